From an optimization exercise on the open Yosys and OpenROAD flow, aimed at small area, a short achievable clock period and few clock cycles; shortcuts taken in it are not production practice. In this exercise RTL edits were held to simulation tests only and were not proved equivalent to the original. The runs stand in the order in which they began. Some may have run side by side, so a run need not build on the results above it, and the first need not be the original design. Some runs may be left out. An edit can pass the tests and still lose a function that they never use. No activity file was given, so power comes from the tool's default toggle rates.

`flow/design.v`:
```
package swt_pkg;
  localparam int TABLE_DEPTH_DEF = 16;
  localparam int WORD_CHARS_DEF  = 8;
  localparam int CHAR_W      = 8;
  localparam int WORD_W      = 64;
  localparam int INDEX_W     = 4;
  localparam int COUNT_W     = 5;
  localparam int IN_TDATA_W  = 72;    
  localparam int OUT_TDATA_W = 8;     
  localparam logic [COUNT_W-1:0] ENTRY_COUNT_RST = 5'd10;
  localparam logic CMD_LOAD   = 1'b0;
  localparam logic CMD_SEARCH = 1'b1;
  localparam int QDEPTH = 4;
endpackage
module swt_table #(
  parameter int DEPTH = 16,
  parameter int WIDTH = 64,
  localparam int AW   = $clog2(DEPTH)
) (
  input  logic             clk,
  input  logic             wr_en,
  input  logic [AW-1:0]    wr_addr,
  input  logic [WIDTH-1:0] wr_data,    
  output logic [DEPTH-1:0] eq,
  output logic [DEPTH-1:0] lt
);
  logic [DEPTH-1:0][WIDTH-1:0] mem;
  for (genvar i = 0; i < DEPTH; i++) begin : g_ent
    always_ff @(posedge clk) begin
      if (wr_en && (wr_addr == AW'(i))) begin
        mem[i] <= wr_data;
      end
    end
    swt_digit_cmp #(.W(WIDTH)) u_cmp (
      .a  (mem[i]),
      .b  (wr_data),
      .eq (eq[i]),
      .lt (lt[i])
    );
  end
endmodule
module swt_digit_cmp #(
  parameter int W = 64
) (
  input  logic [W-1:0] a,
  input  logic [W-1:0] b,
  output logic         eq,
  output logic         lt
);
  assign eq = (a == b);
  assign lt = (a < b);
endmodule
module sorted_word_table_binary_search_top #(
  parameter int TABLE_DEPTH = swt_pkg::TABLE_DEPTH_DEF,
  parameter int WORD_CHARS  = swt_pkg::WORD_CHARS_DEF
) (
  input  logic                              clk,
  input  logic                              rst_n,
  input  logic                              in_tvalid,
  output logic                              in_tready,
  input  logic                              in_tuser,    
  input  logic [swt_pkg::IN_TDATA_W-1:0]    in_tdata,    
  output logic                              out_tvalid,
  input  logic                              out_tready,
  output logic [swt_pkg::OUT_TDATA_W-1:0]   out_tdata,   
  input  logic                              cfg_valid,
  output logic                              cfg_ready,
  input  logic [swt_pkg::COUNT_W-1:0]       cfg_data
);
  localparam int CW = swt_pkg::CHAR_W;
  localparam int NC = WORD_CHARS;
  localparam int W  = CW * NC;
  localparam int D  = TABLE_DEPTH;
  localparam int AW = $clog2(TABLE_DEPTH);
  localparam int QD = swt_pkg::QDEPTH;
  localparam int OW = 1 + AW;                  
  function automatic logic [D:0] anc_tab(input int i, input int a);
    logic [D:0] r;
    int lo, hi, mid;
    bit done;
    r = '0;
    for (int n = 0; n <= D; n++) begin
      lo = 0;
      hi = n;
      done = 1'b0;
      for (int s = 0; s <= D; s++) begin
        if (!done && lo < hi) begin
          mid = lo + (hi - lo - 1) / 2;
          if (mid == i) begin
            done = 1'b1;
          end else begin
            if (mid == a) r[n] = 1'b1;
            if (i > mid) lo = mid + 1;
            else         hi = mid;
          end
        end
      end
    end
    anc_tab = r;
  endfunction
  logic [swt_pkg::COUNT_W-1:0] n_r;
  assign cfg_ready = 1'b1;
  always_ff @(posedge clk) begin
    if (!rst_n) begin
      n_r <= swt_pkg::ENTRY_COUNT_RST;
    end else if (cfg_valid) begin
      n_r <= (cfg_data > swt_pkg::COUNT_W'(D)) ? swt_pkg::COUNT_W'(D) : cfg_data;
    end
  end
  logic            rdy_r;
  logic            accept;
  logic [NC-1:0]   nz, keep;
  logic [W-1:0]    canon;
  assign in_tready = rdy_r;
  assign accept    = in_tvalid && rdy_r;
  always_comb begin
    for (int c = 0; c < NC; c++) begin
      nz[c] = |in_tdata[swt_pkg::INDEX_W + c*CW +: CW];
    end
    keep[NC-1] = nz[NC-1];
    for (int c = NC-2; c >= 0; c--) begin
      keep[c] = keep[c+1] && nz[c];
    end
    for (int c = 0; c < NC; c++) begin
      canon[c*CW +: CW] = keep[c] ? in_tdata[swt_pkg::INDEX_W + c*CW +: CW] : '0;
    end
  end
  logic            q_v, q_cmd;
  logic [AW-1:0]   q_idx;
  logic [W-1:0]    q_w;
  always_ff @(posedge clk) begin
    if (!rst_n) q_v <= 1'b0;
    else        q_v <= accept;
    q_cmd <= in_tuser;
    q_idx <= in_tdata[AW-1:0];
    q_w   <= canon;
  end
  logic [D-1:0] eq, lt;
  swt_table #(
    .DEPTH (D),
    .WIDTH (W)
  ) u_table (
    .clk     (clk),
    .wr_en   (q_v && (q_cmd == swt_pkg::CMD_LOAD)),
    .wr_addr (q_idx),
    .wr_data (q_w),
    .eq      (eq),
    .lt      (lt)
  );
  logic            c_v, c_cmd;
  logic [D-1:0]    c_eq, c_lt;
  always_ff @(posedge clk) begin
    if (!rst_n) c_v <= 1'b0;
    else        c_v <= q_v;
    c_cmd <= q_cmd;
    c_eq  <= eq;
    c_lt  <= lt;
  end
  logic [D-1:0]    hit;
  logic [OW-1:0]   res;
  logic [D-1:0][D-1:0] ok;       
  for (genvar i = 0; i < D; i++) begin : g_hit
    for (genvar a = 0; a < D; a++) begin : g_anc
      localparam logic [D:0] T = anc_tab(i, a);
      if (a == i || T == '0) begin : g_none
        assign ok[i][a] = 1'b1;
      end else if (a > i) begin : g_left
        assign ok[i][a] = !T[n_r] || (!c_lt[a] && !c_eq[a]);
      end else begin : g_right
        assign ok[i][a] = !T[n_r] || c_lt[a];
      end
    end
    assign hit[i] = c_eq[i] && (n_r > swt_pkg::COUNT_W'(i)) && (&ok[i]);
  end
  always_comb begin
    res = '0;
    for (int i = 0; i < D; i++) begin
      if (hit[i]) res = res | OW'({AW'(i), 1'b1});
    end
    if (c_cmd == swt_pkg::CMD_LOAD) res = '0;
  end
  logic [QD-1:0]           qv_r;
  logic [QD-1:0][OW-1:0]   qd_r;
  logic                    pop;
  logic [$clog2(QD+1)-1:0] occ_r, occ_nxt;
  assign pop = out_tready && qv_r[0];
  logic [QD-1:0]           sv, ins;
  always_comb begin
    for (int k = 0; k < QD; k++) begin
      if (k + 1 < QD) sv[k] = pop ? qv_r[(k + 1) % QD] : qv_r[k];
      else            sv[k] = pop ? 1'b0 : qv_r[k];
    end
    for (int k = 0; k < QD; k++) begin
      ins[k] = c_v && !sv[k] && ((k == 0) || sv[(k + QD - 1) % QD]);
    end
  end
  always_ff @(posedge clk) begin
    if (!rst_n) qv_r <= '0;
    else        qv_r <= sv | ins;
  end
  always_ff @(posedge clk) begin
    for (int k = 0; k < QD; k++) begin
      if (!sv[k]) begin
        qd_r[k] <= res;
      end else if (pop && k + 1 < QD) begin
        qd_r[k] <= qd_r[(k + 1) % QD];
      end
    end
  end
  assign occ_nxt = occ_r + (accept ? 1'b1 : 1'b0) - (pop ? 1'b1 : 1'b0);
  always_ff @(posedge clk) begin
    if (!rst_n) begin
      occ_r <= '0;
      rdy_r <= 1'b1;
    end else begin
      occ_r <= occ_nxt;
      rdy_r <= (occ_nxt < QD);
    end
  end
  assign out_tvalid = qv_r[0];
  assign out_tdata  = swt_pkg::OUT_TDATA_W'(qd_r[0]);
endmodule
```
`flow/run.sh`:
```
#!/bin/bash
# synth_recipe.tcl (not shown) runs the flow's synth.tcl, then flattens the netlist and writes it again
# the make line also repeats each setting of config.mk as NAME=value (left out here)
make -C /OpenROAD-flow-scripts/flow DESIGN_CONFIG=/design/flow/config.mk WORK_HOME=/design/flow/orfs CLKGATE_MAP_FILE= SYNTH_SCRIPT=/design/flow/synth_recipe.tcl finish
```
`flow/config.mk`:
```
export PLATFORM = sky130hd
export DESIGN_NAME = sorted_word_table_binary_search_top
export DESIGN_NICKNAME = sorted_word_table_binary_search_top
export VERILOG_FILES = /design/flow/design.v
export SDC_FILE = /design/flow/constraint.sdc
export NUM_CORES = 4
export LEC_CHECK = 0
export CAP_MARGIN = 20
export CORE_MARGIN = 2
export CORE_UTILIZATION = 40
export SLEW_MARGIN = 20
```
`flow/constraint.sdc`:
```
create_clock -name core_clock -period 5.0 [get_ports {clk}]
set_input_delay 1.0000 -clock core_clock [delete_from_list [all_inputs] [get_ports {clk}]]
set_output_delay 1.0000 -clock core_clock [all_outputs]
set_load 0.01 [all_outputs]
```
==> results of run 1 <==
metrics by stage:
step / setup slack, ns / instance area [um^2]
4_1_cts: 0.8195 / 66700
5_1_grt: 0.5357 / 66730
3_3_place_gp: 0.6775 / 62530
2_1_floorplan: 0.9840 / 58060
6_report: 0.7618 / 66740
3_5_place_dp: 0.6313 / 62540
kinds of logic (layout without fill, tap and decap cells):
kind of cell	after synthesis	count (layout)	synth area share
muxes	16	16	0.003040
DFF	1160	1160	0.5803
buffers and inverters	154	618	0.01121
xor gates and xnor gates	67	67	0.01011
adders and majority gates	971	971	0.2095
other	2	6	0.0001294
and+or+nand+nor	916	916	0.08515
AOI/OAI and AO/OA	917	917	0.1006
synthesized netlist by cell type, drive strengths merged, types with 6 or more instances:
library cell,count
and3,10
nand2,112
dfxtp,116
o31ai,6
o21a,36
nor4,62
o2111ai,11
o21bai,14
o22ai,11
clkbuf,19
a221oi,7
xor2,64
nand3,45
or2,10
a2111oi,16
edfxtp,1044
o211ai,38
a21boi,11
o21ai,218
nand2b,18
nand4,204
mux2,13
a21o,176
a211o,9
nor3,73
a211oi,47
a31oi,15
nor2,189
o221ai,7
a21oi,255
ha,970
nor2b,78
and4,10
and2,63
or4,8
or3,15
buf,21
inv,113
o211a,6
flip-flops by register name, summed over array words and instances (netlist names), 3 cells and up:
| signal | flops |
|---|---|
| qv_r | 4 |
| q_idx | 4 |
| qd_r | 20 |
| c_eq | 16 |
| occ_r | 3 |
| q_w | 64 |
| c_lt | 15 |
| u_table.mem | 1024 |
| n_r | 5 |
final cells by class:
| type | instances | area [um^2] | area share |
|---|---|---|---|
| tap | 1903 | 2381 | 0.03568 |
| inverter | 114 | 427.9 | 0.006412 |
| antenna | 2 | 5.005 | 0.00007499 |
| clock inverter | 51 | 499.2 | 0.007480 |
| clock buffer | 190 | 3660 | 0.05484 |
| timing repair buffer | 263 | 2232 | 0.03345 |
| sequential | 1160 | 33670 | 0.5045 |
| multi-input combinational | 2891 | 23860 | 0.3575 |
per-layer routing:
layer,vias up,share of wire,GRT usage
li1,17400,-,-
met1,18390,0.44,0.3028
met2,1089,0.47,0.3616
met3,229,0.058,0.03454
met4,2,0.030,0.06865
met5,-,0.000080,0
report_power, final:
group	internal, W	switching, W	total [W]
clock	0.00531	0.00405	0.00936
sequential	0.0107	0.0000775	0.0108
combinational	0.000685	0.00119	0.00187
total	0.0167	0.00531	0.0220
how the worst min path moves through the flow:
stage                    end     startpoint
3_5_place_dp   c_cmd$_DFF_P_  q_cmd$_DFF_P_
2_1_floorplan  c_cmd$_DFF_P_  q_cmd$_DFF_P_
3_3_place_gp   c_cmd$_DFF_P_  q_cmd$_DFF_P_
5_1_grt        c_cmd$_DFF_P_  q_cmd$_DFF_P_
6_report       c_cmd$_DFF_P_  q_cmd$_DFF_P_
4_1_cts        c_cmd$_DFF_P_  q_cmd$_DFF_P_
critical path: stages (launching register included):
cell      delay (ns)
dfxtp_1         0.80
inv_1           0.28
ha_1            0.54
or4b_4          0.52
o32ai_2         0.23
a2111o_1        0.20
or3_1           0.31
o22ai_2         0.14
nor4b_4         0.42
a41oi_2         0.23
mux2_2          0.32
==> results.cfg, run 1 <==
[worst_setup_path]
rr_startpoint = n_r[1]$_SDFFE_PN1P_
reg2reg_depth = 10
start_kind = flop
cp.required_ns = 5.51
arrival_ns = 4.75
reg2reg_to = qd_r[10]$_DFFE_PP_
r2r_setup_slack_ns = 0.76
endpoint_kind = flop
worstSetupEndpoint = qd_r[10]$_DFFE_PP_
critPathKind = reg2reg
startpoint = n_r[1]$_SDFFE_PN1P_
crit_fanout = 18

[power_and_ir_drop]
power_w = 0.02198
leakagePower_nw = 25.88
ir_drop_mv = 0.3574
p_per_area_nw_per_um2 = 329.4

[logic_synthesis]
yosys_warnings = 2
synth.distinct_cells = 85
synth.avg_cell_area_um2 = 13.81
yosysTopAreaCellShare = 0.5402
ys_seq_area_frac = 0.5803
synth_edf_count = 1044
syn_inst = 4203
yosysTopAreaCell = edfxtp_1
synthTopCellsByArea = edfxtp_1 54%, ha_1 21%, dfxtp_1 4.0%
syn_area_um2 = 58030
async_reset_ff_frac = 0
synth_flop_cell = edfxtp_1
synth-seq-cells = 1160

[global_routing]
grt_antenna_before_repair = 3
track_usage = 0.2215
grt_max_degree = 65
grt_pass1_wl_mm = 240.5
grt-ovfl-total = 0
grt_pass1_vias = 36880

[final_layout]
drive_gt1_frac = 0.08910
final_cell_mix = 1044 x edfxtp_1, 970 x ha_1, 253 x a21oi_1
area_growth_pct = 15.01
post-route-util = 0.4640
nNetsFinal = 5614
final_common_cell = edfxtp_1
fillers = 12600
fin_cells = 6574

[placement]
gp_congestion = 0.9027
portBuffers = 85
dp_hpwl_mm = 111.7
dp_cells = 6329

[route]
wl_mm = 163.2
vias_per_cell = 5.645
drc = 0
drt_iter0_drc = 3081
wl_per_cell_um = 24.83
final_antenna_net_count = 0
firstDrtPassIters = 6
via_count = 37110

[timing]
rsz0062_at_grt = no
finalHoldViolCount = 0
clock_skew_ns = 0.03613
fin_crit_ns = 4.238
setup_viol = 0
tightest_slew_ns = 1.131
fin_tns_setup_ns = 0
drv_slew = 0
post-route-period-util = 0.8476
fmax_mhz = 236.0
holdWs_ns = 0.3968
slew_headroom = 0.2458

[run]
max-cap-violations = 0

[clocking]
clkSinkCount = 1160
cts_root_buf = clkbuf_16
cts_tree = built
clkTransAtPathRegs_ns = 0.06
numCtsBuffers = 130
holdBufCountCts = 0
post_cts_resized = 0
clock_latency_ns = 0.79
htreeDepth = 4
post_cts_buffers = 0
cts.path.max_buffers = 3

[floorplan]
io_pins = 94
core_area_um2 = 143800
dieArea_um2 = 148100
rows = 139
die-width_um = 384.9
chipHeight_um = 384.9
start_util = 0.4035

[worst_hold_path]
hold_class = reg2reg
min_path_cells = 0

[outcome]
status = finished clean
Testbench counts, summed over its fixed seeds: cycles 2,072.
==> run 2, diff against run 1 <==
--- a/flow/config.mk
+++ b/flow/config.mk
@@ -7,2 +7,3 @@
 export LEC_CHECK = 0
+export ABC_CLOCK_PERIOD_IN_PS = 2200
 export CAP_MARGIN = 20
@@ -10,2 +11,4 @@
 export CORE_UTILIZATION = 40
+export SETUP_SLACK_MARGIN = 2.6
 export SLEW_MARGIN = 20
+export TNS_END_PERCENT = 100
==> results.cfg, run 2 <==
[clocking]
clkSinkCount = 1160
cts.path.max_buffers = 3
clock_latency_ns = 0.77
cts_tree = built
numCtsBuffers = 131
cts_root_buf = clkbuf_16
clkTransAtPathRegs_ns = 0.06
htreeDepth = 4

[global_routing]
grt_max_degree = 65
grt-ovfl-total = 0
grt_antenna_before_repair = 5
track_usage = 0.2287
grt_pass1_vias = 38230
grt_pass1_wl_mm = 249.2

[worst_setup_path]
cp_top_family = simple AND/OR/NAND/NOR gates
critical_path_buf_inv_count = 1
crit_slowest_cell = or4b_4
start_kind = flop
crit_fanout = 5
cp.required_ns = 5.52
max_stage_delay_ns = 0.48
arrival_ns = 3.56
rr_startpoint = n_r[0]$_SDFFE_PN0P_
startpoint = n_r[0]$_SDFFE_PN0P_
critPathKind = reg2reg
crit_chain = clkinvlp_4 > ha_4 > or4b_4 > o32ai_4 > a2111o_1 > or3_4 > o2bb2ai_4 > nor4b_4 > a41oi_2 > mux2_4
endpoint_kind = flop

[timing]
clock_skew_ns = 0.03024
rsz0062_at_grt = yes
drv_slew = 0
timing.final.ws_setup_ns = 1.958
fin_tns_setup_ns = 0
setup_viol = 0
fin_crit_ns = 3.042
finalHoldViolCount = 0
post-route-period-util = 0.6083
fmax_mhz = 328.8
tightest_slew_ns = 0.9560
slew_headroom = 0.3626

[placement]
dp_hpwl_mm = 109.5
place_area_um2 = 62500
portBuffers = 85
dp_slack_ns = 0.4792
gp_congestion = 0.9210

[route]
vias_per_cell = 5.702
via_count = 38930
drc = 0
final_antenna_net_count = 0
firstDrtPassIters = 5
drt_iter0_drc = 3228
wl_mm = 171.1
wl_per_cell_um = 25.06

[logic_synthesis]
synth-seq-cells = 1160
yosysTopAreaCell = edfxtp_1
synth_most_common_cell = edfxtp_1
synth.distinct_cells = 85
synth_flop_cell = edfxtp_1
ys_seq_area_frac = 0.5803
async_reset_ff_frac = 0
syn_area_um2 = 58030
yosys_warnings = 2
syn_inst = 4203
synth_edf_count = 1044
synth_top_cells_by_count = 1044 x edfxtp_1, 970 x ha_1, 253 x a21oi_1, 216 x o21ai_0, 204 x nand4_1
synthTopCellsByArea = edfxtp_1 54%, ha_1 21%, dfxtp_1 4.0%
yosysTopAreaCellShare = 0.5402
synth.avg_cell_area_um2 = 13.81

[final_layout]
regMostFlops = u_table.mem
drive_gt1_frac = 0.2266
final_common_cell = edfxtp_1
stdcell_area_um2 = 72660
reg_top3 = u_table.mem x1024, q_w x64, qd_r x20
nNetsFinal = 5870
largest_register_ffs = 1024
area_growth_pct = 25.21
final_cell_mix = 1044 x edfxtp_1, 895 x ha_1, 295 x buf_4

[floorplan]
start_util = 0.4035
io_pins = 94
dieArea_um2 = 148100
chipHeight_um = 384.9
rows = 139
core_area_um2 = 143800
die-width_um = 384.9

[worst_hold_path]
min-delay-start = in_tdata[62]
hold_class = in2reg

[run]
max-cap-violations = 0

[power_and_ir_drop]
power_w = 0.02250
leakagePower_nw = 28.05
p_per_area_nw_per_um2 = 309.7
ir_drop_mv = 0.3508

[outcome]
status = finished clean
run 2: cell counts after synthesis:
No cell type changed its count.
run 2: metal layers:
layer / part of all wire / vias up / wire (um) / global-route usage
met2: 0.47 / 1203 / 80240 / 0.3753
met5: 0.000076 / - / 13 / 0
li1: - / 17960 / - / -
met3: 0.060 / 241 / 10210 / 0.03287
met4: 0.026 / 2 / 4378 / 0.06011
met1: 0.45 / 19520 / 76300 / 0.3170
run 2: per-stage QoR:
stage	util	hold WS [ns]	std cells
after floorplan	-	0.3436	4205
after global placement	0.4345	0.3662	6319
after detailed placement	0.4345	0.3694	6319
after CTS	0.4944	0.2810	6773
after global routing	0.5052	0.2954	6828
final	0.5052	0.3341	6828
run 2: where the power goes:
part | total, W | internal (W) | switching, W
clock | 0.00943 | 0.00543 | 0.00400
sequential | 0.0108 | 0.0107 | 0.0000878
combinational | 0.00230 | 0.000944 | 0.00136
total | 0.0225 | 0.0171 | 0.00545
run 2: worst register-to-register path, stage by stage, from the launching register on:
cell and delay, ns:
dfxtp_4 0.37, clkinvlp_4 0.16, ha_4 0.32, or4b_4 0.48, o32ai_4 0.18, a2111o_1 0.19, or3_4 0.21, o2bb2ai_4 0.09
nor4b_4 0.32, a41oi_2 0.20, mux2_4 0.30
run 2: path summary, 6_finish.rpt:
check | end | slack [ns] | cells after the start
worst min register to register | c_cmd$_DFF_P_ | 0.39 | 0
worst max-delay path | qd_r[5]$_DFFE_PP_ | 1.96 | 10
worst min-delay path | q_w[58]$_SDFF_PN0_ | 0.33 | 1
worst max register to register | qd_r[5]$_DFFE_PP_ | 1.96 | 10
run 2: repair_timing:
item | 4_1_cts | 5_1_grt
pin swaps | 197 | 111
hold buffers | 0 | 0
endpoints found under the setup margin | 485 | 376
gates cloned | 5 | 1
gates resized for setup | 636 | 184
setup buffers | 208 | 53
run 2: cell type report:
| class | instances | area, um^2 |
|---|---|---|
| fillers | 12010 | 71170 |
| flip-flops and latches | 1160 | 33740 |
| multi-input cells | 2894 | 26850 |
| repair buffers | 515 | 4951 |
| clock buffers | 190 | 3777 |
| well taps | 1903 | 2381 |
| inverters | 114 | 550.5 |
| clock inverters | 51 | 405.4 |
| diodes | 1 | 2.502 |
run 2: kinds of logic after synthesis:
family | share of synthesized area
fa+ha+maj | 0.2095
mux | 0.003040
simple gates | 0.08515
xor+xnor | 0.01011
other cells | 0.0001294
compound gates | 0.1006
buf+inv | 0.01121
flops | 0.5803
==> run 3, diff against run 2 <==
--- a/flow/design.v
+++ b/flow/design.v
@@ -12,3 +12,3 @@
   localparam logic CMD_SEARCH = 1'b1;
-  localparam int QDEPTH = 4;
+  localparam int QDEPTH = 5;
 endpackage
@@ -17,3 +17,4 @@
   parameter int WIDTH = 64,
-  localparam int AW   = $clog2(DEPTH)
+  localparam int AW   = $clog2(DEPTH),
+  localparam int HW   = WIDTH / 2
 ) (
@@ -23,4 +24,6 @@
   input  logic [WIDTH-1:0] wr_data,    
-  output logic [DEPTH-1:0] eq,
-  output logic [DEPTH-1:0] lt
+  output logic [DEPTH-1:0] eq_hi,      
+  output logic [DEPTH-1:0] lt_hi,      
+  output logic [DEPTH-1:0] eq_lo,
+  output logic [DEPTH-1:0] lt_lo
 );
@@ -33,7 +36,13 @@
     end
-    swt_digit_cmp #(.W(WIDTH)) u_cmp (
-      .a  (mem[i]),
-      .b  (wr_data),
-      .eq (eq[i]),
-      .lt (lt[i])
+    swt_digit_cmp #(.W(HW)) u_cmp_hi (
+      .a  (mem[i][WIDTH-1:HW]),
+      .b  (wr_data[WIDTH-1:HW]),
+      .eq (eq_hi[i]),
+      .lt (lt_hi[i])
+    );
+    swt_digit_cmp #(.W(HW)) u_cmp_lo (
+      .a  (mem[i][HW-1:0]),
+      .b  (wr_data[HW-1:0]),
+      .eq (eq_lo[i]),
+      .lt (lt_lo[i])
     );
@@ -42,3 +51,3 @@
 module swt_digit_cmp #(
-  parameter int W = 64
+  parameter int W = 32
 ) (
@@ -76,26 +85,4 @@
   localparam int OW = 1 + AW;                  
-  function automatic logic [D:0] anc_tab(input int i, input int a);
-    logic [D:0] r;
-    int lo, hi, mid;
-    bit done;
-    r = '0;
-    for (int n = 0; n <= D; n++) begin
-      lo = 0;
-      hi = n;
-      done = 1'b0;
-      for (int s = 0; s <= D; s++) begin
-        if (!done && lo < hi) begin
-          mid = lo + (hi - lo - 1) / 2;
-          if (mid == i) begin
-            done = 1'b1;
-          end else begin
-            if (mid == a) r[n] = 1'b1;
-            if (i > mid) lo = mid + 1;
-            else         hi = mid;
-          end
-        end
-      end
-    end
-    anc_tab = r;
-  endfunction
+  localparam logic [D*D*(D+1)-1:0] ANC = 4352'h0000400020000000080000000000000000800000000000000000000000000000000000000000300000000c0000000000000000c00000000000000000000000000000000000000000000004000c0001000000000000c00010000000000000000000000000000000000000300000000d0001000040000000c0001800000000000000000000000000000000000000000400000001400040001000c00018000200000000000000000000000000000000000000000d0000000350001800c00018000300000000000000000000000000000000000000000c0001400000005c00c20018000300004000000000000000000000000000000000000c0001000340000000d300188003000060000000000000000000000000000000000000000100004000580000001ec0032000600008000000000000000000000000000000000000000000001800c200000033b000600c0c000000000000000000000000000000000000000000000000c2001880000006640c0c018100000000000000000000000000000000000000000000c0001800333000000ccd01e180000000000000000000000000000000000000000000c000180003000664000001f9c00c2000000000000000000000000000000000000000c0001800030000600c0c0000030f3000000000000000000000000000000000000000c0001800030000600c0c01e180000078640000000000000000000000000000000000c0001800030000600c0c01e1830f300000;
+  localparam logic [(D+1)*D-1:0] WIN = 272'hffff7fff3fff1fff0fff07ff03ff01ff00ff007f003f001f000f0007000300010000;
   logic [swt_pkg::COUNT_W-1:0] n_r;
@@ -137,3 +124,3 @@
   end
-  logic [D-1:0] eq, lt;
+  logic [D-1:0] eq_hi, lt_hi, eq_lo, lt_lo;
   swt_table #(
@@ -146,20 +133,27 @@
     .wr_data (q_w),
-    .eq      (eq),
-    .lt      (lt)
+    .eq_hi   (eq_hi),
+    .lt_hi   (lt_hi),
+    .eq_lo   (eq_lo),
+    .lt_lo   (lt_lo)
   );
-  logic            c_v, c_cmd;
-  logic [D-1:0]    c_eq, c_lt;
-  always_ff @(posedge clk) begin
-    if (!rst_n) c_v <= 1'b0;
-    else        c_v <= q_v;
-    c_cmd <= q_cmd;
-    c_eq  <= eq;
-    c_lt  <= lt;
-  end
-  logic [D-1:0]    hit;
-  logic [OW-1:0]   res;
+  logic            k_v, k_cmd;
+  logic [D-1:0]    k_eq_hi, k_lt_hi, k_eq_lo, k_lt_lo;
+  always_ff @(posedge clk) begin
+    if (!rst_n) k_v <= 1'b0;
+    else        k_v <= q_v;
+    k_cmd   <= q_cmd;
+    k_eq_hi <= eq_hi;
+    k_lt_hi <= lt_hi;
+    k_eq_lo <= eq_lo;
+    k_lt_lo <= lt_lo;
+  end
+  logic [D-1:0]        eq, lt, gt, win, hit;
   logic [D-1:0][D-1:0] ok;       
+  assign eq  = k_eq_hi & k_eq_lo;
+  assign lt  = k_lt_hi | (k_eq_hi & k_lt_lo);
+  assign gt  = ~lt & ~eq;
+  assign win = WIN[n_r*D +: D];
   for (genvar i = 0; i < D; i++) begin : g_hit
     for (genvar a = 0; a < D; a++) begin : g_anc
-      localparam logic [D:0] T = anc_tab(i, a);
+      localparam logic [D:0] T = ANC[(i*D + a)*(D+1) +: D+1];
       if (a == i || T == '0) begin : g_none
@@ -167,8 +161,16 @@
       end else if (a > i) begin : g_left
-        assign ok[i][a] = !T[n_r] || (!c_lt[a] && !c_eq[a]);
+        assign ok[i][a] = !T[n_r] || gt[a];
       end else begin : g_right
-        assign ok[i][a] = !T[n_r] || c_lt[a];
+        assign ok[i][a] = !T[n_r] || lt[a];
       end
     end
-    assign hit[i] = c_eq[i] && (n_r > swt_pkg::COUNT_W'(i)) && (&ok[i]);
+    assign hit[i] = (k_cmd == swt_pkg::CMD_SEARCH) && win[i] && eq[i] && (&ok[i]);
+  end
+  logic            h_v;
+  logic [D-1:0]    h_hit;
+  logic [OW-1:0]   res;
+  always_ff @(posedge clk) begin
+    if (!rst_n) h_v <= 1'b0;
+    else        h_v <= k_v;
+    h_hit <= hit;
   end
@@ -177,8 +179,7 @@
     for (int i = 0; i < D; i++) begin
-      if (hit[i]) res = res | OW'({AW'(i), 1'b1});
-    end
-    if (c_cmd == swt_pkg::CMD_LOAD) res = '0;
-  end
-  logic [QD-1:0]           qv_r;
-  logic [QD-1:0][OW-1:0]   qd_r;
+      if (h_hit[i]) res = res | OW'({AW'(i), 1'b1});
+    end
+  end
+  logic [QD-1:0]           qv_r, qv_nxt;
+  logic [QD-1:0][OW-1:0]   qd_r, qd_nxt;
   logic                    pop;
@@ -186,10 +187,17 @@
   assign pop = out_tready && qv_r[0];
-  logic [QD-1:0]           sv, ins;
   always_comb begin
     for (int k = 0; k < QD; k++) begin
-      if (k + 1 < QD) sv[k] = pop ? qv_r[(k + 1) % QD] : qv_r[k];
-      else            sv[k] = pop ? 1'b0 : qv_r[k];
-    end
-    for (int k = 0; k < QD; k++) begin
-      ins[k] = c_v && !sv[k] && ((k == 0) || sv[(k + QD - 1) % QD]);
+      logic up_v, below_v, below_pop_v;
+      logic [OW-1:0] up_d;
+      up_v        = (k + 1 < QD) ? qv_r[(k + 1) % QD] : 1'b0;
+      up_d        = qd_r[(k + 1) % QD];
+      below_v     = (k == 0) || qv_r[(k + QD - 1) % QD];
+      below_pop_v = (k == 0) || qv_r[k];
+      if (pop) begin
+        qv_nxt[k] = up_v || (h_v && below_pop_v);
+        qd_nxt[k] = up_v ? up_d : res;
+      end else begin
+        qv_nxt[k] = qv_r[k] || (h_v && below_v);
+        qd_nxt[k] = qv_r[k] ? qd_r[k] : res;
+      end
     end
@@ -198,12 +206,4 @@
     if (!rst_n) qv_r <= '0;
-    else        qv_r <= sv | ins;
-  end
-  always_ff @(posedge clk) begin
-    for (int k = 0; k < QD; k++) begin
-      if (!sv[k]) begin
-        qd_r[k] <= res;
-      end else if (pop && k + 1 < QD) begin
-        qd_r[k] <= qd_r[(k + 1) % QD];
-      end
-    end
+    else        qv_r <= qv_nxt;
+    qd_r <= qd_nxt;
   end
--- a/flow/config.mk
+++ b/flow/config.mk
@@ -7,3 +7,2 @@
 export LEC_CHECK = 0
-export ABC_CLOCK_PERIOD_IN_PS = 2200
 export CAP_MARGIN = 20
==> results.cfg, run 3 <==
[clocking]
clkSinkCount = 1214
cts.path.max_buffers = 3
numCtsBuffers = 138
htreeDepth = 4
cts_tree = built
cts_root_buf = clkbuf_16
holdBufCountCts = 0
clkTransAtPathRegs_ns = 0.06
clock_latency_ns = 0.78

[logic_synthesis]
synth-seq-cells = 1214
synth_most_common_cell = edfxtp_1
synth.distinct_cells = 65
syn_inst = 4317
synthTopCellsByArea = edfxtp_1 52%, ha_1 21%, dfxtp_1 6.3%
synth_top_cells_by_count = 1029 x edfxtp_1, 971 x ha_1, 486 x a21oi_1, 229 x nand4_1, 185 x dfxtp_1
yosysTopAreaCellShare = 0.5230
yosysTopAreaCell = edfxtp_1
synth_flop_cell = edfxtp_1
ys_seq_area_frac = 0.5857
yosys_warnings = 2
synth.avg_cell_area_um2 = 13.69
syn_area_um2 = 59080
synth_edf_count = 1029
async_reset_ff_frac = 0

[timing]
finalHoldViolCount = 0
fmax_mhz = 405.5
drv_slew = 0
clock_skew_ns = 0.02708
rsz0062_at_grt = yes
tightest_slew_ns = 1.079
setup_viol = 0
fin_tns_setup_ns = 0
fin_crit_ns = 2.466
slew_headroom = 0.2802
post-route-period-util = 0.4932

[floorplan]
rows = 141
core_area_um2 = 147100
dieArea_um2 = 150800
chipHeight_um = 388.3
start_util = 0.4015
io_pins = 94
die-width_um = 388.3

[global_routing]
grt_pass1_vias = 39140
grt.busiest_layer = met2
grt_antenna_before_repair = 10
grt_use_met2 = 0.3698
grt_use_met1 = 0.3196
grt_pass1_wl_mm = 254.1
track_usage = 0.2294
grt-ovfl-total = 0
met3_usage = 0.03697
grt_max_degree = 65

[power_and_ir_drop]
seqPwrFrac = 0.483
clkPwrFrac = 0.427
intPower_w = 0.01769
p_per_area_nw_per_um2 = 323.4
power_frac_comb = 0.090
ir_drop_mv = 0.2487
switching_share = 0.2374
p_switching_w = 0.005508
leakagePower_nw = 27.26

[final_layout]
fillers = 12680
seqCellArea_um2 = 34640
multi_input_area_um2 = 25250
post-route-util = 0.4876
regMostFlops = u_table.mem
reg_top3 = u_table.mem x1024, q_w x64, qd_r x25
final_common_cell = edfxtp_1
area_growth_pct = 21.42
largest_register_ffs = 1024
nNetsFinal = 5933
final_cell_mix = 1029 x edfxtp_1, 959 x ha_1, 457 x a21oi_1
drive_gt1_frac = 0.1677

[route]
final_antenna_net_count = 0
wl_per_cell_um = 25.25
drc = 0
via_count = 39470
firstDrtPassIters = 7
wl_mm = 174.8
drt_iter0_drc = 3566
vias_per_cell = 5.700

[worst_setup_path]
cp.required_ns = 5.65
start_kind = flop
arrival_ns = 3.11
endpoint_kind = flop
critPathKind = reg2reg
r2r_setup_slack_ns = 2.53
crit_fanout = 4

[outcome]
status = finished clean

[worst_hold_path]
hold_class = reg2reg

[placement]
gp_congestion = 0.9112
dp_hpwl_mm = 114.4
portBuffers = 85

[run]
max-cap-violations = 0
[run 3: cell types whose count changed after synthesis, sizes merged, moves of 26 or more]
cell / change
a21oi: +231
nor2: -113
o21ai: -90
nand3: +82
a21o: -71
dfxtp: +69
nand2: +62
a211oi: -33
nor3: -26
o31a: +26
[run 3: metal layers]
metal  part of all wire  routed length, um  up-vias
li1                   -                  -    18170
met1               0.44              76880    19780
met2               0.46              80820     1240
met3              0.071              12410      275
met4              0.027               4705        4
met5            0.00014                 24        -
[run 3: area by class of cell]
type / count / share of cell area
Clock buffer: 184 / 0.05316
Multi-Input combinational cell: 2958 / 0.3519
Sequential cell: 1214 / 0.4830
Inverter: 111 / 0.008372
Clock inverter: 69 / 0.007988
Tap cell: 1930 / 0.03366
Timing Repair Buffer: 455 / 0.06180
Antenna cell: 4 / 0.0001395
[run 3: final timing paths]
check | to | startpoint | cells past startpoint
setup / recovery | k_lt_hi[9]$_DFF_P_ | q_w[57]$_SDFF_PN0_ | 10
hold / removal | h_v$_SDFF_PN0_ | k_v$_SDFF_PN0_ | 1
setup reg to reg | k_lt_hi[9]$_DFF_P_ | q_w[57]$_SDFF_PN0_ | 10
hold reg to reg | h_v$_SDFF_PN0_ | k_v$_SDFF_PN0_ | 1
[run 3: stage by stage]
| step | setup WS [ns] | hold slack (ns) | power [W] | area [um^2] | cells |
|---|---|---|---|---|---|
| final | 2.534 | 0.4328 | 0.02320 | 71740 | 6925 |
| after global routing | 2.458 | 0.4566 | 0.02396 | 71730 | 6921 |
| after CTS | 2.416 | 0.4365 | 0.02325 | 70660 | 6873 |
| after detailed placement | 1.070 | 0.4232 | 0.01317 | 63390 | 6434 |
| after global placement | 0.7161 | 0.4228 | 0.01313 | 63380 | 6434 |
| after floorplan | 2.016 | 0.3436 | 0.01240 | 59180 | 4319 |
[run 3: cell families (layout without fill, tap and decap cells)]
group	Yosys count	after routing	synth area share
other	2	8	0.0001271
muxes	24	24	0.004278
buffers and inverters	152	819	0.01089
DFF	1214	1214	0.5857
adders and majority gates	972	972	0.2060
AOI/OAI and AO/OA	926	926	0.09255
xor gates and xnor gates	66	66	0.009784
and+or+nand+nor	961	966	0.09071
[run 3: what timing repair did]
| item | 4_1_cts | 5_1_grt |
|---|---|---|
| setup endpoints to repair | 502 | 490 |
| gates cloned | 5 | 0 |
| pin swaps | 64 | 50 |
| setup buffers | 181 | 48 |
| gates resized for setup | 258 | 127 |
[run 3: worst max-delay path, cell delays in order (launching register included)]
cell	delay [ns]
dfxtp_2	0.34
buf_12	0.10
clkinvlp_4	0.12
buf_4	0.17
ha_1	0.29
nand4_1	0.25
nor4_4	0.47
buf_4	0.19
nand2_2	0.12
a21oi_4	0.21
nor4b_1	0.08
[run 3: power groups by stage]
stage / clock network, W / registers [W] / logic, W
after global placement: 0 / 0.0114 / 0.00173
after global routing: 0.0105 / 0.0112 / 0.00229
after CTS: 0.0101 / 0.0112 / 0.00200
after detailed placement: 0 / 0.0114 / 0.00177
after floorplan: 0 / 0.0114 / 0.000966
final: 0.00991 / 0.0112 / 0.00209
Testbench counts for the RTL of run 3, summed over its fixed seeds: cycles 2,080.
==> run 4, diff against run 3 <==
--- a/flow/config.mk
+++ b/flow/config.mk
@@ -9,3 +9,4 @@
 export CORE_MARGIN = 2
-export CORE_UTILIZATION = 40
+export CORE_UTILIZATION = 60
+export PLACE_DENSITY = 0.7
 export SETUP_SLACK_MARGIN = 2.6
==> results.cfg, run 4 <==
[placement]
dp_cells = 5800
portBuffers = 85
gp_congestion = 0.9487
dp_hpwl_mm = 106.7
dp_slack_ns = 1.278

[logic_synthesis]
yosysTopAreaCell = edfxtp_1
syn_area_um2 = 59080
yosysTopAreaCellShare = 0.5230
synth.distinct_cells = 65
synth_flop_cell = edfxtp_1
ys_seq_area_frac = 0.5857
synthTopCellsByArea = edfxtp_1 52%, ha_1 21%, dfxtp_1 6.3%
synth_edf_count = 1029
synth_top_cells_by_count = 1029 x edfxtp_1, 971 x ha_1, 486 x a21oi_1, 229 x nand4_1, 185 x dfxtp_1
async_reset_ff_frac = 0
synth.avg_cell_area_um2 = 13.69
synth_most_common_cell = edfxtp_1
yosys_warnings = 2
synth-seq-cells = 1214
syn_inst = 4317

[worst_setup_path]
crit_fanout = 6
endpoint_kind = flop
cp_common_cell = buf_4
arrival_ns = 3.11
r2r_setup_slack_ns = 2.50
max_stage_delay_ns = 0.35
critPathKind = reg2reg
crit_slowest_cell = dfxtp_2
crit_chain = buf_12 > clkinvlp_4 > buf_4 > buf_4 > ha_1 > a21oi_1 > o21ai_0 > o31ai_4 > nor4b_1
start_kind = flop
cp.required_ns = 5.61

[timing]
timing.final.ws_setup_ns = 2.498
fmax_mhz = 399.7
tightest_slew_ns = 0.9898
fin_tns_setup_ns = 0
slew_headroom = 0.3341
setup_viol = 0
rsz0062_at_grt = yes
clock_skew_ns = 0.02720
fin_crit_ns = 2.502
finalHoldViolCount = 0
post-route-period-util = 0.5004
drv_slew = 0

[global_routing]
grt-ovfl-total = 0
track_usage = 0.3234
grt_pass1_vias = 38950
grt_pass1_wl_mm = 240.5
grt_max_degree = 65
grt_antenna_before_repair = 4

[run]
max-cap-violations = 0

[route]
firstDrtPassIters = 5
drc = 0
wl_per_cell_um = 26.29
via_count = 39860
vias_per_cell = 6.358
final_antenna_net_count = 0
drt_iter0_drc = 4052
wl_mm = 164.8

[floorplan]
dieArea_um2 = 101000
start_util = 0.6029
chipHeight_um = 317.8
io_pins = 94
core_area_um2 = 97990
die-width_um = 317.8
rows = 115

[final_layout]
n_antenna_cell = 0
nNetsFinal = 5936
largest_register_ffs = 1024
regMostFlops = u_table.mem
drive_gt1_frac = 0.1626
fillers = 6383
area_growth_pct = 19.48
reg_top3 = u_table.mem x1024, q_w x64, qd_r x25
multi_input_area_um2 = 25130
seqCellArea_um2 = 34630
final_cell_mix = 1029 x edfxtp_1, 963 x ha_1, 454 x a21oi_1
final_common_cell = edfxtp_1
fin_cells = 6269
post-route-util = 0.7204

[power_and_ir_drop]
p_per_area_nw_per_um2 = 323.6
leakagePower_nw = 27.12
ir_drop_mv = 0.2986

[outcome]
status = finished clean

[clocking]
cts.path.max_buffers = 3
cts_tree = built
holdBufCountCts = 0
clock_latency_ns = 0.73
cts_root_buf = clkbuf_16
clkSinkCount = 1214
htreeDepth = 4
clkTransAtPathRegs_ns = 0.06
numCtsBuffers = 133

[worst_hold_path]
hold_class = reg2reg
[run 4: changes by cell type in the layout (fill, tap and decap cells not counted), sizes merged, moves of 4 or more]
cell | previous run | this run
diode | 4 | 0
nor2 | 81 | 77
buf | 374 | 381
clkdlybuf4s15 | 2 | 6
clkinv | 47 | 27
inv | 71 | 59
clkbuf | 185 | 202
[run 4: cell type report]
type                    instances  share of cell area
well taps                    1287             0.02281
clock buffers                 200             0.05399
repair buffers                467             0.06230
flip-flops and latches       1214              0.4906
multi-input cells            2954              0.3561
clock inverters                36            0.005548
inverters                     111            0.008721
[run 4: report_power, final]
group          leakage (nW)  total, W  switching, W  internal [W]
clock                  2.04   0.00956       0.00390       0.00566
combinational          14.3   0.00208       0.00127      0.000814
sequential             10.8    0.0112     0.0000946        0.0111
total                  27.1    0.0228       0.00527        0.0176
[run 4: final timing paths]
check | start | to | depth (start not counted)
worst max register to register | q_w[59]$_SDFF_PN0_ | k_lt_hi[1]$_DFF_P_ | 9
worst min register to register | k_v$_SDFF_PN0_ | h_v$_SDFF_PN0_ | 1
worst min-delay path | k_v$_SDFF_PN0_ | h_v$_SDFF_PN0_ | 1
worst max-delay path | q_w[59]$_SDFF_PN0_ | k_lt_hi[1]$_DFF_P_ | 9
[run 4: per-stage QoR]
step / power (W) / instance area, um^2 / hold WS (ns)
after global routing: 0.02352 / 70590 / 0.4624
after global placement: 0.01310 / 62610 / 0.4168
after floorplan: 0.01240 / 59180 / 0.3436
final: 0.02284 / 70590 / 0.4381
after detailed placement: 0.01315 / 62630 / 0.4294
after CTS: 0.02280 / 69380 / 0.4464
[run 4: per-layer routing]
layer / part of all wire / GRT usage / vias up / routed length, um
met5: 0.000079 / 0 / - / 13
li1: - / - / 18170 / -
met4: 0.044 / 0.1430 / 2 / 7177
met1: 0.41 / 0.4410 / 19770 / 67790
met3: 0.086 / 0.05980 / 330 / 14170
met2: 0.46 / 0.5093 / 1593 / 75660
[run 4: critical path: cells and delay by family, from the launching register on]
family,cells,cell delay (ns)
adder cells (fa/ha/maj),1,0.33
flip-flops,1,0.35
buffers and inverters,4,0.61
AND/OR/NAND/NOR,1,0.31
AO/OA/AOI/OAI,3,0.78
[run 4: cells by family (layout without fill, tap and decap cells)]
| group | count (synthesis) | in the layout | share of synthesized area |
|---|---|---|---|
| mux | 24 | 24 | 0.004278 |
| simple gates | 961 | 962 | 0.09071 |
| fa+ha+maj | 972 | 972 | 0.2060 |
| xor+xnor | 66 | 66 | 0.009784 |
| buf+inv | 152 | 814 | 0.01089 |
| other cells | 2 | 4 | 0.0001271 |
| compound gates | 926 | 926 | 0.09255 |
| flops | 1214 | 1214 | 0.5857 |
[run 4: what timing repair did]
action                                  in CTS  in global routing
gates resized for setup                    228                135
endpoints found under the hold margin        0                  0
setup buffers                              164                 68
endpoints found under the setup margin     485                467
pin swaps                                   42                 54
gates cloned                                 1                  0
==> run 5, diff against run 4 <==
--- a/flow/config.mk
+++ b/flow/config.mk
@@ -9,4 +9,5 @@
 export CORE_MARGIN = 2
-export CORE_UTILIZATION = 60
-export PLACE_DENSITY = 0.7
+export CORE_UTILIZATION = 40
+export CTS_CLUSTER_DIAMETER = 100
+export CTS_CLUSTER_SIZE = 30
 export SETUP_SLACK_MARGIN = 2.6
==> results.cfg, run 5 <==
[route]
firstDrtPassIters = 6
drc = 0
final_antenna_net_count = 0
wl_mm = 173.0
wl_per_cell_um = 25.62
vias_per_cell = 5.761
via_count = 38900
drt_iter0_drc = 3822

[final_layout]
reg_top3 = u_table.mem x1024, q_w x64, qd_r x25
n_antenna_cell = 0
nNetsFinal = 5836
largest_register_ffs = 1024
fin_cells = 6752
final_common_cell = edfxtp_1
area_growth_pct = 16.76
drive_gt1_frac = 0.1466
final_cell_mix = 1029 x edfxtp_1, 960 x ha_1, 454 x a21oi_1
stdcell_area_um2 = 68980
regMostFlops = u_table.mem

[worst_setup_path]
cp.required_ns = 5.61
start_kind = flop
r2r_setup_slack_ns = 2.57
rr_startpoint = q_w[57]$_SDFF_PN0_
endpoint_kind = flop
arrival_ns = 3.04
startpoint = q_w[57]$_SDFF_PN0_
critPathKind = reg2reg
crit_fanout = 6

[worst_hold_path]
hold_class = reg2reg
min-delay-start = k_v$_SDFF_PN0_

[timing]
fin_crit_ns = 2.434
finalHoldViolCount = 0
setup_viol = 0
fin_tns_setup_ns = 0
fmax_mhz = 410.9
clock_skew_ns = 0.04529
tightest_slew_ns = 1.023
slew_headroom = 0.3170
rsz0062_at_grt = yes
post-route-period-util = 0.4867
drv_slew = 0

[logic_synthesis]
ys_seq_area_frac = 0.5857
yosysTopAreaCellShare = 0.5230
synth_flop_cell = edfxtp_1
syn_area_um2 = 59080
yosysTopAreaCell = edfxtp_1
synth_top_cells_by_count = 1029 x edfxtp_1, 971 x ha_1, 486 x a21oi_1, 229 x nand4_1, 185 x dfxtp_1
synthTopCellsByArea = edfxtp_1 52%, ha_1 21%, dfxtp_1 6.3%
synth.distinct_cells = 65
yosys_warnings = 2
synth-seq-cells = 1214
syn_inst = 4317
synth_edf_count = 1029
async_reset_ff_frac = 0
synth_most_common_cell = edfxtp_1
synth.avg_cell_area_um2 = 13.69

[floorplan]
rows = 141
start_util = 0.4015
core_area_um2 = 147100
io_pins = 94
die-width_um = 388.3
chipHeight_um = 388.3
dieArea_um2 = 150800

[run]
max-cap-violations = 0

[placement]
dp_cells = 6434
dp_hpwl_mm = 114.4
place_area_um2 = 63390
portBuffers = 85
gp_congestion = 0.9112

[power_and_ir_drop]
ir_drop_mv = 0.2429
leakagePower_nw = 25.96
p_per_area_nw_per_um2 = 270.3

[global_routing]
grt_pass1_vias = 38110
grt-ovfl-total = 0
grt_max_degree = 65
grt_pass1_wl_mm = 249.7
track_usage = 0.2246
grt_antenna_before_repair = 12

[clocking]
cts_tree = built
cts_root_buf = clkbuf_16
cts.path.max_buffers = 3
clkSinkCount = 1214
htreeDepth = 2
clock_latency_ns = 0.72
clkTransAtPathRegs_ns = 0.12
holdBufCountCts = 0
numCtsBuffers = 50

[outcome]
status = finished clean
## run 5: cell counts after synthesis
Identical to the previous run, type by type.
## run 5: path summary, 6_finish.rpt
kind / cells after the start / end
worst max-delay path: 11 / k_lt_hi[11]$_DFF_P_
worst min-delay path: 1 / h_v$_SDFF_PN0_
worst max register to register: 11 / k_lt_hi[11]$_DFF_P_
worst min register to register: 1 / h_v$_SDFF_PN0_
## run 5: area by class of cell
cell class / instances / area [um^2]
Inverter: 111 / 604.3
Fill cell: 12940 / 78150
Multi-Input combinational cell: 2959 / 25300
Clock buffer: 78 / 1409
Timing Repair Buffer: 445 / 4413
Sequential cell: 1214 / 34640
Tap cell: 1930 / 2415
Clock inverter: 15 / 197.7
## run 5: logic make-up (layout without fill, tap and decap cells)
kind of cell    Yosys count  in the layout  synth area share
other cells               2              4         0.0001271
buf+inv                 152            649           0.01089
fa+ha+maj               972            972            0.2060
compound gates          926            926           0.09255
mux                      24             24          0.004278
simple gates            961            967           0.09071
xor+xnor                 66             66          0.009784
flops                  1214           1214            0.5857
## run 5: metal layers
| metal | global-route usage | share of wire |
|---|---|---|
| met1 | 0.3200 | 0.45 |
| met2 | 0.3652 | 0.46 |
| met3 | 0.02933 | 0.064 |
| met4 | 0.05037 | 0.025 |
| met5 | 0 | 0.00036 |
## run 5: repair_timing
action / CTS / global route
cloned: 7 / 0
gates resized for setup: 242 / 141
pin swaps: 67 / 50
setup buffers: 172 / 46
setup endpoints to repair: 506 / 477
## run 5: report_power, final
part | total [W] | switching (W) | internal (W) | leakage, nW
clock network | 0.00537 | 0.00328 | 0.00209 | 0.768
logic | 0.00209 | 0.00128 | 0.000811 | 14.4
registers | 0.0112 | 0.000101 | 0.0111 | 10.8
total | 0.0186 | 0.00466 | 0.0140 | 26.0
## run 5: worst max-delay path, stage by stage, from the launching register on
cell and delay (ns):
dfxtp_2 0.36, buf_12 0.10, clkinvlp_4 0.17, buf_12 0.19, buf_8 0.13, ha_1 0.29, nand4_1 0.16, nor4_2 0.30
buf_4 0.21, nand2_4 0.10, a21oi_4 0.23, nor4b_2 0.08
## run 5: through the flow
stage | hold slack [ns] | worst slack, ns | total power (W) | util
after detailed placement | 0.4232 | 1.070 | 0.01317 | 0.4308
after global placement | 0.4228 | 0.7161 | 0.01313 | 0.4308
after floorplan | 0.3436 | 2.016 | 0.01240 | -
after global routing | 0.4619 | 2.470 | 0.01929 | 0.4688
final | 0.4436 | 2.566 | 0.01864 | 0.4688
after CTS | 0.4470 | 2.427 | 0.01867 | 0.4611
==> run 6, diff against run 5 <==
--- a/flow/config.mk
+++ b/flow/config.mk
@@ -12,3 +12,3 @@
 export CTS_CLUSTER_SIZE = 30
-export SETUP_SLACK_MARGIN = 2.6
+export SETUP_SLACK_MARGIN = 3.0
 export SLEW_MARGIN = 20
==> results.cfg, run 6 <==
[outcome]
status = finished clean

[logic_synthesis]
synth_top_cells_by_count = 1029 x edfxtp_1, 971 x ha_1, 486 x a21oi_1, 229 x nand4_1, 185 x dfxtp_1
syn_inst = 4317
synth.avg_cell_area_um2 = 13.69
async_reset_ff_frac = 0
ys_seq_area_frac = 0.5857
yosys_warnings = 2
synth_flop_cell = edfxtp_1
syn_area_um2 = 59080
synth.distinct_cells = 65
synth-seq-cells = 1214
yosysTopAreaCell = edfxtp_1
yosysTopAreaCellShare = 0.5230
synthTopCellsByArea = edfxtp_1 52%, ha_1 21%, dfxtp_1 6.3%
synth_most_common_cell = edfxtp_1
synth_edf_count = 1029

[run]
max-cap-violations = 0

[clocking]
clkSinkCount = 1214
holdBufCountCts = 0
clock_latency_ns = 0.72
numCtsBuffers = 49
cts.path.max_buffers = 3
cts_tree = built
htreeDepth = 2
clkTransAtPathRegs_ns = 0.12
cts_root_buf = clkbuf_16

[final_layout]
fin_cells = 6852
area_growth_pct = 22.48
nNetsFinal = 5934
reg_top3 = u_table.mem x1024, q_w x64, qd_r x25
drive_gt1_frac = 0.2108
final_cell_mix = 1029 x edfxtp_1, 873 x ha_1, 429 x a21oi_1
largest_register_ffs = 1024
final_common_cell = edfxtp_1
regMostFlops = u_table.mem
post-route-util = 0.4918

[worst_setup_path]
crit_chain = clkinvlp_4 > buf_12 > ha_1 > nand4_1 > nor4_1 > buf_4 > nand2_8 > a21oi_4 > nor4b_4 > buf_4
arrival_ns = 3.00
crit_fanout = 6
start_kind = flop
cp_common_cell = buf_4
crit_slowest_cell = dfxtp_2
cp.required_ns = 5.61
endpoint_kind = flop
critPathKind = reg2reg
max_stage_delay_ns = 0.38
cp_top_family = simple AND/OR/NAND/NOR gates
critical_path_buf_inv_count = 4

[timing]
setup_viol = 0
fin_crit_ns = 2.388
rsz0062_at_grt = yes
clock_skew_ns = 0.04472
fin_tns_setup_ns = 0
post-route-period-util = 0.4776
drv_slew = 0
fmax_mhz = 418.8
finalHoldViolCount = 0
tightest_slew_ns = 0.7225
slew_headroom = 0.5139

[global_routing]
grt_pass1_vias = 38210
grt-ovfl-total = 0
grt_antenna_before_repair = 7
grt_pass1_wl_mm = 248.7
grt_max_degree = 65
track_usage = 0.2229

[placement]
gp_congestion = 0.9174
dp_hpwl_mm = 110.5
dp_cells = 6431
portBuffers = 85

[power_and_ir_drop]
power_w = 0.01875
ir_drop_mv = 0.2691
leakagePower_nw = 27.36
p_per_area_nw_per_um2 = 259.2

[worst_hold_path]
hold_class = in2reg

[floorplan]
start_util = 0.4015
rows = 141
chipHeight_um = 388.3
io_pins = 94
dieArea_um2 = 150800
die-width_um = 388.3
core_area_um2 = 147100

[route]
wl_per_cell_um = 25.10
vias_per_cell = 5.681
wl_mm = 172.0
firstDrtPassIters = 5
via_count = 38930
final_antenna_net_count = 0
drt_iter0_drc = 3310
drc = 0
-- run 6: cell counts after synthesis --
Identical to the previous run, type by type.
-- run 6: cell families (layout without fill, tap and decap cells) --
logic type | after synthesis | after routing | synth area share
simple gates | 961 | 965 | 0.09071
xor+xnor | 66 | 66 | 0.009784
other cells | 2 | 7 | 0.0001271
buf+inv | 152 | 748 | 0.01089
compound gates | 926 | 926 | 0.09255
fa+ha+maj | 972 | 972 | 0.2060
mux | 24 | 24 | 0.004278
flops | 1214 | 1214 | 0.5857
-- run 6: final timing paths --
check             slack, ns                 end          startpoint  cells after the start
setup / recovery       2.61  k_lt_hi[0]$_DFF_P_  q_w[60]$_SDFF_PN0_                     10
hold reg to reg        0.44       k_cmd$_DFF_P_       q_cmd$_DFF_P_                      0
setup reg to reg       2.61  k_lt_hi[0]$_DFF_P_  q_w[60]$_SDFF_PN0_                     10
hold / removal         0.37  q_w[60]$_SDFF_PN0_        in_tdata[64]                      1
-- run 6: metrics by stage --
step	setup slack (ns)	instance area, um^2	hold slack [ns]
after global routing	2.586	72350	0.3451
after global placement	1.271	63410	0.4518
final	2.612	72360	0.3736
after floorplan	2.103	59250	0.3436
after CTS	2.657	71050	0.3274
after detailed placement	1.238	63410	0.4582
-- run 6: cell type report --
| type | count | area, um^2 |
|---|---|---|
| antenna | 3 | 7.507 |
| clock buffer | 79 | 1391 |
| clock inverter | 12 | 153.9 |
| fill | 12560 | 74770 |
| inverter | 111 | 639.4 |
| multi-input combinational | 2957 | 27260 |
| sequential | 1214 | 34690 |
| tap | 1930 | 2415 |
| timing repair buffer | 546 | 5803 |
-- run 6: report_power, final --
group	internal (W)	switching, W	total, W
Combinational	0.000929	0.00135	0.00227
Sequential	0.0111	0.0000991	0.0112
Clock	0.00205	0.00324	0.00529
Total	0.0141	0.00469	0.0188
-- run 6: per-layer routing --
layer,vias up,global-route usage,wire length [um]
met5,-,0,10
met3,180,0.02426,9925
met1,19560,0.3182,77970
met4,2,0.05299,4212
li1,18100,-,-
met2,1085,0.3638,79860
-- run 6: worst reg2reg max path, cell delays in order (launching register included) --
cell and delay [ns]:
dfxtp_2 0.38, clkinvlp_4 0.12, buf_12 0.16, ha_1 0.27
nand4_1 0.22, nor4_1 0.37, buf_4 0.25, nand2_8 0.08
a21oi_4 0.20, nor4b_4 0.07, buf_4 0.16
-- run 6: timing repair --
item / in CTS / in global routing
setup endpoints to repair: 1068 / 315
pin swaps: 193 / 83
gates resized for setup: 700 / 157
gates cloned: 12 / 1
setup buffers: 267 / 47
==> run 7, diff against run 6 <==
--- a/flow/design.v
+++ b/flow/design.v
@@ -21,4 +21,4 @@
   input  logic             clk,
-  input  logic             wr_en,
-  input  logic [AW-1:0]    wr_addr,
+  input  logic [DEPTH-1:0] we,         
+  input  logic [DEPTH-1:0] keep,       
   input  logic [WIDTH-1:0] wr_data,    
@@ -32,5 +32,3 @@
     always_ff @(posedge clk) begin
-      if (wr_en && (wr_addr == AW'(i))) begin
-        mem[i] <= wr_data;
-      end
+      mem[i] <= ({WIDTH{we[i]}} & wr_data) | ({WIDTH{keep[i]}} & mem[i]);
     end
@@ -115,9 +113,17 @@
   logic            q_v, q_cmd;
-  logic [AW-1:0]   q_idx;
+  logic [D-1:0]    q_we, q_keep;
   logic [W-1:0]    q_w;
   always_ff @(posedge clk) begin
-    if (!rst_n) q_v <= 1'b0;
-    else        q_v <= accept;
+    if (!rst_n) begin
+      q_v    <= 1'b0;
+      q_we   <= '0;
+      q_keep <= '1;
+    end else begin
+      q_v <= accept;
+      for (int i = 0; i < D; i++) begin
+        q_we[i]   <=   accept && (in_tuser == swt_pkg::CMD_LOAD) && (in_tdata[AW-1:0] == AW'(i));
+        q_keep[i] <= !(accept && (in_tuser == swt_pkg::CMD_LOAD) && (in_tdata[AW-1:0] == AW'(i)));
+      end
+    end
     q_cmd <= in_tuser;
-    q_idx <= in_tdata[AW-1:0];
     q_w   <= canon;
@@ -130,4 +136,4 @@
     .clk     (clk),
-    .wr_en   (q_v && (q_cmd == swt_pkg::CMD_LOAD)),
-    .wr_addr (q_idx),
+    .we      (q_we),
+    .keep    (q_keep),
     .wr_data (q_w),
--- a/flow/config.mk
+++ b/flow/config.mk
@@ -12,3 +12,3 @@
 export CTS_CLUSTER_SIZE = 30
-export SETUP_SLACK_MARGIN = 3.0
+export SETUP_SLACK_MARGIN = 2.6
 export SLEW_MARGIN = 20
==> results.cfg, run 7 <==
[clocking]
cts_root_buf = clkbuf_16
cts.path.max_buffers = 3
clock_latency_ns = 0.72
clkTransAtPathRegs_ns = 0.11
holdBufCountCts = 0
htreeDepth = 2
cts_tree = built
numCtsBuffers = 49
clkSinkCount = 1242

[route]
wl_mm = 194.5
wl_per_cell_um = 25.21
via_count = 46850
vias_per_cell = 6.072
drc = 0
final_antenna_net_count = 0
drt_iter0_drc = 4112
firstDrtPassIters = 8

[floorplan]
die-width_um = 390.5
dieArea_um2 = 152500
chipHeight_um = 390.5
core_area_um2 = 148000
start_util = 0.4037
rows = 141
io_pins = 94

[global_routing]
grt-ovfl-total = 0
grt_max_degree = 65
grt_antenna_before_repair = 5
grt_pass1_wl_mm = 289.1
track_usage = 0.2486
grt_pass1_vias = 44610

[timing]
fin_tns_setup_ns = 0
setup_viol = 0
fin_crit_ns = 2.409
post-route-period-util = 0.4817
rsz0062_at_grt = yes
finalHoldViolCount = 0
tightest_slew_ns = 1.139
drv_slew = 0
fmax_mhz = 415.2
slew_headroom = 0.2405
clock_skew_ns = 0.03235

[logic_synthesis]
synth_edf_count = 5
synth-seq-cells = 1242
synthTopCellsByArea = dfxtp_1 41%, ha_1 20%, a22o_1 15%
syn_inst = 5744
yosysTopAreaCell = dfxtp_1
ys_seq_area_frac = 0.4169
syn_area_um2 = 59760
synth_flop_cell = dfxtp_1
async_reset_ff_frac = 0
synth.avg_cell_area_um2 = 10.40
synth_most_common_cell = dfxtp_1
synth_top_cells_by_count = 1237 x dfxtp_1, 1038 x a22o_1, 971 x ha_1, 454 x a21oi_1, 250 x nand2_1
yosysTopAreaCellShare = 0.4144
synth.distinct_cells = 75
yosys_warnings = 2

[worst_hold_path]
hold_class = reg2reg

[final_layout]
regMostFlops = u_table.mem
post-route-util = 0.4522
reg_top3 = u_table.mem x1024, q_w x64, qd_r x25
final_common_cell = dfxtp_1
nNetsFinal = 6824
area_growth_pct = 12.00
largest_register_ffs = 1024
fillers = 13680
drive_gt1_frac = 0.1210
final_cell_mix = 1170 x dfxtp_1, 1038 x a22o_1, 960 x ha_1

[worst_setup_path]
endpoint_kind = flop
cp.required_ns = 5.58
crit_fanout = 5
start_kind = flop
critPathKind = reg2reg
arrival_ns = 2.99

[placement]
dp_hpwl_mm = 128.2
gp_congestion = 0.9063
portBuffers = 85

[power_and_ir_drop]
power_frac_comb = 0.245
p_per_area_nw_per_um2 = 353.6
seqPwrFrac = 0.528
clkPwrFrac = 0.227
p_switching_w = 0.007325
switching_share = 0.3095
leakagePower_nw = 30.03
intPower_w = 0.01634
ir_drop_mv = 0.4499

[run]
max-cap-violations = 0

[outcome]
status = finished clean
run 7: layer usage:
layer  part of all wire  vias up  GRT usage
li1                   -    21900          -
met1               0.47    23370     0.3572
met2               0.44     1349     0.3876
met3              0.059      231    0.02679
met4              0.034        0    0.08143
met5                  0        -          0
run 7: path summary, 6_finish.rpt:
path,from,end,slack (ns),depth (start not counted)
min,q_cmd$_DFF_P_,k_cmd$_DFF_P_,0.34,0
max reg2reg,q_w[27]$_SDFF_PN0_,k_lt_lo[4]$_DFF_P_,2.59,8
min reg2reg,q_cmd$_DFF_P_,k_cmd$_DFF_P_,0.34,0
max,q_w[27]$_SDFF_PN0_,k_lt_lo[4]$_DFF_P_,2.59,8
run 7: logic make-up (layout without fill, tap and decap cells):
family / count (synthesis) / count (layout) / synth area share
multiplexers: 25 / 25 / 0.004397
other: 2 / 5 / 0.0001257
AND/OR/NAND/NOR: 970 / 971 / 0.08840
buffers and inverters: 531 / 569 / 0.03461
XOR/XNOR: 67 / 67 / 0.009820
AO/OA/AOI/OAI: 1935 / 1935 / 0.2421
adder cells (fa/ha/maj): 972 / 972 / 0.2036
flip-flops: 1242 / 1242 / 0.4169
run 7: repair_timing:
| item | in CTS | in global routing |
|---|---|---|
| setup buffers | 106 | 34 |
| gates resized for setup | 235 | 152 |
| setup endpoints to repair | 77 | 96 |
| pin swaps | 30 | 47 |
| cloned | 1 | 0 |
run 7: power groups by stage:
stage	logic [W]	clock network, W	registers [W]
finish	0.00580	0.00537	0.0125
global route	0.00654	0.00578	0.0126
CTS	0.00563	0.00547	0.0124
detailed placement	0.00538	0	0.0126
global placement	0.00517	0	0.0126
floorplan	0.00399	0	0.0123
run 7: layout make-up:
class | count | area, um^2 | area share
Clock inverter | 11 | 148.9 | 0.002225
Inverter | 137 | 709.4 | 0.01060
Antenna cell | 1 | 2.502 | 0.00003739
Clock buffer | 56 | 1325 | 0.01980
Timing Repair Buffer | 365 | 3293 | 0.04920
Multi-Input combinational cell | 3974 | 34030 | 0.5084
Tap cell | 1930 | 2415 | 0.03608
Sequential cell | 1242 | 25010 | 0.3736
run 7: metrics by stage:
stage | power [W] | setup WS (ns) | hold slack (ns) | instance area, um^2 | instances
4_1_cts | 0.02353 | 2.451 | 0.3396 | 66070 | 7681
3_3_place_gp | 0.01780 | 1.591 | 0.3100 | 62630 | 7507
3_5_place_dp | 0.01800 | 1.550 | 0.3143 | 62630 | 7507
5_1_grt | 0.02496 | 2.532 | 0.3512 | 66930 | 7716
2_1_floorplan | 0.01631 | 2.541 | 0.3096 | 59840 | 5746
6_report | 0.02367 | 2.591 | 0.3435 | 66930 | 7716
run 7: worst max-delay path, stage by stage (launching register included):
cell	delay [ns]
dfxtp_4	0.39
clkinvlp_4	0.19
buf_4	0.21
ha_1	0.31
nand4_1	0.23
nor4_4	0.41
nand2_2	0.19
a21oi_4	0.24
nor4b_2	0.11
Testbench counts for the RTL of run 7, summed over its fixed seeds: cycles 2,080.
==> run 8, diff against run 7 <==
--- a/flow/design.v
+++ b/flow/design.v
@@ -21,4 +21,4 @@
   input  logic             clk,
-  input  logic [DEPTH-1:0] we,         
-  input  logic [DEPTH-1:0] keep,       
+  input  logic             wr_en,
+  input  logic [AW-1:0]    wr_addr,
   input  logic [WIDTH-1:0] wr_data,    
@@ -32,3 +32,5 @@
     always_ff @(posedge clk) begin
-      mem[i] <= ({WIDTH{we[i]}} & wr_data) | ({WIDTH{keep[i]}} & mem[i]);
+      if (wr_en && (wr_addr == AW'(i))) begin
+        mem[i] <= wr_data;
+      end
     end
@@ -113,17 +115,9 @@
   logic            q_v, q_cmd;
-  logic [D-1:0]    q_we, q_keep;
+  logic [AW-1:0]   q_idx;
   logic [W-1:0]    q_w;
   always_ff @(posedge clk) begin
-    if (!rst_n) begin
-      q_v    <= 1'b0;
-      q_we   <= '0;
-      q_keep <= '1;
-    end else begin
-      q_v <= accept;
-      for (int i = 0; i < D; i++) begin
-        q_we[i]   <=   accept && (in_tuser == swt_pkg::CMD_LOAD) && (in_tdata[AW-1:0] == AW'(i));
-        q_keep[i] <= !(accept && (in_tuser == swt_pkg::CMD_LOAD) && (in_tdata[AW-1:0] == AW'(i)));
-      end
-    end
+    if (!rst_n) q_v <= 1'b0;
+    else        q_v <= accept;
     q_cmd <= in_tuser;
+    q_idx <= in_tdata[AW-1:0];
     q_w   <= canon;
@@ -136,4 +130,4 @@
     .clk     (clk),
-    .we      (q_we),
-    .keep    (q_keep),
+    .wr_en   (q_v && (q_cmd == swt_pkg::CMD_LOAD)),
+    .wr_addr (q_idx),
     .wr_data (q_w),
--- a/flow/config.mk
+++ b/flow/config.mk
@@ -11,4 +11,4 @@
 export CTS_CLUSTER_DIAMETER = 100
-export CTS_CLUSTER_SIZE = 30
-export SETUP_SLACK_MARGIN = 2.6
+export CTS_CLUSTER_SIZE = 25
+export SETUP_SLACK_MARGIN = 2.3
 export SLEW_MARGIN = 20
==> results.cfg, run 8 <==
[worst_setup_path]
reg2reg_to = h_hit[1]$_DFF_P_
cp_top_family = adder cells
r2r_setup_slack_ns = 2.33
start_kind = flop
cp_common_cell = ha_1
arrival_ns = 3.21
critical_path_buf_inv_count = 1
crit_fanout = 9
max_stage_delay_ns = 0.54
endpoint_kind = flop
critPathKind = reg2reg
cp.required_ns = 5.55
crit_chain = ha_1 > inv_1 > ha_1 > nand2b_1 > a21oi_1 > o21ai_0 > o221ai_1 > nor4_1
rr_startpoint = n_r[0]$_SDFFE_PN0P_
crit_slowest_cell = nor4_1
reg2reg_depth = 8

[final_layout]
final_common_cell = edfxtp_1
post-route-util = 0.4532
area_growth_pct = 12.87
largest_register_ffs = 1024
fillers = 13100
nNetsFinal = 5713
reg_top3 = u_table.mem x1024, q_w x64, qd_r x25
final_cell_mix = 1029 x edfxtp_1, 970 x ha_1, 479 x a21oi_1
drive_gt1_frac = 0.08971
regMostFlops = u_table.mem

[logic_synthesis]
yosysTopAreaCell = edfxtp_1
syn_area_um2 = 59080
synth_flop_cell = edfxtp_1
synth_top_cells_by_count = 1029 x edfxtp_1, 971 x ha_1, 486 x a21oi_1, 229 x nand4_1, 185 x dfxtp_1
yosys_warnings = 2
synth_edf_count = 1029
ys_seq_area_frac = 0.5857
synth_most_common_cell = edfxtp_1
synth-seq-cells = 1214
synth.distinct_cells = 65
synthTopCellsByArea = edfxtp_1 52%, ha_1 21%, dfxtp_1 6.3%
syn_inst = 4317
async_reset_ff_frac = 0
yosysTopAreaCellShare = 0.5230
synth.avg_cell_area_um2 = 13.69

[route]
wl_mm = 166.3
drc = 0
wl_per_cell_um = 25.05
firstDrtPassIters = 5
via_count = 38020
drt_iter0_drc = 3468
vias_per_cell = 5.728
final_antenna_net_count = 0

[floorplan]
start_util = 0.4015
rows = 141
dieArea_um2 = 150800
core_area_um2 = 147100
chipHeight_um = 388.3
die-width_um = 388.3
io_pins = 94

[global_routing]
track_usage = 0.2161
grt_pass1_vias = 36510
grt-ovfl-total = 0
grt_max_degree = 65
grt_antenna_before_repair = 11
grt_pass1_wl_mm = 239.9

[clocking]
clkSinkCount = 1214
numCtsBuffers = 55
holdBufCountCts = 0
cts_tree = built
clkTransAtPathRegs_ns = 0.10
clock_latency_ns = 0.71
htreeDepth = 2
cts_root_buf = clkbuf_16
cts.path.max_buffers = 3

[worst_hold_path]
hold_class = reg2reg
min-delay-start = k_v$_SDFF_PN0_
hold_end = h_v$_SDFF_PN0_
min_path_cells = 1

[placement]
dp_hpwl_mm = 113.2
gp_congestion = 0.9158
portBuffers = 85

[power_and_ir_drop]
ir_drop_mv = 0.2607
p_per_area_nw_per_um2 = 277.9
power_w = 0.01853
leakagePower_nw = 24.94

[timing]
fin_tns_setup_ns = 0
fin_crit_ns = 2.667
rsz0062_at_grt = yes
post-route-period-util = 0.5334
clock_skew_ns = 0.04101
drv_slew = 0
holdWs_ns = 0.4526
finalHoldViolCount = 0
tightest_slew_ns = 1.114
slew_headroom = 0.2576
setup_viol = 0
fmax_mhz = 374.9

[run]
max-cap-violations = 0

[outcome]
status = finished clean
[run 8: changes by cell type in the layout (fill, tap and decap cells not counted), sizes merged, moves of 28 or more]
cell and delta:
dfxtp -1052, a22o -1038, edfxtp +1024, nand2 -77, nand4 +49, buf -46
clkbuf +43, a21oi +31, nor2b +28
[run 8: report_power, final]
| part | internal, W | total, W | switching, W |
|---|---|---|---|
| registers | 0.0111 | 0.0112 | 0.0000884 |
| logic | 0.000707 | 0.00193 | 0.00122 |
| clock network | 0.00222 | 0.00543 | 0.00321 |
| total | 0.0140 | 0.0185 | 0.00452 |
[run 8: routing by layer]
layer  share of wire  vias to the layer above  track usage  routed length [um]
met1            0.45                    19040       0.3125               75570
met2            0.45                     1157       0.3410               74710
met3           0.069                      192      0.02784               11450
met4           0.027                        2      0.06028                4496
li1                -                    17630            -                   -
met5         0.00011                        -            0                  19
[run 8: timing repair]
action,in CTS,in global routing
hold endpoints to repair,0,0
pin swaps,2,5
resized for setup,67,42
setup buffers,60,29
endpoints found under the setup margin,86,120
cloned,0,0
[run 8: kinds of logic after synthesis]
logic type	share of synthesized area
DFF	0.5857
xor gates and xnor gates	0.009784
other	0.0001271
AOI/OAI and AO/OA	0.09255
and+or+nand+nor	0.09071
muxes	0.004278
buffers and inverters	0.01089
adders and majority gates	0.2060
[run 8: per-stage QoR]
step / instance area [um^2] / instances / worst slack (ns)
2_1_floorplan: 59200 / 4319 / 2.010
3_3_place_gp: 63470 / 6441 / 1.262
3_5_place_dp: 63470 / 6441 / 1.247
4_1_cts: 66170 / 6604 / 2.208
5_1_grt: 66680 / 6634 / 2.269
6_report: 66690 / 6637 / 2.333
[run 8: how the worst max path moves through the flow]
stage                     slack (ns)  depth (start not counted)                         end                start
after CTS                       2.21                          8         k_eq_hi[10]$_DFF_P_   q_w[61]$_SDFF_PN0_
final                           2.33                          8            h_hit[1]$_DFF_P_  n_r[0]$_SDFFE_PN0P_
after global routing            2.27                          9          k_lt_hi[1]$_DFF_P_   q_w[49]$_SDFF_PN0_
after global placement          1.26                         11            rdy_r$_SDFF_PN1_           out_tready
after floorplan                 2.01                          3  u_table.mem[384]$_DFFE_PP_        q_cmd$_DFF_P_
after detailed placement        1.25                         11            rdy_r$_SDFF_PN1_           out_tready
[run 8: layout make-up]
type | count | area, um^2 | area share
Sequential cell | 1214 | 34600 | 0.5189
Timing Repair Buffer | 323 | 3085 | 0.04627
Clock buffer | 99 | 1617 | 0.02424
Inverter | 111 | 526.8 | 0.007899
Tap cell | 1930 | 2415 | 0.03621
Antenna cell | 3 | 7.507 | 0.0001126
Clock inverter | 4 | 36.28 | 0.0005441
Multi-Input combinational cell | 2953 | 24390 | 0.3658
[run 8: worst register-to-register path, delay by kind of cell (launching register included)]
family | cells | cell delay [ns]
simple gates | 2 | 0.66
fa+ha+maj | 2 | 0.73
flops | 1 | 0.50
compound gates | 3 | 0.41
buf+inv | 1 | 0.22
Testbench counts for the RTL of run 8, summed over its fixed seeds: cycles 2,080.
==> run 9, diff against run 8 <==
--- a/flow/design.v
+++ b/flow/design.v
@@ -21,4 +21,4 @@
   input  logic             clk,
-  input  logic             wr_en,
-  input  logic [AW-1:0]    wr_addr,
+  input  logic [DEPTH-1:0] we,         
+  input  logic [DEPTH-1:0] keep,       
   input  logic [WIDTH-1:0] wr_data,    
@@ -32,5 +32,3 @@
     always_ff @(posedge clk) begin
-      if (wr_en && (wr_addr == AW'(i))) begin
-        mem[i] <= wr_data;
-      end
+      mem[i] <= ({WIDTH{we[i]}} & wr_data) | ({WIDTH{keep[i]}} & mem[i]);
     end
@@ -51,3 +49,3 @@
 module swt_digit_cmp #(
-  parameter int W = 32
+  parameter int W = 32           
 ) (
@@ -58,4 +56,25 @@
 );
-  assign eq = (a == b);
-  assign lt = (a < b);
+  localparam int N = W / 2;
+  localparam int L = $clog2(N);
+  logic [2*N-2:0] e, l;
+  function automatic logic [1:0] digit_cmp(input logic [1:0] x, input logic [1:0] y);
+    unique case ({x, y})
+      4'b0000, 4'b0101, 4'b1010, 4'b1111:                 digit_cmp = 2'b10;
+      4'b0001, 4'b0010, 4'b0011, 4'b0110, 4'b0111, 4'b1011: digit_cmp = 2'b01;
+      default:                                             digit_cmp = 2'b00;
+    endcase
+  endfunction
+  for (genvar j = 0; j < N; j++) begin : g_digit
+    assign {e[j], l[j]} = digit_cmp(a[2*j+1 -: 2], b[2*j+1 -: 2]);
+  end
+  for (genvar s = 1; s <= L; s++) begin : g_level
+    localparam int O  = 2*N - ((2*N) >> s);         
+    localparam int OP = 2*N - ((2*N) >> (s - 1));   
+    for (genvar j = 0; j < (N >> s); j++) begin : g_node
+      assign e[O+j] = e[OP+2*j+1] && e[OP+2*j];
+      assign l[O+j] = l[OP+2*j+1] || (e[OP+2*j+1] && l[OP+2*j]);
+    end
+  end
+  assign eq = e[2*N-2];
+  assign lt = l[2*N-2];
 endmodule
@@ -115,9 +134,17 @@
   logic            q_v, q_cmd;
-  logic [AW-1:0]   q_idx;
+  logic [D-1:0]    q_we, q_keep;
   logic [W-1:0]    q_w;
   always_ff @(posedge clk) begin
-    if (!rst_n) q_v <= 1'b0;
-    else        q_v <= accept;
+    if (!rst_n) begin
+      q_v    <= 1'b0;
+      q_we   <= '0;
+      q_keep <= '1;
+    end else begin
+      q_v <= accept;
+      for (int i = 0; i < D; i++) begin
+        q_we[i]   <=   accept && (in_tuser == swt_pkg::CMD_LOAD) && (in_tdata[AW-1:0] == AW'(i));
+        q_keep[i] <= !(accept && (in_tuser == swt_pkg::CMD_LOAD) && (in_tdata[AW-1:0] == AW'(i)));
+      end
+    end
     q_cmd <= in_tuser;
-    q_idx <= in_tdata[AW-1:0];
     q_w   <= canon;
@@ -130,4 +157,4 @@
     .clk     (clk),
-    .wr_en   (q_v && (q_cmd == swt_pkg::CMD_LOAD)),
-    .wr_addr (q_idx),
+    .we      (q_we),
+    .keep    (q_keep),
     .wr_data (q_w),
--- a/flow/config.mk
+++ b/flow/config.mk
@@ -12,3 +12,3 @@
 export CTS_CLUSTER_SIZE = 25
-export SETUP_SLACK_MARGIN = 2.3
+export SETUP_SLACK_MARGIN = 2.6
 export SLEW_MARGIN = 20
==> results.cfg, run 9 <==
[logic_synthesis]
synthTopCellsByArea = dfxtp_1 42%, a22o_1 15%, xor2_1 6.7%
synth-seq-cells = 1242
synth_most_common_cell = dfxtp_1
synth_edf_count = 5
async_reset_ff_frac = 0
syn_inst = 6226
synth_flop_cell = dfxtp_1
syn_area_um2 = 59500
synth_top_cells_by_count = 1237 x dfxtp_1, 1028 x a22o_1, 455 x xor2_1, 347 x clkbuf_1, 334 x maj3_1
yosysTopAreaCell = dfxtp_1
synth.avg_cell_area_um2 = 9.557
ys_seq_area_frac = 0.4187
yosys_warnings = 3
yosysTopAreaCellShare = 0.4162
synth.distinct_cells = 80

[final_layout]
post-route-util = 0.4605
final_cell_mix = 1142 x dfxtp_1, 1028 x a22o_1, 455 x xor2_1
largest_register_ffs = 1024
final_common_cell = dfxtp_1
seqCellArea_um2 = 25160
area_growth_pct = 14.27
reg_top3 = u_table.mem x1024, q_w x64, qd_r x25
drive_gt1_frac = 0.1323
fillers = 13800
regMostFlops = u_table.mem
nNetsFinal = 6290
stdcell_area_um2 = 67990
multi_input_area_um2 = 33140

[timing]
post-route-period-util = 0.4902
rsz0062_at_grt = yes
timing.final.ws_setup_ns = 2.549
tightest_slew_ns = 1.090
clock_skew_ns = 0.04340
setup_viol = 0
slew_headroom = 0.2731
fin_crit_ns = 2.451
fin_tns_setup_ns = 0
finalHoldViolCount = 0
fmax_mhz = 408.0
drv_slew = 0

[worst_setup_path]
max_stage_delay_ns = 0.39
start_kind = flop
cp_top_family = simple AND/OR/NAND/NOR gates
critPathKind = reg2reg
critical_path_buf_inv_count = 4
cp.required_ns = 5.64
endpoint_kind = flop
cp_common_cell = buf_4
crit_slowest_cell = dfxtp_4
crit_chain = buf_12 > buf_6 > xor2_1 > a211oi_1 > nor4bb_2 > buf_4 > nand4_1 > buf_4 > nor4_1
arrival_ns = 3.09
r2r_setup_slack_ns = 2.55
crit_fanout = 15

[floorplan]
io_pins = 94
core_area_um2 = 147700
start_util = 0.4030
dieArea_um2 = 151900
rows = 141
chipHeight_um = 389.7
die-width_um = 389.7

[route]
final_antenna_net_count = 0
firstDrtPassIters = 6
wl_per_cell_um = 25.05
drt_iter0_drc = 4922
via_count = 48970
vias_per_cell = 6.015
wl_mm = 204.0
drc = 0

[clocking]
cts_tree = built
cts_root_buf = clkbuf_16
htreeDepth = 2
holdBufCountCts = 0
clkSinkCount = 1242
clock_latency_ns = 0.73
numCtsBuffers = 57
cts.path.max_buffers = 3
clkTransAtPathRegs_ns = 0.10

[run]
max-cap-violations = 0

[placement]
gp_congestion = 0.8987
dp_slack_ns = 0.9437
portBuffers = 85
dp_hpwl_mm = 123.0
place_area_um2 = 61680

[power_and_ir_drop]
intPower_w = 0.01686
seqPwrFrac = 0.527
leakagePower_nw = 26.01
p_switching_w = 0.007777
p_per_area_nw_per_um2 = 362.4
switching_share = 0.3156
ir_drop_mv = 0.3174
clkPwrFrac = 0.225
power_frac_comb = 0.248

[global_routing]
grt_pass1_wl_mm = 295.0
track_usage = 0.2529
grt-ovfl-total = 0
grt_max_degree = 65
grt_antenna_before_repair = 4
grt_pass1_vias = 44810

[worst_hold_path]
hold_class = reg2reg

[outcome]
status = finished clean
-- run 9: cells by family (layout without fill, tap and decap cells) --
family                   Yosys count  after routing  synth area share
flip-flops                      1242           1242            0.4187
AO/OA/AOI/OAI                   1881           1882            0.2451
XOR/XNOR                         748            748            0.1101
AND/OR/NAND/NOR                 1244           1246            0.1138
other                              2              8         0.0001262
multiplexers                      24             24          0.004269
adder cells (fa/ha/maj)          347            347           0.05905
buffers and inverters            738            714           0.04885
-- run 9: timing repair --
item,CTS,global route
setup buffers,149,82
gates cloned,15,9
resized for setup,411,170
pin swaps,51,54
endpoints found under the setup margin,114,86
-- run 9: worst paths after layout --
kind	startpoint	to	cells past startpoint
max	q_w[63]$_SDFF_PN0_	k_eq_hi[7]$_DFF_P_	9
min	q_cmd$_DFF_P_	k_cmd$_DFF_P_	0
max reg2reg	q_w[63]$_SDFF_PN0_	k_eq_hi[7]$_DFF_P_	9
min reg2reg	q_cmd$_DFF_P_	k_cmd$_DFF_P_	0
-- run 9: metal layers --
metal,wire [um],GRT usage
met5,10,0
met4,6002,0.06660
met3,16750,0.04910
met2,87420,0.3829
met1,93760,0.3653
-- run 9: power groups by stage --
stage | Sequential [W] | Combinational [W] | Clock (W)
3_3_place_gp | 0.0132 | 0.00525 | 0
2_1_floorplan | 0.0127 | 0.00436 | 0
6_report | 0.0130 | 0.00610 | 0.00556
3_5_place_dp | 0.0132 | 0.00533 | 0
5_1_grt | 0.0132 | 0.00665 | 0.00600
4_1_cts | 0.0129 | 0.00581 | 0.00566
-- run 9: through the flow --
stage                     hold slack [ns]  cells  total power (W)
after global placement             0.3137   7810          0.01841
after CTS                          0.3397   8046          0.02440
after global routing               0.3612   8137          0.02582
final                              0.3360   8141          0.02464
after detailed placement           0.3185   7810          0.01852
after floorplan                    0.3096   6228          0.01708
-- run 9: final cells by class --
class,instances,area share
Multi-Input combinational cell,4251,0.4874
Sequential cell,1242,0.3701
Timing Repair Buffer,461,0.07100
Tap cell,1930,0.03552
Clock buffer,65,0.02234
Inverter,176,0.01204
Clock inverter,7,0.001031
Timing Repair inverter,5,0.0004785
Antenna cell,4,0.0001472
-- run 9: worst reg2reg max path, stage by stage, from the launching register on --
cell and delay, ns:
dfxtp_4 0.39, buf_12 0.13, buf_6 0.15, xor2_1 0.17, a211oi_1 0.25, nor4bb_2 0.28, buf_4 0.21, nand4_1 0.27
buf_4 0.26, nor4_1 0.25
Testbench counts for the RTL of run 9, summed over its fixed seeds: cycles 2,080.
==> run 10, diff against run 9 <==
--- a/flow/design.v
+++ b/flow/design.v
@@ -17,13 +17,11 @@
   parameter int WIDTH = 64,
-  localparam int AW   = $clog2(DEPTH),
-  localparam int HW   = WIDTH / 2
+  parameter int NCH   = 4,
+  localparam int CHW  = WIDTH / NCH
 ) (
-  input  logic             clk,
-  input  logic [DEPTH-1:0] we,         
-  input  logic [DEPTH-1:0] keep,       
-  input  logic [WIDTH-1:0] wr_data,    
-  output logic [DEPTH-1:0] eq_hi,      
-  output logic [DEPTH-1:0] lt_hi,      
-  output logic [DEPTH-1:0] eq_lo,
-  output logic [DEPTH-1:0] lt_lo
+  input  logic                   clk,
+  input  logic [DEPTH-1:0]       we,         
+  input  logic [DEPTH-1:0]       keep,       
+  input  logic [WIDTH-1:0]       wr_data,    
+  output logic [DEPTH*NCH-1:0]   eq,         
+  output logic [DEPTH*NCH-1:0]   lt          
 );
@@ -34,14 +32,10 @@
     end
-    swt_digit_cmp #(.W(HW)) u_cmp_hi (
-      .a  (mem[i][WIDTH-1:HW]),
-      .b  (wr_data[WIDTH-1:HW]),
-      .eq (eq_hi[i]),
-      .lt (lt_hi[i])
-    );
-    swt_digit_cmp #(.W(HW)) u_cmp_lo (
-      .a  (mem[i][HW-1:0]),
-      .b  (wr_data[HW-1:0]),
-      .eq (eq_lo[i]),
-      .lt (lt_lo[i])
-    );
+    for (genvar c = 0; c < NCH; c++) begin : g_part
+      swt_digit_cmp #(.W(CHW)) u_cmp (
+        .a  (mem[i][c*CHW +: CHW]),
+        .b  (wr_data[c*CHW +: CHW]),
+        .eq (eq[i*NCH + c]),
+        .lt (lt[i*NCH + c])
+      );
+    end
   end
@@ -151,6 +145,8 @@
   end
-  logic [D-1:0] eq_hi, lt_hi, eq_lo, lt_lo;
+  localparam int NCH = 4;                      
+  logic [D*NCH-1:0] eq_p, lt_p;
   swt_table #(
     .DEPTH (D),
-    .WIDTH (W)
+    .WIDTH (W),
+    .NCH   (NCH)
   ) u_table (
@@ -160,9 +156,7 @@
     .wr_data (q_w),
-    .eq_hi   (eq_hi),
-    .lt_hi   (lt_hi),
-    .eq_lo   (eq_lo),
-    .lt_lo   (lt_lo)
+    .eq      (eq_p),
+    .lt      (lt_p)
   );
-  logic            k_v, k_cmd;
-  logic [D-1:0]    k_eq_hi, k_lt_hi, k_eq_lo, k_lt_lo;
+  logic              k_v, k_cmd;
+  logic [D*NCH-1:0]  k_eq, k_lt;
   always_ff @(posedge clk) begin
@@ -170,7 +164,5 @@
     else        k_v <= q_v;
-    k_cmd   <= q_cmd;
-    k_eq_hi <= eq_hi;
-    k_lt_hi <= lt_hi;
-    k_eq_lo <= eq_lo;
-    k_lt_lo <= lt_lo;
+    k_cmd <= q_cmd;
+    k_eq  <= eq_p;
+    k_lt  <= lt_p;
   end
@@ -178,4 +170,12 @@
   logic [D-1:0][D-1:0] ok;       
-  assign eq  = k_eq_hi & k_eq_lo;
-  assign lt  = k_lt_hi | (k_eq_hi & k_lt_lo);
+  always_comb begin
+    for (int i = 0; i < D; i++) begin
+      eq[i] = 1'b1;
+      lt[i] = 1'b0;
+      for (int c = NCH - 1; c >= 0; c--) begin
+        lt[i] = lt[i] || (eq[i] && k_lt[i*NCH + c]);
+        eq[i] = eq[i] && k_eq[i*NCH + c];
+      end
+    end
+  end
   assign gt  = ~lt & ~eq;
==> results.cfg, run 10 <==
[placement]
gp_congestion = 0.9233
dp_hpwl_mm = 121.6
dp_slack_ns = 1.153
portBuffers = 85

[timing]
clock_skew_ns = 0.03745
holdWs_ns = 0.3389
post-route-period-util = 0.4814
timing.final.ws_setup_ns = 2.593
fin_tns_setup_ns = 0
fmax_mhz = 415.5
drv_slew = 0
finalHoldViolCount = 0
rsz0062_at_grt = yes
tightest_slew_ns = 1.063
fin_crit_ns = 2.407
setup_viol = 0
slew_headroom = 0.2855

[final_layout]
regMostFlops = u_table.mem
final_cell_mix = 1224 x dfxtp_1, 1042 x a22o_1, 447 x xor2_1
final_common_cell = dfxtp_1
fillers = 14600
largest_register_ffs = 1024
reg_top3 = u_table.mem x1024, k_eq x64, q_w x64
nNetsFinal = 6227
area_growth_pct = 8.213
drive_gt1_frac = 0.07541

[power_and_ir_drop]
ir_drop_mv = 0.3217
intPower_w = 0.01722
p_switching_w = 0.007605
p_per_area_nw_per_um2 = 376.7
clkPwrFrac = 0.230
seqPwrFrac = 0.547
switching_share = 0.3064
leakagePower_nw = 25.12
power_frac_comb = 0.223

[logic_synthesis]
synth.distinct_cells = 78
synth-seq-cells = 1304
syn_area_um2 = 60890
yosysTopAreaCell = dfxtp_1
ys_seq_area_frac = 0.4295
synthTopCellsByArea = dfxtp_1 43%, a22o_1 15%, xor2_1 6.4%
async_reset_ff_frac = 0
yosys_warnings = 3
synth_flop_cell = dfxtp_1
syn_inst = 6358
synth_edf_count = 5
synth.avg_cell_area_um2 = 9.577
synth_most_common_cell = dfxtp_1
synth_top_cells_by_count = 1299 x dfxtp_1, 1042 x a22o_1, 447 x xor2_1, 353 x clkbuf_1, 312 x maj3_1
yosysTopAreaCellShare = 0.4271

[route]
vias_per_cell = 5.856
drt_iter0_drc = 3828
firstDrtPassIters = 6
wl_met1_mm = 87.02
wl_per_cell_um = 23.40
final_antenna_net_count = 0
routed.top_layer = met4
via_count = 47860
wl_mm = 191.2
drc = 0
route.met2.wl_mm = 87.64
dr_wl_met3_mm = 10.16

[worst_setup_path]
arrival_ns = 2.91
critPathKind = reg2reg
max_stage_delay_ns = 0.91
crit_chain = nor4_2 > nand4_1 > mux2_2
cp.required_ns = 5.51
crit_fanout = 6
endpoint_kind = flop
start_kind = flop
crit_slowest_cell = nor4_2

[floorplan]
start_util = 0.4018
rows = 143
die-width_um = 394.2
chipHeight_um = 394.2
core_area_um2 = 151500
io_pins = 94
dieArea_um2 = 155400

[clocking]
holdBufCountCts = 0
cts_root_buf = clkbuf_16
numCtsBuffers = 59
cts_tree = built
cts.path.max_buffers = 3
htreeDepth = 2
clkSinkCount = 1304
clock_latency_ns = 0.74
clkTransAtPathRegs_ns = 0.10

[outcome]
status = finished clean

[global_routing]
grt_pass1_wl_mm = 285.0
grt-ovfl-total = 0
grt_max_degree = 65
grt_antenna_before_repair = 3
grt_pass1_vias = 45470
track_usage = 0.2344

[worst_hold_path]
hold_class = reg2reg

[run]
max-cap-violations = 0
-- run 10: cell types whose count changed after synthesis, sizes merged, moves of 29 or more --
| cell | before | now |
|---|---|---|
| nand3 | 90 | 137 |
| dfxtp | 1237 | 1299 |
| o2111ai | 15 | 49 |
| nand4 | 106 | 77 |
| nand2 | 158 | 242 |
| and3 | 17 | 46 |
| nor3 | 69 | 37 |
-- run 10: cell type report --
class / count / area (um^2) / area share
multi-input combinational: 4302 / 32100 / 0.4872
sequential: 1304 / 26310 / 0.3993
tap: 2030 / 2540 / 0.03855
timing repair buffer: 278 / 2511 / 0.03811
clock buffer: 62 / 1509 / 0.02290
inverter: 183 / 792.0 / 0.01202
clock inverter: 8 / 103.9 / 0.001576
timing repair inverter: 3 / 17.52 / 0.0002658
antenna: 2 / 5.005 / 0.00007595
-- run 10: cells by family after synthesis --
logic type      count (synthesis)  synth area share
xor+xnor                      739            0.1063
compound gates               1844            0.2364
flops                        1304            0.4295
other cells                     2         0.0001233
fa+ha+maj                     335           0.05593
buf+inv                       755           0.04948
simple gates                 1354            0.1179
mux                            25          0.004335
-- run 10: path summary, 6_finish.rpt --
kind               startpoint                 to  slack, ns  cells after the start
max          h_hit[6]$_DFF_P_  qd_r[0]$_DFFE_PP_       2.59                      3
min             q_cmd$_DFF_P_      k_cmd$_DFF_P_       0.34                      0
max reg2reg  h_hit[6]$_DFF_P_  qd_r[0]$_DFFE_PP_       2.59                      3
min reg2reg     q_cmd$_DFF_P_      k_cmd$_DFF_P_       0.34                      0
-- run 10: critical path, delay by kind of cell, from the launching register on --
family	cells	cell delay, ns
DFF	1	0.32
muxes	1	0.42
and+or+nand+nor	2	1.42
-- run 10: layer usage --
layer / vias to the layer above / global-route usage
li1: 22490 / -
met1: 23710 / 0.3242
met2: 1400 / 0.3815
met3: 249 / 0.02232
met4: 0 / 0.07957
met5: - / 0
-- run 10: power by group through the flow --
| stage | clock, W | sequential (W) | combinational [W] |
|---|---|---|---|
| finish | 0.00571 | 0.0136 | 0.00552 |
| global route | 0.00620 | 0.0138 | 0.00609 |
| CTS | 0.00586 | 0.0135 | 0.00544 |
| detailed placement | 0 | 0.0138 | 0.00534 |
| global placement | 0 | 0.0137 | 0.00525 |
| floorplan | 0 | 0.0133 | 0.00440 |
-- run 10: through the flow --
step	utilization	cells	area, um^2	total power [W]
global placement	0.4164	8029	63100	0.01898
global route	0.4348	8170	65890	0.02608
finish	0.4348	8172	65890	0.02482
detailed placement	0.4164	8029	63100	0.01910
floorplan	-	6360	61020	0.01768
CTS	0.4312	8135	65340	0.02484
-- run 10: repair_timing --
action                                  4_1_cts  5_1_grt
setup buffers                                33       33
endpoints found under the setup margin      140       72
hold endpoints to repair                      0        0
resized for setup                           115       70
gates cloned                                  3        2
pin swaps                                     3        1
Testbench counts for the RTL of run 10, summed over its fixed seeds: cycles 2,080.
==> run 11, diff against run 10 <==
--- a/flow/config.mk
+++ b/flow/config.mk
@@ -12,3 +12,3 @@
 export CTS_CLUSTER_SIZE = 25
-export SETUP_SLACK_MARGIN = 2.6
+export SETUP_SLACK_MARGIN = 2.8
 export SLEW_MARGIN = 20
==> results.cfg, run 11 <==
[clocking]
cts_tree = built
clkSinkCount = 1304
holdBufCountCts = 0
cts_root_buf = clkbuf_16
htreeDepth = 2
clock_latency_ns = 0.76
cts.path.max_buffers = 3
numCtsBuffers = 59
clkTransAtPathRegs_ns = 0.11

[logic_synthesis]
yosysTopAreaCellShare = 0.4271
async_reset_ff_frac = 0
synth_most_common_cell = dfxtp_1
synth_comb_area_leader = compound AO/OA/AOI/OAI gates
synth-simple-area-share = 0.1179
synth_compound_area_frac = 0.2364
synthTopCellsByArea = dfxtp_1 43%, a22o_1 15%, xor2_1 6.4%
synth_mux_area_frac = 0.004335
ys_seq_area_frac = 0.4295
synth_fa_ha_area_frac = 0.05593
synth_edf_count = 5
synth_flop_cell = dfxtp_1
synth.avg_cell_area_um2 = 9.577
syn_inst = 6358
synth_top_cells_by_count = 1299 x dfxtp_1, 1042 x a22o_1, 447 x xor2_1, 353 x clkbuf_1, 312 x maj3_1
yosysTopAreaCell = dfxtp_1
synth-seq-cells = 1304
syn_area_um2 = 60890
yosys_warnings = 3
synth.distinct_cells = 78
synth_xor_area_frac = 0.1063

[final_layout]
nNetsFinal = 6365
final_cell_mix = 1209 x dfxtp_1, 1042 x a22o_1, 447 x xor2_1
final_common_cell = dfxtp_1
drive_gt1_frac = 0.1100
largest_register_ffs = 1024
reg_top3 = u_table.mem x1024, k_eq x64, q_w x64
regMostFlops = u_table.mem
area_growth_pct = 12.10

[timing]
timing.final.ws_setup_ns = 2.645
holdWs_ns = 0.3310
drv_slew = 0
rsz0062_at_grt = yes
finalHoldViolCount = 0
slew_headroom = 0.1504
clock_skew_ns = 0.03524
fin_tns_setup_ns = 0
fmax_mhz = 424.6
setup_viol = 0
tightest_slew_ns = 1.263
post-route-period-util = 0.4710
fin_crit_ns = 2.355

[route]
via_count = 49620
wl_mm = 202.3
wl_per_cell_um = 24.33
drt_iter0_drc = 4723
vias_per_cell = 5.968
drc = 0
firstDrtPassIters = 6
final_antenna_net_count = 0

[floorplan]
die-width_um = 394.2
rows = 143
core_area_um2 = 151500
start_util = 0.4018
dieArea_um2 = 155400
io_pins = 94
chipHeight_um = 394.2

[worst_setup_path]
cp_top_family = simple AND/OR/NAND/NOR gates
crit_fanout = 5
critPathKind = reg2reg
cp_common_cell = nand2_1
start_kind = flop
cp.required_ns = 5.64
endpoint_kind = flop
critical_path_buf_inv_count = 0
max_stage_delay_ns = 1.06
crit_slowest_cell = nor4_1
crit_chain = nor4_1 > nand2_1 > mux2_2 > nand2_1 > o21ai_0
arrival_ns = 3.00
r2r_setup_slack_ns = 2.64

[placement]
dp_slack_ns = 1.153
dp_hpwl_mm = 123.1
portBuffers = 85
gp_congestion = 0.9352

[power_and_ir_drop]
p_per_area_nw_per_um2 = 369.1
ir_drop_mv = 0.2873
leakagePower_nw = 26.25

[global_routing]
grt_pass1_vias = 45820
grt_max_degree = 65
grt-ovfl-total = 0
grt_pass1_wl_mm = 294.4
track_usage = 0.2443
grt_antenna_before_repair = 6

[worst_hold_path]
hold_class = reg2reg

[outcome]
status = finished clean

[run]
max-cap-violations = 0
==> run 11: routing by layer <==
metal  global-route usage  up-vias  wire length [um]
met5                    0        -                13
met4              0.07635        2              6001
met3              0.02443      264             12100
met2               0.3973     1643             92870
met1               0.3399    24910             91290
li1                     -    22800                 -
==> run 11: area by class of cell <==
cell class | instances | area (um^2)
fill | 14420 | 83280
multi-input combinational | 4302 | 32550
sequential | 1304 | 26360
timing repair buffer | 413 | 4293
tap | 2030 | 2540
clock buffer | 66 | 1544
inverter | 183 | 849.6
clock inverter | 8 | 81.33
timing repair inverter | 6 | 40.04
antenna | 1 | 2.502
==> run 11: stage by stage <==
step | power, W | util | std cells | area (um^2)
finish | 0.02520 | 0.4504 | 8313 | 68260
global route | 0.02641 | 0.4504 | 8312 | 68260
CTS | 0.02506 | 0.4414 | 8227 | 66900
detailed placement | 0.01911 | 0.4161 | 8025 | 63060
global placement | 0.01899 | 0.4161 | 8025 | 63060
floorplan | 0.01768 | - | 6360 | 61020
==> run 11: repair_timing <==
item                                   CTS  global route
endpoints found under the hold margin    0             0
cloned                                  16             7
setup buffers                          112            78
gates resized for setup                284           134
pin swaps                               15            20
setup endpoints to repair              170           119
==> run 11: final timing paths <==
path,startpoint,end,cells after the start
max,h_hit[3]$_DFF_P_,qd_r[11]$_DFF_P_,5
min,q_cmd$_DFF_P_,k_cmd$_DFF_P_,0
max reg2reg,h_hit[3]$_DFF_P_,qd_r[11]$_DFF_P_,5
min reg2reg,q_cmd$_DFF_P_,k_cmd$_DFF_P_,0
==> run 11: logic make-up after synthesis <==
logic type	Yosys count
AOI/OAI and AO/OA	1844
xor gates and xnor gates	739
adders and majority gates	335
buffers and inverters	755
DFF	1304
muxes	25
other	2
and+or+nand+nor	1354
==> run 11: report_power, final <==
group,switching (W),total (W),internal [W]
Sequential,0.00154,0.0136,0.0120
Combinational,0.00276,0.00590,0.00314
Clock,0.00351,0.00573,0.00222
Total,0.00782,0.0252,0.0174
==> run 11: worst reg2reg max path, cell delays in order, from the launching register on <==
cell     delay (ns)
dfxtp_1        0.34
nor4_1         1.06
nand2_1        0.32
mux2_2         0.38
nand2_1        0.07
o21ai_0        0.07
==> run 12, diff against run 11 <==
--- a/flow/config.mk
+++ b/flow/config.mk
@@ -12,3 +12,3 @@
 export CTS_CLUSTER_SIZE = 25
-export SETUP_SLACK_MARGIN = 2.8
+export SETUP_SLACK_MARGIN = 3.0
 export SLEW_MARGIN = 20
==> results.cfg, run 12 <==
[route]
drt_iter0_drc = 5043
firstDrtPassIters = 6
wl_per_cell_um = 24.99
wl_mm = 212.5
vias_per_cell = 5.990
drc = 0
via_count = 50930
final_antenna_net_count = 0

[logic_synthesis]
synthTopCellsByArea = dfxtp_1 43%, a22o_1 15%, xor2_1 6.4%
ys_seq_area_frac = 0.4295
synth_edf_count = 5
synth_flop_cell = dfxtp_1
yosysTopAreaCellShare = 0.4271
yosysTopAreaCell = dfxtp_1
syn_inst = 6358
synth.avg_cell_area_um2 = 9.577
async_reset_ff_frac = 0
syn_area_um2 = 60890
synth-seq-cells = 1304
yosys_warnings = 3
synth_top_cells_by_count = 1299 x dfxtp_1, 1042 x a22o_1, 447 x xor2_1, 353 x clkbuf_1, 312 x maj3_1
synth_most_common_cell = dfxtp_1
synth.distinct_cells = 78

[timing]
fmax_mhz = 439.6
finalHoldViolCount = 0
fin_crit_ns = 2.275
drv_slew = 0
post-route-period-util = 0.4550
setup_viol = 0
tightest_slew_ns = 1.001
clock_skew_ns = 0.06190
rsz0062_at_grt = yes
slew_headroom = 0.3324
fin_tns_setup_ns = 0

[outcome]
status = finished clean

[clocking]
cts_tree = built
htreeDepth = 2
clkTransAtPathRegs_ns = 0.10
numCtsBuffers = 60
clkSinkCount = 1304
cts.path.max_buffers = 3
clock_latency_ns = 0.76
cts_root_buf = clkbuf_16

[worst_setup_path]
rr_startpoint = q_w[40]$_SDFF_PN0_
arrival_ns = 1.27
cp.required_ns = 4.00
start_kind = flop
reg2reg_depth = 7
cp.depth = 1
reg2reg_to = k_lt[18]$_DFF_P_
max_stage_delay_ns = 0.37
crit_chain = buf_2
cp_top_family = flip-flops
crit_fanout = 1
worstSetupEndpoint = out_tdata[0]
crit_slowest_cell = edfxtp_1
critPathKind = reg2out
critical_path_buf_inv_count = 1
r2r_setup_slack_ns = 2.86
startpoint = qd_r[0]$_DFFE_PP_
endpoint_kind = output port

[power_and_ir_drop]
leakagePower_nw = 27.88
p_per_area_nw_per_um2 = 360.3
ir_drop_mv = 0.3381

[floorplan]
core_area_um2 = 151500
chipHeight_um = 394.2
io_pins = 94
dieArea_um2 = 155400
rows = 143
start_util = 0.4018
die-width_um = 394.2

[final_layout]
final_common_cell = dfxtp_1
stdcell_area_um2 = 71840
area_growth_pct = 17.98
largest_register_ffs = 1024
reg_top3 = u_table.mem x1024, k_eq x64, q_w x64
regMostFlops = u_table.mem
final_cell_mix = 1196 x dfxtp_1, 1042 x a22o_1, 443 x xor2_1
drive_gt1_frac = 0.1762
nNetsFinal = 6553

[placement]
gp_congestion = 0.9336
place_area_um2 = 63110
portBuffers = 85
dp_hpwl_mm = 122.3

[global_routing]
grt-ovfl-total = 0
grt_max_degree = 65
track_usage = 0.2548
grt_antenna_before_repair = 3
grt_pass1_vias = 46680
grt_pass1_wl_mm = 305.6

[run]
max-cap-violations = 0

[worst_hold_path]
min-delay-start = q_cmd$_DFF_P_
hold_class = reg2reg
[run 12: cell families (layout without fill, tap and decap cells)]
| kind of cell | Yosys count | count (layout) | synth area share |
|---|---|---|---|
| AO/OA/AOI/OAI | 1844 | 1844 | 0.2364 |
| XOR/XNOR | 739 | 739 | 0.1063 |
| adder cells (fa/ha/maj) | 335 | 335 | 0.05593 |
| buffers and inverters | 755 | 862 | 0.04948 |
| flip-flops | 1304 | 1304 | 0.4295 |
| multiplexers | 25 | 25 | 0.004335 |
| other | 2 | 7 | 0.0001233 |
| AND/OR/NAND/NOR | 1354 | 1356 | 0.1179 |
[run 12: area by class of cell]
class                           instances  area (um^2)
Fill cell                           14000        79700
Multi-Input combinational cell       4303        33710
Sequential cell                      1304        26420
Timing Repair Buffer                  599         6569
Tap cell                             2030         2540
Clock buffer                           67         1569
Inverter                              183        887.1
Clock inverter                          7        97.59
Timing Repair inverter                  6        40.04
Antenna cell                            3        7.507
[run 12: what timing repair did]
action,in CTS,in global routing
cloned,34,12
endpoints found under the setup margin,222,149
resized for setup,519,373
pin swaps,49,148
setup buffers,215,136
hold buffers,0,0
endpoints found under the hold margin,0,0
[run 12: metal layers]
layer | routed length [um] | track usage | part of all wire
met5 | 27 | 0 | 0.00013
met4 | 7633 | 0.08853 | 0.036
met3 | 14020 | 0.02757 | 0.066
met2 | 96350 | 0.4057 | 0.45
met1 | 94470 | 0.3572 | 0.44
[run 12: how the worst min path moves through the flow]
stage | end | cells after the start | slack (ns)
2_1_floorplan | k_cmd$_DFF_P_ | 0 | 0.31
3_3_place_gp | k_cmd$_DFF_P_ | 0 | 0.32
3_5_place_dp | k_cmd$_DFF_P_ | 0 | 0.32
4_1_cts | k_cmd$_DFF_P_ | 0 | 0.34
5_1_grt | k_cmd$_DFF_P_ | 0 | 0.35
6_report | k_cmd$_DFF_P_ | 0 | 0.33
[run 12: per-stage QoR]
stage                       util  power (W)  hold slack (ns)  worst slack, ns  cells
after floorplan                -    0.01768           0.3096            2.483   6360
after global placement    0.4164    0.01899           0.3179            1.220   8028
after detailed placement  0.4164    0.01911           0.3157            1.207   8028
after CTS                 0.4565    0.02543           0.3383            2.675   8351
after global routing      0.4740    0.02706           0.3482            2.674   8499
final                     0.4741    0.02589           0.3334            2.725   8502
[run 12: where the power goes]
group	internal [W]	switching, W	leakage (nW)
sequential	0.0120	0.00157	10.8
combinational	0.00345	0.00302	16.3
clock	0.00226	0.00355	0.815
total	0.0177	0.00815	27.9
==> run 13, diff against run 12 <==
--- a/flow/design.v
+++ b/flow/design.v
@@ -231,6 +231,20 @@
   end
-  always_ff @(posedge clk) begin
-    if (!rst_n) qv_r <= '0;
-    else        qv_r <= qv_nxt;
-    qd_r <= qd_nxt;
+  logic          nv0_r;
+  logic          hold0, take0;
+  logic [OW-1:0] out_nxt;
+  assign hold0   = qv_r[0] && !out_tready;
+  assign take0   = nv0_r || out_tready;          
+  assign out_nxt = ({OW{hold0}} & qd_r[0]) | ({OW{take0}} & ((pop && qv_r[1]) ? qd_r[1] : res));
+  always_ff @(posedge clk) begin
+    if (!rst_n) begin
+      qv_r  <= '0;
+      nv0_r <= 1'b1;
+    end else begin
+      qv_r  <= qv_nxt;
+      nv0_r <= !qv_nxt[0];
+    end
+    qd_r[0] <= out_nxt;
+    for (int k = 1; k < QD; k++) begin
+      qd_r[k] <= qd_nxt[k];
+    end
   end
==> results.cfg, run 13 <==
[logic_synthesis]
ys_seq_area_frac = 0.4304
synth.avg_cell_area_um2 = 9.631
synth-seq-cells = 1305
async_reset_ff_frac = 0
synth.distinct_cells = 78
synth_comb_area_leader = compound AO/OA/AOI/OAI gates
synthTopCellsByArea = dfxtp_1 43%, a22o_1 15%, xor2_1 6.4%
synth_edf_count = 5
yosysTopAreaCell = dfxtp_1
synth_flop_cell = dfxtp_1
yosys_warnings = 3
syn_inst = 6314
synth_most_common_cell = dfxtp_1
synth_mux_area_frac = 0.003662
synth_fa_ha_area_frac = 0.05638
synth-simple-area-share = 0.1116
yosysTopAreaCellShare = 0.4280
synth_xor_area_frac = 0.1083
synth_compound_area_frac = 0.2400
synth_top_cells_by_count = 1300 x dfxtp_1, 1050 x a22o_1, 444 x xor2_1, 325 x maj3_1, 308 x xnor2_1
syn_area_um2 = 60810

[final_layout]
area_growth_pct = 16.31
final_cell_mix = 1197 x dfxtp_1, 1050 x a22o_1, 439 x xor2_1
regMostFlops = u_table.mem
nNetsFinal = 6414
reg_top3 = u_table.mem x1024, k_eq x64, q_w x64
final_common_cell = dfxtp_1
drive_gt1_frac = 0.1571
stdcell_area_um2 = 70730
largest_register_ffs = 1024

[floorplan]
rows = 143
chipHeight_um = 393.9
core_area_um2 = 151400
start_util = 0.4017
dieArea_um2 = 155200
die-width_um = 393.9
io_pins = 94

[worst_setup_path]
critical_path_buf_inv_count = 2
max_stage_delay_ns = 0.39
crit_chain = inv_4 > ha_4 > and4bb_4 > a21oi_4 > nand2b_4 > o211ai_1 > a211o_1 > buf_4 > a2111oi_4
critPathKind = reg2reg
cp_top_family = compound AO/OA/AOI/OAI gates
endpoint_kind = flop
cp.required_ns = 5.63
arrival_ns = 2.87
crit_fanout = 6
crit_slowest_cell = dfxtp_4
start_kind = flop

[timing]
finalHoldViolCount = 0
clock_skew_ns = 0.06150
fin_tns_setup_ns = 0
timing.final.ws_setup_ns = 2.754
drv_slew = 0
rsz0062_at_grt = yes
slew_headroom = 0.2947
fmax_mhz = 445.1
tightest_slew_ns = 1.058
fin_crit_ns = 2.247
setup_viol = 0
post-route-period-util = 0.4493
holdWs_ns = 0.3464

[route]
wl_per_cell_um = 24.37
via_count = 50070
drc = 0
wl_mm = 203.9
drt_iter0_drc = 4728
vias_per_cell = 5.984
final_antenna_net_count = 0
firstDrtPassIters = 6

[global_routing]
grt.busiest_layer = met2
grt_pass1_vias = 46590
grt_max_degree = 65
grt_pass1_wl_mm = 299.5
grt-ovfl-total = 0
grt_antenna_before_repair = 1
met3_usage = 0.02774
grt_use_met2 = 0.3886
track_usage = 0.2480
grt_use_met1 = 0.3558

[placement]
gp_congestion = 0.9381
dp_slack_ns = 1.275
place_area_um2 = 62870
dp_hpwl_mm = 118.6
portBuffers = 85

[clocking]
clkTransAtPathRegs_ns = 0.10
cts.path.max_buffers = 3
cts_tree = built
clkSinkCount = 1305
numCtsBuffers = 60
holdBufCountCts = 0
clock_latency_ns = 0.74
htreeDepth = 2
cts_root_buf = clkbuf_16

[run]
max-cap-violations = 0

[power_and_ir_drop]
ir_drop_mv = 0.3133
p_per_area_nw_per_um2 = 363.9
leakagePower_nw = 27.30

[outcome]
status = finished clean

[worst_hold_path]
hold_class = reg2reg
[run 13: layout make-up]
class	count	area, um^2
fillers	14170	80640
well taps	2030	2540
multi-input cells	4266	33470
repair buffers	511	5728
clock inverters	6	106.4
inverters	178	857.1
flip-flops and latches	1305	26440
clock buffers	66	1567
repair inverters	1	7.507
diodes	3	7.507
[run 13: layer usage]
layer,up-vias,share of wire
li1,22950,-
met1,25070,0.45
met2,1768,0.45
met3,281,0.065
met4,0,0.032
met5,-,0
[run 13: final timing paths]
kind	startpoint	to	slack, ns	cells after the start
worst max-delay path	n_r[1]$_SDFFE_PN1P_	h_hit[0]$_DFF_P_	2.75	9
worst min-delay path	q_cmd$_DFF_P_	k_cmd$_DFF_P_	0.35	0
worst max register to register	n_r[1]$_SDFFE_PN1P_	h_hit[0]$_DFF_P_	2.75	9
worst min register to register	q_cmd$_DFF_P_	k_cmd$_DFF_P_	0.35	0
[run 13: power breakdown]
part,leakage [nW],internal (W),switching (W),total [W]
registers,10.8,0.0120,0.00158,0.0136
logic,15.7,0.00339,0.00296,0.00634
clock network,0.811,0.00226,0.00353,0.00579
total,27.3,0.0177,0.00806,0.0257
[run 13: kinds of logic (layout without fill, tap and decap cells)]
logic type / Yosys count / in the layout
simple gates: 1280 / 1281
fa+ha+maj: 339 / 339
other cells: 2 / 7
mux: 21 / 21
compound gates: 1869 / 1869
buf+inv: 746 / 762
flops: 1305 / 1305
xor+xnor: 752 / 752
[run 13: repair_timing]
item / 4_1_cts / 5_1_grt
cloned: 22 / 7
setup endpoints to repair: 208 / 167
gates resized for setup: 508 / 285
pin swaps: 68 / 113
setup buffers: 194 / 100
endpoints found under the hold margin: 0 / 0
[run 13: per-stage QoR]
| step | cells | power [W] | util |
|---|---|---|---|
| after floorplan | 6316 | 0.01775 | - |
| after global placement | 7968 | 0.01903 | 0.4153 |
| after detailed placement | 7968 | 0.01915 | 0.4153 |
| after CTS | 8256 | 0.02546 | 0.4536 |
| after global routing | 8363 | 0.02698 | 0.4672 |
| final | 8366 | 0.02574 | 0.4673 |
Testbench counts for the RTL of run 13, summed over its fixed seeds: cycles 2,080.
==> run 14, diff against run 13 <==
--- a/flow/config.mk
+++ b/flow/config.mk
@@ -12,3 +12,3 @@
 export CTS_CLUSTER_SIZE = 25
-export SETUP_SLACK_MARGIN = 3.0
+export SETUP_SLACK_MARGIN = 2.9
 export SLEW_MARGIN = 20
==> results.cfg, run 14 <==
[timing]
slew_headroom = 0.2759
finalHoldViolCount = 0
holdWs_ns = 0.3919
tightest_slew_ns = 1.086
setup_viol = 0
timing.final.ws_setup_ns = 2.789
rsz0062_at_grt = yes
clock_skew_ns = 0.07247
fmax_mhz = 452.3
drv_slew = 0
fin_tns_setup_ns = 0
fin_crit_ns = 2.211
post-route-period-util = 0.4422

[worst_setup_path]
cp_top_family = flip-flops
endpoint_kind = output port
rr_startpoint = n_r[1]$_SDFFE_PN1P_
start_kind = flop
reg2reg_depth = 8
critical_path_buf_inv_count = 1
crit_chain = buf_6
crit_fanout = 2
worstSetupEndpoint = out_tvalid
cp.depth = 1
arrival_ns = 1.21
startpoint = qv_r[0]$_SDFF_PN0_
crit_slowest_cell = dfxtp_4
reg2reg_to = h_hit[11]$_DFF_P_
critPathKind = reg2out
max_stage_delay_ns = 0.36
r2r_setup_slack_ns = 2.86
cp.required_ns = 4.00

[clocking]
cts_root_buf = clkbuf_16
numCtsBuffers = 60
cts_tree = built
clkTransAtPathRegs_ns = 0.10
cts.path.max_buffers = 3
htreeDepth = 2
holdBufCountCts = 0
clock_latency_ns = 0.74
clkSinkCount = 1305

[worst_hold_path]
hold_class = reg2reg
min_path_cells = 0

[power_and_ir_drop]
ir_drop_mv = 0.3166
clkPwrFrac = 0.228
intPower_w = 0.01750
leakagePower_nw = 26.22
power_frac_comb = 0.236
p_per_area_nw_per_um2 = 370.3
switching_share = 0.3098
power_w = 0.02535
seqPwrFrac = 0.536
p_switching_w = 0.007855

[logic_synthesis]
async_reset_ff_frac = 0
synth_flop_cell = dfxtp_1
synthTopCellsByArea = dfxtp_1 43%, a22o_1 15%, xor2_1 6.4%
yosysTopAreaCell = dfxtp_1
syn_area_um2 = 60810
synth.distinct_cells = 78
yosysTopAreaCellShare = 0.4280
synth_most_common_cell = dfxtp_1
synth_edf_count = 5
ys_seq_area_frac = 0.4304
yosys_warnings = 3
synth_top_cells_by_count = 1300 x dfxtp_1, 1050 x a22o_1, 444 x xor2_1, 325 x maj3_1, 308 x xnor2_1
synth-seq-cells = 1305
syn_inst = 6314
synth.avg_cell_area_um2 = 9.631

[final_layout]
fillers = 14360
regMostFlops = u_table.mem
reg_top3 = u_table.mem x1024, k_eq x64, q_w x64
area_growth_pct = 12.58
final_cell_mix = 1197 x dfxtp_1, 1050 x a22o_1, 444 x xor2_1
drive_gt1_frac = 0.1155
nNetsFinal = 6312
final_common_cell = dfxtp_1
largest_register_ffs = 1024

[floorplan]
dieArea_um2 = 155200
chipHeight_um = 393.9
rows = 143
start_util = 0.4017
core_area_um2 = 151400
io_pins = 94
die-width_um = 393.9

[route]
drc = 0
drt_iter0_drc = 4340
wl_mm = 199.3
dr_wl_met3_mm = 12.45
via_count = 49310
vias_per_cell = 5.964
route.met2.wl_mm = 90.53
final_antenna_net_count = 0
routed.top_layer = met5
firstDrtPassIters = 6
wl_met1_mm = 91.35
wl_per_cell_um = 24.10

[placement]
portBuffers = 85
dp_hpwl_mm = 119.1
gp_congestion = 0.9516
dp_slack_ns = 1.284

[global_routing]
grt_antenna_before_repair = 5
track_usage = 0.2403
grt_pass1_wl_mm = 291.3
grt_max_degree = 65
grt-ovfl-total = 0
grt_pass1_vias = 45880

[outcome]
status = finished clean

[run]
max-cap-violations = 0
-- run 14: cell type report --
cell class | count | area, um^2 | area share
repair buffers | 408 | 4420 | 0.06457
clock inverters | 11 | 132.6 | 0.001937
repair inverters | 1 | 7.507 | 0.0001097
flip-flops and latches | 1305 | 26430 | 0.3860
well taps | 2030 | 2540 | 0.03710
multi-input cells | 4267 | 32600 | 0.4761
diodes | 3 | 7.507 | 0.0001097
inverters | 178 | 795.8 | 0.01162
clock buffers | 66 | 1534 | 0.02241
-- run 14: logic make-up (layout without fill, tap and decap cells) --
kind of cell	count (synthesis)	after routing	synth area share
AOI/OAI and AO/OA	1869	1869	0.2400
DFF	1305	1305	0.4304
and+or+nand+nor	1280	1282	0.1116
xor gates and xnor gates	752	752	0.1083
buffers and inverters	746	664	0.04942
adders and majority gates	339	339	0.05638
muxes	21	21	0.003663
other	2	7	0.0001235
-- run 14: what timing repair did --
action	in CTS	in global routing
setup buffers	109	85
resized for setup	374	113
endpoints found under the setup margin	184	137
hold endpoints to repair	0	0
pin swaps	29	33
gates cloned	13	11
-- run 14: worst min-delay path by stage --
| stage | start | to | slack, ns |
|---|---|---|---|
| 2_1_floorplan | q_cmd$_DFF_P_ | k_cmd$_DFF_P_ | 0.31 |
| 3_3_place_gp | q_cmd$_DFF_P_ | k_cmd$_DFF_P_ | 0.39 |
| 6_report | q_cmd$_DFF_P_ | k_cmd$_DFF_P_ | 0.39 |
| 3_5_place_dp | q_cmd$_DFF_P_ | k_cmd$_DFF_P_ | 0.37 |
| 5_1_grt | q_cmd$_DFF_P_ | k_cmd$_DFF_P_ | 0.40 |
| 4_1_cts | q_cmd$_DFF_P_ | k_cmd$_DFF_P_ | 0.39 |
-- run 14: per-layer routing --
metal	GRT usage	up-vias
li1	-	22750
met1	0.3403	24670
met2	0.3877	1653
met3	0.02592	243
met4	0.06411	2
met5	0	-
-- run 14: metrics by stage --
step	std cells	util	area (um^2)
finish	8269	0.4523	68460
global route	8266	0.4522	68450
CTS	8170	0.4436	67150
detailed placement	7971	0.4154	62890
global placement	7971	0.4154	62890
floorplan	6316	-	60950
-- run 14: power groups by stage --
stage / registers (W) / clock network (W) / logic [W]
3_3_place_gp: 0.0138 / 0 / 0.00526
5_1_grt: 0.0138 / 0.00625 / 0.00654
6_report: 0.0136 / 0.00577 / 0.00599
3_5_place_dp: 0.0138 / 0 / 0.00536
4_1_cts: 0.0135 / 0.00589 / 0.00577
2_1_floorplan: 0.0133 / 0 / 0.00444
-- run 14: worst register-to-register path: stages, from the launching register on --
cell        delay [ns]
dfxtp_4           0.38
clkinvlp_4        0.11
ha_4              0.20
and4bb_4          0.22
a21oi_4           0.16
o221ai_2          0.12
a31o_1            0.23
or4_4             0.49
a21oi_4           0.16
==> run 15, diff against run 14 <==
--- a/flow/config.mk
+++ b/flow/config.mk
@@ -9,5 +9,6 @@
 export CORE_MARGIN = 2
-export CORE_UTILIZATION = 40
+export CORE_UTILIZATION = 55
 export CTS_CLUSTER_DIAMETER = 100
 export CTS_CLUSTER_SIZE = 25
+export PLACE_DENSITY = 0.7
 export SETUP_SLACK_MARGIN = 2.9
==> results.cfg, run 15 <==
[route]
wl_per_cell_um = 25.00
final_antenna_net_count = 0
drc = 0
via_count = 49830
firstDrtPassIters = 6
vias_per_cell = 6.470
drt_iter0_drc = 5276
wl_mm = 192.5

[final_layout]
drive_gt1_frac = 0.1165
regMostFlops = u_table.mem
stdcell_area_um2 = 68010
final_common_cell = dfxtp_1
area_growth_pct = 11.84
final_cell_mix = 1205 x dfxtp_1, 1050 x a22o_1, 443 x xor2_1
largest_register_ffs = 1024
reg_top3 = u_table.mem x1024, k_eq x64, q_w x64
nNetsFinal = 6308

[global_routing]
grt-ovfl-total = 0
track_usage = 0.3243
grt_pass1_vias = 46080
grt_pass1_wl_mm = 284.1
grt_antenna_before_repair = 4
grt_max_degree = 65

[timing]
clock_skew_ns = 0.03553
finalHoldViolCount = 0
tightest_slew_ns = 1.075
fin_tns_setup_ns = 0
fmax_mhz = 459.2
fin_crit_ns = 2.178
drv_slew = 0
slew_headroom = 0.2834
setup_viol = 0
post-route-period-util = 0.4355
timing.final.ws_setup_ns = 2.822
rsz0062_at_grt = yes

[run]
max-cap-violations = 0

[logic_synthesis]
yosysTopAreaCellShare = 0.4280
yosysTopAreaCell = dfxtp_1
synth_edf_count = 5
synth_top_cells_by_count = 1300 x dfxtp_1, 1050 x a22o_1, 444 x xor2_1, 325 x maj3_1, 308 x xnor2_1
syn_area_um2 = 60810
synth-seq-cells = 1305
synth_flop_cell = dfxtp_1
syn_inst = 6314
synth.distinct_cells = 78
yosys_warnings = 3
ys_seq_area_frac = 0.4304
synth_most_common_cell = dfxtp_1
synth.avg_cell_area_um2 = 9.631
async_reset_ff_frac = 0
synthTopCellsByArea = dfxtp_1 43%, a22o_1 15%, xor2_1 6.4%

[clocking]
clkTransAtPathRegs_ns = 0.10
cts_root_buf = clkbuf_16
cts.path.max_buffers = 3
clkSinkCount = 1305
holdBufCountCts = 0
numCtsBuffers = 59
htreeDepth = 2
cts_tree = built
clock_latency_ns = 0.74

[worst_hold_path]
hold_class = in2reg
hold_end = q_w[62]$_SDFF_PN0_
min-delay-start = in_tdata[66]
min_path_cells = 1

[power_and_ir_drop]
ir_drop_mv = 0.3033
p_per_area_nw_per_um2 = 371.8
leakagePower_nw = 26.26
power_w = 0.02529

[floorplan]
dieArea_um2 = 113200
core_area_um2 = 109300
start_util = 0.5563
die-width_um = 336.5
chipHeight_um = 336.5
rows = 121
io_pins = 94

[placement]
dp_slack_ns = 0.9302
portBuffers = 85
dp_hpwl_mm = 112.9
gp_congestion = 0.9674
place_area_um2 = 62150

[worst_setup_path]
crit_chain = buf_6
cp_top_family = flip-flops
endpoint_kind = output port
reg2reg_to = k_lt[39]$_DFF_P_
max_stage_delay_ns = 0.36
arrival_ns = 1.18
r2r_setup_slack_ns = 2.83
critPathKind = reg2out
crit_slowest_cell = dfxtp_4
crit_fanout = 2
rr_startpoint = q_w[59]$_SDFF_PN0_
reg2reg_depth = 7
start_kind = flop
critical_path_buf_inv_count = 1
cp.required_ns = 4.00

[outcome]
status = finished clean
## run 15: cell counts after synthesis
No cell type changed its count.
## run 15: how the worst max path moves through the flow
| stage | end | depth (start not counted) | startpoint |
|---|---|---|---|
| after global routing | out_tvalid | 1 | qv_r[0]$_SDFF_PN0_ |
| final | out_tvalid | 1 | qv_r[0]$_SDFF_PN0_ |
| after detailed placement | q_w[15]$_SDFF_PN0_ | 7 | in_tdata[63] |
| after CTS | out_tvalid | 1 | qv_r[0]$_SDFF_PN0_ |
| after global placement | q_w[12]$_SDFF_PN0_ | 7 | in_tdata[62] |
| after floorplan | rdy_r$_SDFF_PN1_ | 11 | out_tready |
## run 15: metrics by stage
stage | instances | utilization | hold WS, ns
after floorplan | 6316 | - | 0.3096
after global placement | 7415 | 0.5686 | 0.4154
after detailed placement | 7415 | 0.5686 | 0.4211
after CTS | 7612 | 0.6083 | 0.4449
after global routing | 7701 | 0.6222 | 0.4173
final | 7702 | 0.6222 | 0.4248
## run 15: layout make-up
| class | count | area, um^2 |
|---|---|---|
| tap | 1476 | 1847 |
| inverter | 178 | 799.5 |
| timing repair buffer | 405 | 4538 |
| fill | 9111 | 41300 |
| antenna | 1 | 2.502 |
| clock buffer | 65 | 1540 |
| multi-input combinational | 4267 | 32790 |
| timing repair inverter | 1 | 7.507 |
| clock inverter | 4 | 75.07 |
| sequential | 1305 | 26410 |
## run 15: what timing repair did
action                                  in CTS  in global routing
gates resized for setup                    372                165
endpoints found under the setup margin     196                128
setup buffers                              109                 80
cloned                                      19                  9
pin swaps                                   33                 28
## run 15: kinds of logic after synthesis
family / after synthesis / synth area share
other: 2 / 0.0001235
DFF: 1305 / 0.4304
and+or+nand+nor: 1280 / 0.1116
adders and majority gates: 339 / 0.05638
AOI/OAI and AO/OA: 1869 / 0.2400
muxes: 21 / 0.003663
buffers and inverters: 746 / 0.04942
xor gates and xnor gates: 752 / 0.1083
## run 15: per-layer routing
metal	global-route usage	routed length, um	up-vias
met5	0	8	-
met4	0.1226	7497	2
met3	0.04923	15040	301
met2	0.5094	85300	2071
met1	0.4499	84680	24730
li1	-	-	22730
## run 15: power by group
| part | internal, W | switching, W | total [W] |
|---|---|---|---|
| logic | 0.00322 | 0.00285 | 0.00606 |
| clock network | 0.00221 | 0.00342 | 0.00563 |
| registers | 0.0120 | 0.00156 | 0.0136 |
==> run 16, diff against run 15 <==
--- a/flow/config.mk
+++ b/flow/config.mk
@@ -9,6 +9,5 @@
 export CORE_MARGIN = 2
-export CORE_UTILIZATION = 55
-export CTS_CLUSTER_DIAMETER = 100
-export CTS_CLUSTER_SIZE = 25
-export PLACE_DENSITY = 0.7
+export CORE_UTILIZATION = 40
+export CTS_CLUSTER_DIAMETER = 60
+export CTS_CLUSTER_SIZE = 20
 export SETUP_SLACK_MARGIN = 2.9
==> results.cfg, run 16 <==
[outcome]
status = finished clean

[timing]
clock_skew_ns = 0.05542
fmax_mhz = 448.3
drv_slew = 0
post-route-period-util = 0.4462
setup_viol = 0
tightest_slew_ns = 1.098
fin_crit_ns = 2.231
slew_headroom = 0.2680
fin_tns_setup_ns = 0
finalHoldViolCount = 0
rsz0062_at_grt = yes

[logic_synthesis]
synth_flop_cell = dfxtp_1
async_reset_ff_frac = 0
ys_seq_area_frac = 0.4304
synth_edf_count = 5
synth_top_cells_by_count = 1300 x dfxtp_1, 1050 x a22o_1, 444 x xor2_1, 325 x maj3_1, 308 x xnor2_1
synthTopCellsByArea = dfxtp_1 43%, a22o_1 15%, xor2_1 6.4%
syn_area_um2 = 60810
syn_inst = 6314
yosysTopAreaCellShare = 0.4280
synth-seq-cells = 1305
synth.distinct_cells = 78
synth_most_common_cell = dfxtp_1
yosysTopAreaCell = dfxtp_1
yosys_warnings = 3
synth.avg_cell_area_um2 = 9.631

[final_layout]
regMostFlops = u_table.mem
final_cell_mix = 1198 x dfxtp_1, 1050 x a22o_1, 444 x xor2_1
nNetsFinal = 6354
area_growth_pct = 16.52
drive_gt1_frac = 0.1320
fillers = 14100
reg_top3 = u_table.mem x1024, k_eq x64, q_w x64
fin_cells = 8397
largest_register_ffs = 1024
multi_input_area_um2 = 32560
seqCellArea_um2 = 26420
final_common_cell = dfxtp_1

[worst_setup_path]
cp_top_family = flip-flops
endpoint_kind = output port
crit_fanout = 2
start_kind = flop
critical_path_buf_inv_count = 1
crit_slowest_cell = dfxtp_4
critPathKind = reg2out
crit_chain = buf_6
max_stage_delay_ns = 0.35
arrival_ns = 1.23
cp.required_ns = 4.00

[clocking]
cts.path.max_buffers = 3
holdBufCountCts = 0
clock_latency_ns = 0.78
cts_tree = built
clkSinkCount = 1305
cts_root_buf = clkbuf_16
htreeDepth = 3
numCtsBuffers = 115
clkTransAtPathRegs_ns = 0.08

[power_and_ir_drop]
p_switching_w = 0.009123
leakagePower_nw = 27.39
power_w = 0.02953
p_per_area_nw_per_um2 = 416.7
power_frac_comb = 0.202
seqPwrFrac = 0.461
ir_drop_mv = 0.2946
clkPwrFrac = 0.338
switching_share = 0.3090
intPower_w = 0.02041

[route]
vias_per_cell = 5.932
wl_mm = 200.6
firstDrtPassIters = 8
final_antenna_net_count = 0
drc = 0
via_count = 49810
wl_per_cell_um = 23.89
drt_iter0_drc = 4401

[floorplan]
core_area_um2 = 151400
start_util = 0.4017
rows = 143
dieArea_um2 = 155200
chipHeight_um = 393.9
die-width_um = 393.9
io_pins = 94

[global_routing]
grt-ovfl-total = 0
track_usage = 0.2425
grt_antenna_before_repair = 4
grt_pass1_vias = 46420
grt_max_degree = 65
grt_pass1_wl_mm = 293.4

[placement]
dp_cells = 7971
dp_hpwl_mm = 119.1
gp_congestion = 0.9516
portBuffers = 85

[worst_hold_path]
hold_class = reg2reg

[run]
max-cap-violations = 0
-- run 16: repair_timing --
item,CTS,global route
setup buffers,105,76
pin swaps,24,30
setup endpoints to repair,182,132
endpoints found under the hold margin,0,0
cloned,13,11
gates resized for setup,352,130
-- run 16: power by group through the flow --
stage                     Sequential (W)  Combinational (W)  Clock, W
after detailed placement          0.0138            0.00536         0
after global routing              0.0138            0.00650    0.0105
final                             0.0136            0.00595   0.00997
after global placement            0.0138            0.00526         0
after CTS                         0.0136            0.00574    0.0101
after floorplan                   0.0133            0.00444         0
-- run 16: kinds of logic (layout without fill, tap and decap cells) --
group,Yosys count,count (layout),synth area share
xor+xnor,752,752,0.1083
mux,21,21,0.003663
buf+inv,746,793,0.04942
flops,1305,1305,0.4304
fa+ha+maj,339,339,0.05638
simple gates,1280,1281,0.1116
compound gates,1869,1869,0.2400
other cells,2,7,0.0001235
-- run 16: through the flow --
step	instance area [um^2]	utilization	setup WS (ns)	hold WS (ns)
floorplan	60950	-	2.415	0.3096
global route	70850	0.4681	2.751	0.3967
CTS	69570	0.4596	2.726	0.3923
global placement	62890	0.4154	1.307	0.3881
detailed placement	62890	0.4154	1.284	0.3695
finish	70860	0.4681	2.769	0.3942
-- run 16: final cells by class --
| type | instances | area share |
|---|---|---|
| timing repair inverter | 3 | 0.0002472 |
| sequential | 1305 | 0.3729 |
| clock buffer | 126 | 0.04250 |
| multi-input combinational | 4266 | 0.4596 |
| tap | 2030 | 0.03584 |
| inverter | 178 | 0.01118 |
| timing repair buffer | 394 | 0.06019 |
| clock inverter | 92 | 0.01748 |
| antenna | 3 | 0.0001059 |
-- run 16: worst reg2reg max path, stage by stage, from the launching register on --
cell        delay (ns)
dfxtp_4           0.37
clkinvlp_4        0.12
ha_4              0.20
buf_4             0.14
mux2_2            0.27
and2_1            0.19
nand2_1           0.10
nand3_1           0.11
a211o_1           0.32
a2111oi_4         0.27
-- run 16: worst paths after layout --
check	slack [ns]	end	startpoint	cells after the start
max	2.77	out_tvalid	qv_r[0]$_SDFF_PN0_	1
min	0.39	k_cmd$_DFF_P_	q_cmd$_DFF_P_	0
min reg2reg	0.39	k_cmd$_DFF_P_	q_cmd$_DFF_P_	0
max reg2reg	2.81	h_hit[0]$_DFF_P_	n_r[0]$_SDFFE_PN0P_	9
-- run 16: per-layer routing --
layer	vias up	global-route usage	wire (um)	share of wire
li1	22950	-	-	-
met1	24900	0.3392	91210	0.45
met2	1681	0.3887	90760	0.45
met3	272	0.03063	13140	0.066
met4	4	0.07348	5448	0.027
met5	-	0	27	0.00013
==> run 17, diff against run 16 <==
--- a/flow/design.v
+++ b/flow/design.v
@@ -43,3 +43,3 @@
 module swt_digit_cmp #(
-  parameter int W = 32           
+  parameter int W = 16
 ) (
@@ -50,25 +50,4 @@
 );
-  localparam int N = W / 2;
-  localparam int L = $clog2(N);
-  logic [2*N-2:0] e, l;
-  function automatic logic [1:0] digit_cmp(input logic [1:0] x, input logic [1:0] y);
-    unique case ({x, y})
-      4'b0000, 4'b0101, 4'b1010, 4'b1111:                 digit_cmp = 2'b10;
-      4'b0001, 4'b0010, 4'b0011, 4'b0110, 4'b0111, 4'b1011: digit_cmp = 2'b01;
-      default:                                             digit_cmp = 2'b00;
-    endcase
-  endfunction
-  for (genvar j = 0; j < N; j++) begin : g_digit
-    assign {e[j], l[j]} = digit_cmp(a[2*j+1 -: 2], b[2*j+1 -: 2]);
-  end
-  for (genvar s = 1; s <= L; s++) begin : g_level
-    localparam int O  = 2*N - ((2*N) >> s);         
-    localparam int OP = 2*N - ((2*N) >> (s - 1));   
-    for (genvar j = 0; j < (N >> s); j++) begin : g_node
-      assign e[O+j] = e[OP+2*j+1] && e[OP+2*j];
-      assign l[O+j] = l[OP+2*j+1] || (e[OP+2*j+1] && l[OP+2*j]);
-    end
-  end
-  assign eq = e[2*N-2];
-  assign lt = l[2*N-2];
+  assign eq = (a == b);
+  assign lt = (a < b);
 endmodule
--- a/flow/config.mk
+++ b/flow/config.mk
@@ -10,4 +10,4 @@
 export CORE_UTILIZATION = 40
-export CTS_CLUSTER_DIAMETER = 60
-export CTS_CLUSTER_SIZE = 20
+export CTS_CLUSTER_DIAMETER = 100
+export CTS_CLUSTER_SIZE = 25
 export SETUP_SLACK_MARGIN = 2.9
==> results.cfg, run 17 <==
[outcome]
status = finished clean

[logic_synthesis]
synthTopCellsByArea = dfxtp_1 42%, ha_1 20%, a22o_1 15%
yosysTopAreaCell = dfxtp_1
ys_seq_area_frac = 0.4254
synth_flop_cell = dfxtp_1
async_reset_ff_frac = 0
syn_inst = 5831
synth_edf_count = 5
synth_most_common_cell = dfxtp_1
synth-seq-cells = 1305
synth.distinct_cells = 76
yosys_warnings = 2
synth.avg_cell_area_um2 = 10.55
synth_top_cells_by_count = 1300 x dfxtp_1, 1024 x a22o_1, 967 x ha_1, 234 x a21o_1, 231 x clkbuf_1
yosysTopAreaCellShare = 0.4229
syn_area_um2 = 61540

[placement]
portBuffers = 85
place_area_um2 = 64300
gp_congestion = 0.8751
dp_hpwl_mm = 125.0

[timing]
rsz0062_at_grt = yes
fin_crit_ns = 2.159
clock_skew_ns = 0.07098
fmax_mhz = 463.1
setup_viol = 0
tightest_slew_ns = 0.9946
post-route-period-util = 0.4318
fin_tns_setup_ns = 0
slew_headroom = 0.3369
finalHoldViolCount = 0
drv_slew = 0

[worst_setup_path]
arrival_ns = 1.16
cp.required_ns = 4.00
critPathKind = reg2out
crit_slowest_cell = dfxtp_4
start_kind = flop
endpoint_kind = output port
crit_chain = buf_6
cp_top_family = flip-flops
crit_fanout = 2
max_stage_delay_ns = 0.35
critical_path_buf_inv_count = 1

[floorplan]
rows = 143
core_area_um2 = 152400
dieArea_um2 = 157000
io_pins = 94
start_util = 0.4037
die-width_um = 396.2
chipHeight_um = 396.2

[clocking]
cts_tree = built
cts_root_buf = clkbuf_16
htreeDepth = 2
clock_latency_ns = 0.75
holdBufCountCts = 0
clkSinkCount = 1305
clkTransAtPathRegs_ns = 0.09
numCtsBuffers = 59
cts.path.max_buffers = 3

[final_layout]
fillers = 14030
largest_register_ffs = 1024
multi_input_area_um2 = 34340
final_common_cell = dfxtp_1
area_growth_pct = 11.95
post-route-util = 0.4519
drive_gt1_frac = 0.1151
seqCellArea_um2 = 26320
nNetsFinal = 6871
final_cell_mix = 1223 x dfxtp_1, 1024 x a22o_1, 955 x ha_1
n_antenna_cell = 0
reg_top3 = u_table.mem x1024, k_eq x64, q_w x64
stdcell_area_um2 = 68890
regMostFlops = u_table.mem

[global_routing]
grt-ovfl-total = 0
grt_pass1_vias = 45100
track_usage = 0.2352
grt_pass1_wl_mm = 283.6
grt_antenna_before_repair = 7
grt_max_degree = 65

[power_and_ir_drop]
p_per_area_nw_per_um2 = 356.4
power_w = 0.02456
leakagePower_nw = 31.24
ir_drop_mv = 0.3009

[route]
vias_per_cell = 5.956
final_antenna_net_count = 0
drc = 0
via_count = 46810
wl_per_cell_um = 24.28
firstDrtPassIters = 5
drt_iter0_drc = 3508
wl_mm = 190.8

[worst_hold_path]
hold_class = reg2reg

[run]
max-cap-violations = 0
[run 17: where the power goes]
| group | internal (W) | total, W | switching, W |
|---|---|---|---|
| clock | 0.00219 | 0.00566 | 0.00346 |
| sequential | 0.0120 | 0.0131 | 0.00106 |
| combinational | 0.00298 | 0.00581 | 0.00283 |
| total | 0.0172 | 0.0246 | 0.00735 |
[run 17: per-stage QoR]
step	setup WS [ns]	instances	hold slack, ns
after floorplan	2.536	5833	0.3096
after global placement	1.715	7663	0.4170
after detailed placement	1.690	7663	0.4263
after CTS	2.797	7834	0.4496
after global routing	2.802	7859	0.4740
final	2.841	7859	0.4450
[run 17: cell families (layout without fill, tap and decap cells)]
family / count (synthesis) / after routing / share of synthesized area
XOR/XNOR: 67 / 67 / 0.009536
flip-flops: 1305 / 1305 / 0.4254
multiplexers: 16 / 16 / 0.002704
AO/OA/AOI/OAI: 1916 / 1916 / 0.2393
buffers and inverters: 602 / 598 / 0.03857
adder cells (fa/ha/maj): 968 / 968 / 0.1969
other: 2 / 4 / 0.0001220
AND/OR/NAND/NOR: 955 / 955 / 0.08747
[run 17: cell type report]
cell class,count,share of cell area
Clock buffer,64,0.02199
Clock inverter,6,0.001399
Inverter,207,0.01460
Multi-Input combinational cell,3926,0.4985
Sequential cell,1305,0.3821
Tap cell,2030,0.03687
Timing Repair Buffer,321,0.04461
[run 17: per-layer routing]
metal  wire length [um]  up-vias  global-route usage  share of wire
li1                   -    22030                   -              -
met1              87460    23210              0.3227           0.46
met2              87010     1296              0.3843           0.46
met3               9849      272             0.02343          0.052
met4               6502        2             0.08195          0.034
met5                 16        -                   0       0.000084
[run 17: timing repair]
action	4_1_cts	5_1_grt
pin swaps	52	39
resized for setup	397	130
gates cloned	0	0
setup buffers	101	25
setup endpoints to repair	187	98
[run 17: path summary, 6_finish.rpt]
kind	start	slack [ns]	endpoint	cells past startpoint
worst min register to register	q_v$_SDFF_PN0_	0.44	k_v$_SDFF_PN0_	1
worst max register to register	n_r[1]$_SDFFE_PN1P_	2.84	h_hit[7]$_DFF_P_	7
worst max-delay path	qv_r[0]$_SDFF_PN0_	2.84	out_tvalid	1
worst min-delay path	q_v$_SDFF_PN0_	0.44	k_v$_SDFF_PN0_	1
Testbench counts for the RTL of run 17, summed over its fixed seeds: cycles 2,080.
==> run 18, diff against run 17 <==
--- a/flow/design.v
+++ b/flow/design.v
@@ -43,3 +43,3 @@
 module swt_digit_cmp #(
-  parameter int W = 16
+  parameter int W = 32           
 ) (
@@ -50,4 +50,25 @@
 );
-  assign eq = (a == b);
-  assign lt = (a < b);
+  localparam int N = W / 2;
+  localparam int L = $clog2(N);
+  logic [2*N-2:0] e, l;
+  function automatic logic [1:0] digit_cmp(input logic [1:0] x, input logic [1:0] y);
+    unique case ({x, y})
+      4'b0000, 4'b0101, 4'b1010, 4'b1111:                 digit_cmp = 2'b10;
+      4'b0001, 4'b0010, 4'b0011, 4'b0110, 4'b0111, 4'b1011: digit_cmp = 2'b01;
+      default:                                             digit_cmp = 2'b00;
+    endcase
+  endfunction
+  for (genvar j = 0; j < N; j++) begin : g_digit
+    assign {e[j], l[j]} = digit_cmp(a[2*j+1 -: 2], b[2*j+1 -: 2]);
+  end
+  for (genvar s = 1; s <= L; s++) begin : g_level
+    localparam int O  = 2*N - ((2*N) >> s);         
+    localparam int OP = 2*N - ((2*N) >> (s - 1));   
+    for (genvar j = 0; j < (N >> s); j++) begin : g_node
+      assign e[O+j] = e[OP+2*j+1] && e[OP+2*j];
+      assign l[O+j] = l[OP+2*j+1] || (e[OP+2*j+1] && l[OP+2*j]);
+    end
+  end
+  assign eq = e[2*N-2];
+  assign lt = l[2*N-2];
 endmodule
--- a/flow/config.mk
+++ b/flow/config.mk
@@ -12,3 +12,3 @@
 export CTS_CLUSTER_SIZE = 25
-export SETUP_SLACK_MARGIN = 2.9
+export SETUP_SLACK_MARGIN = 2.85
 export SLEW_MARGIN = 20
==> results.cfg, run 18 <==
[logic_synthesis]
synth-simple-area-share = 0.1116
yosysTopAreaCell = dfxtp_1
synth_mux_area_frac = 0.003662
synth.avg_cell_area_um2 = 9.631
async_reset_ff_frac = 0
synth_most_common_cell = dfxtp_1
synth_flop_cell = dfxtp_1
synthTopCellsByArea = dfxtp_1 43%, a22o_1 15%, xor2_1 6.4%
synth.distinct_cells = 78
synth_xor_area_frac = 0.1083
yosysTopAreaCellShare = 0.4280
yosys_warnings = 3
syn_inst = 6314
ys_seq_area_frac = 0.4304
synth_top_cells_by_count = 1300 x dfxtp_1, 1050 x a22o_1, 444 x xor2_1, 325 x maj3_1, 308 x xnor2_1
synth-seq-cells = 1305
synth_fa_ha_area_frac = 0.05638
synth_compound_area_frac = 0.2400
syn_area_um2 = 60810
synth_edf_count = 5
synth_comb_area_leader = compound AO/OA/AOI/OAI gates

[timing]
clock_skew_ns = 0.06321
tightest_slew_ns = 1.034
holdWs_ns = 0.3576
finalHoldViolCount = 0
drv_slew = 0
post-route-period-util = 0.4502
fin_tns_setup_ns = 0
slew_headroom = 0.3109
setup_viol = 0
fin_crit_ns = 2.251
fmax_mhz = 444.3
rsz0062_at_grt = yes

[worst_hold_path]
hold_class = reg2reg

[power_and_ir_drop]
leakagePower_nw = 25.85
seqPwrFrac = 0.539
power_frac_comb = 0.233
ir_drop_mv = 0.3112
p_switching_w = 0.007833
clkPwrFrac = 0.229
switching_share = 0.3102
p_per_area_nw_per_um2 = 372.6
intPower_w = 0.01742

[final_layout]
area_growth_pct = 11.44
final_cell_mix = 1207 x dfxtp_1, 1050 x a22o_1, 444 x xor2_1
stdcell_area_um2 = 67770
regMostFlops = u_table.mem
fin_cells = 8208
largest_register_ffs = 1024
post-route-util = 0.4477
drive_gt1_frac = 0.1060
nNetsFinal = 6255
reg_top3 = u_table.mem x1024, k_eq x64, q_w x64
final_common_cell = dfxtp_1

[clocking]
cts_tree = built
clock_latency_ns = 0.73
cts_root_buf = clkbuf_16
htreeDepth = 2
clkSinkCount = 1305
clkTransAtPathRegs_ns = 0.10
numCtsBuffers = 60
cts.path.max_buffers = 3

[route]
via_count = 49050
drc = 0
wl_mm = 196.4
vias_per_cell = 5.976
firstDrtPassIters = 9
wl_per_cell_um = 23.93
final_antenna_net_count = 0
drt_iter0_drc = 4861

[worst_setup_path]
arrival_ns = 2.84
endpoint_kind = flop
cp_top_family = compound AO/OA/AOI/OAI gates
crit_chain = clkinvlp_4 > a222oi_1 > a222oi_1 > o21a_1 > o221ai_1
crit_fanout = 20
critical_path_buf_inv_count = 1
max_stage_delay_ns = 0.49
cp.required_ns = 5.59
critPathKind = reg2reg
start_kind = flop
cp_common_cell = a222oi_1
crit_slowest_cell = a222oi_1

[floorplan]
die-width_um = 393.9
core_area_um2 = 151400
dieArea_um2 = 155200
rows = 143
io_pins = 94
chipHeight_um = 393.9
start_util = 0.4017

[global_routing]
grt_pass1_wl_mm = 289.8
grt-ovfl-total = 0
grt_max_degree = 65
grt_pass1_vias = 45910
track_usage = 0.2389
grt_antenna_before_repair = 2

[placement]
gp_congestion = 0.9234
dp_hpwl_mm = 120.2
portBuffers = 85
dp_cells = 7969
place_area_um2 = 62840

[outcome]
status = finished clean

[run]
max-cap-violations = 0
[run 18: worst paths after layout]
| check | start | to | slack, ns | cells past startpoint |
|---|---|---|---|---|
| worst max-delay path | q_w[35]$_SDFF_PN0_ | k_lt[38]$_DFF_P_ | 2.75 | 5 |
| worst min-delay path | q_cmd$_DFF_P_ | k_cmd$_DFF_P_ | 0.36 | 0 |
| worst max register to register | q_w[35]$_SDFF_PN0_ | k_lt[38]$_DFF_P_ | 2.75 | 5 |
| worst min register to register | q_cmd$_DFF_P_ | k_cmd$_DFF_P_ | 0.36 | 0 |
[run 18: area by class of cell]
class	instances	area, um^2
Inverter	178	787.0
Tap cell	2030	2540
Clock buffer	67	1558
Fill cell	14400	83600
Timing Repair Buffer	353	3796
Clock inverter	8	106.4
Antenna cell	1	2.502
Multi-Input combinational cell	4266	32570
Sequential cell	1305	26400
[run 18: routing by layer]
metal  part of all wire  track usage  vias to the layer above
met5           0.000066            0                        -
met4              0.035      0.08210                        2
met3              0.061      0.02803                      268
met2               0.45       0.3786                     1596
met1               0.46       0.3356                    24550
li1                   -            -                    22640
[run 18: kinds of logic after synthesis]
kind of cell | Yosys count
AOI/OAI and AO/OA | 1869
xor gates and xnor gates | 752
adders and majority gates | 339
buffers and inverters | 746
DFF | 1305
muxes | 21
other | 2
and+or+nand+nor | 1280
[run 18: what timing repair did]
item,4_1_cts,5_1_grt
hold endpoints to repair,0,0
pin swaps,20,23
setup buffers,95,54
hold buffers,0,0
gates cloned,9,5
resized for setup,314,140
endpoints found under the setup margin,178,128
[run 18: stage by stage]
stage / setup WS (ns) / total power (W)
global placement: 1.313 / 0.01903
floorplan: 2.415 / 0.01775
detailed placement: 1.261 / 0.01915
finish: 2.749 / 0.02525
global route: 2.711 / 0.02646
CTS: 2.747 / 0.02515
[run 18: power by group through the flow]
stage	combinational [W]	sequential (W)	clock, W
after floorplan	0.00444	0.0133	0
after global placement	0.00525	0.0138	0
after detailed placement	0.00536	0.0138	0
after CTS	0.00570	0.0135	0.00591
after global routing	0.00644	0.0138	0.00623
final	0.00588	0.0136	0.00577
Testbench counts for the RTL of run 18, summed over its fixed seeds: cycles 2,080.
==> run 19, diff against run 18 <==
--- a/flow/config.mk
+++ b/flow/config.mk
@@ -12,3 +12,4 @@
 export CTS_CLUSTER_SIZE = 25
-export SETUP_SLACK_MARGIN = 2.85
+export GPL_ROUTABILITY_DRIVEN = 0
+export SETUP_SLACK_MARGIN = 2.9
 export SLEW_MARGIN = 20
==> results.cfg, run 19 <==
[logic_synthesis]
yosysTopAreaCellShare = 0.4280
synth_edf_count = 5
synth.distinct_cells = 78
synth_flop_cell = dfxtp_1
synth-seq-cells = 1305
async_reset_ff_frac = 0
syn_inst = 6314
synth_most_common_cell = dfxtp_1
synthTopCellsByArea = dfxtp_1 43%, a22o_1 15%, xor2_1 6.4%
ys_seq_area_frac = 0.4304
yosys_warnings = 3
syn_area_um2 = 60810
synth_top_cells_by_count = 1300 x dfxtp_1, 1050 x a22o_1, 444 x xor2_1, 325 x maj3_1, 308 x xnor2_1
synth.avg_cell_area_um2 = 9.631
yosysTopAreaCell = dfxtp_1

[worst_hold_path]
min-delay-start = q_cmd$_DFF_P_
hold_end = k_cmd$_DFF_P_
hold_class = reg2reg
min_path_cells = 0

[global_routing]
grt_pass1_wl_mm = 294.6
track_usage = 0.2434
grt_pass1_vias = 46410
grt_antenna_before_repair = 3
grt-ovfl-total = 0
grt_max_degree = 65

[timing]
holdWs_ns = 0.4293
drv_slew = 0
fmax_mhz = 445.0
slew_headroom = 0.3055
fin_crit_ns = 2.247
clock_skew_ns = 0.05540
setup_viol = 0
finalHoldViolCount = 0
tightest_slew_ns = 1.042
post-route-period-util = 0.4495
timing.final.ws_setup_ns = 2.753
fin_tns_setup_ns = 0
rsz0062_at_grt = yes

[power_and_ir_drop]
power_w = 0.02570
ir_drop_mv = 0.3301
switching_share = 0.3108
power_frac_comb = 0.236
leakagePower_nw = 26.44
seqPwrFrac = 0.529
p_switching_w = 0.007988
clkPwrFrac = 0.235
p_per_area_nw_per_um2 = 371.9
intPower_w = 0.01771

[final_layout]
largest_register_ffs = 1024
area_growth_pct = 13.63
final_cell_mix = 1200 x dfxtp_1, 1050 x a22o_1, 442 x xor2_1
reg_top3 = u_table.mem x1024, k_eq x64, q_w x64
post-route-util = 0.4565
regMostFlops = u_table.mem
final_common_cell = dfxtp_1
nNetsFinal = 6332
drive_gt1_frac = 0.1254

[worst_setup_path]
cp.required_ns = 4.00
r2r_setup_slack_ns = 2.79
critical_path_buf_inv_count = 1
start_kind = flop
arrival_ns = 1.25
max_stage_delay_ns = 0.40
reg2reg_to = h_hit[1]$_DFF_P_
critPathKind = reg2out
endpoint_kind = output port
reg2reg_depth = 8
rr_startpoint = n_r[1]$_SDFFE_PN1P_
crit_chain = buf_6
crit_slowest_cell = dfxtp_4
crit_fanout = 3
cp_top_family = flip-flops

[route]
wl_mm = 201.6
vias_per_cell = 5.996
drt_iter0_drc = 4913
wl_per_cell_um = 24.33
final_antenna_net_count = 0
firstDrtPassIters = 6
via_count = 49680
drc = 0

[clocking]
cts_tree = built
clkTransAtPathRegs_ns = 0.10
cts_root_buf = clkbuf_16
clkSinkCount = 1305
htreeDepth = 2
cts.path.max_buffers = 3
numCtsBuffers = 61
holdBufCountCts = 0
clock_latency_ns = 0.74

[placement]
dp_slack_ns = 1.269
portBuffers = 85
dp_hpwl_mm = 118.5

[outcome]
status = finished clean

[run]
max-cap-violations = 0

[floorplan]
core_area_um2 = 151400
die-width_um = 393.9
chipHeight_um = 393.9
dieArea_um2 = 155200
start_util = 0.4017
rows = 143
io_pins = 94
[run 19: area by class of cell]
| cell class | count | area [um^2] |
|---|---|---|
| fillers | 14220 | 82270 |
| inverters | 178 | 812.0 |
| clock inverters | 10 | 205.2 |
| clock buffers | 66 | 1577 |
| repair buffers | 428 | 4702 |
| repair inverters | 1 | 5.005 |
| diodes | 2 | 5.005 |
| well taps | 2030 | 2540 |
| flip-flops and latches | 1305 | 26430 |
| multi-input cells | 4266 | 32820 |
[run 19: cell families (layout without fill, tap and decap cells)]
| family | count (synthesis) | after routing | share of synthesized area |
|---|---|---|---|
| AO/OA/AOI/OAI | 1869 | 1869 | 0.2400 |
| XOR/XNOR | 752 | 752 | 0.1083 |
| adder cells (fa/ha/maj) | 339 | 339 | 0.05638 |
| buffers and inverters | 746 | 683 | 0.04942 |
| flip-flops | 1305 | 1305 | 0.4304 |
| multiplexers | 21 | 21 | 0.003663 |
| other | 2 | 6 | 0.0001235 |
| AND/OR/NAND/NOR | 1280 | 1281 | 0.1116 |
[run 19: routing by layer]
layer | wire length [um] | vias up | global-route usage
li1 | - | 22760 | -
met1 | 91620 | 24880 | 0.3432
met2 | 90300 | 1729 | 0.3878
met3 | 12990 | 306 | 0.02563
met4 | 6661 | 4 | 0.08067
met5 | 28 | - | 0
[run 19: power by group through the flow]
| stage | logic (W) | clock network [W] | registers [W] |
|---|---|---|---|
| global route | 0.00662 | 0.00645 | 0.0138 |
| CTS | 0.00579 | 0.00614 | 0.0135 |
| floorplan | 0.00444 | 0 | 0.0133 |
| global placement | 0.00524 | 0 | 0.0138 |
| detailed placement | 0.00535 | 0 | 0.0138 |
| finish | 0.00606 | 0.00603 | 0.0136 |
[run 19: worst max-delay path by stage]
| stage | startpoint | endpoint | slack, ns | cells after the start |
|---|---|---|---|---|
| after detailed placement | in_tdata[65] | q_w[4]$_SDFF_PN0_ | 1.27 | 7 |
| final | qv_r[0]$_SDFF_PN0_ | out_tvalid | 2.75 | 1 |
| after floorplan | out_tready | rdy_r$_SDFF_PN1_ | 2.42 | 11 |
| after global placement | in_tdata[61] | q_w[1]$_SDFF_PN0_ | 1.32 | 7 |
| after global routing | qv_r[0]$_SDFF_PN0_ | out_tvalid | 2.72 | 1 |
| after CTS | qv_r[0]$_SDFF_PN0_ | out_tvalid | 2.70 | 1 |
[run 19: metrics by stage]
| stage | cells | cell area (um^2) |
|---|---|---|
| floorplan | 6316 | 60950 |
| global placement | 7967 | 62860 |
| detailed placement | 7967 | 62860 |
| CTS | 8189 | 67540 |
| global route | 8284 | 69100 |
| finish | 8286 | 69100 |
[run 19: timing repair]
item | 4_1_cts | 5_1_grt
pin swaps | 29 | 47
cloned | 16 | 9
endpoints found under the setup margin | 191 | 122
setup buffers | 130 | 86
gates resized for setup | 382 | 163
==> run 20, diff against run 19 <==
--- a/flow/design.v
+++ b/flow/design.v
@@ -43,3 +43,3 @@
 module swt_digit_cmp #(
-  parameter int W = 32           
+  parameter int W = 16
 ) (
@@ -50,25 +50,4 @@
 );
-  localparam int N = W / 2;
-  localparam int L = $clog2(N);
-  logic [2*N-2:0] e, l;
-  function automatic logic [1:0] digit_cmp(input logic [1:0] x, input logic [1:0] y);
-    unique case ({x, y})
-      4'b0000, 4'b0101, 4'b1010, 4'b1111:                 digit_cmp = 2'b10;
-      4'b0001, 4'b0010, 4'b0011, 4'b0110, 4'b0111, 4'b1011: digit_cmp = 2'b01;
-      default:                                             digit_cmp = 2'b00;
-    endcase
-  endfunction
-  for (genvar j = 0; j < N; j++) begin : g_digit
-    assign {e[j], l[j]} = digit_cmp(a[2*j+1 -: 2], b[2*j+1 -: 2]);
-  end
-  for (genvar s = 1; s <= L; s++) begin : g_level
-    localparam int O  = 2*N - ((2*N) >> s);         
-    localparam int OP = 2*N - ((2*N) >> (s - 1));   
-    for (genvar j = 0; j < (N >> s); j++) begin : g_node
-      assign e[O+j] = e[OP+2*j+1] && e[OP+2*j];
-      assign l[O+j] = l[OP+2*j+1] || (e[OP+2*j+1] && l[OP+2*j]);
-    end
-  end
-  assign eq = e[2*N-2];
-  assign lt = l[2*N-2];
+  assign eq = (a == b);
+  assign lt = (a < b);
 endmodule
--- a/flow/config.mk
+++ b/flow/config.mk
@@ -12,4 +12,3 @@
 export CTS_CLUSTER_SIZE = 25
-export GPL_ROUTABILITY_DRIVEN = 0
-export SETUP_SLACK_MARGIN = 2.9
+export SETUP_SLACK_MARGIN = 3.0
 export SLEW_MARGIN = 20
==> results.cfg, run 20 <==
[outcome]
status = finished clean

[global_routing]
grt-ovfl-total = 0
track_usage = 0.2326
grt_max_degree = 65
grt_pass1_wl_mm = 280.6
grt_pass1_vias = 45040
grt_antenna_before_repair = 3

[floorplan]
start_util = 0.4037
core_area_um2 = 152400
chipHeight_um = 396.2
io_pins = 94
dieArea_um2 = 157000
rows = 143
die-width_um = 396.2

[worst_setup_path]
crit_fanout = 2
cp_top_family = flip-flops
start_kind = flop
arrival_ns = 1.16
r2r_setup_slack_ns = 2.92
cp.required_ns = 4.00
max_stage_delay_ns = 0.35
crit_slowest_cell = dfxtp_4
crit_chain = buf_6
endpoint_kind = output port
critical_path_buf_inv_count = 1
critPathKind = reg2out

[timing]
clock_skew_ns = 0.07053
fin_tns_setup_ns = 0
fin_crit_ns = 2.159
holdWs_ns = 0.4237
finalHoldViolCount = 0
setup_viol = 0
drv_slew = 0
tightest_slew_ns = 1.054
rsz0062_at_grt = yes
post-route-period-util = 0.4318
fmax_mhz = 463.2
slew_headroom = 0.2973

[logic_synthesis]
synth_top_cells_by_count = 1300 x dfxtp_1, 1024 x a22o_1, 967 x ha_1, 234 x a21o_1, 231 x clkbuf_1
synth_edf_count = 5
async_reset_ff_frac = 0
yosysTopAreaCellShare = 0.4229
yosysTopAreaCell = dfxtp_1
yosys_warnings = 2
synth_most_common_cell = dfxtp_1
syn_inst = 5831
synth.avg_cell_area_um2 = 10.55
ys_seq_area_frac = 0.4254
synthTopCellsByArea = dfxtp_1 42%, ha_1 20%, a22o_1 15%
synth_flop_cell = dfxtp_1
synth-seq-cells = 1305
synth.distinct_cells = 76
syn_area_um2 = 61540

[route]
vias_per_cell = 5.993
final_antenna_net_count = 0
drc = 0
via_count = 46870
firstDrtPassIters = 5
wl_mm = 190.0
drt_iter0_drc = 3628
wl_per_cell_um = 24.30

[placement]
portBuffers = 85
gp_congestion = 0.9007
dp_cells = 7655
place_area_um2 = 64240
dp_hpwl_mm = 124.4

[clocking]
cts.path.max_buffers = 3
cts_tree = built
clkTransAtPathRegs_ns = 0.10
clkSinkCount = 1305
clock_latency_ns = 0.76
cts_root_buf = clkbuf_16
numCtsBuffers = 58
htreeDepth = 2

[final_layout]
largest_register_ffs = 1024
final_common_cell = dfxtp_1
final_cell_mix = 1219 x dfxtp_1, 1024 x a22o_1, 946 x ha_1
regMostFlops = u_table.mem
nNetsFinal = 6835
drive_gt1_frac = 0.1151
fillers = 14110
area_growth_pct = 11.94
reg_top3 = u_table.mem x1024, k_eq x64, q_w x64
stdcell_area_um2 = 68890
fin_cells = 7820

[power_and_ir_drop]
seqPwrFrac = 0.534
ir_drop_mv = 0.2670
switching_share = 0.3000
clkPwrFrac = 0.229
p_per_area_nw_per_um2 = 356.6
intPower_w = 0.01720
power_frac_comb = 0.238
p_switching_w = 0.007370
leakagePower_nw = 31.31

[run]
max-cap-violations = 0

[worst_hold_path]
hold_class = in2reg
[run 20: changes by cell type after synthesis, sizes merged, moves of 105 or more]
cell    change
maj3      -331
buf       -105
a21o      +206
xnor2     -241
nand2b    -246
xor2      -444
ha        +960
nand2     -147
[run 20: worst paths after layout]
| check | startpoint | end | cells past startpoint |
|---|---|---|---|
| worst min register to register | q_v$_SDFF_PN0_ | k_v$_SDFF_PN0_ | 1 |
| worst max register to register | q_w[41]$_SDFF_PN0_ | k_lt[46]$_DFF_P_ | 8 |
| worst max-delay path | qv_r[0]$_SDFF_PN0_ | out_tvalid | 1 |
| worst min-delay path | in_tdata[65] | q_w[61]$_SDFF_PN0_ | 1 |
[run 20: logic make-up after synthesis]
group                      Yosys count  share of synthesized area
muxes                               16                   0.002704
AOI/OAI and AO/OA                 1916                     0.2393
xor gates and xnor gates            67                   0.009536
DFF                               1305                     0.4254
and+or+nand+nor                    955                    0.08747
other                                2                  0.0001220
buffers and inverters              602                    0.03857
adders and majority gates          968                     0.1969
[run 20: per-stage QoR]
stage / util / power, W / setup slack [ns]
global placement: 0.4214 / 0.01839 / 1.786
CTS: 0.4431 / 0.02441 / 2.794
detailed placement: 0.4214 / 0.01860 / 1.778
finish: 0.4519 / 0.02457 / 2.841
floorplan: - / 0.01698 / 2.536
global route: 0.4519 / 0.02591 / 2.796
[run 20: layout make-up]
cell class,count,area (um^2),area share
timing repair buffer,283,2716,0.03943
clock inverter,5,111.4,0.001617
clock buffer,59,1455,0.02112
multi-input combinational,3929,34680,0.5034
sequential,1305,26320,0.3821
antenna,2,5.005,0.00007265
tap,2030,2540,0.03687
inverter,207,1059,0.01537
[run 20: power groups by stage]
stage / registers [W] / logic, W / clock network [W]
2_1_floorplan: 0.0129 / 0.00407 / 0
4_1_cts: 0.0130 / 0.00562 / 0.00575
3_3_place_gp: 0.0132 / 0.00514 / 0
3_5_place_dp: 0.0132 / 0.00536 / 0
5_1_grt: 0.0133 / 0.00657 / 0.00608
6_report: 0.0131 / 0.00584 / 0.00562
[run 20: metal layers]
layer / GRT usage / up-vias / part of all wire
li1: - / 21950 / -
met1: 0.3206 / 23280 / 0.46
met2: 0.3750 / 1329 / 0.45
met3: 0.01874 / 307 / 0.046
met4: 0.09506 / 0 / 0.043
met5: 0 / - / 0
[run 20: timing repair]
item | in CTS | in global routing
endpoints found under the setup margin | 191 | 132
cloned | 0 | 4
hold buffers | 0 | 0
resized for setup | 435 | 208
setup buffers | 42 | 53
pin swaps | 53 | 80
Testbench counts for the RTL of run 20, summed over its fixed seeds: cycles 2,080.
==> run 21, diff against run 20 <==
--- a/flow/config.mk
+++ b/flow/config.mk
@@ -12,3 +12,3 @@
 export CTS_CLUSTER_SIZE = 25
-export SETUP_SLACK_MARGIN = 3.0
+export SETUP_SLACK_MARGIN = 3.1
 export SLEW_MARGIN = 20
==> results.cfg, run 21 <==
[worst_setup_path]
reg2reg_depth = 8
max_stage_delay_ns = 0.35
endpoint_kind = output port
startpoint = qv_r[0]$_SDFF_PN0_
critical_path_buf_inv_count = 1
crit_fanout = 2
start_kind = flop
r2r_setup_slack_ns = 2.94
reg2reg_to = k_lt[25]$_DFF_P_
cp.depth = 1
crit_chain = buf_6
arrival_ns = 1.17
crit_slowest_cell = dfxtp_4
critPathKind = reg2out
cp_top_family = flip-flops
rr_startpoint = q_w[25]$_SDFF_PN0_
cp.required_ns = 4.00

[global_routing]
grt-ovfl-total = 0
grt_max_degree = 65
grt_pass1_wl_mm = 285.8
grt_pass1_vias = 45310
track_usage = 0.2366
grt_antenna_before_repair = 8

[power_and_ir_drop]
clkPwrFrac = 0.230
p_per_area_nw_per_um2 = 353.9
seqPwrFrac = 0.525
p_switching_w = 0.007636
power_w = 0.02507
intPower_w = 0.01743
power_frac_comb = 0.245
leakagePower_nw = 31.70
ir_drop_mv = 0.3216
switching_share = 0.3046

[clocking]
clock_latency_ns = 0.74
htreeDepth = 2
clkSinkCount = 1305
numCtsBuffers = 59
cts.path.max_buffers = 3
cts_root_buf = clkbuf_16
cts_tree = built
holdBufCountCts = 0
clkTransAtPathRegs_ns = 0.10

[final_layout]
largest_register_ffs = 1024
final_common_cell = dfxtp_1
regMostFlops = u_table.mem
post-route-util = 0.4646
area_growth_pct = 15.10
final_cell_mix = 1208 x dfxtp_1, 1024 x a22o_1, 883 x ha_1
nNetsFinal = 6872
drive_gt1_frac = 0.1543
reg_top3 = u_table.mem x1024, k_eq x64, q_w x64

[worst_hold_path]
min_path_cells = 1
min-delay-start = in_tdata[63]
hold_end = q_w[59]$_SDFF_PN0_
hold_class = in2reg

[timing]
clock_skew_ns = 0.06199
drv_slew = 0
holdWs_ns = 0.4087
timing.final.ws_setup_ns = 2.832
post-route-period-util = 0.4336
fmax_mhz = 461.3
tightest_slew_ns = 1.035
finalHoldViolCount = 0
slew_headroom = 0.3101
fin_crit_ns = 2.168
fin_tns_setup_ns = 0
rsz0062_at_grt = yes
setup_viol = 0

[logic_synthesis]
async_reset_ff_frac = 0
yosys_warnings = 2
synth_top_cells_by_count = 1300 x dfxtp_1, 1024 x a22o_1, 967 x ha_1, 234 x a21o_1, 231 x clkbuf_1
synth-seq-cells = 1305
synth.avg_cell_area_um2 = 10.55
synth_most_common_cell = dfxtp_1
synth_flop_cell = dfxtp_1
yosysTopAreaCell = dfxtp_1
syn_area_um2 = 61540
yosysTopAreaCellShare = 0.4229
syn_inst = 5831
ys_seq_area_frac = 0.4254
synth_edf_count = 5
synth.distinct_cells = 76
synthTopCellsByArea = dfxtp_1 42%, ha_1 20%, a22o_1 15%

[route]
firstDrtPassIters = 5
vias_per_cell = 6.010
dr_wl_met3_mm = 10.47
wl_per_cell_um = 24.63
wl_met1_mm = 89.15
route.met2.wl_mm = 87.93
routed.top_layer = met5
via_count = 47230
drc = 0
drt_iter0_drc = 3654
wl_mm = 193.6
final_antenna_net_count = 0

[floorplan]
core_area_um2 = 152400
dieArea_um2 = 157000
rows = 143
start_util = 0.4037
chipHeight_um = 396.2
io_pins = 94
die-width_um = 396.2

[placement]
portBuffers = 85
dp_hpwl_mm = 124.4
gp_congestion = 0.8749
dp_slack_ns = 1.672

[outcome]
status = finished clean

[run]
max-cap-violations = 0
## run 21: kinds of logic (layout without fill, tap and decap cells)
family	count (synthesis)	after routing	share of synthesized area
adders and majority gates	968	968	0.1969
and+or+nand+nor	955	958	0.08747
DFF	1305	1305	0.4254
buffers and inverters	602	593	0.03857
other	2	6	0.0001220
xor gates and xnor gates	67	67	0.009536
AOI/OAI and AO/OA	1916	1916	0.2393
muxes	16	16	0.002704
## run 21: how the worst max path moves through the flow
stage                           endpoint  slack [ns]
floorplan               rdy_r$_SDFF_PN1_        2.54
CTS                           out_tvalid        2.78
detailed placement  q_keep[4]$_SDFF_PN1_        1.67
global placement    q_keep[4]$_SDFF_PN1_        1.65
global route                  out_tvalid        2.80
finish                        out_tvalid        2.83
## run 21: metrics by stage
| step | cells | instance area [um^2] |
|---|---|---|
| after detailed placement | 7655 | 64240 |
| after floorplan | 5833 | 61780 |
| after CTS | 7803 | 68810 |
| after global placement | 7655 | 64240 |
| final | 7859 | 70830 |
| after global routing | 7857 | 70820 |
## run 21: power groups by stage
stage | registers, W | clock network, W | logic [W]
global route | 0.0133 | 0.00621 | 0.00689
global placement | 0.0132 | 0 | 0.00516
floorplan | 0.0129 | 0 | 0.00408
finish | 0.0132 | 0.00577 | 0.00614
CTS | 0.0131 | 0.00588 | 0.00580
detailed placement | 0.0132 | 0 | 0.00537
## run 21: routing by layer
| metal | vias up | GRT usage |
|---|---|---|
| met5 | - | 0 |
| met4 | 4 | 0.07774 |
| met3 | 251 | 0.02145 |
| met2 | 1374 | 0.3820 |
| met1 | 23580 | 0.3315 |
| li1 | 22020 | - |
## run 21: layout make-up
type	count	area (um^2)
timing repair inverter	5	72.57
timing repair buffer	314	2979
fill	13960	81610
clock inverter	6	125.1
tap	2030	2540
clock buffer	61	1505
multi-input combinational	3929	36030
sequential	1305	26380
inverter	207	1190
antenna	2	5.005
## run 21: repair_timing
action,in CTS,in global routing
endpoints found under the setup margin,220,162
endpoints found under the hold margin,0,0
pin swaps,122,199
setup buffers,76,51
gates resized for setup,662,302
cloned,5,3
==> run 22, diff against run 21 <==
--- a/flow/config.mk
+++ b/flow/config.mk
@@ -9,6 +9,6 @@
 export CORE_MARGIN = 2
-export CORE_UTILIZATION = 40
+export CORE_UTILIZATION = 50
 export CTS_CLUSTER_DIAMETER = 100
 export CTS_CLUSTER_SIZE = 25
-export SETUP_SLACK_MARGIN = 3.1
+export SETUP_SLACK_MARGIN = 3.0
 export SLEW_MARGIN = 20
==> results.cfg, run 22 <==
[outcome]
status = finished clean

[worst_hold_path]
hold_class = reg2reg

[logic_synthesis]
yosysTopAreaCellShare = 0.4229
syn_inst = 5831
synthTopCellsByArea = dfxtp_1 42%, ha_1 20%, a22o_1 15%
synth_edf_count = 5
synth_compound_area_frac = 0.2393
async_reset_ff_frac = 0
yosysTopAreaCell = dfxtp_1
synth.distinct_cells = 76
synth_flop_cell = dfxtp_1
synth-seq-cells = 1305
syn_area_um2 = 61540
yosys_warnings = 2
synth_mux_area_frac = 0.002704
synth_comb_area_leader = compound AO/OA/AOI/OAI gates
synth_most_common_cell = dfxtp_1
synth_fa_ha_area_frac = 0.1969
synth_top_cells_by_count = 1300 x dfxtp_1, 1024 x a22o_1, 967 x ha_1, 234 x a21o_1, 231 x clkbuf_1
ys_seq_area_frac = 0.4254
synth.avg_cell_area_um2 = 10.55
synth-simple-area-share = 0.08747
synth_xor_area_frac = 0.009536

[timing]
fmax_mhz = 461.2
timing.final.ws_setup_ns = 2.832
fin_tns_setup_ns = 0
clock_skew_ns = 0.05038
setup_viol = 0
slew_headroom = 0.2340
tightest_slew_ns = 1.149
rsz0062_at_grt = yes
drv_slew = 0
fin_crit_ns = 2.168
finalHoldViolCount = 0
holdWs_ns = 0.4422
post-route-period-util = 0.4337

[route]
routed.top_layer = met5
dr_wl_met3_mm = 10.07
drc = 0
final_antenna_net_count = 0
drt_iter0_drc = 3545
via_count = 46680
vias_per_cell = 6.299
wl_met1_mm = 88.50
wl_mm = 189.3
firstDrtPassIters = 5
route.met2.wl_mm = 84.94
wl_per_cell_um = 25.55

[global_routing]
grt_max_degree = 65
grt_antenna_before_repair = 10
grt_pass1_vias = 44680
grt_pass1_wl_mm = 280.4
track_usage = 0.2913
grt-ovfl-total = 0

[final_layout]
final_cell_mix = 1222 x dfxtp_1, 1024 x a22o_1, 951 x ha_1
stdcell_area_um2 = 68230
drive_gt1_frac = 0.1127
largest_register_ffs = 1024
final_common_cell = dfxtp_1
reg_top3 = u_table.mem x1024, k_eq x64, q_w x64
nNetsFinal = 6829
area_growth_pct = 10.88
regMostFlops = u_table.mem
n_antenna_cell = 0

[floorplan]
io_pins = 94
start_util = 0.5043
dieArea_um2 = 125900
rows = 128
core_area_um2 = 122000
chipHeight_um = 354.8
die-width_um = 354.8

[worst_setup_path]
cp.required_ns = 4.00
start_kind = flop
critical_path_buf_inv_count = 1
crit_fanout = 2
cp_top_family = flip-flops
endpoint_kind = output port
max_stage_delay_ns = 0.36
crit_chain = buf_6
critPathKind = reg2out
crit_slowest_cell = dfxtp_4
arrival_ns = 1.17

[clocking]
clkSinkCount = 1305
clock_latency_ns = 0.74
clkTransAtPathRegs_ns = 0.10
cts_tree = built
numCtsBuffers = 58
cts_root_buf = clkbuf_16
htreeDepth = 2
cts.path.max_buffers = 3

[power_and_ir_drop]
power_frac_comb = 0.236
p_switching_w = 0.007297
clkPwrFrac = 0.229
leakagePower_nw = 31.23
switching_share = 0.2979
p_per_area_nw_per_um2 = 358.9
intPower_w = 0.01719
ir_drop_mv = 0.4175
seqPwrFrac = 0.536

[placement]
portBuffers = 85
gp_congestion = 0.9043
dp_hpwl_mm = 123.7
place_area_um2 = 63710
dp_slack_ns = 1.767

[run]
max-cap-violations = 0
## run 22: cell count changes in the layout (fill, tap and decap cells not counted), moves of 32 or more
cell / before / now
ha_4: 80 / 15
ha_1: 883 / 951
buf_4: 189 / 157
o21ai_0: 101 / 137
a211oi_2: 66 / 33
a211oi_1: 30 / 66
## run 22: metrics by stage
stage          std cells  power, W  utilization
6_report            7410   0.02449       0.5591
5_1_grt             7410   0.02583       0.5591
4_1_cts             7354   0.02438       0.5490
3_5_place_dp        7247   0.01858       0.5221
3_3_place_gp        7247   0.01841       0.5221
2_1_floorplan       5833   0.01698            -
## run 22: routing by layer
layer	GRT usage	vias up
met5	0	-
met4	0.09093	2
met3	0.02549	257
met2	0.4704	1317
met1	0.4126	23180
li1	-	21920
## run 22: layout make-up
| type | count | area, um^2 |
|---|---|---|
| tap | 1625 | 2033 |
| multi-input combinational | 3926 | 34570 |
| timing repair buffer | 279 | 2694 |
| timing repair inverter | 1 | 8.758 |
| inverter | 207 | 1030 |
| clock inverter | 5 | 80.08 |
| sequential | 1305 | 26330 |
| fill | 10550 | 53800 |
| clock buffer | 62 | 1488 |
## run 22: logic make-up (layout without fill, tap and decap cells)
family,after synthesis,after routing
buffers and inverters,602,554
DFF,1305,1305
AOI/OAI and AO/OA,1916,1916
adders and majority gates,968,968
other,2,4
xor gates and xnor gates,67,67
and+or+nand+nor,955,955
muxes,16,16
## run 22: power by group through the flow
stage	Combinational, W	Clock (W)	Sequential (W)
2_1_floorplan	0.00407	0	0.0129
3_3_place_gp	0.00514	0	0.0133
3_5_place_dp	0.00533	0	0.0133
4_1_cts	0.00558	0.00574	0.0131
5_1_grt	0.00650	0.00605	0.0133
6_report	0.00577	0.00560	0.0131
## run 22: path summary, 6_finish.rpt
| kind | start | end | slack [ns] | depth (start not counted) |
|---|---|---|---|---|
| worst max register to register | q_w[49]$_SDFF_PN0_ | k_lt[27]$_DFF_P_ | 2.88 | 8 |
| worst min-delay path | k_v$_SDFF_PN0_ | h_v$_SDFF_PN0_ | 0.44 | 1 |
| worst max-delay path | qv_r[0]$_SDFF_PN0_ | out_tvalid | 2.83 | 1 |
| worst min register to register | k_v$_SDFF_PN0_ | h_v$_SDFF_PN0_ | 0.44 | 1 |
## run 22: timing repair
action | in CTS | in global routing
hold buffers | 0 | 0
cloned | 0 | 1
setup buffers | 40 | 55
gates resized for setup | 431 | 187
endpoints found under the hold margin | 0 | 0
setup endpoints to repair | 209 | 146
pin swaps | 58 | 64

[afterwards: timing with drivers on the ports]
The results above use ideal ports. As a check the final layouts listed here were re-extracted and re-timed, cells and wires unchanged.
Step 1: set_driving_cell puts a clkbuf_16 on clk and a buf_2 on each other input, an assumption about the parent block.
Step 2 also shifts input and output timing later by t, the mid clock arrival at the registers, as if the neighbouring blocks saw the same clock.
Three values: ideal ports, drivers, drivers and shift; two values: the first two.
| run | t, ns | setup slack, ns | hold slack, ns | worst setup path at the end |
|---|---|---|---|---|
| run 1 | 0.843 | 0.762 / 0.762 / 0.762 | 0.397 / 0.397 / 0.397 | register to register |
| run 2 | 0.833 | 1.958 / 1.958 / 1.749 | 0.334 / 0.300 / 0.385 | input to register |
| run 3 | 0.837 | 2.534 / 2.534 / 1.899 | 0.433 / 0.433 / 0.433 | input to register |
| run 4 | 0.797 | 2.498 / 2.498 / 1.869 | 0.438 / 0.438 / 0.438 | input to register |
| run 5 | 0.774 | 2.566 / 2.566 / 1.871 | 0.444 / 0.432 / 0.444 | input to register |
| run 6 | 0.782 | 2.612 / 2.612 / 2.255 | 0.374 / 0.340 / 0.439 | input to register |
| run 7 | 0.776 | 2.591 / 2.591 / 1.996 | 0.344 / 0.344 / 0.344 | input to register |
| run 8 | 0.770 | 2.333 / 2.278 / 1.729 | 0.453 / 0.453 / 0.453 | input to register |
| run 9 | 0.778 | 2.549 / 2.549 / 1.930 | 0.336 / 0.336 / 0.336 | input to register |
| run 10 | 0.809 | 2.593 / 2.574 / 1.969 | 0.339 / 0.339 / 0.339 | input to register |
| run 11 | 0.816 | 2.645 / 2.643 / 2.121 | 0.331 / 0.331 / 0.331 | input to register |
| run 12 | 0.812 | 2.725 / 2.646 / 2.287 | 0.333 / 0.333 / 0.333 | input to register |
| run 13 | 0.787 | 2.753 / 2.706 / 2.236 | 0.346 / 0.346 / 0.346 | input to register |
| run 14 | 0.790 | 2.789 / 2.709 / 2.189 | 0.392 / 0.392 / 0.392 | input to register |
| run 15 | 0.796 | 2.822 / 2.750 / 2.137 | 0.425 / 0.374 / 0.445 | input to register |
| run 16 | 0.833 | 2.769 / 2.691 / 2.170 | 0.394 / 0.394 / 0.394 | input to register |
| run 17 | 0.805 | 2.841 / 2.754 / 2.220 | 0.445 / 0.445 / 0.445 | input to register |
| run 18 | 0.779 | 2.749 / 2.723 / 2.160 | 0.358 / 0.358 / 0.358 | input to register |
| run 19 | 0.800 | 2.753 / 2.672 / 2.188 | 0.429 / 0.429 / 0.429 | input to register |
| run 20 | 0.814 | 2.841 / 2.751 / 2.304 | 0.424 / 0.356 / 0.449 | input to register |
| run 21 | 0.800 | 2.832 / 2.749 / 2.403 | 0.409 / 0.351 / 0.442 | input to register |
| run 22 | 0.799 | 2.832 / 2.749 / 2.335 | 0.442 / 0.442 / 0.442 | input to register |
After both steps every run listed still meets setup and hold. The setup slack of run 5, which loses most, moves by 0.000 ns with the drivers and by -0.695 ns with both steps.
